This is an optimization exercise on Yosys and OpenROAD, whose aim is small area, a short achievable clock period and few clock cycles, not a production implementation. At most, simulation tests tie the RTL to the original design; equivalence was not proved. The runs stand in the order in which they began. Some may have run side by side, so a run need not build on the results above it, and the first need not be the original design. Not every run is shown, and edits may drop behaviour that the tests do not exercise. For runs 3, 4, 6, 9 to 11 and 19, only the layout was checked, not whether the RTL still works. No activity file was given, so power comes from the tool's default toggle rates.

`flow/config.mk`:
```
export PLATFORM = sky130hd
export DESIGN_NAME = dctq_rle_encoder
export DESIGN_NICKNAME = dctq_rle_encoder
export VERILOG_FILES = /design/flow/design.v
export SDC_FILE = /design/flow/constraint.sdc
export NUM_CORES = 4
export LEC_CHECK = 0
export CAP_MARGIN = 20
export CORE_MARGIN = 2
export CORE_UTILIZATION = 40
export SLEW_MARGIN = 20
```
`flow/constraint.sdc`:
```
create_clock -name core_clock -period 5.5 [get_ports {clk}]
set_input_delay 1.1000 -clock core_clock [delete_from_list [all_inputs] [get_ports {clk}]]
set_output_delay 1.1000 -clock core_clock [all_outputs]
set_load 0.01 [all_outputs]
```
`flow/design.v`:
```
package dctq_rle_pkg;
  localparam int DW_DEFAULT = 9;
  typedef enum logic [1:0] {
    S_IDLE,
    S_SCAN,
    S_EOB
  } state_t;
  typedef struct packed {
    logic [5:0]            run;
    logic [DW_DEFAULT-1:0] level;
    logic                  last;
  } token_t;
  function automatic logic [5:0] zz(input logic [5:0] k);
    case (k)
      6'd0 : zz = 6'd0;
      6'd1 : zz = 6'd1;
      6'd2 : zz = 6'd8;
      6'd3 : zz = 6'd16;
      6'd4 : zz = 6'd9;
      6'd5 : zz = 6'd2;
      6'd6 : zz = 6'd3;
      6'd7 : zz = 6'd10;
      6'd8 : zz = 6'd17;
      6'd9 : zz = 6'd24;
      6'd10: zz = 6'd32;
      6'd11: zz = 6'd25;
      6'd12: zz = 6'd18;
      6'd13: zz = 6'd11;
      6'd14: zz = 6'd4;
      6'd15: zz = 6'd5;
      6'd16: zz = 6'd12;
      6'd17: zz = 6'd19;
      6'd18: zz = 6'd26;
      6'd19: zz = 6'd33;
      6'd20: zz = 6'd40;
      6'd21: zz = 6'd48;
      6'd22: zz = 6'd41;
      6'd23: zz = 6'd34;
      6'd24: zz = 6'd27;
      6'd25: zz = 6'd20;
      6'd26: zz = 6'd13;
      6'd27: zz = 6'd6;
      6'd28: zz = 6'd7;
      6'd29: zz = 6'd14;
      6'd30: zz = 6'd21;
      6'd31: zz = 6'd28;
      6'd32: zz = 6'd35;
      6'd33: zz = 6'd42;
      6'd34: zz = 6'd49;
      6'd35: zz = 6'd56;
      6'd36: zz = 6'd57;
      6'd37: zz = 6'd50;
      6'd38: zz = 6'd43;
      6'd39: zz = 6'd36;
      6'd40: zz = 6'd29;
      6'd41: zz = 6'd22;
      6'd42: zz = 6'd15;
      6'd43: zz = 6'd23;
      6'd44: zz = 6'd30;
      6'd45: zz = 6'd37;
      6'd46: zz = 6'd44;
      6'd47: zz = 6'd51;
      6'd48: zz = 6'd58;
      6'd49: zz = 6'd59;
      6'd50: zz = 6'd52;
      6'd51: zz = 6'd45;
      6'd52: zz = 6'd38;
      6'd53: zz = 6'd31;
      6'd54: zz = 6'd39;
      6'd55: zz = 6'd46;
      6'd56: zz = 6'd53;
      6'd57: zz = 6'd60;
      6'd58: zz = 6'd61;
      6'd59: zz = 6'd54;
      6'd60: zz = 6'd47;
      6'd61: zz = 6'd55;
      6'd62: zz = 6'd62;
      6'd63: zz = 6'd63;
      default: zz = 6'd0;
    endcase
  endfunction
endpackage
module dctq_pingpong_ram #(
  parameter int DW = 9
) (
  input  logic          clk,
  input  logic          wr_en,
  input  logic          wr_bank,
  input  logic [5:0]    wr_addr,
  input  logic [DW-1:0] wr_dat,
  input  logic          rd_bank,
  input  logic [5:0]    rd_addr,
  output logic [DW-1:0] rd_dat
);
  logic [DW-1:0] mem [128];
  logic [DW-1:0] rd_dat_q;
  always_ff @(posedge clk) begin
    if (wr_en) begin
      mem[{wr_bank, wr_addr}] <= wr_dat;
    end
  end
  always_ff @(posedge clk) begin
    rd_dat_q <= mem[{rd_bank, rd_addr}];
  end
  assign rd_dat = rd_dat_q;
endmodule
module dctq_rle_encoder #(
  parameter int DW = dctq_rle_pkg::DW_DEFAULT
) (
  input  logic          clk,
  input  logic          reset_n,
  input  logic [DW-1:0] dctq,
  input  logic          dctq_valid,
  input  logic [5:0]    addr,
  output logic          hold,
  output logic          rle_valid,
  output logic [5:0]    rle_run,
  output logic [DW-1:0] rle_level,
  output logic          rle_last,
  input  logic          rle_ready,
  output logic          overrun
);
  logic          wb_q, wb_d;
  logic [5:0]    wcnt_q, wcnt_d;
  logic [1:0]    full_q, full_d, full_set, full_clr;
  logic          hold_q, hold_d;
  logic          overrun_q, overrun_d;
  logic          wr_en;
  dctq_rle_pkg::state_t        state_q, state_d;
  logic          rb_q, rb_d;
  logic [6:0]    k_q, k_d;
  logic [5:0]    run_q, run_d;
  logic          ev_q, ev_d;
  logic [5:0]    ek_q, ek_d;
  logic          rle_valid_q, rle_valid_d;
  logic [5:0]    rle_run_q, rle_run_d;
  logic [DW-1:0] rle_level_q, rle_level_d;
  logic          rle_last_q, rle_last_d;
  logic          stall;
  logic [5:0]    rd_addr;
  logic [DW-1:0] coef;
  dctq_pingpong_ram #(.DW(DW)) u_ram (
    .clk     (clk),
    .wr_en   (wr_en),
    .wr_bank (wb_q),
    .wr_addr (addr),
    .wr_dat  (dctq),
    .rd_bank (rb_q),
    .rd_addr (rd_addr),
    .rd_dat  (coef)
  );
  always_comb begin
    wr_en     = dctq_valid & ~hold_q;
    wb_d      = wb_q;
    wcnt_d    = wcnt_q;
    full_set  = 2'b00;
    overrun_d = overrun_q | (dctq_valid & hold_q);
    if (wr_en) begin
      if (wcnt_q == 6'd63) begin
        full_set[wb_q] = 1'b1;
        wb_d           = ~wb_q;
        wcnt_d         = 6'd0;
      end else begin
        wcnt_d = wcnt_q + 6'd1;
      end
    end
    full_d = (full_q | full_set) & ~full_clr;
    hold_d = full_d[wb_d];
  end
  always_comb begin
    state_d     = state_q;
    rb_d        = rb_q;
    k_d         = k_q;
    run_d       = run_q;
    ev_d        = ev_q;
    ek_d        = ek_q;
    full_clr    = 2'b00;
    rle_valid_d = rle_valid_q & ~rle_ready;
    rle_run_d   = rle_run_q;
    rle_level_d = rle_level_q;
    rle_last_d  = rle_last_q;
    stall       = rle_valid_q & ~rle_ready;
    rd_addr     = stall ? dctq_rle_pkg::zz(ek_q) : dctq_rle_pkg::zz(k_q[5:0]);
    case (state_q)
      dctq_rle_pkg::S_IDLE: begin
        if (full_q[rb_q]) begin
          state_d = dctq_rle_pkg::S_SCAN;
          k_d     = 7'd0;
          run_d   = 6'd0;
          ev_d    = 1'b0;
        end
      end
      dctq_rle_pkg::S_SCAN: begin
        if (!stall) begin
          if (!k_q[6]) begin
            ev_d = 1'b1;
            ek_d = k_q[5:0];
            k_d  = k_q + 7'd1;
          end else begin
            ev_d = 1'b0;
          end
          if (ev_q) begin
            if (ek_q == 6'd0 || coef != '0) begin
              rle_valid_d = 1'b1;
              rle_run_d   = run_q;
              rle_level_d = coef;
              rle_last_d  = 1'b0;
              run_d       = 6'd0;
            end else begin
              run_d = run_q + 6'd1;
            end
            if (ek_q == 6'd63) begin
              state_d = dctq_rle_pkg::S_EOB;
            end
          end
        end
      end
      dctq_rle_pkg::S_EOB: begin
        if (rle_valid_q && rle_last_q) begin
          if (rle_ready) begin
            full_clr[rb_q] = 1'b1;
            rb_d           = ~rb_q;
            state_d        = dctq_rle_pkg::S_IDLE;
          end
        end else if (!stall) begin
          rle_valid_d = 1'b1;
          rle_run_d   = 6'd0;
          rle_level_d = '0;
          rle_last_d  = 1'b1;
        end
      end
      default: state_d = dctq_rle_pkg::S_IDLE;
    endcase
  end
  always_ff @(posedge clk) begin
    if (!reset_n) begin
      wb_q        <= 1'b0;
      wcnt_q      <= 6'd0;
      full_q      <= 2'b00;
      hold_q      <= 1'b0;
      overrun_q   <= 1'b0;
      state_q     <= dctq_rle_pkg::S_IDLE;
      rb_q        <= 1'b0;
      k_q         <= 7'd0;
      run_q       <= 6'd0;
      ev_q        <= 1'b0;
      ek_q        <= 6'd0;
      rle_valid_q <= 1'b0;
      rle_run_q   <= 6'd0;
      rle_level_q <= '0;
      rle_last_q  <= 1'b0;
    end else begin
      wb_q        <= wb_d;
      wcnt_q      <= wcnt_d;
      full_q      <= full_d;
      hold_q      <= hold_d;
      overrun_q   <= overrun_d;
      state_q     <= state_d;
      rb_q        <= rb_d;
      k_q         <= k_d;
      run_q       <= run_d;
      ev_q        <= ev_d;
      ek_q        <= ek_d;
      rle_valid_q <= rle_valid_d;
      rle_run_q   <= rle_run_d;
      rle_level_q <= rle_level_d;
      rle_last_q  <= rle_last_d;
    end
  end
  assign hold      = hold_q;
  assign overrun   = overrun_q;
  assign rle_valid = rle_valid_q;
  assign rle_run   = rle_run_q;
  assign rle_level = rle_level_q;
  assign rle_last  = rle_last_q;
endmodule
```
`flow/run.sh`:
```
#!/bin/bash
# synth_recipe.tcl (not shown) runs the flow's synth.tcl, then flattens the netlist and writes it again
# the make line also repeats each setting of config.mk as NAME=value (left out here)
make -C /OpenROAD-flow-scripts/flow DESIGN_CONFIG=/design/flow/config.mk WORK_HOME=/design/flow/orfs CLKGATE_MAP_FILE= SYNTH_SCRIPT=/design/flow/synth_recipe.tcl finish
```
==> summary.md, run 1 <==
| Metric | Value |
|---|---|
| Post-layout utilization of the core | 45.48% |
| Clk root buf | clkbuf_16 |
| TritonCTS Sinks | 1224 |
| Initial Util | 40.16% |
| Fin. max-slew vios | 0 |
| Crit path time final | 4.570 ns |
| Post-synthesis instance total | 3201 |
| Post-Route WL | 134300 um |
| Number of synthesized flops with an enable pin | 1152 |
| Worst path required time | 6.14 ns |
| Vias in the first global route | 28346 |
| Final Net Count | 3364 |
| Crit path DAT | 5.21 ns |
| Largest buffer count on any clock path | 3 |
| Slew @ Worst Pin | 1.157 ns |
| Switching Share | 20.04% |
| Outcome | complete, no violations |
| Routability cong. | 0.9005 |
| Setup WS pre-CTS | 0.2607 ns |
| Syn_nets | 3252 |
| Critical path class | in -> reg |
| Most used cell, CP | buf_4 |
| Total of max-cap violations | 0 |
| Relative slew slack | 22.84% |
| Antenna violations before repair | 5 |
| Pwr per Cell Area | 329.7 nW/um^2 |
| Post-synthesis sequential area ratio | 72.86% |
| Skew final | 0.03357 ns |
| Maximum VDD drop | 249.7 uV |
| DR WL/cell | 26.60 um |
| Pint | 14760 uW |
| Total congestion overflow | 0 |
| Die Y-Extent | 355.6 um |
| Logic gate share of total power | 1.4% |
| Critical path's slowest cell | nor4_1 |
| CTS Hold Buffers Added | 0 |
| Syn avg cell area | 15.45 sq um |
| Final antenna-violating net count | 0 |
| Highest Clock Rate | 218.8 MHz |
| Most frequent cells in the layout | 1152 x edfxtp_1, 518 x nand2_1, 190 x nor2_1 |
| Type of origin of the critical path | input port |
| Total CTS buffers | 119 |
| Setup WS post-layout | 0.9296 ns |
| Area Growth Syn to Fin | 13.25% |
| CTS tree | done |
| Antenna diodes | 0 |
| Global-route wire length before repair | 197000 um |
| Iteration-0 DRC Markers | 3987 |
| Tcrit/Tclk final | 83.10% |
| Core Footprint | 123200 sq um |
| Static Leak | 0.01789 uW |
| Synthesis Warnings | 2 |
| Async S/R FF share, synth | 0% |
| Via/cell ratio | 5.813 |
| Pre-antenna DRT Iters | 8 |
| H-tree lvl count | 3 |
| Final HPWL DP | 85000 um |
| PortBufs | 37 |
| Worst Path Max Fanout | 17 |
| Yosys reg bits | 1224 |
| Share of post-route cells with drive strength above 1 | 13.54% |
| Remaining DRCs | 0 |
| Mapped Area | 49460 sq um |
| Row count | 129 |
| Hold Path Class | reg -> reg |
| Clock share of power | 43.3% |
| Most common cell after layout, fill and taps aside | edfxtp_1 |
| DR vias | 29346 |
| Yosys cell types | 79 |
| Reg power frac | 55.3% |
| Most common flop cell mapped by yosys | edfxtp_1 |
| CP max stage delay | 0.76 ns |
| Total setup buffers inserted after CTS | 0 |
| Psw | 3700 uW |
| RSZ-0062 raised after global routing | no |
| Fillers | 10591 |
| Total Routing Usage GR | 21.01% |
| Setup TNS | 0 ns |
| Io pins | 38 |
| Critical path endpoint category | flip-flop |
| Largest net degree at the start of global routing | 90 |
| Clock latency (worst-skew pair) | 0.71 ns |
| CTS clk-pin slew, worst paths | 0.06 ns |
| Cells after DPL | 4827 |
| Die width | 355.6 um |
| Finished Layout Cells | 5048 |
| # setup viols final | 0 |
| Resized cells post-CTS | 0 |
| Die ar. | 126500 sq um |
| Final hold vios | 0 |
| Critical path, cell by cell | clkdlybuf4s50_1 -> nand2b_1 -> a21oi_4 -> buf_4 -> nor2_4 -> buf_4 -> buf_4 -> a32oi_1 -> a21oi_1 -> nor4_1 -> nand2_1 -> a41oi_1 |
-- metrics by stage --
stage          power, uW  hold slack (ns)  instance area (sq um)
2_1_floorplan      10440           0.4537                  49460
3_3_place_gp       10650           0.4552                  52130
3_5_place_dp       10660           0.4593                  52150
4_1_cts            18570           0.4700                  55960
5_1_grt            18940           0.4805                  56010
6_report           18460           0.4654                  56010
-- cell families (layout without fill, tap and decap cells) --
group	Yosys count	in the layout	synth area share [%]
AND/OR/NAND/NOR	979	979	8.634
AO/OA/AOI/OAI	460	460	6.598
buffers and inverters	208	418	2.239
flip-flops	1224	1224	72.86
multiplexers	287	287	8.669
adder cells (fa/ha/maj)	32	32	0.8095
XOR/XNOR	11	11	0.1948
-- cells in the mapped netlist (45+ instances only) --
cell	count	share of area, %
edfxtp_1	1152	70
nand3_1	104	1.1
mux4_2	88	4.0
a21oi_1	128	1.3
mux2i_1	170	3.4
clkbuf_1	69	0.52
buf_2	66	0.67
dfxtp_1	72	2.9
nand2_1	518	3.9
o21ai_0	45	0.46
a32oi_1	117	2.1
nor2_1	198	1.5
-- worst max-delay path, delay by kind of cell --
kind	cells	cell delay, ns
simple gates	4	1.58
buf+inv	4	1.31
compound gates	4	1.18
-- per-layer routing --
metal  global-route usage [%]  share of wire [%]
met1                    30.16                 42
met2                    32.31                 46
met3                    4.225                9.1
met4                    6.381                3.0
met5                        0              0.042
-- power by group through the flow --
stage	Clock (uW)	Combinational [uW]	Sequential (uW)
2_1_floorplan	0	39.3	10400
3_3_place_gp	0	250	10400
3_5_place_dp	0	255	10400
4_1_cts	8110	254	10200
5_1_grt	8460	273	10200
6_report	8000	257	10200
-- final cells by class --
cell class                 instances  area (sq um)  share of cell area (%)
sequential                      1224         36030                   64.33
clock inverter                    63         496.7                  0.8868
inverter                          25         93.84                  0.1675
multi-input combinational       1769         12410                   22.15
tap                             1637          2048                   3.657
clock buffer                     156          3311                   5.911
timing repair buffer             174          1622                   2.895
-- final timing paths --
check,from,slack [ns],to,depth (start not counted)
setup / recovery,rle_ready,0.93,u_ram.rd_dat_q[1]$_DFF_P_,12
hold / removal,rle_run_q[5]$_SDFFE_PN0P_,0.47,rle_run_q[5]$_SDFFE_PN0P_,2
setup reg to reg,rle_valid_q$_SDFF_PN0_,1.43,u_ram.rd_dat_q[1]$_DFF_P_,11
hold reg to reg,rle_run_q[5]$_SDFFE_PN0P_,0.47,rle_run_q[5]$_SDFFE_PN0P_,2
-- registers in the layout (all words and copies together), names as in the netlist, 2 cells and up, named ones only --
signal and flops:
ek_q 6, u_ram.mem 1152, rle_level_q 9, run_q 6, state_q 2, wcnt_q 6, k_q 7, u_ram.rd_dat_q 9
full_q 2, rle_run_q 6
Testbench counts, summed over its fixed seeds: cycles 41,928.
==> run 2: changes to the inputs <==
==> flow/design.v (replaced) <==
package dctq_rle_pkg;
  localparam int DW_DEFAULT = 9;
  function automatic logic [5:0] zz(input logic [5:0] i);
    case (i)
      6'd0 : zz = 6'd0;
      6'd1 : zz = 6'd1;
      6'd2 : zz = 6'd8;
      6'd3 : zz = 6'd16;
      6'd4 : zz = 6'd9;
      6'd5 : zz = 6'd2;
      6'd6 : zz = 6'd3;
      6'd7 : zz = 6'd10;
      6'd8 : zz = 6'd17;
      6'd9 : zz = 6'd24;
      6'd10: zz = 6'd32;
      6'd11: zz = 6'd25;
      6'd12: zz = 6'd18;
      6'd13: zz = 6'd11;
      6'd14: zz = 6'd4;
      6'd15: zz = 6'd5;
      6'd16: zz = 6'd12;
      6'd17: zz = 6'd19;
      6'd18: zz = 6'd26;
      6'd19: zz = 6'd33;
      6'd20: zz = 6'd40;
      6'd21: zz = 6'd48;
      6'd22: zz = 6'd41;
      6'd23: zz = 6'd34;
      6'd24: zz = 6'd27;
      6'd25: zz = 6'd20;
      6'd26: zz = 6'd13;
      6'd27: zz = 6'd6;
      6'd28: zz = 6'd7;
      6'd29: zz = 6'd14;
      6'd30: zz = 6'd21;
      6'd31: zz = 6'd28;
      6'd32: zz = 6'd35;
      6'd33: zz = 6'd42;
      6'd34: zz = 6'd49;
      6'd35: zz = 6'd56;
      6'd36: zz = 6'd57;
      6'd37: zz = 6'd50;
      6'd38: zz = 6'd43;
      6'd39: zz = 6'd36;
      6'd40: zz = 6'd29;
      6'd41: zz = 6'd22;
      6'd42: zz = 6'd15;
      6'd43: zz = 6'd23;
      6'd44: zz = 6'd30;
      6'd45: zz = 6'd37;
      6'd46: zz = 6'd44;
      6'd47: zz = 6'd51;
      6'd48: zz = 6'd58;
      6'd49: zz = 6'd59;
      6'd50: zz = 6'd52;
      6'd51: zz = 6'd45;
      6'd52: zz = 6'd38;
      6'd53: zz = 6'd31;
      6'd54: zz = 6'd39;
      6'd55: zz = 6'd46;
      6'd56: zz = 6'd53;
      6'd57: zz = 6'd60;
      6'd58: zz = 6'd61;
      6'd59: zz = 6'd54;
      6'd60: zz = 6'd47;
      6'd61: zz = 6'd55;
      6'd62: zz = 6'd62;
      6'd63: zz = 6'd63;
      default: zz = 6'd0;
    endcase
  endfunction
  function automatic logic [5:0] maxr(input logic [5:0] i);
    case (i)
      6'd0 : maxr = 6'd0;
      6'd1 : maxr = 6'd1;
      6'd2 : maxr = 6'd8;
      6'd3 : maxr = 6'd16;
      6'd4 : maxr = 6'd16;
      6'd5 : maxr = 6'd16;
      6'd6 : maxr = 6'd16;
      6'd7 : maxr = 6'd16;
      6'd8 : maxr = 6'd17;
      6'd9 : maxr = 6'd24;
      6'd10: maxr = 6'd32;
      6'd11: maxr = 6'd32;
      6'd12: maxr = 6'd32;
      6'd13: maxr = 6'd32;
      6'd14: maxr = 6'd32;
      6'd15: maxr = 6'd32;
      6'd16: maxr = 6'd32;
      6'd17: maxr = 6'd32;
      6'd18: maxr = 6'd32;
      6'd19: maxr = 6'd33;
      6'd20: maxr = 6'd40;
      6'd21: maxr = 6'd48;
      6'd22: maxr = 6'd48;
      6'd23: maxr = 6'd48;
      6'd24: maxr = 6'd48;
      6'd25: maxr = 6'd48;
      6'd26: maxr = 6'd48;
      6'd27: maxr = 6'd48;
      6'd28: maxr = 6'd48;
      6'd29: maxr = 6'd48;
      6'd30: maxr = 6'd48;
      6'd31: maxr = 6'd48;
      6'd32: maxr = 6'd48;
      6'd33: maxr = 6'd48;
      6'd34: maxr = 6'd49;
      6'd35: maxr = 6'd56;
      6'd36: maxr = 6'd57;
      6'd37: maxr = 6'd57;
      6'd38: maxr = 6'd57;
      6'd39: maxr = 6'd57;
      6'd40: maxr = 6'd57;
      6'd41: maxr = 6'd57;
      6'd42: maxr = 6'd57;
      6'd43: maxr = 6'd57;
      6'd44: maxr = 6'd57;
      6'd45: maxr = 6'd57;
      6'd46: maxr = 6'd57;
      6'd47: maxr = 6'd57;
      6'd48: maxr = 6'd58;
      6'd49: maxr = 6'd59;
      6'd50: maxr = 6'd59;
      6'd51: maxr = 6'd59;
      6'd52: maxr = 6'd59;
      6'd53: maxr = 6'd59;
      6'd54: maxr = 6'd59;
      6'd55: maxr = 6'd59;
      6'd56: maxr = 6'd59;
      6'd57: maxr = 6'd60;
      6'd58: maxr = 6'd61;
      6'd59: maxr = 6'd61;
      6'd60: maxr = 6'd61;
      6'd61: maxr = 6'd61;
      6'd62: maxr = 6'd62;
      6'd63: maxr = 6'd63;
      default: maxr = 6'd0;
    endcase
  endfunction
endpackage
module dctq_pingpong_ram #(
  parameter int DW = 9
) (
  input  logic          clk,
  input  logic          wr_en,
  input  logic          wr_bank,
  input  logic [5:0]    wr_addr,    
  input  logic [DW-1:0] wr_dat,
  input  logic          rd_bank,
  input  logic [63:0]   rd_sel,     
  output logic [63:0]   rd_nz,      
  output logic [DW-1:0] rd_dat
);
  logic [DW-1:0] m0 [64];
  logic [DW-1:0] m1 [64];
  logic [63:0]   hit;
  for (genvar p = 0; p < 64; p++) begin : g_ent
    assign hit[p] = (wr_addr == dctq_rle_pkg::zz(6'(p)));
    always_ff @(posedge clk) begin
      if (wr_en && hit[p] && !wr_bank) m0[p] <= wr_dat;
    end
    always_ff @(posedge clk) begin
      if (wr_en && hit[p] && wr_bank) m1[p] <= wr_dat;
    end
    assign rd_nz[p] = rd_bank ? (|m1[p]) : (|m0[p]);
  end
  always_comb begin
    rd_dat = '0;
    for (int p = 0; p < 64; p++) begin
      rd_dat = rd_dat | ({DW{rd_sel[p] & ~rd_bank}} & m0[p]) | ({DW{rd_sel[p] & rd_bank}} & m1[p]);
    end
  end
endmodule
module dctq_rle_encoder #(
  parameter int DW = dctq_rle_pkg::DW_DEFAULT
) (
  input  logic          clk,
  input  logic          reset_n,
  input  logic [DW-1:0] dctq,
  input  logic          dctq_valid,
  input  logic [5:0]    addr,
  output logic          hold,
  output logic          rle_valid,
  output logic [5:0]    rle_run,
  output logic [DW-1:0] rle_level,
  output logic          rle_last,
  input  logic          rle_ready,
  output logic          overrun
);
  logic          wb_q, wb_d;
  logic [5:0]    wcnt_q, wcnt_d;
  logic          inord_q, inord_d;    
  logic [1:0]    full_q, full_d, full_set, full_clr;
  logic          hold_q, hold_d;
  logic          overrun_q, overrun_d;
  logic          wr_en;
  logic          rb_q, rb_d;
  logic [6:0]    st_q, st_d;
  logic          eobw_q, eobw_d;      
  logic          rle_valid_q, rle_valid_d;
  logic [5:0]    rle_run_q, rle_run_d;
  logic [DW-1:0] rle_level_q, rle_level_d;
  logic          rle_last_q, rle_last_d;
  logic [63:0]   nz, avail, cand, first;
  logic [63:0]   below;
  logic [5:0]    pidx;
  logic          found;
  logic [DW-1:0] coef;
  dctq_pingpong_ram #(.DW(DW)) u_ram (
    .clk     (clk),
    .wr_en   (wr_en),
    .wr_bank (wb_q),
    .wr_addr (addr),
    .wr_dat  (dctq),
    .rd_bank (rb_q),
    .rd_sel  (first),
    .rd_nz   (nz),
    .rd_dat  (coef)
  );
  always_comb begin
    wr_en     = dctq_valid & ~hold_q;
    wb_d      = wb_q;
    wcnt_d    = wcnt_q;
    inord_d   = inord_q;
    full_set  = 2'b00;
    overrun_d = overrun_q | (dctq_valid & hold_q);
    if (wr_en) begin
      if (wcnt_q == 6'd63) begin
        full_set[wb_q] = 1'b1;
        wb_d           = ~wb_q;
        wcnt_d         = 6'd0;
        inord_d        = 1'b1;
      end else begin
        wcnt_d  = wcnt_q + 6'd1;
        inord_d = inord_q & (addr == wcnt_q);
      end
    end
    full_d = (full_q | full_set) & ~full_clr;
    hold_d = full_d[wb_d];
  end
  always_comb begin
    for (int p = 0; p < 64; p++) begin
      avail[p] = full_q[rb_q] | (inord_q & (wcnt_q > dctq_rle_pkg::maxr(6'(p))));
      cand[p]  = avail[p] & (st_q <= 7'(p)) & ((p == 0) | nz[p]);
    end
    below[0] = 1'b0;
    for (int p = 1; p < 64; p++) begin
      below[p] = below[p-1] | cand[p-1];
    end
    first = cand & ~below;
    found = |cand;
    pidx  = '0;
    for (int p = 0; p < 64; p++) begin
      pidx = pidx | ({6{first[p]}} & 6'(p));
    end
  end
  always_comb begin
    rb_d        = rb_q;
    st_d        = st_q;
    eobw_d      = eobw_q;
    full_clr    = 2'b00;
    rle_valid_d = rle_valid_q & ~rle_ready;
    rle_run_d   = rle_run_q;
    rle_level_d = rle_level_q;
    rle_last_d  = rle_last_q;
    if (eobw_q) begin
      if (rle_ready) begin
        full_clr[rb_q] = 1'b1;
        rb_d           = ~rb_q;
        st_d           = 7'd0;
        eobw_d         = 1'b0;
      end
    end else if (!rle_valid_q || rle_ready) begin
      if (found) begin
        rle_valid_d = 1'b1;
        rle_run_d   = pidx - st_q[5:0];
        rle_level_d = coef;
        rle_last_d  = 1'b0;
        st_d        = {1'b0, pidx} + 7'd1;
      end else if (full_q[rb_q]) begin
        rle_valid_d = 1'b1;
        rle_run_d   = 6'd0;
        rle_level_d = '0;
        rle_last_d  = 1'b1;
        eobw_d      = 1'b1;
      end
    end
  end
  always_ff @(posedge clk) begin
    if (!reset_n) begin
      wb_q        <= 1'b0;
      wcnt_q      <= 6'd0;
      inord_q     <= 1'b1;
      full_q      <= 2'b00;
      hold_q      <= 1'b0;
      overrun_q   <= 1'b0;
      rb_q        <= 1'b0;
      st_q        <= 7'd0;
      eobw_q      <= 1'b0;
      rle_valid_q <= 1'b0;
      rle_run_q   <= 6'd0;
      rle_level_q <= '0;
      rle_last_q  <= 1'b0;
    end else begin
      wb_q        <= wb_d;
      wcnt_q      <= wcnt_d;
      inord_q     <= inord_d;
      full_q      <= full_d;
      hold_q      <= hold_d;
      overrun_q   <= overrun_d;
      rb_q        <= rb_d;
      st_q        <= st_d;
      eobw_q      <= eobw_d;
      rle_valid_q <= rle_valid_d;
      rle_run_q   <= rle_run_d;
      rle_level_q <= rle_level_d;
      rle_last_q  <= rle_last_d;
    end
  end
  assign hold      = hold_q;
  assign overrun   = overrun_q;
  assign rle_valid = rle_valid_q;
  assign rle_run   = rle_run_q;
  assign rle_level = rle_level_q;
  assign rle_last  = rle_last_q;
endmodule
==> run 2 against run 1 <==
  * Now fails the layout checks on setup timing
  * Largest cell class unchanged
  * Combinational power rose to 4.8 times the previous value
  * Setup slack got worse by 1.0 ns
  * Synthesized cell count is 19% higher
  * Die area rose by 4.5%
  * Count of clock-buffer cells in the layout shrank 8
  * Sequential share of layout area is 10 points lower
  * Register-to-register slack worse by 1.5 ns
  * First-iteration DRC count increased to 2.6 times the previous value
  * Power grew 11%
  * Fmax fell by 19%
  * Cell count rose by 28%
==> summary.md, run 2 <==
| Metric | Value |
|---|---|
| Row count | 131 |
| Via/cell ratio | 7.304 |
| Most frequent cells in the layout | 1152 x edfxtp_1, 828 x buf_4, 330 x nor2_1 |
| Type of origin of the critical path | flip-flop |
| Syn_nets | 3844 |
| Share of the synthesized area in the top cell type | 66.91% |
| Io pins | 38 |
| Clk root buf | clkbuf_16 |
| Most common flop cell mapped by yosys | edfxtp_1 |
| H-tree lvl count | 4 |
| Static Leak | 0.02242 uW |
| Synthesis Warnings | 4 |
| Top Layer Used | met5 |
| Most common cell after layout, fill and taps aside | edfxtp_1 |
| Number of synthesized flops with an enable pin | 1152 |
| Syn avg cell area | 13.56 sq um |
| PortBufs | 37 |
| Die Y-Extent | 363.5 um |
| Finished layout cell area | 65660 sq um |
| Mapped Area | 51700 sq um |
| Yosys cell types | 92 |
| Post-synthesis instance total | 3813 |
| Layout check failures | setup timing |
| Post-synthesis sequential area ratio | 68.38% |
| DR vias | 47123 |
| Global-route wire length before repair | 418800 um |
| Crit path time final | 5.609 ns |
| Worst Path Max Fanout | 10 |
| Critical path class | reg -> reg |
| Final antenna-violating net count | 0 |
| Met2 WL | 125100 um |
| Largest net degree at the start of global routing | 97 |
| Highest Clock Rate | 178.3 MHz |
| Yosys reg bits | 1190 |
| RSZ-0062 raised after global routing | yes |
| Die width | 363.5 um |
| Total CTS buffers | 132 |
| Relative slew slack | 10.40% |
| Final HPWL DP | 254500 um |
| Skew final | 0.04437 ns |
| Total of max-cap violations | 0 |
| Antenna violations before repair | 53 |
| Total Routing Usage GR | 48.87% |
| Worst path required time | 6.16 ns |
| Remaining DRCs | 0 |
| Crit path DAT | 6.27 ns |
| Pre-antenna DRT Iters | 7 |
| Top cells by count, synth | 1152 x edfxtp_1, 335 x nor2_1, 217 x nor4_1, 213 x nand2_1, 206 x nand3_1 |
| Pwr per Cell Area | 313.1 nW/um^2 |
| Setup WS post-layout | -0.1090 ns |
| Total congestion overflow | 0 |
| Met3 wire length | 57240 um |
| Most frequent cell after synthesis | edfxtp_1 |
| Largest regs | u_ram.m0: 576 flops, u_ram.m1: 576 flops, rle_level_q: 9 flops |
| Critical path endpoint category | flip-flop |
| Largest buffer count on any clock path | 3 |
| Finished Layout Cells | 6452 |
| Final Net Count | 4687 |
| Post-Route WL | 328600 um |
| Vias in the first global route | 42064 |
| DR WL/cell | 50.94 um |
| Async S/R FF share, synth | 0% |
| Setup TNS | -0.2853 ns |
| Iteration-0 DRC Markers | 10544 |
| Synth area leader | edfxtp_1 |
| CTS clk-pin slew, worst paths | 0.06 ns |
| Share of post-route cells with drive strength above 1 | 26.96% |
| Area Growth Syn to Fin | 26.99% |
| Fillers | 11100 |
| Maximum VDD drop | 322.3 uV |
| Synth area leaders | edfxtp_1 67%, nor4_1 2.6%, nor2_1 2.4% |
| Clock latency (worst-skew pair) | 0.81 ns |
| Initial Util | 40.44% |
| CTS tree | done |
| TritonCTS Sinks | 1190 |
| Tot Pwr | 20560 uW |
| Met1 wire length | 122700 um |
| Cells after DPL | 6173 |
| Core Footprint | 127800 sq um |
| Die ar. | 132100 sq um |
| Final hold vios | 0 |
| Slew @ Worst Pin | 1.330 ns |
| Fin. max-slew vios | 0 |
| Tcrit/Tclk final | 102.0% |
| Outcome | failed layout checks |
| # setup viols final | 4 |
| Hold Path Class | reg -> reg |
| Area post-placement | 60650 sq um |
| Routability cong. | 1.132 |
| Hold Slack | 0.4523 ns |
==> run 2: cell types whose count changed in the layout (fill, tap and decap cells not counted), sizes merged, moves of 89 or more <==
| cell | before | now |
|---|---|---|
| nand2 | 520 | 213 |
| a32oi | 117 | 28 |
| nor2 | 200 | 335 |
| a22oi | 21 | 111 |
| mux2i | 173 | 27 |
| nor4 | 24 | 223 |
| buf | 146 | 887 |
| mux4 | 106 | 0 |
| nand3 | 104 | 206 |
==> run 2: report_power, final <==
group | internal [uW] | switching [uW] | leakage (uW) | total, uW
registers | 9960 | 32.3 | 0.0107 | 10000
clock network | 5310 | 4020 | 0.00218 | 9330
logic | 352 | 878 | 0.00957 | 1230
total | 15600 | 4930 | 0.0224 | 20600
==> run 2: worst max-delay path, stage by stage (launching register included) <==
cell	delay, ns
dfxtp_1	0.41
buf_4	0.21
or2_2	0.33
a221oi_2	0.47
buf_4	0.21
and4_1	0.19
a2111o_1	0.18
a2111o_1	0.24
or4_4	0.20
buf_12	0.12
buf_4	0.21
buf_4	0.16
nor4_1	0.08
buf_4	0.18
a211oi_1	0.67
nand4_1	0.25
buf_4	0.24
nor4_1	0.59
and4_1	0.39
a311oi_1	0.12
==> run 2: cells by family after synthesis <==
kind of cell | synth area share (%)
xor gates and xnor gates | 0.2711
DFF | 68.38
adders and majority gates | 0.3049
and+or+nand+nor | 14.70
buffers and inverters | 1.842
AOI/OAI and AO/OA | 12.39
muxes | 2.113
==> run 2: final timing paths <==
kind | startpoint | end | slack [ns] | cells past startpoint
worst min-delay path | rle_last_q$_SDFFE_PN0P_ | rle_last_q$_SDFFE_PN0P_ | 0.45 | 2
worst min register to register | rle_last_q$_SDFFE_PN0P_ | rle_last_q$_SDFFE_PN0P_ | 0.45 | 2
worst max-delay path | st_q[2]$_SDFFE_PN0P_ | rle_level_q[4]$_SDFFE_PN0P_ | -0.11 | 19
worst max register to register | st_q[2]$_SDFFE_PN0P_ | rle_level_q[4]$_SDFFE_PN0P_ | -0.11 | 19
==> run 2: cell type report <==
type / instances / area, sq um / area share, %
Sequential cell: 1190 / 35360 / 53.86
Tap cell: 1662 / 2079 / 3.167
Antenna cell: 27 / 67.56 / 0.1029
Clock buffer: 148 / 3383 / 5.153
Timing Repair Buffer: 916 / 7647 / 11.65
Multi-Input combinational cell: 2386 / 15880 / 24.18
Inverter: 30 / 115.1 / 0.1753
Clock inverter: 93 / 1124 / 1.711
==> run 2: metal layers <==
| layer | vias up | track usage (%) |
|---|---|---|
| met4 | 40 | 27.57 |
| li1 | 17487 | - |
| met3 | 930 | 25.53 |
| met2 | 4738 | 63.58 |
| met5 | - | 0.7625 |
| met1 | 23928 | 64.34 |
==> run 2: what timing repair did <==
action                     in CTS  in global routing
setup endpoints to repair      10                 12
resized for setup              15                 50
pin swaps                       2                 13
gates cloned                    0                  1
setup buffers                   0                  8
hold buffers                    0                  0
==> run 2: through the flow <==
stage / setup slack (ns) / util [%]
floorplan: 0.2313 / -
global placement: -0.7011 / 47.42
detailed placement: -0.7024 / 47.44
CTS: -0.02868 / 51.03
global route: -0.03617 / 51.31
finish: -0.1090 / 51.36
Testbench counts for the RTL of run 2, summed over its fixed seeds: cycles 20,813.
==> run 3: changes to the inputs <==
--- a/flow/design.v
+++ b/flow/design.v
@@ -148,7 +148,8 @@
   input  logic [5:0]    wr_addr,    
   input  logic [DW-1:0] wr_dat,
-  input  logic          rd_bank,
-  input  logic [63:0]   rd_sel,     
-  output logic [63:0]   rd_nz,      
+  output logic [63:0]   nz0,        
+  output logic [63:0]   nz1,        
+  input  logic [63:0]   rd_sel0,    
+  input  logic [63:0]   rd_sel1,    
   output logic [DW-1:0] rd_dat
 );
@@ -164,10 +165,11 @@
       if (wr_en && hit[p] && wr_bank) m1[p] <= wr_dat;
     end
-    assign rd_nz[p] = rd_bank ? (|m1[p]) : (|m0[p]);
+    assign nz0[p] = |m0[p];
+    assign nz1[p] = |m1[p];
   end
   always_comb begin
     rd_dat = '0;
     for (int p = 0; p < 64; p++) begin
-      rd_dat = rd_dat | ({DW{rd_sel[p] & ~rd_bank}} & m0[p]) | ({DW{rd_sel[p] & rd_bank}} & m1[p]);
+      rd_dat = rd_dat | ({DW{rd_sel0[p]}} & m0[p]) | ({DW{rd_sel1[p]}} & m1[p]);
     end
   end
@@ -195,16 +197,25 @@
   logic          hold_q, hold_d;
   logic          overrun_q, overrun_d;
-  logic          wr_en;
+  logic          wr_en, wr_tok, wr_done;
+  logic [6:0]    owe_q [2];           
+  logic [6:0]    owe_d [2];
   logic          rb_q, rb_d;
-  logic [6:0]    st_q, st_d;
+  logic [7:0]    g_q, g_d;            
+  logic [7:0]    rem_q, rem_d;        
+  logic          sdone_q, sdone_d;    
   logic          eobw_q, eobw_d;      
+  logic          t_v_q, t_v_d;
+  logic [7:0]    t_g_q, t_g_d;
+  logic [7:0]    t_i_q, t_i_d;
+  logic [6:0]    st_q, st_d;          
   logic          rle_valid_q, rle_valid_d;
   logic [5:0]    rle_run_q, rle_run_d;
   logic [DW-1:0] rle_level_q, rle_level_d;
   logic          rle_last_q, rle_last_d;
-  logic [63:0]   nz, avail, cand, first;
-  logic [63:0]   below;
-  logic [5:0]    pidx;
-  logic          found;
+  logic [63:0]   nz0, nz1, avail, sel0, sel1;
+  logic [7:0]    c8, cand, first;
+  logic          found, gavail, more, adv;
+  logic          out_free, t_load, eob_load, t_move;
+  logic [5:0]    t_p;
   logic [DW-1:0] coef;
   dctq_pingpong_ram #(.DW(DW)) u_ram (
@@ -214,11 +225,14 @@
     .wr_addr (addr),
     .wr_dat  (dctq),
-    .rd_bank (rb_q),
-    .rd_sel  (first),
-    .rd_nz   (nz),
+    .nz0     (nz0),
+    .nz1     (nz1),
+    .rd_sel0 (sel0),
+    .rd_sel1 (sel1),
     .rd_dat  (coef)
   );
   always_comb begin
     wr_en     = dctq_valid & ~hold_q;
+    wr_tok    = wr_en & ((addr == 6'd0) | (|dctq));
+    wr_done   = wr_en & (wcnt_q == 6'd63);
     wb_d      = wb_q;
     wcnt_d    = wcnt_q;
@@ -243,21 +257,49 @@
     for (int p = 0; p < 64; p++) begin
       avail[p] = full_q[rb_q] | (inord_q & (wcnt_q > dctq_rle_pkg::maxr(6'(p))));
-      cand[p]  = avail[p] & (st_q <= 7'(p)) & ((p == 0) | nz[p]);
     end
-    below[0] = 1'b0;
-    for (int p = 1; p < 64; p++) begin
-      below[p] = below[p-1] | cand[p-1];
+  end
+  always_comb begin
+    c8     = '0;
+    gavail = 1'b0;
+    for (int j = 0; j < 8; j++) begin
+      for (int i = 0; i < 8; i++) begin
+        c8[i] = c8[i] | (g_q[j] & avail[8*j+i] &
+                         ((8*j+i == 0) | (rb_q ? nz1[8*j+i] : nz0[8*j+i])));
+      end
+      gavail = gavail | (g_q[j] & avail[8*j+7]);
     end
-    first = cand & ~below;
+    cand  = c8 & rem_q;
+    first = cand & ~(cand - 8'd1);
     found = |cand;
-    pidx  = '0;
-    for (int p = 0; p < 64; p++) begin
-      pidx = pidx | ({6{first[p]}} & 6'(p));
+    more  = |(cand & ~first);
+    adv   = gavail & ~more & ~sdone_q;
+  end
+  always_comb begin
+    for (int j = 0; j < 8; j++) begin
+      for (int i = 0; i < 8; i++) begin
+        sel0[8*j+i] = t_g_q[j] & t_i_q[i] & ~rb_q;
+        sel1[8*j+i] = t_g_q[j] & t_i_q[i] & rb_q;
+      end
     end
+    t_p = '0;
+    for (int j = 0; j < 8; j++) if (t_g_q[j]) t_p[5:3] = t_p[5:3] | 3'(j);
+    for (int i = 0; i < 8; i++) if (t_i_q[i]) t_p[2:0] = t_p[2:0] | 3'(i);
   end
   always_comb begin
+    out_free = ~rle_valid_q | rle_ready;
+    t_load   = t_v_q & out_free;
+    eob_load = out_free & ~t_v_q & ~eobw_q &
+               ((full_q[rb_q] & ((owe_q[rb_q] == 7'd0) | sdone_q)) |
+                (~full_q[rb_q] & wr_done & ~wr_tok & (owe_q[rb_q] == 7'd0)));
+    t_move   = ~t_v_q | t_load;
     rb_d        = rb_q;
-    st_d        = st_q;
+    g_d         = g_q;
+    rem_d       = rem_q;
+    sdone_d     = sdone_q;
     eobw_d      = eobw_q;
+    t_v_d       = t_v_q & ~t_load;
+    t_g_d       = t_g_q;
+    t_i_d       = t_i_q;
+    st_d        = st_q;
     full_clr    = 2'b00;
     rle_valid_d = rle_valid_q & ~rle_ready;
@@ -265,26 +307,45 @@
     rle_level_d = rle_level_q;
     rle_last_d  = rle_last_q;
-    if (eobw_q) begin
-      if (rle_ready) begin
-        full_clr[rb_q] = 1'b1;
-        rb_d           = ~rb_q;
-        st_d           = 7'd0;
-        eobw_d         = 1'b0;
+    for (int b = 0; b < 2; b++) begin
+      owe_d[b] = owe_q[b];
+      if (wr_tok && wb_q == 1'(b)) owe_d[b] = owe_d[b] + 7'd1;
+      if (t_load && rb_q == 1'(b)) owe_d[b] = owe_d[b] - 7'd1;
+    end
+    if (!eobw_q && t_move) begin
+      if (found && !sdone_q) begin
+        t_v_d = 1'b1;
+        t_g_d = g_q;
+        t_i_d = first;
+        rem_d = rem_q & ~first;
       end
-    end else if (!rle_valid_q || rle_ready) begin
-      if (found) begin
-        rle_valid_d = 1'b1;
-        rle_run_d   = pidx - st_q[5:0];
-        rle_level_d = coef;
-        rle_last_d  = 1'b0;
-        st_d        = {1'b0, pidx} + 7'd1;
-      end else if (full_q[rb_q]) begin
-        rle_valid_d = 1'b1;
-        rle_run_d   = 6'd0;
-        rle_level_d = '0;
-        rle_last_d  = 1'b1;
-        eobw_d      = 1'b1;
+      if (adv) begin
+        g_d   = {g_q[6:0], 1'b0};
+        rem_d = 8'hFF;
+        if (g_q[7]) sdone_d = 1'b1;
       end
     end
+    if (t_load) begin
+      rle_valid_d = 1'b1;
+      rle_run_d   = t_p - st_q[5:0];
+      rle_level_d = coef;
+      rle_last_d  = 1'b0;
+      st_d        = {1'b0, t_p} + 7'd1;
+    end else if (eob_load) begin
+      rle_valid_d = 1'b1;
+      rle_run_d   = 6'd0;
+      rle_level_d = '0;
+      rle_last_d  = 1'b1;
+      eobw_d      = 1'b1;
+    end
+    if (eobw_q && rle_ready) begin
+      full_clr[rb_q] = 1'b1;
+      owe_d[rb_q]    = 7'd0;
+      rb_d           = ~rb_q;
+      g_d            = 8'd1;
+      rem_d          = 8'hFF;
+      sdone_d        = 1'b0;
+      st_d           = 7'd0;
+      eobw_d         = 1'b0;
+    end
   end
   always_ff @(posedge clk) begin
@@ -296,7 +357,15 @@
       hold_q      <= 1'b0;
       overrun_q   <= 1'b0;
+      owe_q[0]    <= 7'd0;
+      owe_q[1]    <= 7'd0;
       rb_q        <= 1'b0;
-      st_q        <= 7'd0;
+      g_q         <= 8'd1;
+      rem_q       <= 8'hFF;
+      sdone_q     <= 1'b0;
       eobw_q      <= 1'b0;
+      t_v_q       <= 1'b0;
+      t_g_q       <= 8'd0;
+      t_i_q       <= 8'd0;
+      st_q        <= 7'd0;
       rle_valid_q <= 1'b0;
       rle_run_q   <= 6'd0;
@@ -310,7 +379,15 @@
       hold_q      <= hold_d;
       overrun_q   <= overrun_d;
+      owe_q[0]    <= owe_d[0];
+      owe_q[1]    <= owe_d[1];
       rb_q        <= rb_d;
-      st_q        <= st_d;
+      g_q         <= g_d;
+      rem_q       <= rem_d;
+      sdone_q     <= sdone_d;
       eobw_q      <= eobw_d;
+      t_v_q       <= t_v_d;
+      t_g_q       <= t_g_d;
+      t_i_q       <= t_i_d;
+      st_q        <= st_d;
       rle_valid_q <= rle_valid_d;
       rle_run_q   <= rle_run_d;
--- a/flow/config.mk
+++ b/flow/config.mk
@@ -9,3 +9,4 @@
 export CORE_MARGIN = 2
 export CORE_UTILIZATION = 40
+export SETUP_SLACK_MARGIN = 2.5
 export SLEW_MARGIN = 20
==> run 3 against run 2 <==
  * Now clean on timing, DRC and antenna
  * Hold slack got worse by 0.0028 ns
  * Clock power increased by 2.7%
  * Setup slack improved by 1.6 ns
  * Synthesized cell count decreased by 4.1%
  * Register-to-register slack improved by 1.6 ns
  * Sequential share of layout area increased by 3.1 points
  * Count of clock-buffer cells in the layout increased by 19
  * Wire length increased by 17%
  * Global-route usage increased by 8.4 points
  * Non-clock buffer count decreased by 448
  * First-iteration DRC count increased by 9.9%
  * Sequential power increased by 4%
  * Critical path type unchanged
  * Highest routed layer unchanged
==> summary.md, run 3 <==
| Metric | Value |
|---|---|
| Outcome | complete, no violations |
| Pwr per Cell Area | 323.5 nW/um^2 |
| Yosys reg bits | 1237 |
| Total congestion overflow | 0 |
| Worst Path Max Fanout | 10 |
| Finished Layout Cells | 5882 |
| Via/cell ratio | 8.264 |
| Post-Route WL | 384200 um |
| H-tree lvl count | 4 |
| Top cells by count, synth | 1152 x edfxtp_1, 346 x nor2_1, 295 x a22oi_1, 202 x nor4_1, 196 x nand3_1 |
| CTS tree | done |
| Clk root buf | clkbuf_16 |
| CTS Hold Buffers Added | 0 |
| Register area | 36320 sq um |
| Most frequent cells in the layout | 1152 x edfxtp_1, 364 x buf_4, 281 x nor2_1 |
| Pre-antenna DRT Iters | 13 |
| Post-synthesis sequential area ratio | 70.90% |
| Setup TNS | 0 ns |
| CTS clk-pin slew, worst paths | 0.07 ns |
| Largest regs | u_ram.m0: 576 flops, u_ram.m1: 576 flops, owe_q: 14 flops |
| Mapped Area | 51190 sq um |
| Skew final | 0.03744 ns |
| Final Net Count | 4079 |
| Most common cell after layout, fill and taps aside | edfxtp_1 |
| Synthesis Warnings | 6 |
| Final hold vios | 0 |
| Area of the multi-input gates | 16290 sq um |
| Clock latency (worst-skew pair) | 0.85 ns |
| Die width | 361.7 um |
| Maximum VDD drop | 329.6 uV |
| Total CTS buffers | 138 |
| Total Routing Usage GR | 57.26% |
| Tcrit/Tclk final | 73.41% |
| Type of origin of the critical path | flip-flop |
| Synth area leader | edfxtp_1 |
| Die ar. | 130900 sq um |
| Share of the synthesized area in the top cell type | 67.57% |
| Area Growth Syn to Fin | 24.59% |
| DR vias | 48608 |
| Largest buffer count on any clock path | 3 |
| RSZ-0062 raised after global routing | yes |
| TritonCTS Sinks | 1237 |
| Vias in the first global route | 41207 |
| Hold Path Class | reg -> reg |
| Critical path class | reg -> reg |
| Worst path required time | 6.23 ns |
| Routability cong. | 1.254 |
| Total of max-cap violations | 0 |
| Fillers | 10899 |
| Final antenna-violating net count | 0 |
| Highest Clock Rate | 247.7 MHz |
| Initial Util | 40.20% |
| Static Leak | 0.02039 uW |
| Largest net degree at the start of global routing | 92 |
| Tot Pwr | 20630 uW |
| Final HPWL DP | 286600 um |
| Number of synthesized flops with an enable pin | 1152 |
| # setup viols final | 0 |
| Crit path time final | 4.037 ns |
| Cells after DPL | 5443 |
| Hold Slack | 0.4495 ns |
| Syn_nets | 3692 |
| Antenna violations before repair | 94 |
| Crit path DAT | 4.77 ns |
| Syn avg cell area | 14.00 sq um |
| Synth area leaders | edfxtp_1 68%, a22oi_1 4.3%, dfxtp_1 3.3% |
| Slew @ Worst Pin | 1.318 ns |
| Iteration-0 DRC Markers | 11589 |
| Most frequent cell after synthesis | edfxtp_1 |
| Io pins | 38 |
| Most common flop cell mapped by yosys | edfxtp_1 |
| Post-synthesis instance total | 3657 |
| Relative slew slack | 12.16% |
| Async S/R FF share, synth | 0% |
| Global-route wire length before repair | 470800 um |
| Remaining DRCs | 0 |
| DR WL/cell | 65.31 um |
| Die Y-Extent | 361.7 um |
| PortBufs | 37 |
| Critical path endpoint category | flip-flop |
| Row count | 131 |
| Yosys cell types | 79 |
| Share of post-route cells with drive strength above 1 | 26.39% |
| Fin. max-slew vios | 0 |
| Core Footprint | 127400 sq um |
run 3: cell types whose count changed after synthesis, moves of 34 or more:
cell      change
and3_1       +34
mux2_2       -53
nand2_1      -42
a221oi_1     -50
dfxtp_1      +47
a22oi_1     +184
nand4_1      +43
a221o_1      -36
a22o_1       +53
nor3_1       -62
a21oi_1      -88
run 3: repair_timing:
item                       CTS  global route
setup buffers               62            43
resized for setup          364           194
setup endpoints to repair  726           420
pin swaps                   63            89
gates cloned                 9             5
run 3: report_power, final:
group / internal, uW / switching (uW)
Sequential: 10300 / 70.2
Combinational: 140 / 532
Clock: 5410 / 4170
Total: 15900 / 4770
run 3: metal layers:
layer	share of wire (%)	up-vias	track usage, %
li1	-	15823	-
met1	31	23978	60.81
met2	37	6526	72.36
met3	19	2203	40.67
met4	13	78	53.45
met5	0.61	-	10.62
run 3: final cells by class:
cell class / count / area share (%)
inverters: 22 / 0.1295
repair buffers: 468 / 6.807
clock inverters: 82 / 1.401
well taps: 1662 / 3.260
diodes: 67 / 0.2629
multi-input cells: 2177 / 25.54
flip-flops and latches: 1237 / 56.95
clock buffers: 167 / 5.652
run 3: path summary, 6_finish.rpt:
kind	startpoint	to	slack [ns]	depth (start not counted)
hold reg to reg	st_q[3]$_SDFFE_PP0P_	st_q[3]$_SDFFE_PP0P_	0.45	2
hold / removal	st_q[3]$_SDFFE_PP0P_	st_q[3]$_SDFFE_PP0P_	0.45	2
setup / recovery	rb_q$_SDFFE_PN0P_	t_i_q[2]$_SDFFE_PN0P_	1.46	15
setup reg to reg	rb_q$_SDFFE_PN0P_	t_i_q[2]$_SDFFE_PN0P_	1.46	15
run 3: per-stage QoR:
step	cell area, sq um	setup slack [ns]	utilization, %
final	63780	1.463	50.08
after global routing	63660	1.550	49.98
after floorplan	51390	1.904	-
after detailed placement	55560	0.8189	43.63
after global placement	55470	0.5627	43.56
after CTS	62220	1.685	48.86
run 3: worst max-delay path, stage by stage, from the launching register on:
cell     delay [ns]
dfxtp_4        0.39
buf_4          0.15
buf_8          0.14
buf_16         0.15
buf_6          0.13
nor4_1         0.51
nand3_1        0.22
nand3_1        0.30
o21ai_0        0.26
o41ai_4        0.43
nand3_2        0.18
o41ai_4        0.43
buf_4          0.20
buf_6          0.15
nand2_1        0.08
a21oi_1        0.22
run 3: cell families (layout without fill, tap and decap cells):
family                   after synthesis  after routing  share of synthesized area [%]
multiplexers                          73             73                          1.476
XOR/XNOR                              32             32                         0.5475
flip-flops                          1237           1237                          70.90
buffers and inverters                244            739                          1.928
AO/OA/AOI/OAI                        738            738                          11.09
adder cells (fa/ha/maj)               18             18                         0.4448
AND/OR/NAND/NOR                     1315           1316                          13.61
other                                  0             67                              0
==> run 4: changes to the inputs <==
--- a/flow/design.v
+++ b/flow/design.v
@@ -150,6 +150,7 @@
   output logic [63:0]   nz0,        
   output logic [63:0]   nz1,        
-  input  logic [63:0]   rd_sel0,    
-  input  logic [63:0]   rd_sel1,    
+  input  logic [7:0]    rd_g0,      
+  input  logic [7:0]    rd_g1,      
+  input  logic [7:0]    rd_i,       
   output logic [DW-1:0] rd_dat
 );
@@ -170,6 +171,9 @@
   always_comb begin
     rd_dat = '0;
-    for (int p = 0; p < 64; p++) begin
-      rd_dat = rd_dat | ({DW{rd_sel0[p]}} & m0[p]) | ({DW{rd_sel1[p]}} & m1[p]);
+    for (int j = 0; j < 8; j++) begin
+      for (int i = 0; i < 8; i++) begin
+        rd_dat = rd_dat | ({DW{rd_g0[j] & rd_i[i]}} & m0[8*j+i])
+                        | ({DW{rd_g1[j] & rd_i[i]}} & m1[8*j+i]);
+      end
     end
   end
@@ -198,14 +202,25 @@
   logic          overrun_q, overrun_d;
   logic          wr_en, wr_tok, wr_done;
+  logic [1:0]    tok_q;               
   logic [6:0]    owe_q [2];           
   logic [6:0]    owe_d [2];
   logic          rb_q, rb_d;
-  logic [7:0]    g_q, g_d;            
+  logic [7:0]    g0_q, g0_d;          
+  logic [7:0]    g1_q, g1_d;          
+  logic [2:0]    gb_q, gb_d;          
   logic [7:0]    rem_q, rem_d;        
   logic          sdone_q, sdone_d;    
   logic          eobw_q, eobw_d;      
+  logic          kill_q, kill_d;      
+  logic          adv_q;               
+  logic [7:0]    a8_q, b8_q;          
+  logic          gava_q, gavb_q;      
+  logic [7:0]    a8_d, b8_d;
+  logic          gava_d, gavb_d;
   logic          t_v_q, t_v_d;
-  logic [7:0]    t_g_q, t_g_d;
+  logic [7:0]    t_g0_q, t_g0_d;
+  logic [7:0]    t_g1_q, t_g1_d;
   logic [7:0]    t_i_q, t_i_d;
+  logic [5:0]    t_p_q, t_p_d;        
   logic [6:0]    st_q, st_d;          
   logic          rle_valid_q, rle_valid_d;
@@ -213,9 +228,9 @@
   logic [DW-1:0] rle_level_q, rle_level_d;
   logic          rle_last_q, rle_last_d;
-  logic [63:0]   nz0, nz1, avail, sel0, sel1;
+  logic [63:0]   nz0, nz1, avail;
   logic [7:0]    c8, cand, first;
+  logic [2:0]    fi;
   logic          found, gavail, more, adv;
-  logic          out_free, t_load, eob_load, t_move;
-  logic [5:0]    t_p;
+  logic          out_free, t_load, eob_load, t_move, owed;
   logic [DW-1:0] coef;
   dctq_pingpong_ram #(.DW(DW)) u_ram (
@@ -227,6 +242,7 @@
     .nz0     (nz0),
     .nz1     (nz1),
-    .rd_sel0 (sel0),
-    .rd_sel1 (sel1),
+    .rd_g0   (t_g0_q),
+    .rd_g1   (t_g1_q),
+    .rd_i    (t_i_q),
     .rd_dat  (coef)
   );
@@ -260,45 +276,51 @@
   end
   always_comb begin
-    c8     = '0;
-    gavail = 1'b0;
+    a8_d   = '0;
+    b8_d   = '0;
+    gava_d = 1'b0;
+    gavb_d = 1'b0;
     for (int j = 0; j < 8; j++) begin
       for (int i = 0; i < 8; i++) begin
-        c8[i] = c8[i] | (g_q[j] & avail[8*j+i] &
-                         ((8*j+i == 0) | (rb_q ? nz1[8*j+i] : nz0[8*j+i])));
+        a8_d[i] = a8_d[i] | (avail[8*j+i] & ((8*j+i == 0) ? (g0_q[j] | g1_q[j]) :
+                                             ((g0_q[j] & nz0[8*j+i]) | (g1_q[j] & nz1[8*j+i]))));
+        if (j < 7) b8_d[i] = b8_d[i] | (avail[8*j+8+i] &
+                                        ((g0_q[j] & nz0[8*j+8+i]) | (g1_q[j] & nz1[8*j+8+i])));
       end
-      gavail = gavail | (g_q[j] & avail[8*j+7]);
+      gava_d = gava_d | ((g0_q[j] | g1_q[j]) & avail[8*j+7]);
+      if (j < 7) gavb_d = gavb_d | ((g0_q[j] | g1_q[j]) & avail[8*j+15]);
     end
-    cand  = c8 & rem_q;
-    first = cand & ~(cand - 8'd1);
-    found = |cand;
-    more  = |(cand & ~first);
-    adv   = gavail & ~more & ~sdone_q;
   end
   always_comb begin
-    for (int j = 0; j < 8; j++) begin
-      for (int i = 0; i < 8; i++) begin
-        sel0[8*j+i] = t_g_q[j] & t_i_q[i] & ~rb_q;
-        sel1[8*j+i] = t_g_q[j] & t_i_q[i] & rb_q;
-      end
-    end
-    t_p = '0;
-    for (int j = 0; j < 8; j++) if (t_g_q[j]) t_p[5:3] = t_p[5:3] | 3'(j);
-    for (int i = 0; i < 8; i++) if (t_i_q[i]) t_p[2:0] = t_p[2:0] | 3'(i);
+    c8     = adv_q ? b8_q : a8_q;
+    gavail = ~kill_q & (adv_q ? gavb_q : gava_q);
+    cand   = c8 & rem_q & {8{~kill_q}};
+    first  = cand & ~(cand - 8'd1);
+    found  = |cand;
+    more   = |(cand & ~first);
+    adv    = gavail & ~more & ~sdone_q;
+    fi     = '0;
+    for (int i = 7; i >= 0; i--) if (cand[i]) fi = 3'(i);
   end
   always_comb begin
     out_free = ~rle_valid_q | rle_ready;
     t_load   = t_v_q & out_free;
+    owed     = (owe_q[rb_q] != 7'd0) | tok_q[rb_q];
     eob_load = out_free & ~t_v_q & ~eobw_q &
-               ((full_q[rb_q] & ((owe_q[rb_q] == 7'd0) | sdone_q)) |
-                (~full_q[rb_q] & wr_done & ~wr_tok & (owe_q[rb_q] == 7'd0)));
+               ((full_q[rb_q] & (~owed | sdone_q)) |
+                (~full_q[rb_q] & wr_done & ~wr_tok & ~owed));
     t_move   = ~t_v_q | t_load;
     rb_d        = rb_q;
-    g_d         = g_q;
+    g0_d        = g0_q;
+    g1_d        = g1_q;
+    gb_d        = gb_q;
     rem_d       = rem_q;
     sdone_d     = sdone_q;
     eobw_d      = eobw_q;
+    kill_d      = 1'b0;
     t_v_d       = t_v_q & ~t_load;
-    t_g_d       = t_g_q;
+    t_g0_d      = t_g0_q;
+    t_g1_d      = t_g1_q;
     t_i_d       = t_i_q;
+    t_p_d       = t_p_q;
     st_d        = st_q;
     full_clr    = 2'b00;
@@ -309,26 +331,30 @@
     for (int b = 0; b < 2; b++) begin
       owe_d[b] = owe_q[b];
-      if (wr_tok && wb_q == 1'(b)) owe_d[b] = owe_d[b] + 7'd1;
-      if (t_load && rb_q == 1'(b)) owe_d[b] = owe_d[b] - 7'd1;
+      if (tok_q[b] && !(t_load && rb_q == 1'(b))) owe_d[b] = owe_q[b] + 7'd1;
+      if (!tok_q[b] && t_load && rb_q == 1'(b))   owe_d[b] = owe_q[b] - 7'd1;
     end
     if (!eobw_q && t_move) begin
       if (found && !sdone_q) begin
-        t_v_d = 1'b1;
-        t_g_d = g_q;
-        t_i_d = first;
-        rem_d = rem_q & ~first;
+        t_v_d  = 1'b1;
+        t_g0_d = g0_q;
+        t_g1_d = g1_q;
+        t_i_d  = first;
+        t_p_d  = {gb_q, fi};
+        rem_d  = rem_q & ~first;
       end
       if (adv) begin
-        g_d   = {g_q[6:0], 1'b0};
+        g0_d  = {g0_q[6:0], 1'b0};
+        g1_d  = {g1_q[6:0], 1'b0};
+        gb_d  = gb_q + 3'd1;
         rem_d = 8'hFF;
-        if (g_q[7]) sdone_d = 1'b1;
+        if (gb_q == 3'd7) sdone_d = 1'b1;
       end
     end
     if (t_load) begin
       rle_valid_d = 1'b1;
-      rle_run_d   = t_p - st_q[5:0];
+      rle_run_d   = t_p_q - st_q[5:0];
       rle_level_d = coef;
       rle_last_d  = 1'b0;
-      st_d        = {1'b0, t_p} + 7'd1;
+      st_d        = {1'b0, t_p_q} + 7'd1;
     end else if (eob_load) begin
       rle_valid_d = 1'b1;
@@ -342,9 +368,12 @@
       owe_d[rb_q]    = 7'd0;
       rb_d           = ~rb_q;
-      g_d            = 8'd1;
+      g0_d           = {7'd0, rb_q};
+      g1_d           = {7'd0, ~rb_q};
+      gb_d           = 3'd0;
       rem_d          = 8'hFF;
       sdone_d        = 1'b0;
       st_d           = 7'd0;
       eobw_d         = 1'b0;
+      kill_d         = 1'b1;
     end
   end
@@ -357,14 +386,20 @@
       hold_q      <= 1'b0;
       overrun_q   <= 1'b0;
+      tok_q       <= 2'b00;
       owe_q[0]    <= 7'd0;
       owe_q[1]    <= 7'd0;
       rb_q        <= 1'b0;
-      g_q         <= 8'd1;
+      g0_q        <= 8'd1;
+      g1_q        <= 8'd0;
+      gb_q        <= 3'd0;
       rem_q       <= 8'hFF;
       sdone_q     <= 1'b0;
       eobw_q      <= 1'b0;
+      kill_q      <= 1'b1;
       t_v_q       <= 1'b0;
-      t_g_q       <= 8'd0;
+      t_g0_q      <= 8'd0;
+      t_g1_q      <= 8'd0;
       t_i_q       <= 8'd0;
+      t_p_q       <= 6'd0;
       st_q        <= 7'd0;
       rle_valid_q <= 1'b0;
@@ -379,14 +414,20 @@
       hold_q      <= hold_d;
       overrun_q   <= overrun_d;
+      tok_q       <= {wr_tok & wb_q, wr_tok & ~wb_q};
       owe_q[0]    <= owe_d[0];
       owe_q[1]    <= owe_d[1];
       rb_q        <= rb_d;
-      g_q         <= g_d;
+      g0_q        <= g0_d;
+      g1_q        <= g1_d;
+      gb_q        <= gb_d;
       rem_q       <= rem_d;
       sdone_q     <= sdone_d;
       eobw_q      <= eobw_d;
+      kill_q      <= kill_d;
       t_v_q       <= t_v_d;
-      t_g_q       <= t_g_d;
+      t_g0_q      <= t_g0_d;
+      t_g1_q      <= t_g1_d;
       t_i_q       <= t_i_d;
+      t_p_q       <= t_p_d;
       st_q        <= st_d;
       rle_valid_q <= rle_valid_d;
@@ -396,4 +437,11 @@
     end
   end
+  always_ff @(posedge clk) begin
+    a8_q   <= a8_d;
+    b8_q   <= b8_d;
+    gava_q <= gava_d;
+    gavb_q <= gavb_d;
+    adv_q  <= (gb_d != gb_q) & ~kill_d;
+  end
   assign hold      = hold_q;
   assign overrun   = overrun_q;
--- a/flow/config.mk
+++ b/flow/config.mk
@@ -9,4 +9,4 @@
 export CORE_MARGIN = 2
 export CORE_UTILIZATION = 40
-export SETUP_SLACK_MARGIN = 2.5
+export SETUP_SLACK_MARGIN = 2.0
 export SLEW_MARGIN = 20
==> run 4 against run 3 <==
  * Still clean on timing, DRC and antenna
  * Critical path depth is 6 lower
  * Clock skew is 0.0024 ns lower
  * Utilization fell by 3.3 points
  * Via count shrank 6.3%
  * Count of clock-buffer cells in the layout grew 20
  * Hold slack gained 0.0023 ns
  * Largest cell class unchanged
==> summary.md, run 4 <==
| Metric | Value |
|---|---|
| Post-synthesis sequential area ratio | 70.40% |
| Fillers | 11643 |
| Crit path time final | 3.782 ns |
| Yosys reg bits | 1284 |
| Reg2Reg Depth | 9 |
| Most used cell, CP | buf_4 |
| Post-synthesis instance total | 3987 |
| Row count | 133 |
| Crit path DAT | 4.46 ns |
| Largest regs | u_ram.m0: 576 flops, u_ram.m1: 576 flops, owe_q: 14 flops |
| Total Routing Usage GR | 50.51% |
| Synthesis Warnings | 6 |
| Area Growth Syn to Fin | 16.01% |
| WP depth | 9 |
| Reg2Reg Setup Slack | 1.72 ns |
| Via/cell ratio | 7.556 |
| Setup TNS | 0 ns |
| Initial Util | 40.29% |
| Most common cell after layout, fill and taps aside | edfxtp_1 |
| Largest net degree at the start of global routing | 60 |
| CTS Hold Buffers Added | 0 |
| Crit-path leading delay family | simple AND/OR/NAND/NOR gates |
| Relative slew slack | 6.867% |
| Outcome | complete, no violations |
| Final HPWL DP | 262000 um |
| Async S/R FF share, synth | 0% |
| Vias in the first global route | 39758 |
| Worst Setup SP | t_i_q[6]$_SDFFE_PN0P_ |
| Most frequent cells in the layout | 1152 x edfxtp_1, 478 x a22oi_1, 367 x nand3_1 |
| Post-layout utilization of the core | 46.74% |
| Final hold vios | 0 |
| Maximum VDD drop | 265.5 uV |
| H-tree lvl count | 4 |
| Highest Clock Rate | 264.4 MHz |
| Slew @ Worst Pin | 1.392 ns |
| Largest buffer count on any clock path | 3 |
| Worst flop-to-flop path endpoint | rle_level_q[4]$_SDFFE_PN0P_ |
| Mapped Area | 52890 sq um |
| Critical path, cell by cell | buf_4 -> and3_1 -> a31oi_1 -> nand4_1 -> nor4b_1 -> buf_4 -> nand4_1 -> buf_4 -> a22o_1 |
| Synth area leader | edfxtp_1 |
| Global-route wire length before repair | 434300 um |
| Iteration-0 DRC Markers | 10753 |
| Total congestion overflow | 0 |
| Remaining DRCs | 0 |
| Yosys cell types | 74 |
| Top cells by count, synth | 1152 x edfxtp_1, 484 x a22oi_1, 370 x nand3_1, 339 x nor2_1, 164 x nor4_1 |
| Die width | 367.6 um |
| CP max stage delay | 0.68 ns |
| Critical path endpoint category | flip-flop |
| Total setup buffers inserted after CTS | 0 |
| Skew final | 0.03506 ns |
| Pwr per Cell Area | 343.5 nW/um^2 |
| CTS tree | done |
| Number of synthesized flops with an enable pin | 1152 |
| Routability cong. | 1.136 |
| Pre-antenna DRT Iters | 10 |
| Critical path class | reg -> reg |
| Share of the synthesized area in the top cell type | 65.40% |
| Fin. max-slew vios | 0 |
| Static Leak | 0.01810 uW |
| Clock latency (worst-skew pair) | 0.81 ns |
| Total CTS buffers | 141 |
| Clk root buf | clkbuf_16 |
| RSZ-0062 raised after global routing | yes |
| Most frequent cell after synthesis | edfxtp_1 |
| TritonCTS Sinks | 1284 |
| Hold Path Class | reg -> reg |
| Io pins | 38 |
| PortBufs | 37 |
| Final antenna-violating net count | 0 |
| CP Capture Point | rle_level_q[4]$_SDFFE_PN0P_ |
| Die ar. | 135200 sq um |
| R2R Path Start | t_i_q[6]$_SDFFE_PN0P_ |
| Final Net Count | 4173 |
| Synth area leaders | edfxtp_1 65%, a22oi_1 6.9%, dfxtp_1 5.0% |
| Tcrit/Tclk final | 68.76% |
| Buf+Inv Stages, Crit Path | 3 |
| CTS clk-pin slew, worst paths | 0.06 ns |
| # setup viols final | 0 |
| Post-Route WL | 348300 um |
| HP Start | rle_last_q$_SDFFE_PP0P_ |
| Antenna violations before repair | 58 |
| Critical path's slowest cell | nor4b_1 |
| Type of origin of the critical path | flip-flop |
| Worst path required time | 6.18 ns |
| DR vias | 45553 |
| Share of post-route cells with drive strength above 1 | 13.56% |
| Core Footprint | 131300 sq um |
| Worst Path Max Fanout | 21 |
| DR WL/cell | 57.76 um |
| Total of max-cap violations | 0 |
| Most common flop cell mapped by yosys | edfxtp_1 |
| Die Y-Extent | 367.6 um |
| Syn avg cell area | 13.27 sq um |
| Syn_nets | 4024 |
==> run 4: cell count changes in the layout (fill, tap and decap cells not counted), moves of 41 or more <==
cell / change
nor4b_1: -41
nand3_1: +213
a21oi_1: +59
nor3_1: +134
a22oi_2: -42
a22oi_1: +231
buf_4: -142
o22ai_1: +98
==> run 4: worst min path at each step <==
| stage | end | slack, ns | depth (start not counted) |
|---|---|---|---|
| after detailed placement | rem_q[7]$_SDFFE_PP1P_ | 0.44 | 1 |
| after floorplan | rem_q[7]$_SDFFE_PP1P_ | 0.42 | 1 |
| after global routing | st_q[1]$_SDFFE_PP0P_ | 0.48 | 2 |
| final | rle_last_q$_SDFFE_PP0P_ | 0.45 | 2 |
| after CTS | rle_last_q$_SDFFE_PP0P_ | 0.45 | 2 |
| after global placement | rem_q[7]$_SDFFE_PP1P_ | 0.43 | 1 |
==> run 4: stage by stage <==
step,setup slack [ns],instances,cell area (sq um),hold WS [ns],total power (uW)
4_1_cts,1.872,5999,61120,0.4537,20990
3_5_place_dp,1.054,5745,56410,0.4373,11540
6_report,1.718,6029,61360,0.4518,21080
3_3_place_gp,1.032,5744,56380,0.4257,11550
2_1_floorplan,2.620,3987,52890,0.4182,11080
5_1_grt,1.792,6003,61300,0.4784,21380
==> run 4: layout make-up <==
type	count	area, sq um	area share [%]
Sequential cell	1284	37280	60.76
Multi-Input combinational cell	2396	14770	24.07
Clock buffer	187	3865	6.298
Timing Repair Buffer	264	2222	3.621
Tap cell	1755	2196	3.578
Clock inverter	67	769.5	1.254
Inverter	49	187.7	0.3058
Antenna cell	27	67.56	0.1101
==> run 4: what timing repair did <==
action,CTS,global route
endpoints found under the hold margin,0,0
pin swaps,0,1
setup endpoints to repair,133,478
resized for setup,15,39
==> run 4: kinds of logic after synthesis <==
logic type / count (synthesis) / synth area share, %
AND/OR/NAND/NOR: 1316 / 12.23
flip-flops: 1284 / 70.40
AO/OA/AOI/OAI: 1015 / 13.84
buffers and inverters: 307 / 2.276
XOR/XNOR: 33 / 0.5464
adder cells (fa/ha/maj): 18 / 0.4400
multiplexers: 14 / 0.2720
==> run 4: worst min-delay path: stages (launching register included) <==
cell,delay (ns)
dfxtp_1,0.31
inv_1,0.05
a21oi_1,0.05
==> run 4: metal layers <==
| metal | GRT usage, % | wire length [um] |
|---|---|---|
| met3 | 23.93 | 54910 |
| met1 | 61.83 | 121400 |
| met5 | 0.4274 | 398 |
| met4 | 40.14 | 35240 |
| met2 | 67.60 | 136300 |
==> run 4: where the power goes <==
part	leakage, uW	internal, uW	switching, uW	total (uW)
sequential	0.0114	10700	59.0	10700
combinational	0.00439	119	553	673
clock	0.00226	5590	4110	9700
==> run 5: changes to the inputs <==
--- a/flow/design.v
+++ b/flow/design.v
@@ -153,5 +153,6 @@
   input  logic [7:0]    rd_g1,      
   input  logic [7:0]    rd_i,       
-  output logic [DW-1:0] rd_dat
+  input  logic          rd_load,    
+  output logic [4*DW-1:0] rd_part    
 );
   logic [DW-1:0] m0 [64];
@@ -169,13 +170,17 @@
     assign nz1[p] = |m1[p];
   end
+  logic [DW-1:0] part [4];
   always_comb begin
-    rd_dat = '0;
+    for (int q = 0; q < 4; q++) part[q] = '0;
     for (int j = 0; j < 8; j++) begin
       for (int i = 0; i < 8; i++) begin
-        rd_dat = rd_dat | ({DW{rd_g0[j] & rd_i[i]}} & m0[8*j+i])
-                        | ({DW{rd_g1[j] & rd_i[i]}} & m1[8*j+i]);
+        part[j/4]     = part[j/4]     | ({DW{rd_g0[j] & rd_i[i]}} & m0[8*j+i]);
+        part[2 + j/4] = part[2 + j/4] | ({DW{rd_g1[j] & rd_i[i]}} & m1[8*j+i]);
       end
     end
   end
+  always_ff @(posedge clk) begin
+    if (rd_load) rd_part <= {part[3], part[2], part[1], part[0]};
+  end
 endmodule
 module dctq_rle_encoder #(
@@ -223,5 +228,8 @@
   logic [7:0]    t_i_q, t_i_d;
   logic [5:0]    t_p_q, t_p_d;        
+  logic          u_v_q, u_v_d;        
+  logic [5:0]    u_p_q, u_p_d;
   logic [6:0]    st_q, st_d;          
+  logic [63:0]   avail_q;             
   logic          rle_valid_q, rle_valid_d;
   logic [5:0]    rle_run_q, rle_run_d;
@@ -232,6 +240,7 @@
   logic [2:0]    fi;
   logic          found, gavail, more, adv;
-  logic          out_free, t_load, eob_load, t_move, owed;
+  logic          out_free, u_load, u_move, t_load, eob_load, t_move, owed;
   logic [DW-1:0] coef;
+  logic [4*DW-1:0] rd_part;
   dctq_pingpong_ram #(.DW(DW)) u_ram (
     .clk     (clk),
@@ -245,5 +254,6 @@
     .rd_g1   (t_g1_q),
     .rd_i    (t_i_q),
-    .rd_dat  (coef)
+    .rd_load (t_load),
+    .rd_part (rd_part)
   );
   always_comb begin
@@ -282,11 +292,11 @@
     for (int j = 0; j < 8; j++) begin
       for (int i = 0; i < 8; i++) begin
-        a8_d[i] = a8_d[i] | (avail[8*j+i] & ((8*j+i == 0) ? (g0_q[j] | g1_q[j]) :
+        a8_d[i] = a8_d[i] | (avail_q[8*j+i] & ((8*j+i == 0) ? (g0_q[j] | g1_q[j]) :
                                              ((g0_q[j] & nz0[8*j+i]) | (g1_q[j] & nz1[8*j+i]))));
-        if (j < 7) b8_d[i] = b8_d[i] | (avail[8*j+8+i] &
+        if (j < 7) b8_d[i] = b8_d[i] | (avail_q[8*j+8+i] &
                                         ((g0_q[j] & nz0[8*j+8+i]) | (g1_q[j] & nz1[8*j+8+i])));
       end
-      gava_d = gava_d | ((g0_q[j] | g1_q[j]) & avail[8*j+7]);
-      if (j < 7) gavb_d = gavb_d | ((g0_q[j] | g1_q[j]) & avail[8*j+15]);
+      gava_d = gava_d | ((g0_q[j] | g1_q[j]) & avail_q[8*j+7]);
+      if (j < 7) gavb_d = gavb_d | ((g0_q[j] | g1_q[j]) & avail_q[8*j+15]);
     end
   end
@@ -303,8 +313,11 @@
   end
   always_comb begin
+    coef     = rd_part[0 +: DW] | rd_part[DW +: DW] | rd_part[2*DW +: DW] | rd_part[3*DW +: DW];
     out_free = ~rle_valid_q | rle_ready;
-    t_load   = t_v_q & out_free;
+    u_load   = u_v_q & out_free;
+    u_move   = ~u_v_q | u_load;
+    t_load   = t_v_q & u_move;
     owed     = (owe_q[rb_q] != 7'd0) | tok_q[rb_q];
-    eob_load = out_free & ~t_v_q & ~eobw_q &
+    eob_load = out_free & ~t_v_q & ~u_v_q & ~eobw_q &
                ((full_q[rb_q] & (~owed | sdone_q)) |
                 (~full_q[rb_q] & wr_done & ~wr_tok & ~owed));
@@ -323,4 +336,6 @@
     t_i_d       = t_i_q;
     t_p_d       = t_p_q;
+    u_v_d       = u_v_q & ~u_load;
+    u_p_d       = u_p_q;
     st_d        = st_q;
     full_clr    = 2'b00;
@@ -331,6 +346,6 @@
     for (int b = 0; b < 2; b++) begin
       owe_d[b] = owe_q[b];
-      if (tok_q[b] && !(t_load && rb_q == 1'(b))) owe_d[b] = owe_q[b] + 7'd1;
-      if (!tok_q[b] && t_load && rb_q == 1'(b))   owe_d[b] = owe_q[b] - 7'd1;
+      if (tok_q[b] && !(u_load && rb_q == 1'(b))) owe_d[b] = owe_q[b] + 7'd1;
+      if (!tok_q[b] && u_load && rb_q == 1'(b))   owe_d[b] = owe_q[b] - 7'd1;
     end
     if (!eobw_q && t_move) begin
@@ -352,9 +367,13 @@
     end
     if (t_load) begin
+      u_v_d = 1'b1;
+      u_p_d = t_p_q;
+    end
+    if (u_load) begin
       rle_valid_d = 1'b1;
-      rle_run_d   = t_p_q - st_q[5:0];
+      rle_run_d   = u_p_q - st_q[5:0];
       rle_level_d = coef;
       rle_last_d  = 1'b0;
-      st_d        = {1'b0, t_p_q} + 7'd1;
+      st_d        = {1'b0, u_p_q} + 7'd1;
     end else if (eob_load) begin
       rle_valid_d = 1'b1;
@@ -402,4 +421,6 @@
       t_i_q       <= 8'd0;
       t_p_q       <= 6'd0;
+      u_v_q       <= 1'b0;
+      u_p_q       <= 6'd0;
       st_q        <= 7'd0;
       rle_valid_q <= 1'b0;
@@ -430,4 +451,6 @@
       t_i_q       <= t_i_d;
       t_p_q       <= t_p_d;
+      u_v_q       <= u_v_d;
+      u_p_q       <= u_p_d;
       st_q        <= st_d;
       rle_valid_q <= rle_valid_d;
@@ -444,4 +467,8 @@
     adv_q  <= (gb_d != gb_q) & ~kill_d;
   end
+  always_ff @(posedge clk) begin
+    if (!reset_n || kill_d) avail_q <= '0;
+    else                    avail_q <= avail;
+  end
   assign hold      = hold_q;
   assign overrun   = overrun_q;
--- a/flow/config.mk
+++ b/flow/config.mk
@@ -8,5 +8,7 @@
 export CAP_MARGIN = 20
 export CORE_MARGIN = 2
-export CORE_UTILIZATION = 40
-export SETUP_SLACK_MARGIN = 2.0
+export CORE_UTILIZATION = 30
+export CTS_CLUSTER_DIAMETER = 80
+export CTS_CLUSTER_SIZE = 30
+export SETUP_SLACK_MARGIN = 3.1
 export SLEW_MARGIN = 20
==> run 5 against run 4 <==
  * Cell count up 6.5%
  * Combinational power down 9.1%
  * Still clean
  * Sequential power up 5%
  * Register-to-register slack better by 1.3 ns
  * Die area up 37%
  * Fmax up 52%
  * Setup slack better by 1.3 ns
  * Non-clock buffer count down 49
  * Utilization down 12 points
  * Highest routed layer unchanged
  * Sequential cell count up 62
  * Clock skew up 0.0029 ns
  * Critical path type unchanged
  * Sequential share of layout area up 1.8 points
==> summary.md, run 5 <==
| Metric | Value |
|---|---|
| Most common cell after layout, fill and taps aside | edfxtp_1 |
| Total Routing Usage GR | 21.44% |
| Post-Route WL | 210100 um |
| Worst Setup SP | t_i_q[1]$_SDFFE_PN0P_ |
| Clk root buf | clkbuf_16 |
| Largest regs | u_ram.m0: 576 flops, u_ram.m1: 576 flops, u_ram.rd_part: 36 flops |
| Total CTS buffers | 56 |
| Total congestion overflow | 0 |
| Pre-antenna DRT Iters | 10 |
| GR Util met3 | 4.465% |
| Skew final | 0.03795 ns |
| Vias in the first global route | 36749 |
| PortBufs | 37 |
| Maximum VDD drop | 273.6 uV |
| Post-synthesis sequential area ratio | 71.19% |
| Critical path, cell by cell | buf_16 -> a222oi_1 -> o21ai_0 -> or4_4 |
| CP Capture Point | u_ram.rd_part[29]$_DFFE_PP_ |
| Relative slew slack | 33.03% |
| Worst path required time | 5.98 ns |
| Setup TNS | 0 ns |
| GRT busiest layer | met2 |
| DR WL/cell | 32.74 um |
| Final Net Count | 4046 |
| Largest net degree at the start of global routing | 106 |
| Final HPWL DP | 132400 um |
| Post-synthesis instance total | 3978 |
| CTS clk-pin slew, worst paths | 0.12 ns |
| Critical path's slowest cell | a222oi_1 |
| Syn avg cell area | 13.71 sq um |
| Worst Path Max Fanout | 42 |
| Global-route wire length before repair | 287000 um |
| Total of max-cap violations | 0 |
| Synth area leader | edfxtp_1 |
| Most frequent cell after synthesis | edfxtp_1 |
| Die width | 430.4 um |
| Number of synthesized flops with an enable pin | 1188 |
| Static Leak | 0.01845 uW |
| H-tree lvl count | 2 |
| Clock latency (worst-skew pair) | 0.74 ns |
| Fin. max-slew vios | 0 |
| Iteration-0 DRC Markers | 7798 |
| Fillers | 17357 |
| R2R Path Start | t_i_q[1]$_SDFFE_PN0P_ |
| Async S/R FF share, synth | 0% |
| Initial Util | 30.18% |
| Reg2Reg Depth | 4 |
| Reg2Reg Setup Slack | 3.01 ns |
| Type of origin of the critical path | flip-flop |
| Die Y-Extent | 430.4 um |
| Die ar. | 185300 sq um |
| Worst flop-to-flop path endpoint | u_ram.rd_part[29]$_DFFE_PP_ |
| Via/cell ratio | 6.197 |
| TritonCTS Sinks | 1346 |
| Critical path class | reg -> reg |
| Crit path DAT | 2.98 ns |
| Yosys reg bits | 1346 |
| Top cells by count, synth | 1188 x edfxtp_1, 363 x a22oi_1, 330 x nand3_1, 314 x nor2_1, 229 x nand2_1 |
| Hold Path Class | reg -> reg |
| Io pins | 38 |
| Tcrit/Tclk final | 45.35% |
| CTS tree | done |
| CP max stage delay | 0.84 ns |
| Tot Pwr | 17110 uW |
| Final antenna-violating net count | 0 |
| Routability cong. | 0.9725 |
| Row count | 156 |
| Pwr per Cell Area | 275.1 nW/um^2 |
| Synth area leaders | edfxtp_1 65%, dfxtp_1 5.8%, a22oi_1 5.0% |
| Outcome | complete, no violations |
| Core Footprint | 180700 sq um |
| Syn_nets | 4015 |
| Synthesis Warnings | 7 |
| Hold Slack | 0.4621 ns |
| M2 GR Usage | 32.34% |
| Share of the synthesized area in the top cell type | 65.39% |
| Met1 Use GR | 29.37% |
| CTS Hold Buffers Added | 0 |
| Most frequent cells in the layout | 1188 x edfxtp_1, 362 x a22oi_1, 326 x nand3_1 |
| Antenna violations before repair | 6 |
| Critical path endpoint category | flip-flop |
| Largest buffer count on any clock path | 3 |
| Slew @ Worst Pin | 1.005 ns |
| Final hold vios | 0 |
| Remaining DRCs | 0 |
| Mapped Area | 54550 sq um |
| RSZ-0062 raised after global routing | yes |
| Highest Clock Rate | 401.0 MHz |
| # setup viols final | 0 |
| Area Growth Syn to Fin | 14.04% |
| Yosys cell types | 68 |
| Most common flop cell mapped by yosys | edfxtp_1 |
| Share of post-route cells with drive strength above 1 | 13.27% |
| DR vias | 39774 |
| Crit path time final | 2.494 ns |
[run 5: kinds of logic (layout without fill, tap and decap cells)]
group,count (synthesis),in the layout,synth area share [%]
AOI/OAI and AO/OA,999,1000,14.25
xor gates and xnor gates,32,32,0.5138
buffers and inverters,298,354,2.172
other,0,2,0
adders and majority gates,19,19,0.4449
muxes,25,25,0.4610
and+or+nand+nor,1259,1270,10.97
DFF,1346,1346,71.19
[run 5: what timing repair did]
item,4_1_cts,5_1_grt
gates cloned,13,7
pin swaps,40,29
resized for setup,347,81
setup buffers,62,21
endpoints found under the setup margin,1538,854
[run 5: power breakdown]
group | switching (uW) | internal [uW] | total, uW
Clock | 3290 | 2040 | 5340
Sequential | 39.4 | 11100 | 11200
Combinational | 483 | 129 | 612
Total | 3810 | 13300 | 17100
[run 5: layout make-up]
| type | count | area, sq um | share of cell area (%) |
|---|---|---|---|
| timing repair inverter | 2 | 15.01 | 0.02413 |
| clock inverter | 18 | 217.7 | 0.3499 |
| clock buffer | 77 | 1533 | 2.464 |
| multi-input combinational | 2346 | 15980 | 25.68 |
| antenna | 2 | 5.005 | 0.008045 |
| tap | 2370 | 2965 | 4.766 |
| sequential | 1346 | 38910 | 62.55 |
| timing repair buffer | 215 | 2421 | 3.892 |
| inverter | 42 | 165.2 | 0.2655 |
[run 5: layer usage]
layer | wire (um) | vias to the layer above
met2 | 91220 | 3229
li1 | - | 16036
met4 | 12260 | 8
met1 | 78570 | 19994
met5 | 55 | -
met3 | 28030 | 507
[run 5: how the worst min path moves through the flow]
stage / slack [ns] / cells past startpoint / start / end
finish: 0.46 / 2 / st_q[1]$_SDFFE_PP0P_ / st_q[1]$_SDFFE_PP0P_
CTS: 0.47 / 2 / st_q[1]$_SDFFE_PP0P_ / st_q[1]$_SDFFE_PP0P_
detailed placement: 0.45 / 1 / rem_q[2]$_SDFFE_PP1P_ / rem_q[2]$_SDFFE_PP1P_
floorplan: 0.43 / 1 / rem_q[2]$_SDFFE_PP1P_ / rem_q[2]$_SDFFE_PP1P_
global route: 0.48 / 2 / rle_run_q[4]$_SDFFE_PN0P_ / rle_run_q[4]$_SDFFE_PN0P_
global placement: 0.43 / 1 / rem_q[2]$_SDFFE_PP1P_ / rem_q[2]$_SDFFE_PP1P_
[run 5: metrics by stage]
step	area [sq um]	cells	util [%]	setup slack [ns]
2_1_floorplan	54920	3978	-	2.771
3_3_place_gp	57960	6218	32.07	1.421
3_5_place_dp	57960	6218	32.07	1.367
4_1_cts	61690	6388	34.13	3.003
5_1_grt	62210	6416	34.42	3.019
6_report	62210	6418	34.42	3.006
[run 5: worst max-delay path, delay by kind of cell (launching register included)]
family                 cells  cell delay (ns)
DFF                        1             0.38
buffers and inverters      1             0.18
AOI/OAI and AO/OA          2             1.02
and+or+nand+nor            1             0.59
Testbench counts for the RTL of run 5, summed over its fixed seeds: cycles 20,676.
==> run 6: changes to the inputs <==
--- a/flow/design.v
+++ b/flow/design.v
@@ -148,4 +148,5 @@
   input  logic [5:0]    wr_addr,    
   input  logic [DW-1:0] wr_dat,
+  input  logic [1:0]    clr,        
   output logic [63:0]   nz0,        
   output logic [63:0]   nz1,        
@@ -156,4 +157,6 @@
   output logic [4*DW-1:0] rd_part    
 );
+  logic [DW-1:0] s0 [64];
+  logic [DW-1:0] s1 [64];
   logic [DW-1:0] m0 [64];
   logic [DW-1:0] m1 [64];
@@ -162,9 +165,11 @@
     assign hit[p] = (wr_addr == dctq_rle_pkg::zz(6'(p)));
     always_ff @(posedge clk) begin
-      if (wr_en && hit[p] && !wr_bank) m0[p] <= wr_dat;
+      s0[p] <= (s0[p] | {DW{clr[0]}}) & ~({DW{wr_en & hit[p] & ~wr_bank}} & wr_dat);
     end
     always_ff @(posedge clk) begin
-      if (wr_en && hit[p] && wr_bank) m1[p] <= wr_dat;
+      s1[p] <= (s1[p] | {DW{clr[1]}}) & ~({DW{wr_en & hit[p] & wr_bank}} & wr_dat);
     end
+    assign m0[p]  = ~s0[p];
+    assign m1[p]  = ~s1[p];
     assign nz0[p] = |m0[p];
     assign nz1[p] = |m1[p];
@@ -207,4 +212,5 @@
   logic          overrun_q, overrun_d;
   logic          wr_en, wr_tok, wr_done;
+  logic [1:0]    clr_q;               
   logic [1:0]    tok_q;               
   logic [6:0]    owe_q [2];           
@@ -249,4 +255,5 @@
     .wr_addr (addr),
     .wr_dat  (dctq),
+    .clr     (clr_q),
     .nz0     (nz0),
     .nz1     (nz1),
@@ -461,4 +468,7 @@
   end
   always_ff @(posedge clk) begin
+    clr_q <= {~reset_n | (eobw_q & rle_ready & rb_q), ~reset_n | (eobw_q & rle_ready & ~rb_q)};
+  end
+  always_ff @(posedge clk) begin
     a8_q   <= a8_d;
     b8_q   <= b8_d;
==> run 6 against run 5 <==
  * Global-route usage rose by 4.5 points
  * Area after synthesis shrank 1.8%
  * Critical path type unchanged
  * Register-to-register slack about the same
  * Still clean on timing, DRC and antenna
  * Critical path depth rose by 2
  * Die area shrank 1.8%
==> summary.md, run 6 <==
| Metric | Value |
|---|---|
| Type of origin of the critical path | flip-flop |
| Most common flop cell mapped by yosys | dfxtp_1 |
| Most frequent cells in the layout | 1346 x nor2_1, 1279 x dfxtp_1, 1194 x a21oi_1 |
| Synth area leader | dfxtp_1 |
| Yosys reg bits | 1348 |
| H-tree lvl count | 2 |
| Final antenna-violating net count | 0 |
| Total of max-cap violations | 0 |
| Setup WS post-layout | 2.993 ns |
| Vias in the first global route | 48249 |
| RSZ-0062 raised after global routing | yes |
| Logic gate share of total power | 5.0% |
| Pwr per Cell Area | 274.9 nW/um^2 |
| Async S/R FF share, synth | 0% |
| Static Leak | 0.02219 uW |
| Setup TNS | 0 ns |
| Maximum VDD drop | 301.8 uV |
| Routability cong. | 0.9970 |
| Worst Path Max Fanout | 10 |
| Die width | 426.6 um |
| Post-synthesis sequential area ratio | 51.04% |
| Switching Share | 25.92% |
| Syn_nets | 6628 |
| DR vias | 53854 |
| Critical path endpoint category | flip-flop |
| Relative slew slack | 23.47% |
| Pint | 12370 uW |
| Cells after DPL | 8582 |
| Die Y-Extent | 426.6 um |
| Mapped Area | 53580 sq um |
| DR WL/cell | 28.33 um |
| Top cells by count, synth | 1472 x nor2_1, 1312 x dfxtp_1, 1194 x a21oi_1, 520 x o22ai_1, 431 x clkbuf_1 |
| R2R Path Start | t_i_q[4]$_SDFFE_PN0P_ |
| Worst Setup SP | t_i_q[4]$_SDFFE_PN0P_ |
| Synthesis Warnings | 9 |
| Final hold vios | 0 |
| Tot Pwr | 16700 uW |
| Outcome | complete, no violations |
| Clock latency (worst-skew pair) | 0.75 ns |
| Largest buffer count on any clock path | 3 |
| Area Growth Syn to Fin | 13.39% |
| PortBufs | 37 |
| Total Routing Usage GR | 25.93% |
| Initial Util | 30.10% |
| Reg2Reg Setup Slack | 2.99 ns |
| Critical path class | reg -> reg |
| Iteration-0 DRC Markers | 9844 |
| Die ar. | 182000 sq um |
| TritonCTS Sinks | 1348 |
| Slew @ Worst Pin | 1.148 ns |
| Reg2Reg Depth | 6 |
| Io pins | 38 |
| Yosys cell types | 71 |
| Remaining DRCs | 0 |
| Post-Route WL | 248500 um |
| Skew final | 0.03109 ns |
| Total congestion overflow | 0 |
| Most common cell after layout, fill and taps aside | nor2_1 |
| Number of synthesized flops with an enable pin | 36 |
| Worst path required time | 5.90 ns |
| Clock share of power | 35.8% |
| Share of post-route cells with drive strength above 1 | 9.081% |
| Antenna violations before repair | 7 |
| Final HPWL DP | 154500 um |
| # setup viols final | 0 |
| Clk root buf | clkbuf_16 |
| Fin. max-slew vios | 0 |
| Pre-antenna DRT Iters | 9 |
| Hold Path Class | reg -> reg |
| Syn avg cell area | 8.129 sq um |
| Psw | 4329 uW |
| Setup WS pre-CTS | 1.442 ns |
| Reg power frac | 59.2% |
| Row count | 155 |
| CTS clk-pin slew, worst paths | 0.12 ns |
| Final Net Count | 6405 |
| Worst flop-to-flop path endpoint | u_ram.rd_part[11]$_DFFE_PP_ |
| Share of the synthesized area in the top cell type | 49.02% |
| CTS Hold Buffers Added | 0 |
| Total CTS buffers | 61 |
| Crit path time final | 2.507 ns |
| Post-synthesis instance total | 6591 |
| Largest net degree at the start of global routing | 193 |
| Crit path DAT | 2.91 ns |
| Largest regs | u_ram.s0: 576 flops, u_ram.s1: 576 flops, u_ram.rd_part: 36 flops |
| CTS tree | done |
| CP Capture Point | u_ram.rd_part[11]$_DFFE_PP_ |
| Tcrit/Tclk final | 45.59% |
| Highest Clock Rate | 398.8 MHz |
| Core Footprint | 178000 sq um |
| Via/cell ratio | 6.140 |
| Finished Layout Cells | 8771 |
| Most frequent cell after synthesis | nor2_1 |
| Global-route wire length before repair | 350300 um |
| Synth area leaders | dfxtp_1 49%, a21oi_1 11%, nor2_1 10% |
==> run 6: cell types whose count changed after synthesis, sizes merged, moves of 113 or more <==
| cell | delta |
|---|---|
| o22ai | +508 |
| clkbuf | +249 |
| edfxtp | -1152 |
| nor2 | +1157 |
| nand2 | +134 |
| dfxtp | +1154 |
| a22oi | -282 |
| nand4 | +192 |
| nor4 | -113 |
| a21oi | +1103 |
| nand3 | -212 |
==> run 6: area by class of cell <==
type / instances / area (sq um)
antenna: 7 / 17.52
clock buffer: 71 / 1637
clock inverter: 33 / 447.9
fill: 18452 / 117300
inverter: 50 / 350.3
multi-input combinational: 4698 / 25570
sequential: 1348 / 27410
tap: 2355 / 2947
timing repair buffer: 191 / 2218
timing repair inverter: 18 / 152.6
==> run 6: per-stage QoR <==
step	hold WS [ns]	cell area (sq um)	utilization [%]
2_1_floorplan	0.4223	54180	-
6_report	0.4679	60750	34.12
5_1_grt	0.4817	60740	34.12
3_5_place_dp	0.4398	56470	31.72
3_3_place_gp	0.4306	56470	31.72
4_1_cts	0.4619	60360	33.90
==> run 6: timing repair <==
item	CTS	global route
cloned	28	3
pin swaps	22	9
setup endpoints to repair	1310	582
setup buffers	35	12
resized for setup	393	39
==> run 6: cells by family after synthesis <==
kind of cell	synth area share, %
flip-flops	51.04
multiplexers	0.2172
XOR/XNOR	0.5231
AO/OA/AOI/OAI	24.88
buffers and inverters	3.967
adder cells (fa/ha/maj)	0.4904
AND/OR/NAND/NOR	18.89
==> run 6: worst max-delay path, cell delays in order (launching register included) <==
cell and delay (ns):
dfxtp_2 0.48, inv_16 0.21, buf_12 0.15, buf_4 0.20, o22ai_1 0.11, o31ai_1 0.56
nand4_1 0.42
==> run 6: worst min-delay path by stage <==
stage | cells past startpoint | slack (ns) | to | from
after global routing | 1 | 0.48 | rem_q[2]$_SDFFE_PP1P_ | rem_q[2]$_SDFFE_PP1P_
final | 2 | 0.47 | rem_q[1]$_SDFFE_PP1P_ | rem_q[1]$_SDFFE_PP1P_
after CTS | 2 | 0.46 | rem_q[1]$_SDFFE_PP1P_ | rem_q[1]$_SDFFE_PP1P_
after detailed placement | 1 | 0.44 | rem_q[2]$_SDFFE_PP1P_ | rem_q[2]$_SDFFE_PP1P_
after global placement | 1 | 0.43 | rem_q[5]$_SDFFE_PP1P_ | rem_q[5]$_SDFFE_PP1P_
after floorplan | 1 | 0.42 | rem_q[5]$_SDFFE_PP1P_ | rem_q[5]$_SDFFE_PP1P_
==> run 6: routing by layer <==
metal  track usage [%]  part of all wire, %  routed length, um  vias up
met4             14.46                  6.6              16440        4
met5                 0                0.011                 27        -
met2             37.98                   42             103700     3831
met1             35.09                   39              97400    26040
li1                  -                    -                  -    23183
met3             5.791                   12              31000      796
==> run 6: power groups by stage <==
stage          Combinational (uW)  Clock, uW  Sequential (uW)
5_1_grt                       841       6320             9900
3_3_place_gp                  740          0            10100
3_5_place_dp                  745          0            10100
2_1_floorplan                 434          0            10100
6_report                      835       5980             9890
4_1_cts                       797       5990             9890
==> run 7: changes to the inputs <==
--- a/flow/design.v
+++ b/flow/design.v
@@ -154,5 +154,4 @@
   input  logic [7:0]    rd_g1,      
   input  logic [7:0]    rd_i,       
-  input  logic          rd_load,    
   output logic [4*DW-1:0] rd_part    
 );
@@ -175,16 +174,24 @@
     assign nz1[p] = |m1[p];
   end
+  logic [DW-1:0] gw0 [8];
+  logic [DW-1:0] gw1 [8];
   logic [DW-1:0] part [4];
   always_comb begin
-    for (int q = 0; q < 4; q++) part[q] = '0;
     for (int j = 0; j < 8; j++) begin
+      gw0[j] = '0;
+      gw1[j] = '0;
       for (int i = 0; i < 8; i++) begin
-        part[j/4]     = part[j/4]     | ({DW{rd_g0[j] & rd_i[i]}} & m0[8*j+i]);
-        part[2 + j/4] = part[2 + j/4] | ({DW{rd_g1[j] & rd_i[i]}} & m1[8*j+i]);
+        gw0[j] = gw0[j] | ({DW{rd_i[i]}} & m0[8*j+i]);
+        gw1[j] = gw1[j] | ({DW{rd_i[i]}} & m1[8*j+i]);
       end
     end
+    for (int q = 0; q < 4; q++) part[q] = '0;
+    for (int j = 0; j < 8; j++) begin
+      part[j/4]     = part[j/4]     | ({DW{rd_g0[j]}} & gw0[j]);
+      part[2 + j/4] = part[2 + j/4] | ({DW{rd_g1[j]}} & gw1[j]);
+    end
   end
   always_ff @(posedge clk) begin
-    if (rd_load) rd_part <= {part[3], part[2], part[1], part[0]};
+    rd_part <= {part[3], part[2], part[1], part[0]};
   end
 endmodule
@@ -234,6 +241,5 @@
   logic [7:0]    t_i_q, t_i_d;
   logic [5:0]    t_p_q, t_p_d;        
-  logic          u_v_q, u_v_d;        
-  logic [5:0]    u_p_q, u_p_d;
+  logic          t_rd_q;              
   logic [6:0]    st_q, st_d;          
   logic [63:0]   avail_q;             
@@ -246,5 +252,5 @@
   logic [2:0]    fi;
   logic          found, gavail, more, adv;
-  logic          out_free, u_load, u_move, t_load, eob_load, t_move, owed;
+  logic          out_free, t_load, eob_load, t_move, owed;
   logic [DW-1:0] coef;
   logic [4*DW-1:0] rd_part;
@@ -261,5 +267,4 @@
     .rd_g1   (t_g1_q),
     .rd_i    (t_i_q),
-    .rd_load (t_load),
     .rd_part (rd_part)
   );
@@ -322,9 +327,7 @@
     coef     = rd_part[0 +: DW] | rd_part[DW +: DW] | rd_part[2*DW +: DW] | rd_part[3*DW +: DW];
     out_free = ~rle_valid_q | rle_ready;
-    u_load   = u_v_q & out_free;
-    u_move   = ~u_v_q | u_load;
-    t_load   = t_v_q & u_move;
+    t_load   = t_v_q & t_rd_q & out_free;
     owed     = (owe_q[rb_q] != 7'd0) | tok_q[rb_q];
-    eob_load = out_free & ~t_v_q & ~u_v_q & ~eobw_q &
+    eob_load = out_free & ~t_v_q & ~eobw_q &
                ((full_q[rb_q] & (~owed | sdone_q)) |
                 (~full_q[rb_q] & wr_done & ~wr_tok & ~owed));
@@ -343,6 +346,4 @@
     t_i_d       = t_i_q;
     t_p_d       = t_p_q;
-    u_v_d       = u_v_q & ~u_load;
-    u_p_d       = u_p_q;
     st_d        = st_q;
     full_clr    = 2'b00;
@@ -353,6 +354,6 @@
     for (int b = 0; b < 2; b++) begin
       owe_d[b] = owe_q[b];
-      if (tok_q[b] && !(u_load && rb_q == 1'(b))) owe_d[b] = owe_q[b] + 7'd1;
-      if (!tok_q[b] && u_load && rb_q == 1'(b))   owe_d[b] = owe_q[b] - 7'd1;
+      if (tok_q[b] && !(t_load && rb_q == 1'(b))) owe_d[b] = owe_q[b] + 7'd1;
+      if (!tok_q[b] && t_load && rb_q == 1'(b))   owe_d[b] = owe_q[b] - 7'd1;
     end
     if (!eobw_q && t_move) begin
@@ -374,13 +375,9 @@
     end
     if (t_load) begin
-      u_v_d = 1'b1;
-      u_p_d = t_p_q;
-    end
-    if (u_load) begin
       rle_valid_d = 1'b1;
-      rle_run_d   = u_p_q - st_q[5:0];
+      rle_run_d   = t_p_q - st_q[5:0];
       rle_level_d = coef;
       rle_last_d  = 1'b0;
-      st_d        = {1'b0, u_p_q} + 7'd1;
+      st_d        = {1'b0, t_p_q} + 7'd1;
     end else if (eob_load) begin
       rle_valid_d = 1'b1;
@@ -428,6 +425,4 @@
       t_i_q       <= 8'd0;
       t_p_q       <= 6'd0;
-      u_v_q       <= 1'b0;
-      u_p_q       <= 6'd0;
       st_q        <= 7'd0;
       rle_valid_q <= 1'b0;
@@ -458,6 +453,4 @@
       t_i_q       <= t_i_d;
       t_p_q       <= t_p_d;
-      u_v_q       <= u_v_d;
-      u_p_q       <= u_p_d;
       st_q        <= st_d;
       rle_valid_q <= rle_valid_d;
@@ -468,4 +461,8 @@
   end
   always_ff @(posedge clk) begin
+    if (!reset_n) t_rd_q <= 1'b0;
+    else          t_rd_q <= t_v_q & ~t_load;
+  end
+  always_ff @(posedge clk) begin
     clr_q <= {~reset_n | (eobw_q & rle_ready & rb_q), ~reset_n | (eobw_q & rle_ready & ~rb_q)};
   end
==> run 7 against run 6 <==
  * Clock power down 7.7%
  * Highest routed layer unchanged
  * Design area shrank 3.7%
  * Setup slack got worse by 0.0027 ns
  * Global-route usage is 3.6 points lower
  * Utilization down 0.069 points
  * Critical endpoint is now u_ram.rd_part[6]$_DFF_P_
  * Critical path depth down 1
  * Critical path type unchanged
  * Fmax decreased by 0.11%
==> summary.md, run 7 <==
| Metric | Value |
|---|---|
| Antenna violations before repair | 8 |
| Total of max-cap violations | 0 |
| Tot Pwr | 16080 uW |
| Worst path required time | 6.02 ns |
| CTS clk-pin slew, worst paths | 0.12 ns |
| Skew final | 0.03255 ns |
| Fin. max-slew vios | 0 |
| Hold Path Class | reg -> reg |
| Iteration-0 DRC Markers | 7387 |
| Highest Clock Rate | 398.4 MHz |
| Relative slew slack | 17.35% |
| Post-Route WL | 209000 um |
| Most common flop cell mapped by yosys | dfxtp_1 |
| Final HPWL DP | 135500 um |
| Tcrit/Tclk final | 45.64% |
| Multiplexer share of the synthesized area | 0.5667% |
| TritonCTS Sinks | 1342 |
| Most common cell after layout, fill and taps aside | dfxtp_1 |
| Pwr per Cell Area | 275.0 nW/um^2 |
| Outcome | complete, no violations |
| Clock latency (worst-skew pair) | 0.74 ns |
| Most frequent cell after synthesis | nor2_1 |
| Type of origin of the critical path | flip-flop |
| Die ar. | 176300 sq um |
| Largest regs | u_ram.s0: 576 flops, u_ram.s1: 576 flops, u_ram.rd_part: 36 flops |
| Remaining DRCs | 0 |
| CTS tree | done |
| WHS Endpoint | rle_last_q$_SDFFE_PP0P_ |
| Crit path time final | 2.510 ns |
| Core Footprint | 171700 sq um |
| Worst Path Max Fanout | 49 |
| Die Y-Extent | 419.9 um |
| Crit path DAT | 3.03 ns |
| R2R Path Start | t_i_q[0]$_SDFFE_PN0P_ |
| Compound-Gate Fraction of Synth Area | 25.21% |
| Vias in the first global route | 44596 |
| Synth area leaders | dfxtp_1 52%, a21oi_1 12%, nor2_1 10% |
| PortBufs | 37 |
| Post-layout utilization of the core | 34.06% |
| Final antenna-violating net count | 0 |
| Adder-Cell Fraction of Synth Area | 0.4486% |
| Routability cong. | 0.9790 |
| Critical path class | reg -> reg |
| Slew @ Worst Pin | 1.240 ns |
| Post-synthesis instance total | 6292 |
| Largest net degree at the start of global routing | 253 |
| Reg2Reg Setup Slack | 2.99 ns |
| Most frequent cells in the layout | 1315 x dfxtp_1, 1267 x nor2_1, 1216 x a21oi_1 |
| Pre-antenna DRT Iters | 9 |
| Static Leak | 0.02140 uW |
| Row count | 152 |
| Initial Util | 30.21% |
| Total congestion overflow | 0 |
| Clk root buf | clkbuf_16 |
| Reg2Reg Depth | 5 |
| Via/cell ratio | 5.931 |
| DR WL/cell | 25.01 um |
| Worst flop-to-flop path endpoint | u_ram.rd_part[6]$_DFF_P_ |
| Simple-Gate Fraction of Synth Area | 17.62% |
| Yosys cell types | 72 |
| Critical path endpoint category | flip-flop |
| Finished Layout Cells | 8354 |
| Final hold vios | 0 |
| Cells after DPL | 8224 |
| # setup viols final | 0 |
| RSZ-0062 raised after global routing | yes |
| Number of synthesized flops with an enable pin | 0 |
| Setup TNS | 0 ns |
| Largest buffer count on any clock path | 3 |
| Share of post-route cells with drive strength above 1 | 9.088% |
| Io pins | 38 |
| Mapped Area | 51880 sq um |
| Post-synthesis sequential area ratio | 51.78% |
| Yosys reg bits | 1342 |
| Area Growth Syn to Fin | 12.73% |
| Synth area leader | dfxtp_1 |
| Main combinational cell family by area after synthesis | compound AO/OA/AOI/OAI gates |
| H-tree lvl count | 2 |
| Share of the synthesized area in the top cell type | 51.78% |
| Top cells by count, synth | 1397 x nor2_1, 1342 x dfxtp_1, 1218 x a21oi_1, 580 x o22ai_1, 442 x clkbuf_1 |
| Syn_nets | 6329 |
| Async S/R FF share, synth | 0% |
| Xor/xnor cell area share of the yosys netlist | 0.5233% |
| Total CTS buffers | 57 |
| Final Net Count | 6046 |
| Total Routing Usage GR | 22.35% |
| Hold path cells | 2 |
| Die width | 419.9 um |
| HP Start | rle_last_q$_SDFFE_PP0P_ |
| Synthesis Warnings | 11 |
| Syn avg cell area | 8.246 sq um |
| Maximum VDD drop | 256.0 uV |
| DR vias | 49550 |
| Fillers | 17663 |
| Global-route wire length before repair | 300900 um |
| Hold Slack | 0.4491 ns |
[run 7: cell types whose count changed in the layout (fill, tap and decap cells not counted), moves of 47 or more]
cell	before	now
nor2_1	1346	1267
o21ai_0	108	43
nand2_1	347	283
o22ai_1	519	580
o41ai_2	17	71
o41ai_1	11	58
[run 7: cell type report]
| cell class | instances | area, sq um | share of cell area [%] |
|---|---|---|---|
| sequential | 1342 | 26930 | 46.05 |
| multi-input combinational | 4434 | 25120 | 42.96 |
| tap | 2310 | 2890 | 4.942 |
| clock buffer | 64 | 1536 | 2.627 |
| timing repair buffer | 136 | 1444 | 2.469 |
| clock inverter | 27 | 291.5 | 0.4985 |
| inverter | 35 | 234.0 | 0.4001 |
| timing repair inverter | 3 | 25.02 | 0.04279 |
| antenna | 3 | 7.507 | 0.01284 |
[run 7: how the worst max path moves through the flow]
stage	startpoint	end	slack [ns]	depth (start not counted)
final	t_i_q[0]$_SDFFE_PN0P_	u_ram.rd_part[6]$_DFF_P_	2.99	5
after global routing	t_i_q[3]$_SDFFE_PN0P_	u_ram.rd_part[31]$_DFF_P_	3.07	6
after CTS	t_i_q[6]$_SDFFE_PN0P_	u_ram.rd_part[14]$_DFF_P_	3.05	5
after detailed placement	addr[0]	u_ram.s0[26][8]$_DFF_P_	1.37	5
after global placement	dctq_valid	u_ram.s0[26][3]$_DFF_P_	1.34	6
after floorplan	dctq_valid	rle_run_q[0]$_SDFFE_PN0P_	2.85	7
[run 7: layer usage]
metal | vias up | global-route usage, % | wire length [um]
li1 | 22130 | - | -
met1 | 24227 | 30.75 | 85590
met2 | 2736 | 34.37 | 91930
met3 | 447 | 3.313 | 20530
met4 | 10 | 10.21 | 10840
met5 | - | 0 | 61
[run 7: power breakdown]
| part | internal (uW) | switching [uW] | total (uW) | leakage, uW |
|---|---|---|---|---|
| registers | 9750 | 55.8 | 9800 | 0.0109 |
| logic | 137 | 617 | 755 | 0.00962 |
| clock network | 2150 | 3370 | 5520 | 0.000897 |
[run 7: cell families (layout without fill, tap and decap cells)]
family / after synthesis / after routing
flops: 1342 / 1342
fa+ha+maj: 18 / 18
mux: 28 / 28
other cells: 0 / 3
simple gates: 2150 / 2151
compound gates: 2203 / 2206
buf+inv: 520 / 265
xor+xnor: 31 / 31
[run 7: worst max-delay path: stages, from the launching register on]
cell and delay, ns:
dfxtp_1 0.35, inv_4 0.28, clkbuf_8 0.45, o22ai_1 0.15
o41ai_1 0.66, nand4_1 0.40
[run 7: stage by stage]
stage	setup slack (ns)	instance area [sq um]
global route	3.068	58480
floorplan	2.849	52460
CTS	3.053	58130
finish	2.990	58480
detailed placement	1.370	54570
global placement	1.345	54560
[run 7: timing repair]
| action | 4_1_cts | 5_1_grt |
|---|---|---|
| hold buffers | 0 | 0 |
| hold endpoints to repair | 0 | 0 |
| cloned | 5 | 2 |
| setup buffers | 25 | 4 |
| endpoints found under the setup margin | 1270 | 630 |
| pin swaps | 12 | 10 |
| gates resized for setup | 374 | 63 |
Testbench counts for the RTL of run 7, summed over its fixed seeds: cycles 20,688.
==> run 8: changes to the inputs <==
--- a/flow/config.mk
+++ b/flow/config.mk
@@ -11,4 +11,4 @@
 export CTS_CLUSTER_DIAMETER = 80
 export CTS_CLUSTER_SIZE = 30
-export SETUP_SLACK_MARGIN = 3.1
+export SETUP_SLACK_MARGIN = 2.9
 export SLEW_MARGIN = 20
==> run 8 against run 7 <==
  * Die area unchanged
  * Largest power group unchanged
  * Global-route usage down 0.082 points
  * Utilization fell by 0.49 points
  * Clock skew grew 0.0054 ns
  * First-iteration DRC count up 3.8%
  * Highest routed layer unchanged
  * Setup slack worse by 0.16 ns
  * Critical endpoint is now u_ram.rd_part[15]$_DFF_P_
==> summary.md, run 8 <==
| Metric | Value |
|---|---|
| DR vias | 49709 |
| Initial Util | 30.21% |
| Async S/R FF share, synth | 0% |
| Die width | 419.9 um |
| Most common flop cell mapped by yosys | dfxtp_1 |
| Antenna violations before repair | 5 |
| Worst path required time | 5.96 ns |
| Vias in the first global route | 44681 |
| Total Routing Usage GR | 22.27% |
| Highest Clock Rate | 374.4 MHz |
| Final antenna-violating net count | 0 |
| Critical path class | reg -> reg |
| Critical path, cell by cell | inv_6 -> buf_4 -> o22ai_1 -> o41ai_1 -> nand4_1 |
| Io pins | 38 |
| CTS clk-pin slew, worst paths | 0.12 ns |
| CTS tree | done |
| Reg2Reg Depth | 5 |
| Pwr per Cell Area | 276.9 nW/um^2 |
| DR WL/cell | 25.00 um |
| Core Footprint | 171700 sq um |
| Final HPWL DP | 133800 um |
| Reg2Reg Setup Slack | 2.83 ns |
| Slew @ Worst Pin | 1.219 ns |
| Pre-antenna DRT Iters | 6 |
| Via/cell ratio | 5.962 |
| Iteration-0 DRC Markers | 7670 |
| Worst Path Max Fanout | 42 |
| Synth area leaders | dfxtp_1 52%, a21oi_1 12%, nor2_1 10% |
| Total congestion overflow | 0 |
| Area Growth Syn to Fin | 11.10% |
| PortBufs | 37 |
| Die Y-Extent | 419.9 um |
| Hold path cells | 2 |
| HP Start | rle_last_q$_SDFFE_PP0P_ |
| Syn_nets | 6329 |
| Relative slew slack | 18.74% |
| Finished layout cell area | 57640 sq um |
| RSZ-0062 raised after global routing | yes |
| Share of post-route cells with drive strength above 1 | 8.001% |
| Critical path's slowest cell | o41ai_1 |
| Remaining DRCs | 0 |
| Outcome | complete, no violations |
| Maximum VDD drop | 234.2 uV |
| Largest net degree at the start of global routing | 244 |
| Tcrit/Tclk final | 48.57% |
| Yosys cell types | 72 |
| Largest buffer count on any clock path | 3 |
| Clock latency (worst-skew pair) | 0.73 ns |
| Synth area leader | dfxtp_1 |
| Clk root buf | clkbuf_16 |
| Setup TNS | 0 ns |
| Skew final | 0.03791 ns |
| Crit path DAT | 3.13 ns |
| Post-synthesis sequential area ratio | 51.78% |
| Total CTS buffers | 56 |
| Syn avg cell area | 8.246 sq um |
| Final Net Count | 6034 |
| Share of the synthesized area in the top cell type | 51.78% |
| TritonCTS Sinks | 1342 |
| WHS Endpoint | rle_last_q$_SDFFE_PP0P_ |
| Mapped Area | 51880 sq um |
| Type of origin of the critical path | flip-flop |
| Yosys reg bits | 1342 |
| Number of synthesized flops with an enable pin | 0 |
| Area post-placement | 54030 sq um |
| Fin. max-slew vios | 0 |
| Most frequent cells in the layout | 1326 x dfxtp_1, 1270 x nor2_1, 1217 x a21oi_1 |
| Synthesis Warnings | 11 |
| Die ar. | 176300 sq um |
| Top cells by count, synth | 1397 x nor2_1, 1342 x dfxtp_1, 1218 x a21oi_1, 580 x o22ai_1, 442 x clkbuf_1 |
| # setup viols final | 0 |
| Crit path time final | 2.671 ns |
| Static Leak | 0.02114 uW |
| Most frequent cell after synthesis | nor2_1 |
| Most common cell after layout, fill and taps aside | dfxtp_1 |
| Largest regs | u_ram.s0: 576 flops, u_ram.s1: 576 flops, u_ram.rd_part: 36 flops |
| Final hold vios | 0 |
| H-tree lvl count | 2 |
| Global-route wire length before repair | 300000 um |
| Post-synthesis instance total | 6292 |
| Row count | 152 |
| Routability cong. | 0.9632 |
| Post-Route WL | 208400 um |
| Worst flop-to-flop path endpoint | u_ram.rd_part[15]$_DFF_P_ |
| Total of max-cap violations | 0 |
| Critical path endpoint category | flip-flop |
| CP max stage delay | 0.52 ns |
| R2R Path Start | t_i_q[7]$_SDFFE_PN0P_ |
| Hold Path Class | reg -> reg |
[run 8: area by class of cell]
| type | count | area (sq um) |
|---|---|---|
| tap | 2310 | 2890 |
| timing repair buffer | 124 | 1252 |
| antenna | 3 | 7.507 |
| fill | 17660 | 114100 |
| timing repair inverter | 5 | 42.54 |
| clock inverter | 22 | 301.5 |
| sequential | 1342 | 26910 |
| inverter | 35 | 237.7 |
| clock buffer | 63 | 1459 |
| multi-input combinational | 4433 | 24540 |
[run 8: critical path, delay by kind of cell (launching register included)]
kind            cells  cell delay (ns)
flops               1             0.36
buf+inv             2             0.82
simple gates        1             0.48
compound gates      2             0.69
[run 8: repair_timing]
action,in CTS,in global routing
gates resized for setup,341,56
pin swaps,11,5
endpoints found under the hold margin,0,0
setup buffers,16,2
hold buffers,0,0
endpoints found under the setup margin,1304,681
gates cloned,5,3
[run 8: cells by family after synthesis]
logic type	synth area share (%)
buffers and inverters	3.851
AOI/OAI and AO/OA	25.21
adders and majority gates	0.4486
and+or+nand+nor	17.62
DFF	51.78
muxes	0.5667
xor gates and xnor gates	0.5233
[run 8: metrics by stage]
| stage | std cells | power [uW] | setup slack, ns | hold WS, ns | util, % |
|---|---|---|---|---|---|
| 2_1_floorplan | 6292 | 10410 | 2.849 | 0.4253 | - |
| 3_3_place_gp | 8222 | 10680 | 1.257 | 0.4323 | 31.44 |
| 3_5_place_dp | 8223 | 10690 | 1.171 | 0.4382 | 31.46 |
| 4_1_cts | 8329 | 15980 | 2.835 | 0.4532 | 33.36 |
| 5_1_grt | 8334 | 16340 | 2.881 | 0.4794 | 33.56 |
| 6_report | 8337 | 15960 | 2.829 | 0.4513 | 33.56 |
[run 8: how the worst max path moves through the flow]
stage / from / endpoint / slack (ns) / cells past startpoint
floorplan: dctq_valid / rle_run_q[0]$_SDFFE_PN0P_ / 2.85 / 7
global placement: dctq_valid / u_ram.s1[27][5]$_DFF_P_ / 1.26 / 7
detailed placement: dctq_valid / u_ram.s1[26][5]$_DFF_P_ / 1.17 / 7
CTS: t_i_q[0]$_SDFFE_PN0P_ / u_ram.rd_part[28]$_DFF_P_ / 2.83 / 5
global route: addr[0] / u_ram.s0[40][3]$_DFF_P_ / 2.88 / 6
finish: t_i_q[7]$_SDFFE_PN0P_ / u_ram.rd_part[15]$_DFF_P_ / 2.83 / 5
[run 8: where the power goes]
part | switching (uW) | leakage, uW | total [uW] | internal, uW
clock | 3310 | 0.000856 | 5430 | 2120
sequential | 62.2 | 0.0109 | 9810 | 9750
combinational | 587 | 0.00941 | 718 | 130
[run 8: routing by layer]
layer	wire length, um	track usage [%]
met5	38	0
met4	9575	9.042
met3	21080	3.453
met2	91970	34.26
met1	85770	30.96
==> run 9: changes to the inputs <==
--- a/flow/design.v
+++ b/flow/design.v
@@ -174,20 +174,20 @@
     assign nz1[p] = |m1[p];
   end
-  logic [DW-1:0] gw0 [8];
-  logic [DW-1:0] gw1 [8];
+  logic [DW-1:0] iw0 [8];
+  logic [DW-1:0] iw1 [8];
   logic [DW-1:0] part [4];
   always_comb begin
-    for (int j = 0; j < 8; j++) begin
-      gw0[j] = '0;
-      gw1[j] = '0;
-      for (int i = 0; i < 8; i++) begin
-        gw0[j] = gw0[j] | ({DW{rd_i[i]}} & m0[8*j+i]);
-        gw1[j] = gw1[j] | ({DW{rd_i[i]}} & m1[8*j+i]);
+    for (int i = 0; i < 8; i++) begin
+      iw0[i] = '0;
+      iw1[i] = '0;
+      for (int j = 0; j < 8; j++) begin
+        iw0[i] = iw0[i] | ({DW{rd_g0[j]}} & m0[8*j+i]);
+        iw1[i] = iw1[i] | ({DW{rd_g1[j]}} & m1[8*j+i]);
       end
     end
     for (int q = 0; q < 4; q++) part[q] = '0;
-    for (int j = 0; j < 8; j++) begin
-      part[j/4]     = part[j/4]     | ({DW{rd_g0[j]}} & gw0[j]);
-      part[2 + j/4] = part[2 + j/4] | ({DW{rd_g1[j]}} & gw1[j]);
+    for (int i = 0; i < 8; i++) begin
+      part[i/4]     = part[i/4]     | ({DW{rd_i[i]}} & iw0[i]);
+      part[2 + i/4] = part[2 + i/4] | ({DW{rd_i[i]}} & iw1[i]);
     end
   end
--- a/flow/config.mk
+++ b/flow/config.mk
@@ -11,4 +11,4 @@
 export CTS_CLUSTER_DIAMETER = 80
 export CTS_CLUSTER_SIZE = 30
-export SETUP_SLACK_MARGIN = 2.9
+export SETUP_SLACK_MARGIN = 3.3
 export SLEW_MARGIN = 20
==> run 9 against run 8 <==
  * Die area barely moved
  * Cell count rose by 1.8%
  * Fmax rose by 2.5%
  * Design area up 7.2%
  * Global-route usage increased by 0.98 points
  * Register-to-register slack gained 0.09 ns
  * Critical endpoint is now rle_level_q[1]$_SDFFE_PN0P_
  * Largest cell class unchanged
  * Largest power group unchanged
  * Highest routed layer unchanged
==> summary.md, run 9 <==
| Metric | Value |
|---|---|
| Switching Share | 25.43% |
| Logic gate share of total power | 5.0% |
| Relative slew slack | 13.33% |
| Mapped Area | 51880 sq um |
| Routability cong. | 0.9535 |
| Post-Route WL | 215300 um |
| Tcrit/Tclk final | 47.40% |
| CP max stage delay | 0.48 ns |
| Largest net degree at the start of global routing | 230 |
| Highest Clock Rate | 383.6 MHz |
| Clock share of power | 35.3% |
| Setup WS pre-CTS | 1.388 ns |
| Most common flop cell mapped by yosys | dfxtp_1 |
| Synthesis Warnings | 11 |
| Initial Util | 30.21% |
| Most frequent cells in the layout | 1302 x dfxtp_1, 1267 x nor2_1, 1177 x a21oi_1 |
| Top cells by count, synth | 1404 x nor2_1, 1342 x dfxtp_1, 1184 x a21oi_1, 577 x o22ai_1, 453 x clkbuf_1 |
| Critical path's slowest cell | a2111oi_4 |
| Global-route wire length before repair | 312800 um |
| CTS tree | done |
| Core Footprint | 171700 sq um |
| Critical path, cell by cell | buf_4 -> or3_4 -> nor4_4 -> buf_6 -> o2111ai_4 -> a2111oi_4 -> nor2_4 -> buf_12 -> o2bb2ai_2 |
| Syn avg cell area | 8.265 sq um |
| TritonCTS Sinks | 1342 |
| Post-synthesis instance total | 6277 |
| Type of origin of the critical path | input port |
| Clk root buf | clkbuf_16 |
| Fin. max-slew vios | 0 |
| Total CTS buffers | 60 |
| Pwr per Cell Area | 265.4 nW/um^2 |
| Clock latency (worst-skew pair) | 0.75 ns |
| Share of the synthesized area in the top cell type | 51.79% |
| Synth area leader | dfxtp_1 |
| Total congestion overflow | 0 |
| Crit path DAT | 3.23 ns |
| Outcome | complete, no violations |
| H-tree lvl count | 2 |
| Hold Slack | 0.4659 ns |
| Hold Path Class | reg -> reg |
| PortBufs | 37 |
| CTS clk-pin slew, worst paths | 0.11 ns |
| Slew @ Worst Pin | 1.298 ns |
| Reg power frac | 59.7% |
| # setup viols final | 0 |
| Psw | 4170 uW |
| Via/cell ratio | 6.012 |
| Maximum VDD drop | 259.9 uV |
| Die ar. | 176300 sq um |
| Most frequent cell after synthesis | nor2_1 |
| Worst path required time | 6.12 ns |
| Iteration-0 DRC Markers | 8499 |
| Total Routing Usage GR | 23.25% |
| CTS Hold Buffers Added | 0 |
| Skew final | 0.03400 ns |
| Critical path endpoint category | flip-flop |
| Final hold vios | 0 |
| Final Net Count | 6167 |
| Setup TNS | 0 ns |
| Most common cell after layout, fill and taps aside | dfxtp_1 |
| Largest regs | u_ram.s0: 576 flops, u_ram.s1: 576 flops, u_ram.rd_part: 36 flops |
| Crit path time final | 2.607 ns |
| DR WL/cell | 25.37 um |
| Io pins | 38 |
| RSZ-0062 raised after global routing | yes |
| Row count | 152 |
| Post-synthesis sequential area ratio | 51.79% |
| Final antenna-violating net count | 0 |
| Area Growth Syn to Fin | 19.07% |
| Async S/R FF share, synth | 0% |
| Total of max-cap violations | 0 |
| Die Y-Extent | 419.8 um |
| Share of post-route cells with drive strength above 1 | 12.93% |
| Fillers | 17164 |
| Synth area leaders | dfxtp_1 52%, a21oi_1 11%, nor2_1 10% |
| Worst Path Max Fanout | 15 |
| Die width | 419.8 um |
| Remaining DRCs | 0 |
| Tot Pwr | 16400 uW |
| Syn_nets | 6314 |
| Yosys reg bits | 1342 |
| DR vias | 51015 |
| Number of synthesized flops with an enable pin | 0 |
| Yosys cell types | 67 |
| Antenna violations before repair | 6 |
| Pint | 12230 uW |
| Critical path class | in -> reg |
| Pre-antenna DRT Iters | 12 |
| Vias in the first global route | 46602 |
| Static Leak | 0.02290 uW |
| Setup WS post-layout | 2.893 ns |
| Final HPWL DP | 132600 um |
| Largest buffer count on any clock path | 3 |
==> run 9: cell count changes in the layout (fill, tap and decap cells not counted), sizes merged, moves of 9 or more <==
cell         delta
a21boi         +28
o2bb2ai        +12
clkbuf          +9
inv            +10
clkinv          +9
dlygate4sd2    -19
buf           +123
bufbuf          +9
a21oi          -32
nand2          -16
nor2           +26
==> run 9: logic make-up after synthesis <==
| logic type | share of synthesized area [%] |
|---|---|
| AO/OA/AOI/OAI | 25.23 |
| AND/OR/NAND/NOR | 17.60 |
| flip-flops | 51.79 |
| buffers and inverters | 3.784 |
| XOR/XNOR | 0.5571 |
| multiplexers | 0.5596 |
| adder cells (fa/ha/maj) | 0.4872 |
==> run 9: routing by layer <==
metal  part of all wire (%)  global-route usage [%]  vias up  wire length, um
met4                    5.2                   10.41       10            11280
met1                     41                   31.78    24991            87420
met5                  0.029                       0        -               62
li1                       -                       -    22464                -
met2                     43                   35.34     3015            93160
met3                     11                   4.464      535            23360
==> run 9: what timing repair did <==
item	4_1_cts	5_1_grt
pin swaps	121	54
gates cloned	46	2
setup buffers	87	34
resized for setup	494	125
endpoints found under the setup margin	1319	553
==> run 9: power by group through the flow <==
stage                     Clock [uW]  Combinational, uW  Sequential [uW]
after global routing            6160                835             9800
final                           5780                818             9800
after detailed placement           0                674            10000
after global placement             0                671            10000
after CTS                       5830                761             9790
after floorplan                    0                457            10000
==> run 9: layout make-up <==
| cell class | instances | area (sq um) | area share (%) |
|---|---|---|---|
| Sequential cell | 1342 | 26960 | 43.65 |
| Multi-Input combinational cell | 4443 | 26290 | 42.56 |
| Timing Repair Buffer | 240 | 3286 | 5.319 |
| Tap cell | 2310 | 2890 | 4.679 |
| Clock buffer | 69 | 1577 | 2.552 |
| Clock inverter | 36 | 451.7 | 0.7312 |
| Inverter | 40 | 279.0 | 0.4517 |
| Timing Repair inverter | 3 | 25.02 | 0.04051 |
| Antenna cell | 3 | 7.507 | 0.01215 |
==> run 9: worst paths after layout <==
path | start | to | slack (ns) | depth (start not counted)
max reg2reg | rb_q$_SDFFE_PN0P_ | rle_level_q[1]$_SDFFE_PN0P_ | 2.92 | 8
min reg2reg | st_q[1]$_SDFFE_PP0P_ | st_q[1]$_SDFFE_PP0P_ | 0.47 | 2
min | st_q[1]$_SDFFE_PP0P_ | st_q[1]$_SDFFE_PP0P_ | 0.47 | 2
max | dctq[5] | rle_level_q[1]$_SDFFE_PN0P_ | 2.89 | 9
==> run 9: worst max-delay path: cells and delay by family <==
kind | cells | cell delay [ns]
AND/OR/NAND/NOR | 3 | 0.79
buffers and inverters | 3 | 0.56
AO/OA/AOI/OAI | 3 | 0.76
==> run 9: per-stage QoR <==
stage | instance area [sq um] | std cells | utilization (%)
finish | 61770 | 8486 | 35.97
global route | 61760 | 8483 | 35.96
floorplan | 53570 | 6277 | -
global placement | 55240 | 8207 | 32.17
detailed placement | 55240 | 8207 | 32.17
CTS | 60830 | 8445 | 35.42
==> run 10: changes to the inputs <==
--- a/flow/config.mk
+++ b/flow/config.mk
@@ -11,4 +11,4 @@
 export CTS_CLUSTER_DIAMETER = 80
 export CTS_CLUSTER_SIZE = 30
-export SETUP_SLACK_MARGIN = 3.3
+export SETUP_SLACK_MARGIN = 3.1
 export SLEW_MARGIN = 20
==> run 10 against run 9 <==
  * Clock skew rose by 0.030 ns
  * Non-clock buffer count fell by 67
  * Via count fell by 2.9%
  * Count of clock-buffer cells in the layout fell by 3
  * Sequential cell count did not move
  * Register-to-register slack improved by 0.05 ns
  * Clock power fell by 3%
  * Synthesized cell count did not move
  * Combinational power fell by 7.1%
  * Critical path depth did not move
  * Area after synthesis did not move
  * Critical endpoint is now rle_run_q[5]$_SDFFE_PN0P_
==> summary.md, run 10 <==
| Metric | Value |
|---|---|
| Global-route wire length before repair | 299600 um |
| CTS Hold Buffers Added | 0 |
| Yosys reg bits | 1342 |
| Maximum VDD drop | 243.1 uV |
| Area Growth Syn to Fin | 14.29% |
| Post-synthesis sequential area ratio | 51.79% |
| CP Capture Point | rle_run_q[5]$_SDFFE_PN0P_ |
| TritonCTS Sinks | 1342 |
| Worst path required time | 6.12 ns |
| Largest regs | u_ram.s0: 576 flops, u_ram.s1: 576 flops, u_ram.rd_part: 36 flops |
| Final Net Count | 6079 |
| Fillers | 17490 |
| M2 GR Usage | 33.77% |
| Tcrit/Tclk final | 46.15% |
| Largest buffer count on any clock path | 3 |
| Clock latency (worst-skew pair) | 0.75 ns |
| Highest Clock Rate | 394.0 MHz |
| Reg2Reg Setup Slack | 2.97 ns |
| Relative slew slack | 18.08% |
| Setup TNS | 0 ns |
| Hold Path Class | reg -> reg |
| Outcome | complete, no violations |
| Post-Route WL | 205300 um |
| Critical path class | in -> reg |
| Critical path endpoint category | flip-flop |
| Die width | 419.8 um |
| Post-synthesis instance total | 6277 |
| Finished layout cell area | 59290 sq um |
| Worst Path Max Fanout | 6 |
| Total congestion overflow | 0 |
| R2R Path Start | tok_q[0]$_SDFF_PN0_ |
| Met1 Use GR | 30.32% |
| Skew final | 0.06367 ns |
| HP Start | rle_last_q$_SDFFE_PP0P_ |
| Final hold vios | 0 |
| Share of the synthesized area in the top cell type | 51.79% |
| H-tree lvl count | 2 |
| Total CTS buffers | 58 |
| DR WL/cell | 24.48 um |
| Slew @ Worst Pin | 1.227 ns |
| Remaining DRCs | 0 |
| GR Util met3 | 3.714% |
| Synthesis Warnings | 11 |
| Static Leak | 0.02171 uW |
| Fin. max-slew vios | 0 |
| Type of origin of the critical path | input port |
| CTS tree | done |
| Worst Setup SP | dctq[7] |
| Die Y-Extent | 419.8 um |
| Most frequent cells in the layout | 1315 x dfxtp_1, 1275 x nor2_1, 1180 x a21oi_1 |
| Final antenna-violating net count | 0 |
| DR vias | 49531 |
| PortBufs | 37 |
| GRT busiest layer | met2 |
| Iteration-0 DRC Markers | 7165 |
| Die ar. | 176300 sq um |
| Clk root buf | clkbuf_16 |
| Syn_nets | 6314 |
| Synth area leader | dfxtp_1 |
| Most frequent cell after synthesis | nor2_1 |
| Mapped Area | 51880 sq um |
| Share of post-route cells with drive strength above 1 | 9.975% |
| Synth area leaders | dfxtp_1 52%, a21oi_1 11%, nor2_1 10% |
| Io pins | 38 |
| Initial Util | 30.21% |
| Most common flop cell mapped by yosys | dfxtp_1 |
| Total Routing Usage GR | 22.12% |
| Final HPWL DP | 132400 um |
| Routability cong. | 0.9392 |
| Syn avg cell area | 8.265 sq um |
| Most common cell after layout, fill and taps aside | dfxtp_1 |
| Pwr per Cell Area | 272.7 nW/um^2 |
| Top cells by count, synth | 1404 x nor2_1, 1342 x dfxtp_1, 1184 x a21oi_1, 577 x o22ai_1, 453 x clkbuf_1 |
| Row count | 152 |
| Pre-antenna DRT Iters | 8 |
| Tot Pwr | 16170 uW |
| Async S/R FF share, synth | 0% |
| CTS clk-pin slew, worst paths | 0.10 ns |
| Via/cell ratio | 5.905 |
| Largest net degree at the start of global routing | 193 |
| RSZ-0062 raised after global routing | yes |
| Area post-placement | 54720 sq um |
| Yosys cell types | 67 |
| Antenna violations before repair | 6 |
| Number of synthesized flops with an enable pin | 0 |
| Worst flop-to-flop path endpoint | rle_run_q[5]$_SDFFE_PN0P_ |
| Core Footprint | 171700 sq um |
| Crit path DAT | 3.16 ns |
| Reg2Reg Depth | 7 |
| Total of max-cap violations | 0 |
| Crit path time final | 2.538 ns |
| # setup viols final | 0 |
| Vias in the first global route | 45221 |
run 10: cell types whose count changed in the layout (fill, tap and decap cells not counted), moves of 19 or more:
cell / change
buf_6: -29
nand2_1: +20
o41ai_4: -19
o41ai_1: +28
nor2_4: -20
buf_16: -19
run 10: power breakdown:
part	internal, uW	switching, uW	total (uW)
Combinational	169	591	760
Sequential	9750	55.4	9800
Clock	2200	3400	5610
Total	12100	4050	16200
run 10: metal layers:
layer	wire [um]	vias up
met1	84820	24117
met3	20370	491
met4	10370	2
li1	-	22186
met5	11	-
met2	89780	2735
run 10: kinds of logic (layout without fill, tap and decap cells):
family / count (synthesis) / count (layout) / share of synthesized area [%]
AOI/OAI and AO/OA: 2195 / 2196 / 25.23
xor gates and xnor gates: 33 / 33 / 0.5571
adders and majority gates: 20 / 20 / 0.4872
buffers and inverters: 515 / 307 / 3.784
DFF: 1342 / 1342 / 51.79
muxes: 28 / 28 / 0.5596
other: 0 / 3 / 0
and+or+nand+nor: 2144 / 2149 / 17.60
run 10: final cells by class:
type / count / area, sq um / share of cell area, %
Inverter: 40 / 190.2 / 0.3208
Timing Repair inverter: 1 / 7.507 / 0.01266
Antenna cell: 3 / 7.507 / 0.01266
Sequential cell: 1342 / 26930 / 45.43
Timing Repair Buffer: 173 / 2056 / 3.467
Clock inverter: 27 / 362.8 / 0.6120
Clock buffer: 66 / 1533 / 2.585
Tap cell: 2310 / 2890 / 4.875
Multi-Input combinational cell: 4426 / 25310 / 42.69
run 10: worst max-delay path, cell delays in order:
cell       delay [ns]
buf_16           0.10
or4_4            0.53
nor4_4           0.19
buf_12           0.18
o2111ai_4        0.14
a2111oi_4        0.34
buf_6            0.18
nor2_4           0.09
a211o_1          0.29
run 10: worst min path at each step:
stage                                   end  slack, ns  cells after the start
detailed placement    rem_q[0]$_SDFFE_PP1P_       0.44                      1
global placement      rem_q[5]$_SDFFE_PP1P_       0.44                      1
CTS                 rle_last_q$_SDFFE_PP0P_       0.47                      2
finish              rle_last_q$_SDFFE_PP0P_       0.47                      2
floorplan             rem_q[0]$_SDFFE_PP1P_       0.43                      1
global route           st_q[1]$_SDFFE_PP0P_       0.48                      2
run 10: what timing repair did:
action,CTS,global route
pin swaps,27,44
setup buffers,41,18
gates resized for setup,377,108
endpoints found under the setup margin,1315,845
gates cloned,10,5
run 10: stage by stage:
| stage | instances | hold slack (ns) | utilization [%] | setup WS, ns |
|---|---|---|---|---|
| floorplan | 6277 | 0.4277 | - | 2.576 |
| CTS | 8362 | 0.4668 | 34.09 | 2.879 |
| global placement | 8218 | 0.4363 | 31.86 | 1.244 |
| finish | 8388 | 0.4661 | 34.53 | 2.962 |
| detailed placement | 8218 | 0.4441 | 31.86 | 1.296 |
| global route | 8387 | 0.4821 | 34.52 | 2.856 |
==> run 11: changes to the inputs <==
--- a/flow/design.v
+++ b/flow/design.v
@@ -243,5 +243,4 @@
   logic          t_rd_q;              
   logic [6:0]    st_q, st_d;          
-  logic [63:0]   avail_q;             
   logic          rle_valid_q, rle_valid_d;
   logic [5:0]    rle_run_q, rle_run_d;
@@ -252,5 +251,5 @@
   logic [2:0]    fi;
   logic          found, gavail, more, adv;
-  logic          out_free, t_load, eob_load, t_move, owed;
+  logic          out_free, t_load, eob_load, eob_full, eob_fast, t_move, owed;
   logic [DW-1:0] coef;
   logic [4*DW-1:0] rd_part;
@@ -304,11 +303,11 @@
     for (int j = 0; j < 8; j++) begin
       for (int i = 0; i < 8; i++) begin
-        a8_d[i] = a8_d[i] | (avail_q[8*j+i] & ((8*j+i == 0) ? (g0_q[j] | g1_q[j]) :
+        a8_d[i] = a8_d[i] | (avail[8*j+i] & ((8*j+i == 0) ? (g0_q[j] | g1_q[j]) :
                                              ((g0_q[j] & nz0[8*j+i]) | (g1_q[j] & nz1[8*j+i]))));
-        if (j < 7) b8_d[i] = b8_d[i] | (avail_q[8*j+8+i] &
+        if (j < 7) b8_d[i] = b8_d[i] | (avail[8*j+8+i] &
                                         ((g0_q[j] & nz0[8*j+8+i]) | (g1_q[j] & nz1[8*j+8+i])));
       end
-      gava_d = gava_d | ((g0_q[j] | g1_q[j]) & avail_q[8*j+7]);
-      if (j < 7) gavb_d = gavb_d | ((g0_q[j] | g1_q[j]) & avail_q[8*j+15]);
+      gava_d = gava_d | ((g0_q[j] | g1_q[j]) & avail[8*j+7]);
+      if (j < 7) gavb_d = gavb_d | ((g0_q[j] | g1_q[j]) & avail[8*j+15]);
     end
   end
@@ -329,7 +328,7 @@
     t_load   = t_v_q & t_rd_q & out_free;
     owed     = (owe_q[rb_q] != 7'd0) | tok_q[rb_q];
-    eob_load = out_free & ~t_v_q & ~eobw_q &
-               ((full_q[rb_q] & (~owed | sdone_q)) |
-                (~full_q[rb_q] & wr_done & ~wr_tok & ~owed));
+    eob_full = ~t_v_q & ~eobw_q & full_q[rb_q] & (~owed | sdone_q);
+    eob_fast = ~t_v_q & ~eobw_q & ~owed & inord_q & (wcnt_q == 6'd63) & ~hold_q;
+    eob_load = out_free & (eob_full | (eob_fast & dctq_valid & ~(|dctq)));
     t_move   = ~t_v_q | t_load;
     rb_d        = rb_q;
@@ -349,7 +348,7 @@
     full_clr    = 2'b00;
     rle_valid_d = rle_valid_q & ~rle_ready;
-    rle_run_d   = rle_run_q;
-    rle_level_d = rle_level_q;
-    rle_last_d  = rle_last_q;
+    rle_run_d   = out_free ? 6'd0 : rle_run_q;
+    rle_level_d = out_free ? '0 : rle_level_q;
+    rle_last_d  = rle_last_q & ~out_free;
     for (int b = 0; b < 2; b++) begin
       owe_d[b] = owe_q[b];
@@ -382,6 +381,4 @@
     end else if (eob_load) begin
       rle_valid_d = 1'b1;
-      rle_run_d   = 6'd0;
-      rle_level_d = '0;
       rle_last_d  = 1'b1;
       eobw_d      = 1'b1;
@@ -474,8 +471,4 @@
     adv_q  <= (gb_d != gb_q) & ~kill_d;
   end
-  always_ff @(posedge clk) begin
-    if (!reset_n || kill_d) avail_q <= '0;
-    else                    avail_q <= avail;
-  end
   assign hold      = hold_q;
   assign overrun   = overrun_q;
==> run 11 against run 10 <==
  * Combinational power increased by 8.2%
  * Count of clock-buffer cells in the layout increased by 8
  * Global-route usage about the same
  * Critical path depth decreased by 4
  * Design area decreased by 1.6%
  * Power increased by 2.0%
  * Utilization decreased by 0.090 points
  * Non-clock buffer count decreased by 3
  * Largest power group unchanged
  * Highest routed layer unchanged
==> summary.md, run 11 <==
| Metric | Value |
|---|---|
| Post-Route WL | 204800 um |
| H-tree lvl count | 2 |
| Synth area leaders | dfxtp_1 52%, a21oi_1 12%, nor2_1 11% |
| Pint | 12260 uW |
| Static Leak | 0.02078 uW |
| Post-layout utilization of the core | 34.44% |
| Hold path cells | 2 |
| Largest buffer count on any clock path | 3 |
| Largest regs | u_ram.s0: 576 flops, u_ram.s1: 576 flops, u_ram.rd_part: 36 flops |
| Critical path class | reg -> reg |
| Core Footprint | 169500 sq um |
| R2R Path Start | t_g0_q[4]$_SDFFE_PN0P_ |
| RSZ-0062 raised after global routing | yes |
| Worst flop-to-flop path endpoint | u_ram.rd_part[12]$_DFF_P_ |
| Syn_nets | 6256 |
| Share of post-route cells with drive strength above 1 | 10.03% |
| Slew @ Worst Pin | 1.293 ns |
| Psw | 4232 uW |
| TritonCTS Sinks | 1323 |
| Mapped Area | 51250 sq um |
| PortBufs | 37 |
| Setup TNS | 0 ns |
| Logic gate share of total power | 5.0% |
| Final Net Count | 6042 |
| Yosys cell types | 77 |
| Reg power frac | 58.7% |
| Reg2Reg Depth | 5 |
| Share of the synthesized area in the top cell type | 51.67% |
| Synth area leader | dfxtp_1 |
| Highest Clock Rate | 395.6 MHz |
| Syn avg cell area | 8.242 sq um |
| Final HPWL DP | 133400 um |
| # setup viols final | 0 |
| HP Start | overrun_q$_SDFF_PN0_ |
| Reg2Reg Setup Slack | 2.97 ns |
| Most frequent cells in the layout | 1324 x nor2_1, 1297 x dfxtp_1, 1204 x a21oi_1 |
| Clock share of power | 36.3% |
| Type of origin of the critical path | flip-flop |
| Outcome | complete, no violations |
| Antenna violations before repair | 8 |
| Relative slew slack | 13.71% |
| Switching Share | 25.67% |
| Crit path DAT | 3.05 ns |
| Worst Path Max Fanout | 32 |
| Total Routing Usage GR | 22.15% |
| Largest net degree at the start of global routing | 215 |
| Worst Setup SP | t_g0_q[4]$_SDFFE_PN0P_ |
| Io pins | 38 |
| Most common flop cell mapped by yosys | dfxtp_1 |
| Clk root buf | clkbuf_16 |
| Most common cell after layout, fill and taps aside | nor2_1 |
| DR WL/cell | 24.76 um |
| CTS tree | done |
| Post-synthesis sequential area ratio | 51.67% |
| Clock latency (worst-skew pair) | 0.75 ns |
| Iteration-0 DRC Markers | 6809 |
| Area Growth Syn to Fin | 13.86% |
| Critical path endpoint category | flip-flop |
| Top cells by count, synth | 1456 x nor2_1, 1323 x dfxtp_1, 1207 x a21oi_1, 615 x o22ai_1, 446 x clkbuf_1 |
| Pre-antenna DRT Iters | 9 |
| Yosys reg bits | 1323 |
| Tcrit/Tclk final | 45.96% |
| Die Y-Extent | 417.3 um |
| CTS Hold Buffers Added | 0 |
| Final antenna-violating net count | 0 |
| Synthesis Warnings | 11 |
| Cells after DPL | 8096 |
| CP Capture Point | u_ram.rd_part[12]$_DFF_P_ |
| Global-route wire length before repair | 298100 um |
| Total congestion overflow | 0 |
| Via/cell ratio | 5.968 |
| Die ar. | 174200 sq um |
| Async S/R FF share, synth | 0% |
| Maximum VDD drop | 360.3 uV |
| Tot Pwr | 16490 uW |
| Vias in the first global route | 45108 |
| Post-synthesis instance total | 6219 |
| Routability cong. | 0.9699 |
| Final hold vios | 0 |
| Fin. max-slew vios | 0 |
| Row count | 151 |
| Hold Path Class | reg -> reg |
| DR vias | 49370 |
| Worst path required time | 6.02 ns |
| Finished Layout Cells | 8273 |
| Crit path time final | 2.528 ns |
| CTS clk-pin slew, worst paths | 0.11 ns |
| Initial Util | 30.24% |
| Most frequent cell after synthesis | nor2_1 |
| Total CTS buffers | 61 |
| Die width | 417.3 um |
| Pwr per Cell Area | 282.5 nW/um^2 |
| Total of max-cap violations | 0 |
| Number of synthesized flops with an enable pin | 0 |
| Remaining DRCs | 0 |
| Skew final | 0.04037 ns |
-- run 11: cell types whose count changed after synthesis, sizes merged, moves of 19 or more --
cell,change
a22oi,+49
or3,-24
nand3,-20
a21oi,+24
dfxtp,-19
o22ai,+38
a22o,-49
a21boi,-28
nand2,-76
nor2,+53
-- run 11: area by class of cell --
class	instances	area, sq um
well taps	2218	2775
multi-input cells	4407	24950
flip-flops and latches	1323	26530
diodes	3	7.507
clock inverters	36	490.5
repair buffers	170	1678
clock buffers	74	1709
fillers	17259	111100
inverters	42	217.7
-- run 11: how the worst min path moves through the flow --
stage / end / slack, ns
after floorplan: rem_q[2]$_SDFFE_PP1P_ / 0.43
final: overrun_q$_SDFF_PN0_ / 0.47
after global placement: rem_q[2]$_SDFFE_PP1P_ / 0.43
after CTS: st_q[1]$_SDFFE_PP0P_ / 0.46
after global routing: rle_level_q[8]$_SDFFE_PN0P_ / 0.50
after detailed placement: rem_q[2]$_SDFFE_PP1P_ / 0.45
-- run 11: kinds of logic (layout without fill, tap and decap cells) --
group                      after synthesis  count (layout)  share of synthesized area [%]
DFF                                   1323            1323                          51.67
muxes                                   28              28                         0.5639
adders and majority gates               19              19                         0.4736
other                                    0               3                              0
xor gates and xnor gates                31              31                         0.5297
AOI/OAI and AO/OA                     2212            2212                          25.41
and+or+nand+nor                       2096            2117                          17.47
buffers and inverters                  510             322                          3.881
-- run 11: timing repair --
| action | in CTS | in global routing |
|---|---|---|
| pin swaps | 11 | 29 |
| gates cloned | 2 | 19 |
| endpoints found under the setup margin | 1041 | 1074 |
| gates resized for setup | 360 | 75 |
| setup buffers | 28 | 15 |
-- run 11: routing by layer --
layer  global-route usage (%)  up-vias  wire, um
met5                        0        -        60
met4                    11.45       10     11580
met3                    4.421      507     20670
met2                    34.01     2787     89830
met1                    29.38    23904     82710
li1                         -    22162         -
-- run 11: power by group through the flow --
| stage | Clock (uW) | Combinational [uW] | Sequential [uW] |
|---|---|---|---|
| 2_1_floorplan | 0 | 469 | 9870 |
| 3_3_place_gp | 0 | 727 | 9900 |
| 3_5_place_dp | 0 | 731 | 9900 |
| 4_1_cts | 6050 | 773 | 9690 |
| 5_1_grt | 6390 | 843 | 9690 |
| 6_report | 5980 | 822 | 9690 |
-- run 11: critical path, cell delays in order, from the launching register on --
cell,delay [ns]
dfxtp_1,0.36
inv_4,0.36
buf_12,0.27
o22ai_1,0.13
o41ai_1,0.74
nand4_1,0.38
-- run 11: metrics by stage --
step | instance area [sq um] | setup WS, ns | hold WS (ns)
global route | 58350 | 3.040 | 0.4966
finish | 58360 | 2.972 | 0.4681
CTS | 57690 | 2.966 | 0.4646
global placement | 53930 | 1.333 | 0.4347
floorplan | 51830 | 2.977 | 0.4252
detailed placement | 53940 | 1.371 | 0.4474
==> run 12: changes to the inputs <==
--- a/flow/design.v
+++ b/flow/design.v
@@ -251,5 +251,5 @@
   logic [2:0]    fi;
   logic          found, gavail, more, adv;
-  logic          out_free, t_load, eob_load, eob_full, eob_fast, t_move, owed;
+  logic          out_free, t_load, eob_load, t_move, owed;
   logic [DW-1:0] coef;
   logic [4*DW-1:0] rd_part;
@@ -328,7 +328,7 @@
     t_load   = t_v_q & t_rd_q & out_free;
     owed     = (owe_q[rb_q] != 7'd0) | tok_q[rb_q];
-    eob_full = ~t_v_q & ~eobw_q & full_q[rb_q] & (~owed | sdone_q);
-    eob_fast = ~t_v_q & ~eobw_q & ~owed & inord_q & (wcnt_q == 6'd63) & ~hold_q;
-    eob_load = out_free & (eob_full | (eob_fast & dctq_valid & ~(|dctq)));
+    eob_load = out_free & ~t_v_q & ~eobw_q &
+               ((~owed & (full_q[rb_q] | (wr_done & (addr != 6'd0) & ~(|dctq)))) |
+                (full_q[rb_q] & sdone_q));
     t_move   = ~t_v_q | t_load;
     rb_d        = rb_q;
==> run 12 against run 11 <==
  * Still clean on timing, DRC and antenna
  * Hold slack worse by 0.016 ns
  * First-iteration DRC count up 3.5%
  * Register-to-register slack better by 0.08 ns
  * Sequential share of layout area up 0.26 points
  * Sequential cell count unchanged
  * Combinational power down 9.4%
  * Non-clock buffer count up 11
  * Highest routed layer unchanged
==> summary.md, run 12 <==
| Metric | Value |
|---|---|
| Outcome | complete, no violations |
| Antenna violations before repair | 2 |
| Io pins | 38 |
| DR vias | 49510 |
| Fin. max-slew vios | 0 |
| TritonCTS Sinks | 1323 |
| Yosys cell types | 74 |
| Via/cell ratio | 5.986 |
| Syn_nets | 6265 |
| Remaining DRCs | 0 |
| CTS tree | done |
| Total CTS buffers | 59 |
| H-tree lvl count | 2 |
| Final HPWL DP | 133800 um |
| Most common flop cell mapped by yosys | dfxtp_1 |
| Final Net Count | 6046 |
| Most frequent cells in the layout | 1321 x nor2_1, 1293 x dfxtp_1, 1203 x a21oi_1 |
| Met3 wire length | 19500 um |
| Largest net degree at the start of global routing | 238 |
| Core Footprint | 169500 sq um |
| Largest buffer count on any clock path | 3 |
| Met2 WL | 89010 um |
| Row count | 151 |
| Pre-antenna DRT Iters | 6 |
| Most frequent cell after synthesis | nor2_1 |
| Number of synthesized flops with an enable pin | 0 |
| Final antenna-violating net count | 0 |
| CTS clk-pin slew, worst paths | 0.12 ns |
| Type of origin of the critical path | input port |
| Die Y-Extent | 417.4 um |
| Die ar. | 174200 sq um |
| Post-synthesis sequential area ratio | 51.67% |
| Global-route wire length before repair | 296000 um |
| Initial Util | 30.25% |
| Finished Layout Cells | 8271 |
| Tcrit/Tclk final | 45.64% |
| Cells after DPL | 8107 |
| R2R Path Start | t_g1_q[0]$_SDFFE_PN0P_ |
| Async S/R FF share, synth | 0% |
| Finished layout cell area | 58020 sq um |
| Yosys reg bits | 1323 |
| Worst Setup SP | addr[1] |
| DR WL/cell | 24.81 um |
| Worst Path Max Fanout | 9 |
| Vias in the first global route | 45036 |
| Die width | 417.4 um |
| Top cells by count, synth | 1455 x nor2_1, 1323 x dfxtp_1, 1208 x a21oi_1, 607 x o22ai_1, 443 x clkbuf_1 |
| Most common cell after layout, fill and taps aside | nor2_1 |
| Met1 wire length | 85260 um |
| Crit path time final | 2.510 ns |
| Syn avg cell area | 8.230 sq um |
| Critical path endpoint category | flip-flop |
| Synth area leader | dfxtp_1 |
| RSZ-0062 raised after global routing | yes |
| Total congestion overflow | 0 |
| Setup WS post-layout | 2.990 ns |
| Slew @ Worst Pin | 1.297 ns |
| Area Growth Syn to Fin | 13.19% |
| Clk root buf | clkbuf_16 |
| Largest regs | u_ram.s0: 576 flops, u_ram.s1: 576 flops, u_ram.rd_part: 36 flops |
| PortBufs | 37 |
| Relative slew slack | 13.43% |
| Clock latency (worst-skew pair) | 0.76 ns |
| Critical path class | in -> reg |
| Hold Slack | 0.4524 ns |
| Static Leak | 0.02097 uW |
| Hold Path Class | reg -> reg |
| Total Routing Usage GR | 22.04% |
| Setup WS pre-CTS | 1.471 ns |
| Maximum VDD drop | 241.5 uV |
| Post-synthesis instance total | 6228 |
| Routability cong. | 0.9721 |
| Synthesis Warnings | 11 |
| Setup TNS | 0 ns |
| Synth area leaders | dfxtp_1 52%, a21oi_1 12%, nor2_1 11% |
| HP Start | rem_q[5]$_SDFFE_PP1P_ |
| Top Layer Used | met5 |
| Crit path DAT | 3.21 ns |
| Final hold vios | 0 |
| Total of max-cap violations | 0 |
| Share of the synthesized area in the top cell type | 51.67% |
| Share of post-route cells with drive strength above 1 | 9.998% |
| Pwr per Cell Area | 279.6 nW/um^2 |
| Post-Route WL | 205200 um |
| Iteration-0 DRC Markers | 7044 |
| Skew final | 0.03300 ns |
| # setup viols final | 0 |
| Mapped Area | 51260 sq um |
| Worst path required time | 6.20 ns |
| Highest Clock Rate | 398.3 MHz |
| Area post-placement | 54060 sq um |
==> run 12: changes by cell type after synthesis, moves of 6 or more <==
cell,delta
or3_1,+20
nand4_1,-18
nand3_1,+15
buf_2,+10
o22ai_1,-8
or4_1,-7
nand2_1,+6
nor3_1,-6
==> run 12: power breakdown <==
group / total (uW) / switching, uW / internal (uW)
Sequential: 9670 / 53.8 / 9610
Combinational: 745 / 597 / 148
Clock: 5810 / 3450 / 2360
Total: 16200 / 4100 / 12100
==> run 12: cell type report <==
class,instances,area [sq um]
Fill cell,17352,111500
Sequential cell,1323,26530
Multi-Input combinational cell,4400,24620
Tap cell,2218,2775
Timing Repair Buffer,181,1837
Clock buffer,65,1519
Clock inverter,38,520.5
Inverter,44,212.7
Antenna cell,2,5.005
==> run 12: through the flow <==
step / total power, uW / utilization, %
after global routing: 16630 / 34.23
after detailed placement: 10540 / 31.90
after global placement: 10540 / 31.90
final: 16220 / 34.24
after CTS: 16210 / 33.72
after floorplan: 10270 / -
==> run 12: repair_timing <==
item                                     CTS  global route
hold endpoints to repair                   0             0
endpoints found under the setup margin  1232           694
gates resized for setup                  298           104
gates cloned                               1            13
pin swaps                                 10            18
hold buffers                               0             0
setup buffers                             18            27
==> run 12: layer usage <==
metal / vias up / track usage (%)
li1: 22082 / -
met1: 24132 / 30.22
met2: 2818 / 33.45
met3: 476 / 3.394
met4: 2 / 11.31
met5: - / 0
==> run 12: cell families after synthesis <==
group	after synthesis	share of synthesized area [%]
fa+ha+maj	18	0.4540
compound gates	2203	25.36
xor+xnor	33	0.5639
buf+inv	513	3.837
flops	1323	51.67
mux	31	0.6469
simple gates	2107	17.47
==> run 12: critical path, cell delays in order <==
cell	delay [ns]
clkdlybuf4s15_2	0.37
nor2_1	0.22
nand2_4	0.30
o311ai_4	0.14
or4b_4	0.53
a2111oi_4	0.37
o31a_1	0.18
==> run 12: worst paths after layout <==
check                                            endpoint  slack [ns]  cells after the start
worst max-delay path               rle_valid_q$_SDFF_PN0_        2.99                      7
worst min register to register      rem_q[5]$_SDFFE_PP1P_        0.45                      2
worst min-delay path                rem_q[5]$_SDFFE_PP1P_        0.45                      2
worst max register to register  u_ram.rd_part[27]$_DFF_P_        3.05                      5
Testbench counts for the RTL of run 12, summed over its fixed seeds: cycles 20,614.
==> run 13: changes to the inputs <==
--- a/flow/design.v
+++ b/flow/design.v
@@ -231,9 +231,6 @@
   logic          eobw_q, eobw_d;      
   logic          kill_q, kill_d;      
-  logic          adv_q;               
-  logic [7:0]    a8_q, b8_q;          
-  logic          gava_q, gavb_q;      
-  logic [7:0]    a8_d, b8_d;
-  logic          gava_d, gavb_d;
+  logic [7:0]    a8_q, a8_d;          
+  logic          gava_q, gava_d;      
   logic          t_v_q, t_v_d;
   logic [7:0]    t_g0_q, t_g0_d;
@@ -251,5 +248,5 @@
   logic [2:0]    fi;
   logic          found, gavail, more, adv;
-  logic          out_free, t_load, eob_load, t_move, owed;
+  logic          out_free, t_load, eob_load, eob_full, eob_fast, t_move, owed;
   logic [DW-1:0] coef;
   logic [4*DW-1:0] rd_part;
@@ -298,21 +295,16 @@
   always_comb begin
     a8_d   = '0;
-    b8_d   = '0;
     gava_d = 1'b0;
-    gavb_d = 1'b0;
     for (int j = 0; j < 8; j++) begin
       for (int i = 0; i < 8; i++) begin
         a8_d[i] = a8_d[i] | (avail[8*j+i] & ((8*j+i == 0) ? (g0_q[j] | g1_q[j]) :
                                              ((g0_q[j] & nz0[8*j+i]) | (g1_q[j] & nz1[8*j+i]))));
-        if (j < 7) b8_d[i] = b8_d[i] | (avail[8*j+8+i] &
-                                        ((g0_q[j] & nz0[8*j+8+i]) | (g1_q[j] & nz1[8*j+8+i])));
       end
       gava_d = gava_d | ((g0_q[j] | g1_q[j]) & avail[8*j+7]);
-      if (j < 7) gavb_d = gavb_d | ((g0_q[j] | g1_q[j]) & avail[8*j+15]);
     end
   end
   always_comb begin
-    c8     = adv_q ? b8_q : a8_q;
-    gavail = ~kill_q & (adv_q ? gavb_q : gava_q);
+    c8     = a8_q;
+    gavail = ~kill_q & gava_q;
     cand   = c8 & rem_q & {8{~kill_q}};
     first  = cand & ~(cand - 8'd1);
@@ -328,7 +320,7 @@
     t_load   = t_v_q & t_rd_q & out_free;
     owed     = (owe_q[rb_q] != 7'd0) | tok_q[rb_q];
-    eob_load = out_free & ~t_v_q & ~eobw_q &
-               ((~owed & (full_q[rb_q] | (wr_done & (addr != 6'd0) & ~(|dctq)))) |
-                (full_q[rb_q] & sdone_q));
+    eob_full = ~t_v_q & ~eobw_q & full_q[rb_q] & (~owed | sdone_q);
+    eob_fast = ~t_v_q & ~eobw_q & ~owed & inord_q & (wcnt_q == 6'd63) & ~hold_q;
+    eob_load = out_free & (eob_full | (eob_fast & dctq_valid & ~(|dctq)));
     t_move   = ~t_v_q | t_load;
     rb_d        = rb_q;
@@ -366,4 +358,5 @@
       end
       if (adv) begin
+        kill_d = 1'b1;
         g0_d  = {g0_q[6:0], 1'b0};
         g1_d  = {g1_q[6:0], 1'b0};
@@ -466,8 +459,5 @@
   always_ff @(posedge clk) begin
     a8_q   <= a8_d;
-    b8_q   <= b8_d;
     gava_q <= gava_d;
-    gavb_q <= gavb_d;
-    adv_q  <= (gb_d != gb_q) & ~kill_d;
   end
   assign hold      = hold_q;
==> run 13 against run 12 <==
  * Still clean
  * Clock power is 3.8% lower
  * Design area is 1.5% lower
  * Hold slack better by 0.012 ns
  * Fmax is 1.9% higher
  * Largest power group unchanged
==> summary.md, run 13 <==
| Metric | Value |
|---|---|
| Outcome | complete, no violations |
| Static Leak | 0.02109 uW |
| Pwr per Cell Area | 279.0 nW/um^2 |
| Critical path's slowest cell | o41ai_1 |
| Iteration-0 DRC Markers | 7731 |
| Area of the multi-input gates | 24210 sq um |
| Crit path time final | 2.464 ns |
| M2 GR Usage | 33.76% |
| Global-route wire length before repair | 297000 um |
| Final HPWL DP | 131800 um |
| Relative slew slack | 24.10% |
| Critical path class | reg -> reg |
| Pre-antenna DRT Iters | 6 |
| CTS clk-pin slew, worst paths | 0.11 ns |
| Total Routing Usage GR | 22.82% |
| Most frequent cells in the layout | 1309 x nor2_1, 1284 x dfxtp_1, 1212 x a21oi_1 |
| Share of the synthesized area in the top cell type | 52.31% |
| Largest net degree at the start of global routing | 210 |
| Register area | 26350 sq um |
| GRT busiest layer | met2 |
| Tcrit/Tclk final | 44.79% |
| Async S/R FF share, synth | 0% |
| Crit-path leading delay family | compound AO/OA/AOI/OAI gates |
| CTS tree | done |
| DR WL/cell | 25.13 um |
| Io pins | 38 |
| Antenna violations before repair | 13 |
| TritonCTS Sinks | 1313 |
| Top cells by count, synth | 1414 x nor2_1, 1313 x dfxtp_1, 1212 x a21oi_1, 587 x o22ai_1, 426 x clkbuf_1 |
| Area post-placement | 52610 sq um |
| Most common cell after layout, fill and taps aside | nor2_1 |
| Clock latency (worst-skew pair) | 0.75 ns |
| Clk root buf | clkbuf_16 |
| Synth area leaders | dfxtp_1 52%, a21oi_1 12%, nor2_1 11% |
| Worst path required time | 6.05 ns |
| Initial Util | 30.12% |
| CP max stage delay | 0.76 ns |
| Maximum VDD drop | 233.7 uV |
| Total congestion overflow | 0 |
| Post-synthesis sequential area ratio | 52.31% |
| Slew @ Worst Pin | 1.138 ns |
| Die width | 413.3 um |
| Fin. max-slew vios | 0 |
| Critical path, cell by cell | inv_2 -> buf_4 -> o22ai_1 -> o41ai_1 -> nand4_1 |
| Reg2Reg Setup Slack | 3.04 ns |
| Row count | 150 |
| Tot Pwr | 15950 uW |
| Type of origin of the critical path | flip-flop |
| Remaining DRCs | 0 |
| Final hold vios | 0 |
| Most common flop cell mapped by yosys | dfxtp_1 |
| DR vias | 48401 |
| PortBufs | 37 |
| CTS Hold Buffers Added | 0 |
| Routability cong. | 0.9675 |
| Crit path DAT | 3.01 ns |
| Met1 Use GR | 31.19% |
| Highest Clock Rate | 405.9 MHz |
| Total CTS buffers | 59 |
| Final Net Count | 5913 |
| Setup TNS | 0 ns |
| Share of post-route cells with drive strength above 1 | 10.14% |
| Largest buffer count on any clock path | 3 |
| Via/cell ratio | 5.956 |
| Synthesis Warnings | 11 |
| Yosys cell types | 71 |
| Total of max-cap violations | 0 |
| Synth area leader | dfxtp_1 |
| GR Util met3 | 4.633% |
| Area Growth Syn to Fin | 13.74% |
| Fillers | 16924 |
| Finished layout cell area | 57150 sq um |
| Final antenna-violating net count | 0 |
| # setup viols final | 0 |
| Buf+Inv Stages, Crit Path | 2 |
| Vias in the first global route | 43875 |
| Hold Path Class | reg -> reg |
| Die Y-Extent | 413.3 um |
| H-tree lvl count | 2 |
| Mapped Area | 50250 sq um |
| RSZ-0062 raised after global routing | yes |
| Worst Path Max Fanout | 34 |
| Most frequent cell after synthesis | nor2_1 |
| Largest regs | u_ram.s0: 576 flops, u_ram.s1: 576 flops, u_ram.rd_part: 36 flops |
| Syn_nets | 6107 |
| Number of synthesized flops with an enable pin | 0 |
| Core Footprint | 166800 sq um |
| Skew final | 0.02665 ns |
| Yosys reg bits | 1313 |
| Post-Route WL | 204300 um |
| Syn avg cell area | 8.279 sq um |
| Post-synthesis instance total | 6069 |
| Critical path endpoint category | flip-flop |
| Hold Slack | 0.4646 ns |
| Die ar. | 170800 sq um |
run 13: kinds of logic after synthesis:
logic type,count (synthesis),share of synthesized area (%)
AO/OA/AOI/OAI,2153,25.13
AND/OR/NAND/NOR,2020,16.91
flip-flops,1313,52.31
buffers and inverters,488,3.728
multiplexers,41,0.8217
XOR/XNOR,34,0.5926
adder cells (fa/ha/maj),20,0.5105
run 13: path summary, 6_finish.rpt:
kind | from | end | depth (start not counted)
min | st_q[1]$_SDFFE_PP0P_ | st_q[1]$_SDFFE_PP0P_ | 2
min reg2reg | st_q[1]$_SDFFE_PP0P_ | st_q[1]$_SDFFE_PP0P_ | 2
max | t_g1_q[4]$_SDFFE_PN0P_ | u_ram.rd_part[22]$_DFF_P_ | 5
max reg2reg | t_g1_q[4]$_SDFFE_PN0P_ | u_ram.rd_part[22]$_DFF_P_ | 5
run 13: report_power, final:
group | switching (uW) | internal, uW | total, uW | leakage (uW)
Combinational | 587 | 147 | 734 | 0.00949
Sequential | 73.3 | 9540 | 9620 | 0.0106
Clock | 3350 | 2250 | 5590 | 0.000945
run 13: metal layers:
layer | vias up | part of all wire, %
met5 | - | 0.055
met4 | 16 | 6.0
met3 | 561 | 11
met2 | 2924 | 43
met1 | 23371 | 41
li1 | 21529 | -
run 13: cell type report:
| type | count | share of cell area [%] |
|---|---|---|
| antenna | 3 | 0.01314 |
| clock buffer | 71 | 2.767 |
| clock inverter | 35 | 0.6480 |
| inverter | 37 | 0.3153 |
| multi-input combinational | 4296 | 42.36 |
| sequential | 1313 | 46.10 |
| tap | 2204 | 4.825 |
| timing repair buffer | 168 | 2.975 |
run 13: tightest hold or removal path, stage by stage, from the launching register on:
cell	delay, ns
dfxtp_1	0.32
nand2_1	0.05
a21oi_1	0.05
run 13: what timing repair did:
| action | CTS | global route |
|---|---|---|
| cloned | 18 | 12 |
| setup buffers | 28 | 6 |
| pin swaps | 35 | 20 |
| endpoints found under the hold margin | 0 | 0 |
| setup endpoints to repair | 1239 | 1023 |
| gates resized for setup | 453 | 85 |
run 13: stage by stage:
stage	setup slack (ns)	instances	util, %
CTS	2.931	8106	33.93
global placement	1.489	7954	31.53
floorplan	2.945	6069	-
global route	3.047	8124	34.25
detailed placement	1.508	7954	31.53
finish	3.036	8127	34.25
Testbench counts for the RTL of run 13, summed over its fixed seeds: cycles 20,720.
==> run 14: changes to the inputs <==
--- a/flow/config.mk
+++ b/flow/config.mk
@@ -6,9 +6,10 @@
 export NUM_CORES = 4
 export LEC_CHECK = 0
-export CAP_MARGIN = 20
+export CAP_MARGIN = 10
 export CORE_MARGIN = 2
 export CORE_UTILIZATION = 30
 export CTS_CLUSTER_DIAMETER = 80
 export CTS_CLUSTER_SIZE = 30
+export GPL_ROUTABILITY_DRIVEN = 0
 export SETUP_SLACK_MARGIN = 3.1
-export SLEW_MARGIN = 20
+export SLEW_MARGIN = 10
==> run 14 against run 13 <==
  * Still clean
  * Clock skew rose by 0.011 ns
  * Via count rose by 0.27%
  * Power rose by 0.46%
  * Cell count fell by 0.26%
  * Non-clock buffer count fell by 5
  * Area after synthesis did not move
  * Clock power rose by 1%
  * Fmax fell by 0.44%
  * Wire length fell by 0.80%
  * Setup slack got worse by 0.011 ns
  * Synthesized cell count did not move
  * Register-to-register slack barely moved
  * Largest cell class unchanged
  * Largest power group unchanged
==> summary.md, run 14 <==
| Metric | Value |
|---|---|
| Logic gate share of total power | 4.6% |
| Iteration-0 DRC Markers | 7282 |
| Simple-Gate Fraction of Synth Area | 16.91% |
| Global-route wire length before repair | 290500 um |
| Final HPWL DP | 129800 um |
| Met2 WL | 85400 um |
| Total Routing Usage GR | 22.33% |
| Io pins | 38 |
| Top Layer Used | met5 |
| Largest buffer count on any clock path | 3 |
| Met1 wire length | 81600 um |
| Most common cell after layout, fill and taps aside | nor2_1 |
| Final Net Count | 5901 |
| Synth area leaders | dfxtp_1 52%, a21oi_1 12%, nor2_1 11% |
| Type of origin of the critical path | flip-flop |
| Total CTS buffers | 58 |
| Core Footprint | 166800 sq um |
| CTS tree | done |
| Highest Clock Rate | 404.1 MHz |
| Crit path DAT | 2.97 ns |
| Total congestion overflow | 0 |
| Pint | 11970 uW |
| Top cells by count, synth | 1414 x nor2_1, 1313 x dfxtp_1, 1212 x a21oi_1, 587 x o22ai_1, 426 x clkbuf_1 |
| Outcome | complete, no violations |
| Multiplexer share of the synthesized area | 0.8217% |
| Compound-Gate Fraction of Synth Area | 25.13% |
| Area Growth Syn to Fin | 13.59% |
| Vias in the first global route | 43807 |
| Fin. max-slew vios | 0 |
| Worst path required time | 5.99 ns |
| PortBufs | 37 |
| Largest regs | u_ram.s0: 576 flops, u_ram.s1: 576 flops, u_ram.rd_part: 36 flops |
| TritonCTS Sinks | 1313 |
| R2R Path Start | t_g1_q[7]$_SDFFE_PN0P_ |
| DR WL/cell | 25.00 um |
| Largest net degree at the start of global routing | 210 |
| H-tree lvl count | 2 |
| Yosys cell types | 71 |
| Clock latency (worst-skew pair) | 0.74 ns |
| RSZ-0062 raised after global routing | yes |
| Adder-Cell Fraction of Synth Area | 0.5105% |
| Initial Util | 30.12% |
| Syn_nets | 6107 |
| Worst Path Max Fanout | 51 |
| Reg power frac | 60.0% |
| Crit path time final | 2.475 ns |
| Synthesis Warnings | 11 |
| Relative slew slack | 5.643% |
| Antenna violations before repair | 6 |
| Setup WS post-layout | 3.025 ns |
| CTS Hold Buffers Added | 0 |
| CTS clk-pin slew, worst paths | 0.12 ns |
| Die Y-Extent | 413.3 um |
| Met3 wire length | 22670 um |
| Share of post-route cells with drive strength above 1 | 9.947% |
| Most frequent cell after synthesis | nor2_1 |
| Tcrit/Tclk final | 44.99% |
| Skew final | 0.03758 ns |
| Switching Share | 25.26% |
| Yosys reg bits | 1313 |
| Static Leak | 0.02107 uW |
| Mapped Area | 50250 sq um |
| Clock share of power | 35.4% |
| Post-synthesis instance total | 6069 |
| Async S/R FF share, synth | 0% |
| Syn avg cell area | 8.279 sq um |
| Via/cell ratio | 5.987 |
| Final hold vios | 0 |
| Die width | 413.3 um |
| Number of synthesized flops with an enable pin | 0 |
| Post-synthesis sequential area ratio | 52.31% |
| Total of max-cap violations | 0 |
| Most frequent cells in the layout | 1309 x nor2_1, 1288 x dfxtp_1, 1212 x a21oi_1 |
| Most common flop cell mapped by yosys | dfxtp_1 |
| # setup viols final | 0 |
| DR vias | 48532 |
| Reg2Reg Setup Slack | 3.03 ns |
| Critical path class | reg -> reg |
| Row count | 150 |
| Xor/xnor cell area share of the yosys netlist | 0.5926% |
| Slew @ Worst Pin | 1.413 ns |
| Final antenna-violating net count | 0 |
| HP Start | rle_level_q[8]$_SDFFE_PN0P_ |
| Worst flop-to-flop path endpoint | u_ram.rd_part[35]$_DFF_P_ |
| Hold Path Class | reg -> reg |
| Synth area leader | dfxtp_1 |
| Reg2Reg Depth | 5 |
| Clk root buf | clkbuf_16 |
| Maximum VDD drop | 279.7 uV |
| Die ar. | 170800 sq um |
| Pre-antenna DRT Iters | 7 |
| Setup TNS | 0 ns |
| Main combinational cell family by area after synthesis | compound AO/OA/AOI/OAI gates |
| WHS Endpoint | rle_level_q[8]$_SDFFE_PN0P_ |
| Pwr per Cell Area | 280.7 nW/um^2 |
| Remaining DRCs | 0 |
| Share of the synthesized area in the top cell type | 52.31% |
| Post-Route WL | 202600 um |
| Critical path endpoint category | flip-flop |
| Psw | 4046 uW |
| Hold path cells | 2 |
| Setup WS pre-CTS | 1.456 ns |
[run 14: cell types whose count changed in the layout (fill, tap and decap cells not counted), moves of 5 or more]
cell / previous run / this run
inv_6: 11 / 16
o41ai_2: 69 / 76
o41ai_4: 15 / 10
buf_8: 7 / 2
[run 14: metrics by stage]
stage	total power, uW	area [sq um]	util [%]	hold slack [ns]	instances
2_1_floorplan	10210	50370	-	0.4363	6069
3_3_place_gp	10470	52610	31.53	0.4482	7950
3_5_place_dp	10480	52610	31.53	0.4497	7950
4_1_cts	16020	56470	33.84	0.4601	8072
5_1_grt	16390	57070	34.21	0.4826	8105
6_report	16020	57070	34.21	0.4570	8106
[run 14: per-layer routing]
layer,vias to the layer above,track usage [%]
met4,10,12.75
met3,591,5.005
met2,3110,32.88
met1,23334,29.95
li1,21487,-
met5,-,0
[run 14: worst max-delay path by stage]
| stage | from | endpoint | depth (start not counted) |
|---|---|---|---|
| 2_1_floorplan | dctq_valid | u_ram.s0[15][0]$_DFF_P_ | 8 |
| 3_3_place_gp | addr[1] | u_ram.s1[0][3]$_DFF_P_ | 5 |
| 3_5_place_dp | addr[1] | u_ram.s1[0][7]$_DFF_P_ | 5 |
| 4_1_cts | rle_level_q[6]$_SDFFE_PN0P_ | rle_level[6] | 1 |
| 5_1_grt | rle_level_q[6]$_SDFFE_PN0P_ | rle_level[6] | 1 |
| 6_report | t_g1_q[7]$_SDFFE_PN0P_ | u_ram.rd_part[35]$_DFF_P_ | 5 |
[run 14: area by class of cell]
cell class / count / area [sq um]
clock buffers: 66 / 1553
flip-flops and latches: 1313 / 26340
repair buffers: 163 / 1645
multi-input cells: 4290 / 24180
clock inverters: 32 / 410.4
fillers: 17073 / 109800
inverters: 37 / 188.9
diodes: 1 / 2.502
well taps: 2204 / 2758
[run 14: logic make-up after synthesis]
kind of cell	Yosys count
and+or+nand+nor	2020
muxes	41
DFF	1313
AOI/OAI and AO/OA	2153
adders and majority gates	20
xor gates and xnor gates	34
buffers and inverters	488
[run 14: worst max-delay path: stages (launching register included)]
cell	delay [ns]
dfxtp_1	0.36
inv_4	0.25
buf_12	0.30
o22ai_1	0.19
o41ai_4	0.62
nand4_1	0.42
[run 14: power by group through the flow]
stage          combinational, uW  clock (uW)  sequential, uW
2_1_floorplan                420           0            9790
3_3_place_gp                 643           0            9830
3_5_place_dp                 646           0            9830
4_1_cts                      693        5710            9610
5_1_grt                      751        6020            9620
6_report                     732        5670            9620
[run 14: timing repair]
item                                    in CTS  in global routing
endpoints found under the setup margin    1291               1026
resized for setup                          460                 77
setup buffers                               21                 13
cloned                                       3                 20
pin swaps                                   12                 34
==> run 15: changes to the inputs <==
--- a/flow/config.mk
+++ b/flow/config.mk
@@ -6,10 +6,10 @@
 export NUM_CORES = 4
 export LEC_CHECK = 0
-export CAP_MARGIN = 10
+export CAP_MARGIN = 20
 export CORE_MARGIN = 2
 export CORE_UTILIZATION = 30
 export CTS_CLUSTER_DIAMETER = 80
 export CTS_CLUSTER_SIZE = 30
-export GPL_ROUTABILITY_DRIVEN = 0
+export PLACE_DENSITY = 0.5
 export SETUP_SLACK_MARGIN = 3.1
-export SLEW_MARGIN = 10
+export SLEW_MARGIN = 20
==> run 15 against run 14 <==
  * Still clean on timing, DRC and antenna
  * First-iteration DRC count is 14% lower
  * Synthesized cell count is the same
  * Clock skew rose by 0.0053 ns
  * Register-to-register slack is essentially flat
  * Design area up 0.71%
  * Combinational power rose by 4.4%
  * Sequential power barely moved
  * Largest power group unchanged
  * Highest routed layer unchanged
==> summary.md, run 15 <==
| Metric | Value |
|---|---|
| H-tree lvl count | 3 |
| Via/cell ratio | 5.903 |
| Slew @ Worst Pin | 1.287 ns |
| PortBufs | 37 |
| Highest Clock Rate | 404.6 MHz |
| Switching Share | 25.66% |
| Row count | 150 |
| Iteration-0 DRC Markers | 6253 |
| Top cells by count, synth | 1414 x nor2_1, 1313 x dfxtp_1, 1212 x a21oi_1, 587 x o22ai_1, 426 x clkbuf_1 |
| Yosys reg bits | 1313 |
| Crit path DAT | 2.91 ns |
| Psw | 4290 uW |
| Relative slew slack | 14.09% |
| Pint | 12420 uW |
| CTS clk-pin slew, worst paths | 0.11 ns |
| Area Growth Syn to Fin | 14.40% |
| Global-route wire length before repair | 307900 um |
| Most common cell after layout, fill and taps aside | nor2_1 |
| Worst Setup SP | t_g0_q[5]$_SDFFE_PN0P_ |
| Die ar. | 170800 sq um |
| Die width | 413.3 um |
| GR Util met3 | 4.303% |
| Synthesis Warnings | 11 |
| Critical path endpoint category | flip-flop |
| Worst Path Max Fanout | 45 |
| Hold Slack | 0.4602 ns |
| Hold Path Class | reg -> reg |
| Syn avg cell area | 8.279 sq um |
| CTS tree | done |
| Critical path class | reg -> reg |
| Share of the synthesized area in the top cell type | 52.31% |
| Met1 Use GR | 33.79% |
| Post-layout utilization of the core | 34.45% |
| Most frequent cells in the layout | 1306 x nor2_1, 1284 x dfxtp_1, 1212 x a21oi_1 |
| Total of max-cap violations | 0 |
| Initial Util | 30.12% |
| Final HPWL DP | 141300 um |
| Mapped Area | 50250 sq um |
| Synth area leader | dfxtp_1 |
| R2R Path Start | t_g0_q[5]$_SDFFE_PN0P_ |
| Io pins | 38 |
| Skew final | 0.04291 ns |
| HP Start | overrun_q$_SDFF_PN0_ |
| Type of origin of the critical path | flip-flop |
| Final hold vios | 0 |
| DR vias | 48100 |
| Clk root buf | clkbuf_16 |
| Post-synthesis sequential area ratio | 52.31% |
| Vias in the first global route | 44126 |
| Setup WS post-layout | 3.028 ns |
| Largest net degree at the start of global routing | 185 |
| Tcrit/Tclk final | 44.94% |
| Fin. max-slew vios | 0 |
| Total Routing Usage GR | 24.02% |
| Pre-antenna DRT Iters | 6 |
| GRT busiest layer | met2 |
| Final Net Count | 5921 |
| Reg power frac | 57.6% |
| Static Leak | 0.02131 uW |
| # setup viols final | 0 |
| Logic gate share of total power | 4.6% |
| Core Footprint | 166800 sq um |
| Async S/R FF share, synth | 0% |
| Crit path time final | 2.472 ns |
| M2 GR Usage | 36.28% |
| DR WL/cell | 26.41 um |
| TritonCTS Sinks | 1313 |
| Largest regs | u_ram.s0: 576 flops, u_ram.s1: 576 flops, u_ram.rd_part: 36 flops |
| Clock latency (worst-skew pair) | 0.73 ns |
| Outcome | complete, no violations |
| Post-synthesis instance total | 6069 |
| CP max stage delay | 0.55 ns |
| Critical path, cell by cell | inv_6 -> buf_12 -> o22ai_1 -> o41ai_2 -> nand4_1 |
| Remaining DRCs | 0 |
| Die Y-Extent | 413.3 um |
| Finished Layout Cells | 8149 |
| Cells after DPL | 7973 |
| Yosys cell types | 71 |
| Most frequent cell after synthesis | nor2_1 |
| RSZ-0062 raised after global routing | yes |
| Pwr per Cell Area | 290.8 nW/um^2 |
| Post-Route WL | 215200 um |
| Critical path's slowest cell | o41ai_2 |
| Synth area leaders | dfxtp_1 52%, a21oi_1 12%, nor2_1 11% |
| Total CTS buffers | 66 |
| Share of post-route cells with drive strength above 1 | 10.35% |
| Syn_nets | 6107 |
| Setup TNS | 0 ns |
| Routability cong. | 0.9410 |
| Most common flop cell mapped by yosys | dfxtp_1 |
| Total congestion overflow | 0 |
| Worst path required time | 5.94 ns |
| Largest buffer count on any clock path | 3 |
| Maximum VDD drop | 207.6 uV |
| Setup WS pre-CTS | 1.318 ns |
| Antenna violations before repair | 12 |
| Number of synthesized flops with an enable pin | 0 |
| Final antenna-violating net count | 0 |
| Clock share of power | 37.9% |
## run 15: cell counts after synthesis
Identical to the previous run, type by type.
## run 15: final timing paths
check	to	slack (ns)	depth (start not counted)
worst max-delay path	u_ram.rd_part[4]$_DFF_P_	3.03	5
worst min-delay path	overrun_q$_SDFF_PN0_	0.46	2
worst max register to register	u_ram.rd_part[4]$_DFF_P_	3.03	5
worst min register to register	overrun_q$_SDFF_PN0_	0.46	2
## run 15: metrics by stage
stage | cell area, sq um | total power [uW]
after floorplan | 50370 | 10210
after global placement | 52790 | 10510
after detailed placement | 52790 | 10510
after CTS | 56770 | 16780
after global routing | 57460 | 17180
final | 57480 | 16710
## run 15: repair_timing
item / CTS / global route
setup buffers: 24 / 5
endpoints found under the setup margin: 1238 / 1005
cloned: 4 / 13
pin swaps: 30 / 26
hold buffers: 0 / 0
resized for setup: 394 / 100
## run 15: cell families (layout without fill, tap and decap cells)
group,count (synthesis),count (layout),share of synthesized area [%]
other cells,0,11,0
xor+xnor,34,34,0.5926
compound gates,2153,2154,25.13
fa+ha+maj,20,20,0.5105
simple gates,2020,2033,16.91
buf+inv,488,339,3.728
flops,1313,1313,52.31
mux,41,41,0.8217
## run 15: worst max-delay path: cells and delay by family, from the launching register on
| kind | cells | cell delay [ns] |
|---|---|---|
| AO/OA/AOI/OAI | 2 | 0.76 |
| buffers and inverters | 2 | 0.53 |
| AND/OR/NAND/NOR | 1 | 0.48 |
| flip-flops | 1 | 0.36 |
## run 15: layer usage
metal | part of all wire [%] | wire length, um | vias up
met3 | 8.7 | 18790 | 437
met5 | 0.031 | 67 | -
met2 | 43 | 93240 | 2365
met1 | 44 | 93810 | 23727
met4 | 4.3 | 9277 | 10
li1 | - | - | 21561
## run 15: layout make-up
cell class                      count  area (sq um)
Clock inverter                     39         519.2
Tap cell                         2204          2758
Antenna cell                       11         27.53
Multi-Input combinational cell   4282         24000
Sequential cell                  1313         26330
Fill cell                       17186        109400
Clock buffer                       80          1851
Timing Repair Buffer              183          1803
Inverter                           37         190.2
## run 15: power groups by stage
stage               logic, uW  registers, uW  clock network (uW)
floorplan                 420           9790                   0
CTS                       726           9620                6430
finish                    764           9620                6330
detailed placement        681           9830                   0
global route              788           9630                6770
global placement          678           9830                   0
==> run 16: changes to the inputs <==
--- a/flow/config.mk
+++ b/flow/config.mk
@@ -11,5 +11,5 @@
 export CTS_CLUSTER_DIAMETER = 80
 export CTS_CLUSTER_SIZE = 30
-export PLACE_DENSITY = 0.5
+export PLACE_DENSITY = 0.75
 export SETUP_SLACK_MARGIN = 3.1
 export SLEW_MARGIN = 20
==> run 16 against run 15 <==
  * Sequential share of layout area is 0.77 points higher
  * Setup slack worse by 0.049 ns
  * Largest power group unchanged
  * Power is 8.2% lower
  * Design area is 1.6% lower
  * Still clean on timing, DRC and antenna
==> summary.md, run 16 <==
| Metric | Value |
|---|---|
| Via/cell ratio | 6.093 |
| Remaining DRCs | 0 |
| Logic gate share of total power | 4.8% |
| Met1 Use GR | 28.10% |
| Critical path endpoint category | flip-flop |
| HP Start | st_q[1]$_SDFFE_PP0P_ |
| Cells after DPL | 7942 |
| Critical path, cell by cell | inv_6 -> buf_4 -> o22ai_1 -> o41ai_1 -> nand4_1 |
| Switching Share | 24.41% |
| Number of synthesized flops with an enable pin | 0 |
| Mapped Area | 50250 sq um |
| Clk root buf | clkbuf_16 |
| CTS clk-pin slew, worst paths | 0.11 ns |
| Register area | 26340 sq um |
| Total of max-cap violations | 0 |
| Async S/R FF share, synth | 0% |
| Highest Clock Rate | 396.8 MHz |
| Area of the multi-input gates | 24100 sq um |
| Static Leak | 0.02064 uW |
| Worst flop-to-flop path endpoint | u_ram.rd_part[2]$_DFF_P_ |
| R2R Path Start | t_g0_q[6]$_SDFFE_PN0P_ |
| Final hold vios | 0 |
| Synth area leader | dfxtp_1 |
| Pre-antenna DRT Iters | 7 |
| Share of post-route cells with drive strength above 1 | 9.292% |
| Worst Path Max Fanout | 32 |
| Relative slew slack | 17.64% |
| Maximum VDD drop | 236.4 uV |
| Outcome | complete, no violations |
| CTS tree | done |
| Psw | 3746 uW |
| Worst path required time | 6.01 ns |
| Yosys reg bits | 1313 |
| Syn avg cell area | 8.279 sq um |
| Setup TNS | 0 ns |
| PortBufs | 37 |
| Die ar. | 170800 sq um |
| Slew @ Worst Pin | 1.234 ns |
| Post-synthesis instance total | 6069 |
| Clock latency (worst-skew pair) | 0.71 ns |
| Skew final | 0.02583 ns |
| Pint | 11600 uW |
| Crit path DAT | 3.03 ns |
| Fin. max-slew vios | 0 |
| Reg2Reg Depth | 5 |
| Iteration-0 DRC Markers | 8501 |
| M2 GR Usage | 31.45% |
| Reg power frac | 62.7% |
| Global-route wire length before repair | 282100 um |
| Yosys cell types | 71 |
| Type of origin of the critical path | flip-flop |
| Finished Layout Cells | 8081 |
| Post-Route WL | 193700 um |
| Post-synthesis sequential area ratio | 52.31% |
| Total Routing Usage GR | 21.34% |
| Hold Path Class | reg -> reg |
| Tcrit/Tclk final | 45.82% |
| Fillers | 16853 |
| Pwr per Cell Area | 271.4 nW/um^2 |
| Largest buffer count on any clock path | 3 |
| Largest regs | u_ram.s0: 576 flops, u_ram.s1: 576 flops, u_ram.rd_part: 36 flops |
| CTS Hold Buffers Added | 0 |
| Initial Util | 30.12% |
| Final antenna-violating net count | 0 |
| Share of the synthesized area in the top cell type | 52.31% |
| Worst Setup SP | t_g0_q[6]$_SDFFE_PN0P_ |
| Row count | 150 |
| Routability cong. | 1.003 |
| TritonCTS Sinks | 1313 |
| Io pins | 38 |
| CP max stage delay | 0.82 ns |
| Area Growth Syn to Fin | 12.51% |
| Total congestion overflow | 0 |
| Total CTS buffers | 53 |
| Die Y-Extent | 413.3 um |
| Clock share of power | 32.5% |
| Largest net degree at the start of global routing | 245 |
| Most frequent cells in the layout | 1306 x nor2_1, 1291 x dfxtp_1, 1212 x a21oi_1 |
| GR Util met3 | 4.819% |
| RSZ-0062 raised after global routing | yes |
| Synth area leaders | dfxtp_1 52%, a21oi_1 12%, nor2_1 11% |
| # setup viols final | 0 |
| Hold path cells | 2 |
| Critical path's slowest cell | o41ai_1 |
| Final Net Count | 5894 |
| Core Footprint | 166800 sq um |
| Most common cell after layout, fill and taps aside | nor2_1 |
| Syn_nets | 6107 |
| Die width | 413.3 um |
| Most common flop cell mapped by yosys | dfxtp_1 |
| DR WL/cell | 23.97 um |
| Crit path time final | 2.520 ns |
| Most frequent cell after synthesis | nor2_1 |
| Synthesis Warnings | 11 |
| Post-layout utilization of the core | 33.88% |
| DR vias | 49237 |
| H-tree lvl count | 2 |
| GRT busiest layer | met2 |
| Reg2Reg Setup Slack | 2.98 ns |
| WHS Endpoint | st_q[1]$_SDFFE_PP0P_ |
| Critical path class | reg -> reg |
| Final HPWL DP | 123900 um |
| Vias in the first global route | 44792 |
| Antenna violations before repair | 3 |
| Top cells by count, synth | 1414 x nor2_1, 1313 x dfxtp_1, 1212 x a21oi_1, 587 x o22ai_1, 426 x clkbuf_1 |
## run 16: cell counts after synthesis
No cell type changed its count.
## run 16: kinds of logic after synthesis
| family | synth area share [%] |
|---|---|
| flip-flops | 52.31 |
| AO/OA/AOI/OAI | 25.13 |
| AND/OR/NAND/NOR | 16.91 |
| adder cells (fa/ha/maj) | 0.5105 |
| XOR/XNOR | 0.5926 |
| multiplexers | 0.8217 |
| buffers and inverters | 3.728 |
## run 16: what timing repair did
| action | in CTS | in global routing |
|---|---|---|
| setup buffers | 25 | 6 |
| setup endpoints to repair | 1265 | 560 |
| resized for setup | 408 | 76 |
| hold endpoints to repair | 0 | 0 |
| pin swaps | 28 | 17 |
| cloned | 18 | 13 |
## run 16: how the worst max path moves through the flow
| stage | endpoint | cells past startpoint | slack [ns] |
|---|---|---|---|
| global route | u_ram.s0[49][0]$_DFF_P_ | 6 | 3.02 |
| detailed placement | u_ram.s1[43][8]$_DFF_P_ | 5 | 1.35 |
| global placement | u_ram.s0[55][5]$_DFF_P_ | 7 | 1.53 |
| CTS | u_ram.s0[34][3]$_DFF_P_ | 8 | 3.10 |
| finish | u_ram.rd_part[2]$_DFF_P_ | 5 | 2.98 |
| floorplan | u_ram.s0[15][0]$_DFF_P_ | 8 | 2.95 |
## run 16: final cells by class
class / count / area share [%]
Clock inverter: 18 / 0.3718
Tap cell: 2204 / 4.878
Clock buffer: 57 / 2.372
Multi-Input combinational cell: 4296 / 42.63
Sequential cell: 1313 / 46.58
Antenna cell: 1 / 0.004426
Timing Repair Buffer: 155 / 2.828
Inverter: 37 / 0.3298
## run 16: power by group through the flow
stage	Clock [uW]	Combinational [uW]	Sequential (uW)
global placement	0	616	9830
finish	4990	738	9610
global route	5300	748	9620
floorplan	0	420	9790
CTS	5000	682	9610
detailed placement	0	624	9830
## run 16: critical path: cells and delay by family (launching register included)
| family | cells | cell delay [ns] |
|---|---|---|
| and+or+nand+nor | 1 | 0.30 |
| AOI/OAI and AO/OA | 2 | 0.97 |
| buffers and inverters | 2 | 0.66 |
| DFF | 1 | 0.37 |
## run 16: metal layers
metal  up-vias  share of wire (%)
li1      21456                  -
met1     23352                 38
met2      3715                 42
met3       708                 13
met4         6                7.1
met5         -              0.022
## run 16: stage by stage
stage | setup slack, ns | total power (uW) | hold slack, ns | cell area [sq um]
CTS | 3.101 | 15290 | 0.4719 | 55970
global route | 3.017 | 15670 | 0.5033 | 56530
global placement | 1.527 | 10440 | 0.4509 | 52530
detailed placement | 1.350 | 10450 | 0.4561 | 52560
floorplan | 2.945 | 10210 | 0.4363 | 50370
finish | 2.980 | 15340 | 0.4713 | 56540
==> run 17: changes to the inputs <==
--- a/flow/design.v
+++ b/flow/design.v
@@ -161,11 +161,14 @@
   logic [DW-1:0] m1 [64];
   logic [63:0]   hit;
+  logic [DW-1:0] wd0, wd1;
+  assign wd0 = wr_dat & {DW{wr_en & ~wr_bank}};
+  assign wd1 = wr_dat & {DW{wr_en & wr_bank}};
   for (genvar p = 0; p < 64; p++) begin : g_ent
     assign hit[p] = (wr_addr == dctq_rle_pkg::zz(6'(p)));
     always_ff @(posedge clk) begin
-      s0[p] <= (s0[p] | {DW{clr[0]}}) & ~({DW{wr_en & hit[p] & ~wr_bank}} & wr_dat);
+      s0[p] <= (s0[p] | {DW{clr[0]}}) & ~({DW{hit[p]}} & wd0);
     end
     always_ff @(posedge clk) begin
-      s1[p] <= (s1[p] | {DW{clr[1]}}) & ~({DW{wr_en & hit[p] & wr_bank}} & wr_dat);
+      s1[p] <= (s1[p] | {DW{clr[1]}}) & ~({DW{hit[p]}} & wd1);
     end
     assign m0[p]  = ~s0[p];
--- a/flow/config.mk
+++ b/flow/config.mk
@@ -11,5 +11,4 @@
 export CTS_CLUSTER_DIAMETER = 80
 export CTS_CLUSTER_SIZE = 30
-export PLACE_DENSITY = 0.75
 export SETUP_SLACK_MARGIN = 3.1
 export SLEW_MARGIN = 20
==> run 17 against run 16 <==
  * Still clean
  * First-iteration DRC count shrank 14%
  * Sequential power is essentially flat
  * Hold slack worse by 0.0023 ns
  * Clock skew up 0.0097 ns
  * Non-clock buffer count is 105 higher
  * Global-route usage rose by 1.2 points
  * Design area grew 1.5%
==> summary.md, run 17 <==
| Metric | Value |
|---|---|
| Highest Clock Rate | 395.7 MHz |
| Critical path class | reg -> reg |
| Tot Pwr | 15330 uW |
| Top cells by count, synth | 1372 x nor2_1, 1313 x dfxtp_1, 1211 x a21oi_1, 592 x o22ai_1, 483 x clkbuf_1 |
| Skew final | 0.03550 ns |
| Multiplexer share of the synthesized area | 0.7835% |
| Number of synthesized flops with an enable pin | 0 |
| PortBufs | 37 |
| Maximum VDD drop | 272.8 uV |
| Routability cong. | 0.9629 |
| Final hold vios | 0 |
| RSZ-0062 raised after global routing | yes |
| Via/cell ratio | 5.938 |
| Relative slew slack | 19.71% |
| Worst flop-to-flop path endpoint | u_ram.rd_part[31]$_DFF_P_ |
| Finished layout cell area | 57380 sq um |
| Area post-placement | 52760 sq um |
| Iteration-0 DRC Markers | 7342 |
| Final antenna-violating net count | 0 |
| Compound-Gate Fraction of Synth Area | 25.08% |
| Total Routing Usage GR | 22.55% |
| Outcome | complete, no violations |
| Die width | 412.8 um |
| Reg2Reg Depth | 5 |
| Yosys cell types | 66 |
| Core Footprint | 166700 sq um |
| H-tree lvl count | 2 |
| Worst Path Max Fanout | 24 |
| Post-synthesis sequential area ratio | 52.42% |
| # setup viols final | 0 |
| Row count | 150 |
| Crit path DAT | 2.96 ns |
| Share of the synthesized area in the top cell type | 52.42% |
| Post-layout utilization of the core | 34.43% |
| Fin. max-slew vios | 0 |
| Synthesis Warnings | 11 |
| Antenna violations before repair | 18 |
| Reg2Reg Setup Slack | 2.97 ns |
| Total congestion overflow | 0 |
| Area Growth Syn to Fin | 14.44% |
| Most frequent cell after synthesis | nor2_1 |
| CTS clk-pin slew, worst paths | 0.12 ns |
| Remaining DRCs | 0 |
| Synth area leader | dfxtp_1 |
| Total CTS buffers | 53 |
| CP Capture Point | u_ram.rd_part[31]$_DFF_P_ |
| Final Net Count | 5929 |
| Tcrit/Tclk final | 45.95% |
| Largest net degree at the start of global routing | 246 |
| Slew @ Worst Pin | 1.203 ns |
| Final HPWL DP | 131400 um |
| Die Y-Extent | 412.8 um |
| Post-Route WL | 202600 um |
| Syn avg cell area | 8.259 sq um |
| Initial Util | 30.09% |
| Most common cell after layout, fill and taps aside | nor2_1 |
| Main combinational cell family by area after synthesis | compound AO/OA/AOI/OAI gates |
| Pre-antenna DRT Iters | 9 |
| Largest regs | u_ram.s0: 576 flops, u_ram.s1: 576 flops, u_ram.rd_part: 36 flops |
| Io pins | 38 |
| Most frequent cells in the layout | 1306 x nor2_1, 1282 x dfxtp_1, 1207 x a21oi_1 |
| Critical path endpoint category | flip-flop |
| Critical path's slowest cell | o41ai_1 |
| Setup TNS | 0 ns |
| CTS tree | done |
| Crit path time final | 2.527 ns |
| Global-route wire length before repair | 293500 um |
| Critical path, cell by cell | inv_4 -> buf_4 -> o22ai_1 -> o41ai_1 -> nand4_1 |
| Most common flop cell mapped by yosys | dfxtp_1 |
| Clk root buf | clkbuf_16 |
| CP max stage delay | 0.65 ns |
| Yosys reg bits | 1313 |
| Post-synthesis instance total | 6071 |
| Xor/xnor cell area share of the yosys netlist | 0.5764% |
| Async S/R FF share, synth | 0% |
| Share of post-route cells with drive strength above 1 | 10.14% |
| R2R Path Start | t_g1_q[1]$_SDFFE_PN0P_ |
| Mapped Area | 50140 sq um |
| Simple-Gate Fraction of Synth Area | 16.48% |
| Total of max-cap violations | 0 |
| DR vias | 48213 |
| DR WL/cell | 24.95 um |
| Die ar. | 170400 sq um |
| Worst Setup SP | t_g1_q[1]$_SDFFE_PN0P_ |
| Syn_nets | 6109 |
| Largest buffer count on any clock path | 3 |
| Worst path required time | 5.93 ns |
| TritonCTS Sinks | 1313 |
| Pwr per Cell Area | 267.2 nW/um^2 |
| Adder-Cell Fraction of Synth Area | 0.4891% |
| Static Leak | 0.02158 uW |
| Hold Path Class | reg -> reg |
| CTS Hold Buffers Added | 0 |
| Vias in the first global route | 43697 |
| Synth area leaders | dfxtp_1 52%, a21oi_1 12%, nor2_1 10% |
| Type of origin of the critical path | flip-flop |
| Clock latency (worst-skew pair) | 0.69 ns |
## run 17: kinds of logic after synthesis
logic type	after synthesis
muxes	39
AOI/OAI and AO/OA	2154
and+or+nand+nor	1959
DFF	1313
buffers and inverters	554
xor gates and xnor gates	33
adders and majority gates	19
## run 17: worst max-delay path: cells and delay by family, from the launching register on
| kind | cells | cell delay (ns) |
|---|---|---|
| AO/OA/AOI/OAI | 2 | 0.77 |
| buffers and inverters | 2 | 0.70 |
| flip-flops | 1 | 0.35 |
| AND/OR/NAND/NOR | 1 | 0.41 |
## run 17: timing repair
| item | CTS | global route |
|---|---|---|
| pin swaps | 47 | 13 |
| endpoints found under the setup margin | 1304 | 459 |
| resized for setup | 317 | 76 |
| gates cloned | 13 | 1 |
| setup buffers | 93 | 14 |
| endpoints found under the hold margin | 0 | 0 |
## run 17: power by group
group / total, uW / switching [uW] / internal, uW / leakage, uW
clock: 4960 / 3140 / 1830 / 0.000739
sequential: 9620 / 70.4 / 9550 / 0.0107
combinational: 751 / 566 / 185 / 0.0102
## run 17: stage by stage
stage,hold WS (ns),setup slack [ns],std cells
after floorplan,0.4354,2.989,6071
after global placement,0.4465,1.522,7917
after detailed placement,0.4557,1.461,7918
after CTS,0.4736,2.951,8095
after global routing,0.4959,3.011,8114
final,0.4690,2.973,8120
## run 17: worst min-delay path by stage
stage | startpoint | end | slack, ns | depth (start not counted)
final | rle_level_q[8]$_SDFFE_PN0P_ | rle_level_q[8]$_SDFFE_PN0P_ | 0.47 | 2
after global routing | rem_q[6]$_SDFFE_PP1P_ | rem_q[6]$_SDFFE_PP1P_ | 0.50 | 2
after CTS | rem_q[1]$_SDFFE_PP1P_ | rem_q[1]$_SDFFE_PP1P_ | 0.47 | 2
after detailed placement | rem_q[1]$_SDFFE_PP1P_ | rem_q[1]$_SDFFE_PP1P_ | 0.46 | 2
after global placement | st_q[1]$_SDFFE_PP0P_ | st_q[1]$_SDFFE_PP0P_ | 0.45 | 2
after floorplan | rem_q[1]$_SDFFE_PP1P_ | rem_q[1]$_SDFFE_PP1P_ | 0.44 | 2
## run 17: cell type report
cell class | instances | area [sq um]
Fill cell | 17151 | 109300
Timing Repair Buffer | 260 | 3017
Clock buffer | 56 | 1348
Clock inverter | 15 | 166.4
Inverter | 45 | 236.5
Multi-Input combinational cell | 4218 | 23470
Antenna cell | 9 | 22.52
Tap cell | 2204 | 2758
Sequential cell | 1313 | 26360
## run 17: layer usage
metal  global-route usage [%]  share of wire, %  vias to the layer above
li1                         -                 -                    21491
met1                    30.22                40                    23203
met2                    33.61                43                     2967
met3                    4.982                11                      536
met4                    12.21               6.3                       16
met5                        0             0.049                        -
Testbench counts for the RTL of run 17, summed over its fixed seeds: cycles 20,720.
==> run 18: changes to the inputs <==
--- a/flow/config.mk
+++ b/flow/config.mk
@@ -11,4 +11,4 @@
 export CTS_CLUSTER_DIAMETER = 80
 export CTS_CLUSTER_SIZE = 30
-export SETUP_SLACK_MARGIN = 3.1
+export SETUP_SLACK_MARGIN = 3.2
 export SLEW_MARGIN = 20
==> run 18 against run 17 <==
  * Combinational power is 7.9% higher
  * Setup slack better by 0.10 ns
  * Cell count increased by 0.47%
  * First-iteration DRC count down 5.9%
  * Global-route usage increased by 1.4 points
  * Non-clock buffer count grew 27
  * Critical path type is now reg -> out
==> summary.md, run 18 <==
| Metric | Value |
|---|---|
| Outcome | complete, no violations |
| Number of synthesized flops with an enable pin | 0 |
| Total CTS buffers | 55 |
| PortBufs | 37 |
| Largest regs | u_ram.s0: 576 flops, u_ram.s1: 576 flops, u_ram.rd_part: 36 flops |
| Async S/R FF share, synth | 0% |
| Maximum VDD drop | 239.0 uV |
| Worst path required time | 4.40 ns |
| Area post-placement | 52900 sq um |
| Most common flop cell mapped by yosys | dfxtp_1 |
| Total Routing Usage GR | 23.92% |
| H-tree lvl count | 2 |
| Largest buffer count on any clock path | 3 |
| Final hold vios | 0 |
| Via/cell ratio | 6.015 |
| Die ar. | 170400 sq um |
| Global-route wire length before repair | 305400 um |
| Setup TNS | 0 ns |
| Top cells by count, synth | 1372 x nor2_1, 1313 x dfxtp_1, 1211 x a21oi_1, 592 x o22ai_1, 483 x clkbuf_1 |
| Post-synthesis instance total | 6071 |
| Synth area leaders | dfxtp_1 52%, a21oi_1 12%, nor2_1 10% |
| Syn_nets | 6109 |
| Synthesis Warnings | 11 |
| Most frequent cell after synthesis | nor2_1 |
| Tcrit/Tclk final | 44.05% |
| Syn avg cell area | 8.259 sq um |
| Yosys reg bits | 1313 |
| Skew final | 0.05403 ns |
| Most frequent cells in the layout | 1305 x nor2_1, 1278 x dfxtp_1, 1207 x a21oi_1 |
| Mapped Area | 50140 sq um |
| Final Net Count | 5958 |
| TritonCTS Sinks | 1313 |
| DR WL/cell | 26.43 um |
| Clk root buf | clkbuf_16 |
| Crit-path leading delay family | flip-flops |
| Remaining DRCs | 0 |
| Synth area leader | dfxtp_1 |
| CP max stage delay | 0.46 ns |
| Pre-antenna DRT Iters | 6 |
| Post-synthesis sequential area ratio | 52.42% |
| Post-Route WL | 215600 um |
| Core Footprint | 166700 sq um |
| Hold Path Class | reg -> reg |
| Tot Pwr | 15740 uW |
| Highest Clock Rate | 412.7 MHz |
| Critical path class | reg -> out |
| RSZ-0062 raised after global routing | yes |
| CTS tree | done |
| Die width | 412.8 um |
| Largest net degree at the start of global routing | 217 |
| Share of the synthesized area in the top cell type | 52.42% |
| Type of origin of the critical path | flip-flop |
| Antenna violations before repair | 15 |
| Initial Util | 30.09% |
| Pwr per Cell Area | 268.7 nW/um^2 |
| Finished layout cell area | 58570 sq um |
| Critical path, cell by cell | buf_6 |
| Relative slew slack | 13.09% |
| Worst Path Max Fanout | 2 |
| Clock latency (worst-skew pair) | 0.76 ns |
| Row count | 150 |
| Routability cong. | 0.9939 |
| Iteration-0 DRC Markers | 6911 |
| Fin. max-slew vios | 0 |
| Hold Slack | 0.4719 ns |
| CTS clk-pin slew, worst paths | 0.11 ns |
| Vias in the first global route | 44640 |
| Critical path's slowest cell | dfxtp_4 |
| Io pins | 38 |
| Die Y-Extent | 412.8 um |
| Slew @ Worst Pin | 1.302 ns |
| Most common cell after layout, fill and taps aside | nor2_1 |
| Crit path time final | 2.423 ns |
| Final antenna-violating net count | 0 |
| Area Growth Syn to Fin | 16.82% |
| Share of post-route cells with drive strength above 1 | 11.07% |
| Total congestion overflow | 0 |
| Buf+Inv Stages, Crit Path | 1 |
| Critical path endpoint category | output pin |
| DR vias | 49074 |
| CTS Hold Buffers Added | 0 |
| Final HPWL DP | 134400 um |
| Total of max-cap violations | 0 |
| # setup viols final | 0 |
| Crit path DAT | 1.32 ns |
| Static Leak | 0.02218 uW |
| Yosys cell types | 66 |
[run 18: cell counts after synthesis]
Identical to the previous run, type by type.
[run 18: final cells by class]
| class | instances | area, sq um |
|---|---|---|
| fill | 17061 | 108100 |
| sequential | 1313 | 26360 |
| multi-input combinational | 4218 | 23770 |
| timing repair buffer | 287 | 3701 |
| tap | 2204 | 2758 |
| clock buffer | 60 | 1415 |
| clock inverter | 23 | 315.3 |
| inverter | 45 | 227.7 |
| antenna | 8 | 20.02 |
[run 18: report_power, final]
group	switching (uW)	internal, uW	total [uW]
registers	71.8	9550	9620
clock network	3310	2000	5310
logic	606	204	810
[run 18: stage by stage]
stage,util (%),cells,setup slack [ns]
2_1_floorplan,-,6071,3.012
3_3_place_gp,31.71,7922,1.479
3_5_place_dp,31.74,7922,1.484
4_1_cts,34.72,8140,2.989
5_1_grt,35.14,8153,3.068
6_report,35.15,8158,3.077
[run 18: path summary, 6_finish.rpt]
kind / end / depth (start not counted) / slack, ns / startpoint
worst min register to register: st_q[1]$_SDFFE_PP0P_ / 2 / 0.47 / st_q[1]$_SDFFE_PP0P_
worst min-delay path: st_q[1]$_SDFFE_PP0P_ / 2 / 0.47 / st_q[1]$_SDFFE_PP0P_
worst max register to register: u_ram.rd_part[28]$_DFF_P_ / 5 / 3.15 / t_g1_q[1]$_SDFFE_PN0P_
worst max-delay path: rle_level[6] / 1 / 3.08 / rle_level_q[6]$_SDFFE_PN0P_
[run 18: layer usage]
layer  vias to the layer above  track usage [%]  part of all wire [%]
met5                         -                0                 0.022
met4                         8            15.06                   7.1
met3                       645            5.800                    11
met2                      2960            35.53                    43
met1                     23877            31.04                    39
li1                      21584                -                     -
[run 18: repair_timing]
| item | 4_1_cts | 5_1_grt |
|---|---|---|
| setup buffers | 119 | 6 |
| pin swaps | 84 | 6 |
| setup endpoints to repair | 1284 | 1149 |
| cloned | 16 | 3 |
| resized for setup | 344 | 105 |
[run 18: cells by family (layout without fill, tap and decap cells)]
logic type / count (synthesis) / after routing / synth area share [%]
AO/OA/AOI/OAI: 2154 / 2154 / 25.08
adder cells (fa/ha/maj): 19 / 19 / 0.4891
XOR/XNOR: 33 / 33 / 0.5764
buffers and inverters: 554 / 415 / 4.172
multiplexers: 39 / 39 / 0.7835
AND/OR/NAND/NOR: 1959 / 1973 / 16.48
other: 0 / 8 / 0
flip-flops: 1313 / 1313 / 52.42
[run 18: worst reg2reg max path, delay by kind of cell, from the launching register on]
family	cells	cell delay, ns
compound gates	2	0.74
buf+inv	2	0.55
simple gates	1	0.44
flops	1	0.37
==> run 19: changes to the inputs <==
--- a/flow/design.v
+++ b/flow/design.v
@@ -151,6 +151,6 @@
   output logic [63:0]   nz0,        
   output logic [63:0]   nz1,        
-  input  logic [7:0]    rd_g0,      
-  input  logic [7:0]    rd_g1,      
+  input  logic [15:0]   rd_g0,      
+  input  logic [15:0]   rd_g1,      
   input  logic [7:0]    rd_i,       
   output logic [4*DW-1:0] rd_part    
@@ -185,6 +185,6 @@
       iw1[i] = '0;
       for (int j = 0; j < 8; j++) begin
-        iw0[i] = iw0[i] | ({DW{rd_g0[j]}} & m0[8*j+i]);
-        iw1[i] = iw1[i] | ({DW{rd_g1[j]}} & m1[8*j+i]);
+        iw0[i] = iw0[i] | ({DW{rd_g0[8*(i/4)+j]}} & m0[8*j+i]);
+        iw1[i] = iw1[i] | ({DW{rd_g1[8*(i/4)+j]}} & m1[8*j+i]);
       end
     end
@@ -237,6 +237,6 @@
   logic          gava_q, gava_d;      
   logic          t_v_q, t_v_d;
-  logic [7:0]    t_g0_q, t_g0_d;
-  logic [7:0]    t_g1_q, t_g1_d;
+  logic [15:0]   t_g0_q, t_g0_d;      
+  logic [15:0]   t_g1_q, t_g1_d;      
   logic [7:0]    t_i_q, t_i_d;
   logic [5:0]    t_p_q, t_p_d;        
@@ -247,8 +247,8 @@
   logic [DW-1:0] rle_level_q, rle_level_d;
   logic          rle_last_q, rle_last_d;
-  logic [63:0]   nz0, nz1, avail;
+  logic [63:0]   nz0, nz1, avail, avail_d;
   logic [7:0]    c8, cand, first;
   logic [2:0]    fi;
-  logic          found, gavail, more, adv;
+  logic          found, gavail, more, adv, lo;
   logic          out_free, t_load, eob_load, eob_full, eob_fast, t_move, owed;
   logic [DW-1:0] coef;
@@ -293,5 +293,5 @@
   always_comb begin
     for (int p = 0; p < 64; p++) begin
-      avail[p] = full_q[rb_q] | (inord_q & (wcnt_q > dctq_rle_pkg::maxr(6'(p))));
+      avail_d[p] = full_d[rb_d] | (inord_d & (wcnt_d > dctq_rle_pkg::maxr(6'(p))));
     end
   end
@@ -313,4 +313,5 @@
     first  = cand & ~(cand - 8'd1);
     found  = |cand;
+    lo     = |cand[3:0];
     more   = |(cand & ~first);
     adv    = gavail & ~more & ~sdone_q;
@@ -354,6 +355,6 @@
       if (found && !sdone_q) begin
         t_v_d  = 1'b1;
-        t_g0_d = g0_q;
-        t_g1_d = g1_q;
+        t_g0_d = {g0_q & {8{~lo}}, g0_q & {8{lo}}};
+        t_g1_d = {g1_q & {8{~lo}}, g1_q & {8{lo}}};
         t_i_d  = first;
         t_p_d  = {gb_q, fi};
@@ -414,6 +415,6 @@
       kill_q      <= 1'b1;
       t_v_q       <= 1'b0;
-      t_g0_q      <= 8'd0;
-      t_g1_q      <= 8'd0;
+      t_g0_q      <= 16'd0;
+      t_g1_q      <= 16'd0;
       t_i_q       <= 8'd0;
       t_p_q       <= 6'd0;
@@ -454,4 +455,8 @@
   end
   always_ff @(posedge clk) begin
+    if (!reset_n) avail <= '0;
+    else          avail <= avail_d;
+  end
+  always_ff @(posedge clk) begin
     if (!reset_n) t_rd_q <= 1'b0;
     else          t_rd_q <= t_v_q & ~t_load;
--- a/flow/config.mk
+++ b/flow/config.mk
@@ -9,5 +9,5 @@
 export CORE_MARGIN = 2
 export CORE_UTILIZATION = 30
-export CTS_CLUSTER_DIAMETER = 80
+export CTS_CLUSTER_DIAMETER = 100
 export CTS_CLUSTER_SIZE = 30
 export SETUP_SLACK_MARGIN = 3.2
==> run 19 against run 18 <==
  * Non-clock buffer count shrank 73
  * Count of clock-buffer cells in the layout shrank 4
  * Combinational power shrank about 30%
  * Utilization shrank 1.5 points
  * Hold slack lost 0.0040 ns
  * Cell count grew 0.61%
  * Global-route usage shrank 1.5 points
  * Largest cell class unchanged
==> summary.md, run 19 <==
| Metric | Value |
|---|---|
| Total congestion overflow | 0 |
| Setup TNS | 0 ns |
| Antenna violations before repair | 12 |
| Largest regs | u_ram.s0: 576 flops, u_ram.s1: 576 flops, u_ram.rd_part: 36 flops |
| Logic gate share of total power | 3.7% |
| Die width | 418.2 um |
| Iteration-0 DRC Markers | 7751 |
| DR WL/cell | 25.15 um |
| Critical path endpoint category | flip-flop |
| Pwr per Cell Area | 269.5 nW/um^2 |
| Post-synthesis instance total | 6176 |
| TritonCTS Sinks | 1348 |
| Pint | 11840 uW |
| Outcome | complete, no violations |
| Total of max-cap violations | 0 |
| Most frequent cell after synthesis | dfxtp_1 |
| Fin. max-slew vios | 0 |
| Switching Share | 23.62% |
| PortBufs | 37 |
| Final antenna-violating net count | 0 |
| RSZ-0062 raised after global routing | yes |
| Yosys reg bits | 1348 |
| Share of the synthesized area in the top cell type | 52.43% |
| Relative slew slack | 14.41% |
| Routability cong. | 0.9561 |
| Row count | 152 |
| Clock latency (worst-skew pair) | 0.73 ns |
| Post-Route WL | 206500 um |
| Worst Setup SP | g0_q[0]$_SDFFE_PN1P_ |
| Maximum VDD drop | 289.0 uV |
| Vias in the first global route | 44379 |
| Post-synthesis sequential area ratio | 52.43% |
| CP Capture Point | a8_q[2]$_DFF_P_ |
| Io pins | 38 |
| Pre-antenna DRT Iters | 9 |
| Core Footprint | 171000 sq um |
| Setup WS post-layout | 3.121 ns |
| Tcrit/Tclk final | 43.25% |
| Async S/R FF share, synth | 0% |
| Static Leak | 0.02195 uW |
| Reg2Reg Depth | 4 |
| R2R Path Start | g0_q[0]$_SDFFE_PN1P_ |
| Syn avg cell area | 8.333 sq um |
| Most frequent cells in the layout | 1315 x dfxtp_1, 1289 x nor2_1, 1189 x a21oi_1 |
| Global-route wire length before repair | 300300 um |
| Critical path class | reg -> reg |
| Initial Util | 30.10% |
| Skew final | 0.05727 ns |
| Area Growth Syn to Fin | 11.76% |
| Synthesis Warnings | 11 |
| Mapped Area | 51470 sq um |
| Final Net Count | 5997 |
| Total Routing Usage GR | 22.45% |
| Type of origin of the critical path | flip-flop |
| Most common cell after layout, fill and taps aside | dfxtp_1 |
| Crit path time final | 2.379 ns |
| Reg power frac | 63.6% |
| Most common flop cell mapped by yosys | dfxtp_1 |
| Remaining DRCs | 0 |
| Largest net degree at the start of global routing | 246 |
| Yosys cell types | 74 |
| Crit path DAT | 2.83 ns |
| Worst path required time | 5.95 ns |
| Highest Clock Rate | 420.4 MHz |
| Worst Path Max Fanout | 8 |
| # setup viols final | 0 |
| Worst flop-to-flop path endpoint | a8_q[2]$_DFF_P_ |
| CTS clk-pin slew, worst paths | 0.12 ns |
| DR vias | 49142 |
| Final hold vios | 0 |
| Top cells by count, synth | 1348 x dfxtp_1, 1318 x nor2_1, 1190 x a21oi_1, 578 x o22ai_1, 275 x clkbuf_1 |
| Reg2Reg Setup Slack | 3.12 ns |
| Total CTS buffers | 52 |
| Final HPWL DP | 130800 um |
| Setup WS pre-CTS | 1.585 ns |
| Number of synthesized flops with an enable pin | 0 |
| H-tree lvl count | 2 |
| Synth area leader | dfxtp_1 |
| Die ar. | 174900 sq um |
| Clock share of power | 32.8% |
| CTS Hold Buffers Added | 0 |
| Share of post-route cells with drive strength above 1 | 8.425% |
| Via/cell ratio | 5.987 |
| Slew @ Worst Pin | 1.267 ns |
| Largest buffer count on any clock path | 3 |
| Synth area leaders | dfxtp_1 52%, a21oi_1 12%, nor2_1 9.6% |
| Clk root buf | clkbuf_16 |
| Psw | 3662 uW |
| Hold Path Class | reg -> reg |
| Syn_nets | 6213 |
| Die Y-Extent | 418.2 um |
| CTS tree | done |
-- run 19: worst min-delay path by stage --
stage	start	endpoint	slack, ns	cells past startpoint
2_1_floorplan	st_q[1]$_SDFFE_PP0P_	st_q[1]$_SDFFE_PP0P_	0.44	2
3_3_place_gp	rle_level_q[0]$_SDFFE_PN0P_	rle_level_q[0]$_SDFFE_PN0P_	0.45	2
3_5_place_dp	rle_level_q[0]$_SDFFE_PN0P_	rle_level_q[0]$_SDFFE_PN0P_	0.45	2
4_1_cts	rle_level_q[0]$_SDFFE_PN0P_	rle_level_q[0]$_SDFFE_PN0P_	0.46	2
5_1_grt	rle_level_q[1]$_SDFFE_PN0P_	rle_level_q[1]$_SDFFE_PN0P_	0.49	2
6_report	rle_level_q[0]$_SDFFE_PN0P_	rle_level_q[0]$_SDFFE_PN0P_	0.47	2
-- run 19: cells by family (layout without fill, tap and decap cells) --
| logic type | after synthesis | count (layout) | share of synthesized area, % |
|---|---|---|---|
| compound gates | 2211 | 2211 | 25.37 |
| xor+xnor | 31 | 31 | 0.5276 |
| fa+ha+maj | 18 | 18 | 0.4522 |
| buf+inv | 556 | 333 | 4.427 |
| flops | 1348 | 1348 | 52.43 |
| mux | 20 | 20 | 0.3963 |
| other cells | 0 | 5 | 0 |
| simple gates | 1992 | 2009 | 16.39 |
-- run 19: timing repair --
| action | CTS | global route |
|---|---|---|
| gates resized for setup | 314 | 62 |
| pin swaps | 59 | 15 |
| setup endpoints to repair | 1333 | 323 |
| endpoints found under the hold margin | 0 | 0 |
| setup buffers | 42 | 6 |
| gates cloned | 18 | 1 |
-- run 19: worst max-delay path, cell delays in order, from the launching register on --
cell and delay, ns:
dfxtp_1 0.45, inv_1 0.76, o21ai_0 0.28, a22oi_1 0.23
nand3_1 0.39
-- run 19: cell type report --
type / instances / area (sq um)
Antenna cell: 5 / 12.51
Clock inverter: 8 / 137.6
Clock buffer: 56 / 1369
Tap cell: 2233 / 2794
Sequential cell: 1348 / 27040
Timing Repair Buffer: 214 / 2399
Inverter: 55 / 230.2
Multi-Input combinational cell: 4289 / 23530
Fill cell: 17546 / 113500
-- run 19: power by group through the flow --
stage               logic, uW  clock network (uW)  registers, uW
finish                    570                5080           9850
global route              594                5440           9860
CTS                       540                5130           9850
detailed placement        490                   0          10100
global placement          485                   0          10100
floorplan                 339                   0          10000
-- run 19: stage by stage --
| stage | utilization [%] | cells | total power (uW) | instance area, sq um | hold slack, ns |
|---|---|---|---|---|---|
| after detailed placement | 31.56 | 8069 | 10560 | 53960 | 0.4512 |
| after floorplan | - | 6176 | 10380 | 51710 | 0.4363 |
| after CTS | 33.43 | 8193 | 15520 | 57160 | 0.4614 |
| after global routing | 33.63 | 8204 | 15900 | 57510 | 0.4864 |
| after global placement | 31.55 | 8069 | 10560 | 53950 | 0.4462 |
| final | 33.64 | 8208 | 15500 | 57520 | 0.4678 |
-- run 19: routing by layer --
metal,part of all wire (%),wire (um),GRT usage [%]
met5,0.0044,9,0
met4,5.9,12270,12.01
met3,11,22340,4.833
met2,44,89970,33.96
met1,40,81870,29.80
==> run 20: changes to the inputs <==
==> flow/design.v: back to that of run 13 <==
--- a/flow/config.mk
+++ b/flow/config.mk
@@ -9,5 +9,5 @@
 export CORE_MARGIN = 2
 export CORE_UTILIZATION = 30
-export CTS_CLUSTER_DIAMETER = 100
+export CTS_CLUSTER_DIAMETER = 80
 export CTS_CLUSTER_SIZE = 30
 export SETUP_SLACK_MARGIN = 3.2
==> run 20 against run 19 <==
  * Utilization increased by 0.79 points
  * Clock power increased by about 10%
  * Die area decreased by 2.3%
  * Via count decreased by 0.78%
  * Combinational power increased by 32%
  * Highest routed layer unchanged
==> summary.md, run 20 <==
| Metric | Value |
|---|---|
| Reg power frac | 60.3% |
| Die ar. | 170800 sq um |
| Skew final | 0.05280 ns |
| Crit path DAT | 1.32 ns |
| Logic gate share of total power | 4.7% |
| Yosys reg bits | 1313 |
| Final hold vios | 0 |
| WHS Endpoint | st_q[4]$_SDFFE_PP0P_ |
| Psw | 3963 uW |
| Slew @ Worst Pin | 1.312 ns |
| Outcome | complete, no violations |
| Worst flop-to-flop path endpoint | u_ram.rd_part[4]$_DFF_P_ |
| Via/cell ratio | 6.009 |
| Worst path required time | 4.40 ns |
| Cells after DPL | 7965 |
| CTS tree | done |
| Crit path time final | 2.421 ns |
| CTS clk-pin slew, worst paths | 0.12 ns |
| Static Leak | 0.02120 uW |
| Type of origin of the critical path | flip-flop |
| Fin. max-slew vios | 0 |
| DR WL/cell | 25.31 um |
| TritonCTS Sinks | 1313 |
| Total Routing Usage GR | 22.89% |
| Final HPWL DP | 134300 um |
| Highest Clock Rate | 413.1 MHz |
| Hold path cells | 2 |
| DR vias | 48760 |
| Row count | 150 |
| Crit-path leading delay family | flip-flops |
| Tcrit/Tclk final | 44.02% |
| Largest net degree at the start of global routing | 236 |
| Critical path's slowest cell | dfxtp_4 |
| Global-route wire length before repair | 298300 um |
| Critical path class | reg -> out |
| Post-synthesis instance total | 6069 |
| Pint | 12000 uW |
| Most common flop cell mapped by yosys | dfxtp_1 |
| Routability cong. | 0.9974 |
| Initial Util | 30.12% |
| Mapped Area | 50250 sq um |
| Synthesis Warnings | 11 |
| Number of synthesized flops with an enable pin | 0 |
| CP max stage delay | 0.46 ns |
| Reg2Reg Setup Slack | 3.12 ns |
| Share of the synthesized area in the top cell type | 52.31% |
| Clk root buf | clkbuf_16 |
| R2R Path Start | t_g0_q[5]$_SDFFE_PN0P_ |
| Post-synthesis sequential area ratio | 52.31% |
| Clock latency (worst-skew pair) | 0.76 ns |
| Total congestion overflow | 0 |
| Relative slew slack | 12.40% |
| Largest regs | u_ram.s0: 576 flops, u_ram.s1: 576 flops, u_ram.rd_part: 36 flops |
| Total of max-cap violations | 0 |
| Critical path endpoint category | output pin |
| Worst Setup SP | rle_level_q[8]$_SDFFE_PN0P_ |
| Core Footprint | 166800 sq um |
| Largest buffer count on any clock path | 3 |
| Post-layout utilization of the core | 34.43% |
| Synth area leaders | dfxtp_1 52%, a21oi_1 12%, nor2_1 11% |
| Setup TNS | 0 ns |
| Most common cell after layout, fill and taps aside | nor2_1 |
| Buf+Inv Stages, Crit Path | 1 |
| Finished Layout Cells | 8115 |
| Die width | 413.3 um |
| Reg2Reg Depth | 5 |
| Yosys cell types | 71 |
| PortBufs | 37 |
| # setup viols final | 0 |
| CTS Hold Buffers Added | 0 |
| Io pins | 38 |
| Final Net Count | 5912 |
| Top cells by count, synth | 1414 x nor2_1, 1313 x dfxtp_1, 1212 x a21oi_1, 587 x o22ai_1, 426 x clkbuf_1 |
| Syn_nets | 6107 |
| Pre-antenna DRT Iters | 7 |
| Synth area leader | dfxtp_1 |
| Iteration-0 DRC Markers | 7353 |
| Share of post-route cells with drive strength above 1 | 10.36% |
| Antenna violations before repair | 11 |
| Area Growth Syn to Fin | 14.33% |
| Switching Share | 24.82% |
| H-tree lvl count | 2 |
| Hold Path Class | reg -> reg |
| Syn avg cell area | 8.279 sq um |
| Total CTS buffers | 55 |
| Post-Route WL | 205400 um |
| Most frequent cells in the layout | 1307 x nor2_1, 1278 x dfxtp_1, 1210 x a21oi_1 |
| Maximum VDD drop | 256.5 uV |
| Critical path, cell by cell | buf_6 |
| HP Start | st_q[4]$_SDFFE_PP0P_ |
| Most frequent cell after synthesis | nor2_1 |
| Worst Path Max Fanout | 2 |
| Remaining DRCs | 0 |
| RSZ-0062 raised after global routing | yes |
| Clock share of power | 35.0% |
| Die Y-Extent | 413.3 um |
| Pwr per Cell Area | 277.9 nW/um^2 |
| Vias in the first global route | 43974 |
| Async S/R FF share, synth | 0% |
| Final antenna-violating net count | 0 |
run 20: worst register-to-register path, cell delays in order (launching register included):
cell	delay, ns
dfxtp_1	0.34
bufinv_8	0.34
buf_6	0.28
o22ai_1	0.19
o41ai_2	0.64
nand4_1	0.37
run 20: kinds of logic (layout without fill, tap and decap cells):
logic type | Yosys count | in the layout | share of synthesized area [%]
AO/OA/AOI/OAI | 2153 | 2153 | 25.13
XOR/XNOR | 34 | 34 | 0.5926
adder cells (fa/ha/maj) | 20 | 20 | 0.5105
buffers and inverters | 488 | 307 | 3.728
flip-flops | 1313 | 1313 | 52.31
multiplexers | 41 | 41 | 0.8217
other | 0 | 4 | 0
AND/OR/NAND/NOR | 2020 | 2039 | 16.91
run 20: repair_timing:
item,4_1_cts,5_1_grt
endpoints found under the setup margin,1295,772
setup buffers,27,9
gates cloned,19,1
pin swaps,43,10
resized for setup,441,67
run 20: layer usage:
layer  wire length (um)  share of wire [%]  GRT usage [%]
met4              10180                5.0          10.27
met1              85100                 41          32.12
met2              87400                 43          33.93
met5                103              0.050              0
met3              22620                 11          4.276
run 20: how the worst max path moves through the flow:
stage / end / slack [ns] / cells after the start
after floorplan: u_ram.s0[51][0]$_DFF_P_ / 3.02 / 6
after global placement: u_ram.s1[40][5]$_DFF_P_ / 1.42 / 5
after detailed placement: u_ram.s1[40][5]$_DFF_P_ / 1.41 / 5
after CTS: rle_level[8] / 3.05 / 1
after global routing: rle_level[8] / 3.04 / 1
final: rle_level[8] / 3.08 / 1
run 20: area by class of cell:
class | instances | area, sq um
repair buffers | 180 | 1907
inverters | 37 | 229.0
clock buffers | 64 | 1493
multi-input cells | 4287 | 24310
diodes | 4 | 10.01
clock inverters | 26 | 401.6
flip-flops and latches | 1313 | 26350
fillers | 16972 | 109400
well taps | 2204 | 2758
run 20: metrics by stage:
stage	power, uW	hold WS, ns	cell area [sq um]	setup WS, ns
after floorplan	10230	0.4363	50760	3.016
after global placement	10490	0.4497	53040	1.420
after detailed placement	10490	0.4565	53060	1.413
after CTS	15990	0.4754	56990	3.046
after global routing	16370	0.4962	57440	3.039
final	15970	0.4783	57450	3.079
run 20: power by group through the flow:
stage | combinational [uW] | sequential (uW) | clock, uW
2_1_floorplan | 432 | 9790 | 0
6_report | 750 | 9620 | 5590
3_3_place_gp | 652 | 9840 | 0
3_5_place_dp | 656 | 9840 | 0
4_1_cts | 710 | 9620 | 5660
5_1_grt | 769 | 9630 | 5970
Testbench counts for the RTL of run 20, summed over its fixed seeds: cycles 20,720.
==> run 21: changes to the inputs <==
--- a/flow/config.mk
+++ b/flow/config.mk
@@ -10,5 +10,5 @@
 export CORE_UTILIZATION = 30
 export CTS_CLUSTER_DIAMETER = 80
-export CTS_CLUSTER_SIZE = 30
+export CTS_CLUSTER_SIZE = 28
 export SETUP_SLACK_MARGIN = 3.2
 export SLEW_MARGIN = 20
==> run 21 against run 20 <==
  * Design area about the same
  * Critical path type unchanged
  * Count of clock-buffer cells in the layout up 4
  * Via count down 0.18%
  * Setup slack worse by 0.0076 ns
  * Wire length up 0.28%
  * Clock power down 3.9%
  * Power down 1.4%
  * First-iteration DRC count down 0.42%
  * Die area unchanged
  * Area after synthesis unchanged
  * Combinational power up 0.9%
  * Utilization about the same
==> summary.md, run 21 <==
| Metric | Value |
|---|---|
| Outcome | complete, no violations |
| Post-synthesis sequential area ratio | 52.31% |
| Maximum VDD drop | 267.2 uV |
| Io pins | 38 |
| Initial Util | 30.12% |
| Final hold vios | 0 |
| Mapped Area | 50250 sq um |
| Largest buffer count on any clock path | 3 |
| Top cells by count, synth | 1414 x nor2_1, 1313 x dfxtp_1, 1212 x a21oi_1, 587 x o22ai_1, 426 x clkbuf_1 |
| Die width | 413.3 um |
| Most frequent cell after synthesis | nor2_1 |
| Slew @ Worst Pin | 1.352 ns |
| Post-layout utilization of the core | 34.40% |
| Synthesis Warnings | 11 |
| Skew final | 0.03645 ns |
| Routability cong. | 0.9974 |
| Core Footprint | 166800 sq um |
| Clock latency (worst-skew pair) | 0.74 ns |
| Post-synthesis instance total | 6069 |
| Tot Pwr | 15750 uW |
| PortBufs | 37 |
| Share of post-route cells with drive strength above 1 | 10.34% |
| Total CTS buffers | 57 |
| Share of the synthesized area in the top cell type | 52.31% |
| Critical path, cell by cell | buf_6 |
| Via/cell ratio | 5.993 |
| Clock share of power | 34.1% |
| CTS clk-pin slew, worst paths | 0.11 ns |
| Setup WS pre-CTS | 1.413 ns |
| Critical path class | reg -> out |
| Most common flop cell mapped by yosys | dfxtp_1 |
| CP max stage delay | 0.46 ns |
| Most common cell after layout, fill and taps aside | nor2_1 |
| Iteration-0 DRC Markers | 7322 |
| Total of max-cap violations | 0 |
| TritonCTS Sinks | 1313 |
| Crit-path leading delay family | flip-flops |
| Largest regs | u_ram.s0: 576 flops, u_ram.s1: 576 flops, u_ram.rd_part: 36 flops |
| Final Net Count | 5922 |
| Type of origin of the critical path | flip-flop |
| Reg power frac | 61.1% |
| Setup TNS | 0 ns |
| Fillers | 16988 |
| Die Y-Extent | 413.3 um |
| Buf+Inv Stages, Crit Path | 1 |
| DR WL/cell | 25.36 um |
| DR vias | 48672 |
| Row count | 150 |
| Critical path endpoint category | output pin |
| Async S/R FF share, synth | 0% |
| Static Leak | 0.02117 uW |
| Synth area leaders | dfxtp_1 52%, a21oi_1 12%, nor2_1 11% |
| Final antenna-violating net count | 0 |
| Clk root buf | clkbuf_16 |
| Syn_nets | 6107 |
| Area Growth Syn to Fin | 14.24% |
| Global-route wire length before repair | 298500 um |
| Pwr per Cell Area | 274.4 nW/um^2 |
| Relative slew slack | 8.716% |
| Remaining DRCs | 0 |
| Worst Path Max Fanout | 2 |
| Syn avg cell area | 8.279 sq um |
| Switching Share | 24.92% |
| Highest Clock Rate | 411.8 MHz |
| Crit path DAT | 1.33 ns |
| Largest net degree at the start of global routing | 236 |
| Yosys cell types | 71 |
| CTS tree | done |
| Synth area leader | dfxtp_1 |
| Die ar. | 170800 sq um |
| Tcrit/Tclk final | 44.15% |
| Fin. max-slew vios | 0 |
| Pint | 11820 uW |
| Antenna violations before repair | 11 |
| Worst path required time | 4.40 ns |
| RSZ-0062 raised after global routing | yes |
| Post-Route WL | 206000 um |
| Yosys reg bits | 1313 |
| Setup WS post-layout | 3.072 ns |
| Total Routing Usage GR | 22.94% |
| Total congestion overflow | 0 |
| Pre-antenna DRT Iters | 6 |
| Number of synthesized flops with an enable pin | 0 |
| # setup viols final | 0 |
| Critical path's slowest cell | dfxtp_4 |
| Most frequent cells in the layout | 1307 x nor2_1, 1278 x dfxtp_1, 1211 x a21oi_1 |
| Logic gate share of total power | 4.8% |
| Final HPWL DP | 134300 um |
| Hold Path Class | reg -> reg |
| Vias in the first global route | 44156 |
| Psw | 3925 uW |
| Crit path time final | 2.428 ns |
| H-tree lvl count | 2 |
[run 21: cell counts after synthesis]
Identical to the previous run, type by type.
[run 21: power groups by stage]
stage          combinational (uW)  clock, uW  sequential (uW)
6_report                      757       5370             9620
3_3_place_gp                  652          0             9840
4_1_cts                       718       5410             9620
5_1_grt                       776       5730             9630
2_1_floorplan                 432          0             9790
3_5_place_dp                  656          0             9840
[run 21: path summary, 6_finish.rpt]
kind / slack (ns) / start / depth (start not counted) / to
worst max-delay path: 3.07 / rle_level_q[8]$_SDFFE_PN0P_ / 1 / rle_level[8]
worst min-delay path: 0.48 / rle_level_q[6]$_SDFFE_PN0P_ / 2 / rle_level_q[6]$_SDFFE_PN0P_
worst max register to register: 3.11 / u_ram.s0[30][8]$_DFF_P_ / 5 / a8_q[6]$_DFF_P_
worst min register to register: 0.48 / rle_level_q[6]$_SDFFE_PN0P_ / 2 / rle_level_q[6]$_SDFFE_PN0P_
[run 21: repair_timing]
| action | 4_1_cts | 5_1_grt |
|---|---|---|
| gates cloned | 20 | 0 |
| resized for setup | 437 | 58 |
| pin swaps | 37 | 7 |
| hold buffers | 0 | 0 |
| hold endpoints to repair | 0 | 0 |
| setup buffers | 36 | 8 |
| setup endpoints to repair | 1297 | 479 |
[run 21: cell type report]
| cell class | instances | area (sq um) | area share [%] |
|---|---|---|---|
| diodes | 8 | 20.02 | 0.03488 |
| well taps | 2204 | 2758 | 4.804 |
| clock inverters | 16 | 212.7 | 0.3706 |
| clock buffers | 68 | 1560 | 2.718 |
| repair buffers | 190 | 2014 | 3.509 |
| inverters | 37 | 212.7 | 0.3706 |
| multi-input cells | 4285 | 24280 | 42.29 |
| flip-flops and latches | 1313 | 26350 | 45.90 |
[run 21: cell families (layout without fill, tap and decap cells)]
| group | count (synthesis) | after routing | synth area share [%] |
|---|---|---|---|
| AOI/OAI and AO/OA | 2153 | 2153 | 25.13 |
| and+or+nand+nor | 2020 | 2037 | 16.91 |
| DFF | 1313 | 1313 | 52.31 |
| buffers and inverters | 488 | 311 | 3.728 |
| muxes | 41 | 41 | 0.8217 |
| xor gates and xnor gates | 34 | 34 | 0.5926 |
| adders and majority gates | 20 | 20 | 0.5105 |
| other | 0 | 8 | 0 |
[run 21: per-layer routing]
metal	GRT usage, %	routed length, um
met4	10.41	10400
met2	34.00	87580
met3	4.231	22210
met5	0	97
met1	32.18	85690
[run 21: worst min-delay path, delay by kind of cell (launching register included)]
kind             cells  cell delay, ns
AND/OR/NAND/NOR      1            0.05
AO/OA/AOI/OAI        1            0.05
flip-flops           1            0.34
[run 21: through the flow]
step / cells / hold WS [ns] / cell area (sq um)
floorplan: 6069 / 0.4363 / 50760
global placement: 7964 / 0.4497 / 53040
detailed placement: 7965 / 0.4565 / 53060
CTS: 8105 / 0.4744 / 57010
global route: 8113 / 0.4962 / 57380
finish: 8121 / 0.4758 / 57400
==> run 22: changes to the inputs <==
--- a/flow/config.mk
+++ b/flow/config.mk
@@ -10,5 +10,5 @@
 export CORE_UTILIZATION = 30
 export CTS_CLUSTER_DIAMETER = 80
-export CTS_CLUSTER_SIZE = 28
+export CTS_CLUSTER_SIZE = 26
 export SETUP_SLACK_MARGIN = 3.2
 export SLEW_MARGIN = 20
==> run 22 against run 21 <==
  * Still clean on timing, DRC and antenna
  * Design area hardly changed
  * Sequential cell count is the same
  * Count of clock-buffer cells in the layout decreased by 2
  * Die area is the same
  * Sequential share of layout area about the same
  * Clock skew fell by 0.0060 ns
  * Via count is essentially flat
  * Wire length rose by 0.16%
  * Sequential power about the same
  * Largest cell class unchanged
  * Highest routed layer unchanged
==> summary.md, run 22 <==
| Metric | Value |
|---|---|
| Core Footprint | 166800 sq um |
| Share of the synthesized area in the top cell type | 52.31% |
| Total Routing Usage GR | 22.95% |
| Relative slew slack | 14.79% |
| Final hold vios | 0 |
| Type of origin of the critical path | flip-flop |
| Reg2Reg Depth | 5 |
| Reg2Reg Setup Slack | 3.12 ns |
| Outcome | complete, no violations |
| Largest net degree at the start of global routing | 236 |
| Tot Pwr | 15730 uW |
| DR vias | 48719 |
| # setup viols final | 0 |
| Reg power frac | 61.1% |
| Hold Slack | 0.4772 ns |
| Total congestion overflow | 0 |
| Final Net Count | 5925 |
| Critical path class | reg -> out |
| Via/cell ratio | 6.004 |
| Worst Setup SP | rle_level_q[8]$_SDFFE_PN0P_ |
| Crit path time final | 2.411 ns |
| Vias in the first global route | 44042 |
| Remaining DRCs | 0 |
| Total of max-cap violations | 0 |
| Hold path cells | 2 |
| Area Growth Syn to Fin | 14.27% |
| Worst Path Max Fanout | 2 |
| Synth area leader | dfxtp_1 |
| Syn avg cell area | 8.279 sq um |
| Highest Clock Rate | 414.8 MHz |
| Post-synthesis sequential area ratio | 52.31% |
| Switching Share | 24.78% |
| R2R Path Start | t_g0_q[0]$_SDFFE_PN0P_ |
| Crit path DAT | 1.31 ns |
| Clock latency (worst-skew pair) | 0.75 ns |
| Yosys reg bits | 1313 |
| Synthesis Warnings | 11 |
| Pwr per Cell Area | 274.0 nW/um^2 |
| Die width | 413.3 um |
| Most common cell after layout, fill and taps aside | nor2_1 |
| Iteration-0 DRC Markers | 7202 |
| Area of the multi-input gates | 24410 sq um |
| Most common flop cell mapped by yosys | dfxtp_1 |
| Logic gate share of total power | 4.8% |
| Global-route wire length before repair | 298700 um |
| WHS Endpoint | st_q[4]$_SDFFE_PP0P_ |
| Worst flop-to-flop path endpoint | u_ram.rd_part[4]$_DFF_P_ |
| Register area | 26350 sq um |
| Pint | 11830 uW |
| Async S/R FF share, synth | 0% |
| Number of synthesized flops with an enable pin | 0 |
| Syn_nets | 6107 |
| Fillers | 16968 |
| Most frequent cells in the layout | 1306 x nor2_1, 1278 x dfxtp_1, 1210 x a21oi_1 |
| TritonCTS Sinks | 1313 |
| Hold Path Class | reg -> reg |
| Share of post-route cells with drive strength above 1 | 10.38% |
| Worst path required time | 4.40 ns |
| Clk root buf | clkbuf_16 |
| Die ar. | 170800 sq um |
| Post-synthesis instance total | 6069 |
| Crit-path leading delay family | flip-flops |
| Maximum VDD drop | 274.9 uV |
| Post-Route WL | 206300 um |
| Static Leak | 0.02120 uW |
| Tcrit/Tclk final | 43.83% |
| Final antenna-violating net count | 0 |
| Row count | 150 |
| Die Y-Extent | 413.3 um |
| Critical path's slowest cell | dfxtp_4 |
| Skew final | 0.03044 ns |
| Psw | 3899 uW |
| HP Start | st_q[4]$_SDFFE_PP0P_ |
| CTS Hold Buffers Added | 0 |
| Total CTS buffers | 59 |
| Yosys cell types | 71 |
| Pre-antenna DRT Iters | 9 |
| Mapped Area | 50250 sq um |
| Fin. max-slew vios | 0 |
| Largest regs | u_ram.s0: 576 flops, u_ram.s1: 576 flops, u_ram.rd_part: 36 flops |
| CP max stage delay | 0.45 ns |
| Clock share of power | 34.1% |
| Initial Util | 30.12% |
| Post-layout utilization of the core | 34.41% |
| PortBufs | 37 |
| CTS tree | done |
| Routability cong. | 0.9974 |
| CTS clk-pin slew, worst paths | 0.11 ns |
| RSZ-0062 raised after global routing | yes |
| Io pins | 38 |
| H-tree lvl count | 2 |
| Antenna violations before repair | 13 |
| Final HPWL DP | 134300 um |
| Largest buffer count on any clock path | 3 |
| Critical path endpoint category | output pin |
| Most frequent cell after synthesis | nor2_1 |
| Top cells by count, synth | 1414 x nor2_1, 1313 x dfxtp_1, 1212 x a21oi_1, 587 x o22ai_1, 426 x clkbuf_1 |
| Setup TNS | 0 ns |
| Critical path, cell by cell | buf_6 |
| Synth area leaders | dfxtp_1 52%, a21oi_1 12%, nor2_1 11% |
| Buf+Inv Stages, Crit Path | 1 |
| DR WL/cell | 25.43 um |
| Slew @ Worst Pin | 1.276 ns |
## run 22: cell counts after synthesis
No cell type changed its count.
## run 22: layout make-up
| class | instances | area share, % |
|---|---|---|
| multi-input combinational | 4292 | 42.52 |
| tap | 2204 | 4.803 |
| sequential | 1313 | 45.89 |
| inverter | 37 | 0.3748 |
| antenna | 3 | 0.01308 |
| timing repair buffer | 184 | 3.391 |
| clock inverter | 15 | 0.3269 |
| clock buffer | 66 | 2.689 |
## run 22: timing repair
item | in CTS | in global routing
pin swaps | 41 | 16
setup endpoints to repair | 1296 | 804
cloned | 22 | 4
setup buffers | 29 | 9
gates resized for setup | 443 | 65
## run 22: power groups by stage
stage | combinational [uW] | sequential [uW] | clock (uW)
after CTS | 714 | 9620 | 5400
after detailed placement | 656 | 9840 | 0
after global routing | 774 | 9620 | 5720
after floorplan | 432 | 9790 | 0
after global placement | 652 | 9840 | 0
final | 755 | 9620 | 5360
## run 22: metrics by stage
step / worst slack [ns] / std cells / instance area, sq um
floorplan: 3.016 / 6069 / 50760
global placement: 1.420 / 7964 / 53040
detailed placement: 1.413 / 7965 / 53060
CTS: 3.054 / 8097 / 56930
global route: 3.042 / 8111 / 57410
finish: 3.089 / 8114 / 57420
## run 22: worst max path at each step
stage / end / depth (start not counted)
after floorplan: u_ram.s0[51][0]$_DFF_P_ / 6
after global placement: u_ram.s1[40][5]$_DFF_P_ / 5
after detailed placement: u_ram.s1[40][5]$_DFF_P_ / 5
after CTS: rle_level[8] / 1
after global routing: rle_level[8] / 1
final: rle_level[8] / 1
## run 22: metal layers
metal | vias up | wire length [um] | global-route usage (%)
met5 | - | 122 | 0
met4 | 20 | 10280 | 10.18
met3 | 536 | 22730 | 4.546
met2 | 3009 | 87970 | 34.13
met1 | 23622 | 85190 | 31.99
li1 | 21532 | - | -
## run 22: logic make-up (layout without fill, tap and decap cells)
| family | Yosys count | count (layout) | share of synthesized area, % |
|---|---|---|---|
| AND/OR/NAND/NOR | 2020 | 2044 | 16.91 |
| multiplexers | 41 | 41 | 0.8217 |
| AO/OA/AOI/OAI | 2153 | 2153 | 25.13 |
| adder cells (fa/ha/maj) | 20 | 20 | 0.5105 |
| other | 0 | 3 | 0 |
| flip-flops | 1313 | 1313 | 52.31 |
| XOR/XNOR | 34 | 34 | 0.5926 |
| buffers and inverters | 488 | 302 | 3.728 |

## separate check: timing with driven ports
The flow's constraints put no driver on any port. The routed layouts listed below were extracted and timed again, unchanged, in two steps.
Step 1, drivers: a clkbuf_16 drives clk and a buf_2 each remaining input, both assumed.
Step 2 adds t to the input delays and takes it off the output delays; t is the mean of the earliest and latest rising clock arrival at the registers after step 1. Input paths then give back, and output paths get back, about the clock's delay inside the block.
a / b / c = ideal ports / drivers / drivers and shift; a / b = the first two.
run	t (ns)	slack for setup (ns)	worst setup path at the end
run 1	0.773	0.930 / 0.979 / 0.206	input to register
run 2	0.883	-0.109 / -0.109 / -0.109	register to register
run 3	0.911	1.463 / 1.463 / 1.463	register to register
run 4	0.874	1.718 / 1.718 / 0.923	input to register
run 5	0.799	3.006 / 3.000 / 2.288	input to register
run 6	0.828	2.993 / 2.993 / 2.255	input to register
run 7	0.806	2.990 / 2.990 / 2.336	input to register
run 8	0.801	2.829 / 2.829 / 2.067	input to register
run 9	0.816	2.893 / 2.843 / 2.028	input to register
run 10	0.800	2.962 / 2.915 / 2.115	input to register
run 11	0.810	2.972 / 2.972 / 2.207	input to register
run 12	0.820	2.990 / 2.878 / 2.058	input to register
run 13	0.809	3.036 / 2.987 / 2.244	input to register
run 14	0.803	3.025 / 3.004 / 2.266	input to register
run 15	0.795	3.028 / 3.023 / 2.228	input to register
run 16	0.775	2.980 / 2.980 / 2.298	input to register
run 17	0.744	2.973 / 2.973 / 2.273	input to register
run 18	0.805	3.077 / 3.009 / 2.402	input to register
run 19	0.785	3.121 / 3.099 / 2.338	input to register
run 20	0.799	3.079 / 3.009 / 2.280	input to register
run 21	0.795	3.072 / 2.998 / 2.290	input to register
run 22	0.801	3.089 / 3.016 / 2.283	input to register
For run 12, which loses most, drivers alone change the setup slack by -0.112 ns; drivers and shift together by -0.932 ns.
